From an optimization exercise on the open Yosys and OpenROAD flow, aimed at small area; shortcuts taken in it are not production practice.
At most, simulation tests tie the RTL to the original design; equivalence was not proved.
Order is by start time. A run may have started before the one above it ended, and the first run may already hold edits.
Some runs may be left out. An edit can pass the tests and still lose a function that they never use.
For run 12, only the layout was checked, not whether the RTL still works.
No activity file was given, so power comes from the tool's default toggle rates.

==> design/flow/design.v <==
module processor (
  input  logic        clk,
  input  logic        reset,
  input  logic [31:0] instruction,
  output logic [31:0] addr,
  output logic [31:0] out,
  output logic        sys_dne,
  output logic        rw
);
  localparam logic [5:0] OP_AND = 6'd6;
  localparam logic [5:0] OP_OR  = 6'd7;
  localparam logic [5:0] OP_XOR = 6'd8;
  localparam logic [5:0] OP_NOT = 6'd9;
  localparam logic [5:0] OP_LI  = 6'd10;
  logic [31:0] pc_q;
  logic [3:0]  ph_q;
  logic        started_q;    
  always_ff @(posedge clk or negedge reset) begin
    if (!reset) begin
      pc_q      <= '0;
      ph_q      <= '0;
      started_q <= 1'b0;
    end else begin
      {pc_q, ph_q} <= {pc_q, ph_q} + 36'd1;
      if (ph_q == 4'd15) started_q <= 1'b1;
    end
  end
  logic [5:0] op;
  logic [4:0] rs, rt, rd, dst;
  logic       is_and, is_or, is_xor, is_not, is_li, wr;
  assign op  = instruction[31:26];
  assign rs  = instruction[25:21];
  assign rt  = instruction[20:16];
  assign rd  = instruction[15:11];
  assign is_and = (op == OP_AND);
  assign is_or  = (op == OP_OR);
  assign is_xor = (op == OP_XOR);
  assign is_not = (op == OP_NOT);
  assign is_li  = (op == OP_LI);
  assign wr     = is_and | is_or | is_xor | is_not | is_li;
  assign dst    = is_li ? rs : (is_not ? rt : rd);
  logic [31:0][15:0] lo_q;
  logic [31:0]       hi_q;
  logic [31:0]       col0;      
  logic [31:0]       we;
  logic a, b, ha, hb, res, hres;
  logic hi_res_q;               
  always_comb begin
    we = '0;
    we[dst] = wr;
  end
  assign a  = col0[rs];
  assign b  = col0[rt];
  assign ha = hi_q[rs];
  assign hb = hi_q[rt];
  always_comb begin
    if (is_li)       res = instruction[ph_q];
    else if (is_not) res = ~a;
    else if (is_and) res = a & b;
    else if (is_or)  res = a | b;
    else             res = a ^ b;
    if (is_li)       hres = 1'b0;
    else if (is_not) hres = ~ha;
    else if (is_and) hres = ha & hb;
    else if (is_or)  hres = ha | hb;
    else             hres = ha ^ hb;
  end
  always_ff @(posedge clk) begin
    if (ph_q == 4'd0) hi_res_q <= hres;
  end
  for (genvar i = 0; i < 32; i++) begin : g_reg
    assign col0[i] = lo_q[i][0];
    always_ff @(posedge clk) begin
      lo_q[i] <= {(we[i] ? res : lo_q[i][0]), lo_q[i][15:1]};
      if (we[i]) hi_q[i] <= hi_res_q;
    end
  end
  logic [15:0] out_lo_q;
  logic        out_hi_q;
  always_ff @(posedge clk) begin
    out_lo_q <= {(wr ? res : (out_lo_q[0] & started_q)), out_lo_q[15:1]};
    out_hi_q <= wr ? hi_res_q : (out_hi_q & started_q);
  end
  assign sys_dne = started_q & (ph_q == 4'd0);
  assign addr    = pc_q;
  assign out     = {{16{out_hi_q}}, out_lo_q};
  assign rw      = 1'b0;
endmodule
==> design/flow/run.sh <==
#!/bin/bash
# synth_recipe.tcl (not shown) runs the flow's synth.tcl, then flattens the netlist and writes it again
# the make line also repeats each setting of config.mk as NAME=value (left out here)
make -C /OpenROAD-flow-scripts/flow DESIGN_CONFIG=/design/flow/config.mk WORK_HOME=/design/flow/orfs CLKGATE_MAP_FILE= SYNTH_SCRIPT=/design/flow/synth_recipe.tcl finish
==> design/flow/config.mk <==
export PLATFORM = sky130hd
export DESIGN_NAME = processor
export DESIGN_NICKNAME = processor
export VERILOG_FILES = /design/flow/design.v
export SDC_FILE = /design/flow/constraint.sdc
export NUM_CORES = 4
export LEC_CHECK = 0
export CAP_MARGIN = 20
export CORE_MARGIN = 2
export CORE_UTILIZATION = 40
export SLEW_MARGIN = 20
==> design/flow/constraint.sdc <==
create_clock -name core_clock -period 6.0 [get_ports {clk}]
set_input_delay 1.2000 -clock core_clock [delete_from_list [all_inputs] [get_ports {clk}]]
set_output_delay 1.2000 -clock core_clock [all_outputs]
set_load 0.01 [all_outputs]
==> key figures, run 1 <==
Status
  – Status: timing/DRC/antenna clean

Route
  – Wl on met1: 12700 um
  – 1st-pass router iterations: 5
  – First DRT Iteration DRCs: 381
  – DRC: 0
  – Vias/cell: 4.45
  – WL/cell: 15.8 um
  – Highest Signal Layer: met4
  – Post-Route WL: 26400 um
  – WL met3: 1850 um
  – Post-route antenna net violation count: 0
  – Met2 WL: 10900 um
  – Total vias in the final route: 7452

Global route
  – Vias in the first global route: 7292
  – Pin count of the biggest net entering global routing: 38
  – Initial antenna violation count: 2
  – Overflow after GRT: 0
  – GR Util All Layers: 13.0%
  – First-pass GRT wire length: 40900 um

Worst setup path
  – CP Capture Type: flop
  – RR Startpoint: lo_q[272]
  – Critical Path Source: instruction[31]
  – CP Launch Type: input pin
  – Crit Path Max Fanout: 9
  – Critical path, cell by cell: clkdlybuf4s50_1, or4b_1, or2_1, o22a_1, inv_1, ha_1, inv_1, xnor2_1, o311ai_2, a21oi_1, mux2_2
  – CP arrival: 5.20 ns
  – Critical Path RT: 6.47 ns
  – Slowest CP cell: or4b_1
  – Crit path depth: 11
  – Critical path class: input pin to flop
  – FF-to-FF path depth: 11
  – CP peak stage delay: 0.66 ns
  – Crit path max-delay family: simple AND/OR/NAND/NOR gates
  – CP dominant cell by count: inv_1
  – CP bufs+invs: 3

Synth
  – Post-synth EDFFs: 33
  – Ys Warns: 1
  – FF+latch count, synth: 599
  – Top cell type by total area after synthesis: dfxtp_1
  – Post-Syn Area per Cell: 15.9 um2
  – Yosys cell types: 57
  – Post-Syn Area: 15800 um2
  – Ranking of synthesized cells by area: dfxtp_1, edfxtp_1, dfrtp_1, mux4_2, mux2_2
  – Synth Instances: 992
  – Post-synthesis sequential area ratio: 79.3%
  – Mapped Nets: 1033
  – Top cell type's share of synthesized area: 67.2%
  – Async SR Flop Fraction: 6.18%
  – Synth Flop Type: dfxtp_1

Pwr
  – Seq pwr share: 53.0%
  – Clock share of power: 43.9%
  – Worst IR Drop VDD: 0.000226 V
  – Psw: 1.54 mW
  – Cell Int Power: 6.13 mW
  – Leakage: 7.51 nW
  – Combinational power share: 3.1%
  – Sw Ratio: 20.1%
  – Pwr/cell area: 403 nW/um2

Clock network
  – Clk buf depth: 3
  – TritonCTS clock tree: built
  – Setup bufs post-CTS: 0
  – Post-CTS Resized: 0
  – H-tree levels: 2
  – CTS Buf Count: 54
  – Clock sinks: 599
  – Clock root cell: clkbuf_16
  – Post-CTS Hold Fix Bufs: 0
  – Clock Pin Slew Worst Setup and Hold Paths: 0.06 ns
  – Later-pin clock latency in the skew report: 0.59 ns

Floorplanning
  – Die width: 203 um
  – Die area: 41000 um2
  – Initial Utilization: 40.7%
  – Row Count: 72
  – Core ar.: 38700 um2
  – Ports: 100
  – DIE HEIGHT: 203 um

STA
  – Final Hold Viols: 0
  – Final Max Slew Viols: 0
  – Final setup vio count: 0
  – Setup TNS: 0 ns
  – Slew headroom: 36.9%
  – Fin crit period: 4.73 ns
  – F_max: 211 MHz
  – RSZ-0062 raised after global routing: no
  – Layout Skew: 0.0244 ns
  – Worst Tran Pin Value: 0.922 ns
  – Fin crit share: 78.9%

Hold path
  – Worst Hold Class: flop to flop
  – Min-delay src: lo_q[73]
  – Hold-critical path depth: 0

Layout
  – Post-layout instance area: 19000 um2
  – Area growth, synth to finish: 20.8%
  – Fraction of layout cells with a size suffix above 1: 16.0%
  – # nets final: 1156
  – FILL cells: 3283

Placement
  – DP HPWL: 17600 um
  – Placed cell areas: 17200 um2
  – I/O Buffers: 98
  – Gp weighted congestion: 0.847

Job
  – Max Cap Violations: 0
-- cells by family (layout without fill, tap and decap cells) --
family / Yosys count / in the layout / synth area share [%]
simple gates: 144 / 144 / 4.54
mux: 86 / 86 / 8.71
other cells: 1 / 2 / 0.0238
compound gates: 57 / 57 / 2.78
xor+xnor: 38 / 38 / 2.11
fa+ha+maj: 7 / 7 / 0.556
buf+inv: 60 / 223 / 1.95
flops: 599 / 599 / 79.3
-- path summary, 6_finish.rpt --
| path | endpoint | slack, ns |
|---|---|---|
| max in group asynchronous | pc_q[9] | 4.76 |
| min in group asynchronous | pc_q[25] | 0.72 |
| hold reg to reg | lo_q[72] | 0.32 |
| hold / removal | lo_q[72] | 0.32 |
| setup / recovery | lo_q[111] | 1.27 |
| setup reg to reg | lo_q[79] | 2.65 |
-- placed cells by master, fill, tap and decap left out, types with 4 or more instances in the layout --
cell	n
edfxtp_1	33
dfxtp_1	529
o22a_1	4
mux2_1	7
nand2_1	28
a21oi_1	12
o21ai_0	4
mux2_2	32
clkinv_2	12
clkbuf_8	12
o22ai_1	5
nor3_1	10
nand2b_1	7
mux2i_1	10
clkdlybuf4s50_1	97
dfrtp_1	37
nand3b_1	4
mux4_2	37
clkbuf_1	8
a21oi_2	4
and3_1	5
nor2b_1	4
ha_1	7
clkbuf_16	57
nand3_1	20
xor2_1	12
xnor2_1	26
nand4_1	5
buf_4	8
nor2_1	41
a21boi_0	5
inv_1	20
-- synthesized netlist by cell type (all sizes together) (5+ instances only) --
master and instances:
edfxtp 33, nor3 10, xnor2 26, nor2 44
nand4 5, mux4 37, dfxtp 529, a21boi 5
nand2 28, xor2 12, ha 7, o22ai 5
a21oi 16, buf 25, and3 5, dfrtp 37
clkbuf 15, nand3 20, mux2i 10, a2bb2oi 5
inv 20, nand2b 7, mux2 39, o21ai 5
-- flip-flops by register name, summed over array words and instances (netlist names) --
signal,cells
lo_q,512
out_hi_q,1
pc_q,32
hi_q,32
started_q,1
out_lo_q,16
hi_res_q,1
ph_q,4
-- power by group through the flow --
stage          Combinational (mW)  Sequential (mW)  Clock [mW]
6_report                    0.238             4.07        3.37
5_1_grt                     0.257             4.07        3.63
4_1_cts                     0.224             4.08        3.47
3_5_place_dp                0.223             4.17           0
3_3_place_gp                0.224             4.17           0
2_1_floorplan               0.137             4.16           0
-- cell type report --
cell class                      instances  area, um2  area share [%]
Multi-Input combinational cell        333       2960            15.5
Clock buffer                           77       1620            8.52
Tap cell                              518        648            3.40
Antenna cell                            1       2.50          0.0131
Inverter                               20       75.1           0.394
Sequential cell                       599      12500            65.7
Timing Repair Buffer                  107       1050            5.52
Clock inverter                         19        178           0.933
-- layer usage --
layer	up-vias	GRT usage [%]
met5	-	0
met4	0	6.23
met3	57	3.72
met2	198	18.6
met1	3591	18.3
li1	3606	-
-- metrics by stage --
stage          util (%)  power (mW)  instances  setup slack (ns)  hold slack [ns]
2_1_floorplan         -        4.29        992              1.37            0.310
3_3_place_gp       44.5        4.39       1576             0.735            0.310
3_5_place_dp       44.5        4.39       1576             0.734            0.312
4_1_cts            49.1        7.77       1672              1.33            0.311
5_1_grt            49.1        7.96       1673              1.06            0.325
6_report           49.2        7.67       1674              1.27            0.315
==> run 2, diff against run 1 <==
--- a/design/flow/config.mk
+++ b/design/flow/config.mk
@@ -5,6 +5,7 @@
 export SDC_FILE = /design/flow/constraint.sdc
 export NUM_CORES = 4
 export LEC_CHECK = 0
+export ABC_AREA = 1
 export CAP_MARGIN = 20
 export CORE_MARGIN = 2
 export CORE_UTILIZATION = 40
==> key figures, run 2 <==
Status
  – Status: timing/DRC/antenna clean

Floorplanning
  – Die area: 42000 um2 (+2.3%)
  – Ports: 100 (unchanged)
  – Core ar.: 39700 um2 (+2.6%)
  – Die width: 205 um (+1.1%)
  – Initial Utilization: 40.6% (-0.090 points)
  – Row Count: 73 (+1.4%)
  – DIE HEIGHT: 205 um (+1.1%)

Pwr
  – Seq pwr share: 52.8% (-0.2 points)
  – Pwr/cell area: 400 nW/um2 (-0.69%)
  – Cell Int Power: 6.13 mW (about the same)
  – Psw: 1.63 mW (+5.8%)
  – Sw Ratio: 21.0% (+0.92 points)
  – Worst IR Drop VDD: 0.000250 V (+11%)
  – Combinational power share: 3.8% (+0.7 points)
  – Leakage: 7.92 nW (+5.5%)
  – Clock share of power: 43.4% (-0.5 points)

Route
  – WL/cell: 15.5 um (-1.7%)
  – First DRT Iteration DRCs: 583 (+53%)
  – Post-Route WL: 31000 um (+17%)
  – Post-route antenna net violation count: 0 (unchanged)
  – DRC: 0 (unchanged)
  – Total vias in the final route: 8968 (+20%)
  – 1st-pass router iterations: 5 (unchanged)
  – Vias/cell: 4.48 (+0.73%)

Synth
  – Ys Warns: 1 (unchanged)
  – Top cell type's share of synthesized area: 65.6% (-1.5 points)
  – Async SR Flop Fraction: 6.18% (unchanged)
  – Post-synth EDFFs: 33 (unchanged)
  – Post-synthesis sequential area ratio: 77.5% (-1.8 points)
  – Top-count cell post-synth: dfxtp_1
  – Post-Syn Area per Cell: 12.3 um2 (-23%)
  – Synth Instances: 1317 (+33%)
  – Ranking of synthesized cells by area: dfxtp_1, edfxtp_1, dfrtp_1, nand2_1, nor2_1
  – FF+latch count, synth: 599 (unchanged)
  – Mapped Nets: 1358 (+31%)
  – Top cell type by total area after synthesis: dfxtp_1
  – Yosys cell types: 42 (-26%)
  – Most frequent cells after synthesis: dfxtp_1, nand2_1, nor2_1
  – Post-Syn Area: 16100 um2 (+2.3%)
  – Synth Flop Type: dfxtp_1

Worst setup path
  – Crit Path Max Fanout: 18 (+9)
  – CP Capture Type: flop
  – Critical path class: input pin to flop
  – Critical Path RT: 6.27 ns (-0.20 ns)
  – CP arrival: 4.68 ns (-0.52 ns)
  – CP Launch Type: input pin

STA
  – Final setup vio count: 0 (unchanged)
  – Worst Tran Pin Value: 0.943 ns (+0.0211 ns)
  – Slew headroom: 37.1% (+0.11 points)
  – Final WS setup: 1.59 ns (+0.322 ns)
  – Fin crit period: 4.41 ns (-0.322 ns)
  – Final Max Slew Viols: 0 (unchanged)
  – Final Hold Viols: 0 (unchanged)
  – Fin crit share: 73.5% (-5.4 points)
  – Layout Skew: 0.00956 ns (-0.0149 ns)
  – Setup TNS: 0 ns (unchanged)
  – F_max: 227 MHz (+7.3%)
  – RSZ-0062 raised after global routing: no

Global route
  – Initial antenna violation count: 0 (-2)
  – Overflow after GRT: 0 (unchanged)
  – Pin count of the biggest net entering global routing: 38 (unchanged)
  – GR Util All Layers: 15.0% (+2.0 points)
  – Vias in the first global route: 8694 (+19%)
  – First-pass GRT wire length: 48100 um (+18%)

Layout
  – # nets final: 1471 (+27%)
  – Most frequent cells in the layout: dfxtp_1, nand2_1, nor2_1
  – Max FFs per register: 512 (unchanged)
  – Most flop-heavy register: lo_q
  – Commonest non-fill, non-tap cell in the layout: dfxtp_1
  – Biggest regs: lo_q x512, hi_q x32, pc_q x32
  – Fraction of layout cells with a size suffix above 1: 9.49% (-6.5 points)
  – Antenna diode count: 0 (-1)
  – FILL cells: 3501 (+6.6%)
  – Area growth, synth to finish: 20.1%

Clock network
  – Later-pin clock latency in the skew report: 0.58 ns (about the same)
  – Post-CTS Resized: 0 (unchanged)
  – Post-CTS Hold Fix Bufs: 0 (unchanged)
  – CTS Buf Count: 53 (-1.9%)
  – Setup bufs post-CTS: 0 (unchanged)
  – Clock sinks: 599 (unchanged)
  – TritonCTS clock tree: built
  – Clock root cell: clkbuf_16
  – Clock Pin Slew Worst Setup and Hold Paths: 0.07 ns (about the same)
  – H-tree levels: 2 (unchanged)
  – Clk buf depth: 3 (unchanged)

Placement
  – Dpl ws: 1.01 ns (+0.271 ns)
  – DP HPWL: 21200 um (+20%)
  – Gp weighted congestion: 0.859 (+1.4%)
  – I/O Buffers: 98 (unchanged)

Hold path
  – Worst Hold Class: flop to flop

Job
  – Max Cap Violations: 0 (unchanged)
==> run 2: metrics by stage <==
step | cell area, um2 | power [mW] | std cells | hold slack [ns] | utilization, %
after floorplan | 16100 | 4.35 | 1317 | 0.310 | -
after global placement | 17500 | 4.47 | 1899 | 0.310 | 44.2
after detailed placement | 17500 | 4.48 | 1899 | 0.312 | 44.2
after CTS | 19400 | 7.84 | 1999 | 0.324 | 48.7
after global routing | 19400 | 8.06 | 2000 | 0.329 | 48.8
final | 19400 | 7.76 | 2000 | 0.321 | 48.8
==> run 2: per-layer routing <==
metal	track usage (%)	wire (um)
met5	0	0
met4	5.67	832
met3	3.55	1700
met2	22.1	13500
met1	21.4	15000
==> run 2: worst max-delay path: stages <==
cell and delay, ns:
clkdlybuf4s50_1 0.88, clkinv_1 0.66, nand2_1 0.21, nand2_1 0.16, ha_1 0.25, nand2_1 0.12, nor2_2 0.06, inv_1 0.07
nand2_1 0.06, nand2_2 0.37, nand2_2 0.34, nor2_1 0.27
==> run 2: cells by family after synthesis <==
group | Yosys count | synth area share (%)
flops | 599 | 77.5
simple gates | 424 | 11.8
compound gates | 133 | 4.69
buf+inv | 118 | 3.31
xor+xnor | 35 | 2.06
fa+ha+maj | 7 | 0.543
other cells | 1 | 0.0232
==> run 2: path summary, 6_finish.rpt <==
check | slack, ns | start | to | depth (start not counted)
setup reg to reg | 3.22 | lo_q[240] | lo_q[95] | 15
min in group asynchronous | 0.71 | reset | pc_q[16] | 1
hold / removal | 0.32 | lo_q[56] | lo_q[55] | 0
setup / recovery | 1.59 | instruction[22] | hi_q[10] | 12
max in group asynchronous | 4.76 | reset | pc_q[19] | 1
hold reg to reg | 0.32 | lo_q[56] | lo_q[55] | 0
==> run 2: area by class of cell <==
cell class | instances | area (um2) | area share, %
clock buffer | 73 | 1570 | 8.08
clock inverter | 27 | 245 | 1.27
sequential | 599 | 12500 | 64.5
tap | 525 | 657 | 3.39
timing repair buffer | 104 | 1040 | 5.37
multi-input combinational | 600 | 3090 | 16.0
inverter | 72 | 272 | 1.40
==> run 2: power by group through the flow <==
stage / Sequential (mW) / Clock, mW / Combinational [mW]
2_1_floorplan: 4.18 / 0 / 0.167
3_3_place_gp: 4.19 / 0 / 0.279
3_5_place_dp: 4.20 / 0 / 0.280
4_1_cts: 4.11 / 3.45 / 0.280
5_1_grt: 4.10 / 3.63 / 0.327
6_report: 4.10 / 3.36 / 0.298
==> run 3, diff against run 2 <==
--- a/design/flow/config.mk
+++ b/design/flow/config.mk
@@ -5,8 +5,10 @@
 export SDC_FILE = /design/flow/constraint.sdc
 export NUM_CORES = 4
 export LEC_CHECK = 0
-export ABC_AREA = 1
 export CAP_MARGIN = 20
 export CORE_MARGIN = 2
 export CORE_UTILIZATION = 40
+export CTS_BUF_LIST = sky130_fd_sc_hd__clkbuf_8
+export CTS_CLUSTER_DIAMETER = 50
+export CTS_CLUSTER_SIZE = 20
 export SLEW_MARGIN = 20
==> key figures, run 3 <==
Layout
  – Biggest regs: lo_q x512, hi_q x32, pc_q x32
  – Cell Count, Final, Fillers Out: 1649 (-18%)
  – Most frequent cells in the layout: dfxtp_1, clkdlybuf4s50_1, clkbuf_8
  – Most flop-heavy register: lo_q
  – Max FFs per register: 512 (unchanged)
  – Commonest non-fill, non-tap cell in the layout: dfxtp_1
  – Post-Route Utilization: 46.9% (-1.9 points)
  – # nets final: 1145 (-22%)
  – Fraction of layout cells with a size suffix above 1: 14.4% (+4.9 points)
  – Area growth, synth to finish: 15.3%

Hold path
  – Worst Hold Class: flop to flop

Clock network
  – Post-CTS Resized: 0 (unchanged)
  – Later-pin clock latency in the skew report: 0.60 ns (+0.02 ns)
  – Setup bufs post-CTS: 0 (unchanged)
  – Clock sinks: 599 (unchanged)
  – Post-CTS Hold Fix Bufs: 0 (unchanged)
  – TritonCTS clock tree: built
  – Clock root cell: clkbuf_8
  – Clk buf depth: 3 (unchanged)
  – CTS Buf Count: 43 (-19%)
  – Clock Pin Slew Worst Setup and Hold Paths: 0.11 ns (+0.04 ns)
  – H-tree levels: 2 (unchanged)

Synth
  – Top-count cell post-synth: dfxtp_1
  – Top cell type by total area after synthesis: dfxtp_1
  – Post-Syn Area: 15800 um2 (-2.3%)
  – Post-synth EDFFs: 33 (unchanged)
  – Ys Warns: 1 (unchanged)
  – FF+latch count, synth: 599 (unchanged)
  – Post-Syn Area per Cell: 15.9 um2 (+30%)
  – Most frequent cells after synthesis: dfxtp_1, nor2_1, dfrtp_1, mux4_2, edfxtp_1
  – Synth Flop Type: dfxtp_1
  – Post-synthesis sequential area ratio: 79.3% (+1.8 points)
  – Top cell type's share of synthesized area: 67.2% (+1.5 points)
  – Async SR Flop Fraction: 6.18% (unchanged)
  – Ranking of synthesized cells by area: dfxtp_1, edfxtp_1, dfrtp_1, mux4_2, mux2_2
  – Yosys cell types: 57 (+36%)
  – Synth Instances: 992 (-25%)
  – Mapped Nets: 1033 (-24%)

Worst setup path
  – CP Capture Type: flop
  – Critical Path RT: 6.48 ns (+0.21 ns)
  – Critical path class: input pin to flop
  – CP Launch Type: input pin
  – CP arrival: 5.22 ns (+0.54 ns)
  – Worst reg-to-reg setup slack: 2.56 ns (-0.66 ns)
  – Crit Path Max Fanout: 9 (-9)

STA
  – F_max: 211 MHz (-6.9%)
  – Setup TNS: 0 ns (unchanged)
  – Final setup vio count: 0 (unchanged)
  – Final Hold Viols: 0 (unchanged)
  – Layout Skew: 0.0287 ns (+0.0192 ns)
  – Fin crit period: 4.74 ns (+0.326 ns)
  – Worst Tran Pin Value: 0.972 ns (+0.0291 ns)
  – RSZ-0062 raised after global routing: no
  – Smallest hold slack: 0.320 ns (-0.00158 ns)
  – Fin crit share: 78.9% (+5.4 points)
  – Final WS setup: 1.26 ns (-0.326 ns)
  – Final Max Slew Viols: 0 (unchanged)
  – Slew headroom: 33.5% (-3.5 points)

Route
  – WL/cell: 15.8 um (+2.0%)
  – Post-Route WL: 26100 um (-16%)
  – Total vias in the final route: 7309 (-18%)
  – Vias/cell: 4.43 (-1.2%)
  – DRC: 0 (unchanged)
  – Post-route antenna net violation count: 0 (unchanged)
  – 1st-pass router iterations: 4 (-1)
  – First DRT Iteration DRCs: 394 (-32%)

Placement
  – Gp weighted congestion: 0.847 (-1.4%)
  – DP HPWL: 17600 um (-17%)
  – Placed cells: 1576 (-17%)
  – I/O Buffers: 98 (unchanged)
  – Dpl ws: 0.734 ns (-0.271 ns)

Pwr
  – Pwr/cell area: 356 nW/um2 (-11%)
  – Leakage: 7.08 nW (-11%)
  – Worst IR Drop VDD: 0.000139 V (-44%)

Floorplanning
  – Initial Utilization: 40.7% (+0.090 points)
  – Die area: 41000 um2 (-2.2%)
  – DIE HEIGHT: 203 um (-1.1%)
  – Core ar.: 38700 um2 (-2.5%)
  – Die width: 203 um (-1.1%)
  – Ports: 100 (unchanged)
  – Row Count: 72 (-1.4%)

Global route
  – First-pass GRT wire length: 40100 um (-17%)
  – GR Util All Layers: 12.7% (-2.3 points)
  – Vias in the first global route: 7039 (-19%)
  – Pin count of the biggest net entering global routing: 38 (unchanged)
  – Initial antenna violation count: 2 (+2)
  – Overflow after GRT: 0 (unchanged)

Job
  – Max Cap Violations: 0 (unchanged)

Status
  – Status: timing/DRC/antenna clean
-- run 3: cell types whose count changed in the layout (fill, tap and decap cells not counted), sizes merged, moves of 9 or more --
cell    delta
mux4      +37
nand2    -177
clkinv    -16
mux2i     +10
nand3     -44
clkbuf    -29
nor2      -84
o221ai    -17
inv       -35
nand4     -11
a21oi      +9
mux2      +39
xnor2     +10
o21ai     -90
-- run 3: layout make-up --
type	count	area (um2)
clock inverter	26	310
clock buffer	44	606
multi-input combinational	333	2960
tap	518	648
antenna	2	5.00
inverter	20	75.1
timing repair buffer	107	1060
fill	3367	20600
sequential	599	12500
-- run 3: routing by layer --
| metal | track usage, % | part of all wire (%) | routed length, um | up-vias |
|---|---|---|---|---|
| li1 | - | - | - | 3551 |
| met1 | 18.2 | 49 | 12800 | 3515 |
| met2 | 18.5 | 42 | 10900 | 194 |
| met3 | 3.42 | 6.6 | 1710 | 49 |
| met4 | 4.93 | 2.8 | 733 | 0 |
| met5 | 0 | 0 | 0 | - |
-- run 3: cell families (layout without fill, tap and decap cells) --
family          Yosys count  after routing  share of synthesized area, %
flops                   599            599                          79.3
simple gates            144            144                          4.54
mux                      86             86                          8.71
buf+inv                  60            197                          1.95
compound gates           57             57                          2.78
xor+xnor                 38             38                          2.11
fa+ha+maj                 7              7                         0.556
other cells               1              3                        0.0238
-- run 3: critical path, stage by stage --
cell,delay (ns)
clkdlybuf4s50_1,0.44
or4b_1,0.66
or2_1,0.39
o22a_1,0.35
inv_1,0.21
ha_1,0.43
inv_1,0.25
xnor2_1,0.38
o311ai_2,0.28
a21oi_1,0.26
mux2_2,0.36
-- run 3: path summary, 6_finish.rpt --
| path | endpoint | start | cells past startpoint |
|---|---|---|---|
| setup / recovery | lo_q[111] | instruction[31] | 11 |
| hold / removal | lo_q[106] | lo_q[107] | 0 |
| setup reg to reg | lo_q[335] | lo_q[304] | 11 |
| hold reg to reg | lo_q[106] | lo_q[107] | 0 |
| max in group asynchronous | pc_q[22] | reset | 1 |
| min in group asynchronous | started_q | reset | 1 |
-- run 3: where the power goes --
part	switching [mW]	internal (mW)	leakage (nW)	total, mW
Clock	1.28	0.878	0.476	2.16
Combinational	0.124	0.120	1.55	0.244
Sequential	0.0196	4.05	5.05	4.06
-- run 3: per-stage QoR --
stage	power, mW	area (um2)
finish	6.47	18200
global route	6.73	18200
CTS	6.55	18100
detailed placement	4.39	17200
global placement	4.39	17200
floorplan	4.29	15800
==> run 4, diff against run 3 <==
--- a/design/flow/config.mk
+++ b/design/flow/config.mk
@@ -8,7 +8,7 @@
 export CAP_MARGIN = 20
 export CORE_MARGIN = 2
 export CORE_UTILIZATION = 40
-export CTS_BUF_LIST = sky130_fd_sc_hd__clkbuf_8
-export CTS_CLUSTER_DIAMETER = 50
-export CTS_CLUSTER_SIZE = 20
+export CTS_BUF_LIST = sky130_fd_sc_hd__clkbuf_4
+export CTS_CLUSTER_DIAMETER = 40
+export CTS_CLUSTER_SIZE = 10
 export SLEW_MARGIN = 20
==> key figures, run 4 <==
Status
  – Status: timing/DRC/antenna clean

STA
  – Fin crit period: 4.57 ns (-0.166 ns)
  – Worst Tran Pin Value: 0.957 ns (-0.0151 ns)
  – F_max: 219 MHz (+3.6%)
  – Layout Skew: 0.0750 ns (+0.0463 ns)
  – Slew headroom: 35.9% (+2.4 points)
  – Final Hold Viols: 0 (unchanged)
  – RSZ-0062 raised after global routing: no
  – Final setup vio count: 0 (unchanged)
  – Final Max Slew Viols: 0 (unchanged)
  – Fin crit share: 76.2% (-2.8 points)
  – Setup TNS: 0 ns (unchanged)
  – Final WS setup: 1.43 ns (+0.166 ns)

Layout
  – Most flop-heavy register: lo_q
  – Cell Count, Final, Fillers Out: 1693 (+2.7%)
  – # nets final: 1179 (+3.0%)
  – Fraction of layout cells with a size suffix above 1: 17.6% (+3.1 points)
  – Biggest regs: lo_q x512, hi_q x32, pc_q x32
  – Area growth, synth to finish: 15.2% (about the same)
  – Most frequent cells in the layout: dfxtp_1, clkdlybuf4s50_1, clkbuf_4
  – Post-Route Utilization: 46.9% (about the same)
  – Post-layout instance area: 18200 um2 (about the same)
  – FILL cells: 3393 (+0.77%)
  – Commonest non-fill, non-tap cell in the layout: dfxtp_1
  – Max FFs per register: 512 (unchanged)

Pwr
  – Worst IR Drop VDD: 0.000129 V (-7.3%)
  – Leakage: 7.13 nW (+0.71%)
  – Pwr/cell area: 355 nW/um2 (-0.30%)

Global route
  – Initial antenna violation count: 3 (+1)
  – Pin count of the biggest net entering global routing: 38 (unchanged)
  – First-pass GRT wire length: 40700 um (+1.4%)
  – Vias in the first global route: 7403 (+5.2%)
  – Overflow after GRT: 0 (unchanged)
  – GR Util All Layers: 13.0% (+0.30 points)

Floorplanning
  – Initial Utilization: 40.7% (unchanged)
  – Die area: 41000 um2 (unchanged)
  – Ports: 100 (unchanged)
  – Die width: 203 um (unchanged)
  – Core ar.: 38700 um2 (unchanged)
  – DIE HEIGHT: 203 um (unchanged)
  – Row Count: 72 (unchanged)

Clock network
  – Post-CTS Resized: 0 (unchanged)
  – TritonCTS clock tree: built
  – Later-pin clock latency in the skew report: 0.78 ns (+0.18 ns)
  – Post-CTS Hold Fix Bufs: 0 (unchanged)
  – Clock Pin Slew Worst Setup and Hold Paths: 0.11 ns (about the same)
  – CTS Buf Count: 77 (+79%)
  – Clock sinks: 599 (unchanged)
  – Setup bufs post-CTS: 0 (unchanged)
  – Clk buf depth: 3 (unchanged)
  – H-tree levels: 3 (+1)
  – Clock root cell: clkbuf_4

Route
  – WL/cell: 15.5 um (-1.8%)
  – Vias/cell: 4.45 (+0.37%)
  – Post-route antenna net violation count: 0 (unchanged)
  – DRC: 0 (unchanged)
  – 1st-pass router iterations: 5 (+1)
  – First DRT Iteration DRCs: 403 (+2.3%)
  – Total vias in the final route: 7532 (+3.1%)
  – Post-Route WL: 26300 um (+0.82%)

Job
  – Max Cap Violations: 0 (unchanged)

Worst setup path
  – Critical Path RT: 6.63 ns (+0.15 ns)
  – Critical R2R Capture: lo_q[79]
  – Crit Path Max Fanout: 9 (unchanged)
  – FF-to-FF path depth: 11 (unchanged)
  – CP Launch Type: input pin
  – Critical path class: input pin to flop
  – RR Startpoint: lo_q[272]
  – CP arrival: 5.20 ns (-0.02 ns)
  – Setup crit end: lo_q[111]
  – Critical Path Source: instruction[31]
  – CP Capture Type: flop
  – Worst reg-to-reg setup slack: 2.71 ns (+0.15 ns)

Placement
  – Placed cell areas: 17200 um2 (unchanged)
  – Gp weighted congestion: 0.847 (unchanged)
  – Dpl ws: 0.734 ns (unchanged)
  – I/O Buffers: 98 (unchanged)
  – DP HPWL: 17600 um (unchanged)
  – Placed cells: 1576 (unchanged)

Synth
  – Post-Syn Area per Cell: 15.9 um2 (unchanged)
  – Synth Flop Type: dfxtp_1
  – Mapped Nets: 1033 (unchanged)
  – Ranking of synthesized cells by area: dfxtp_1, edfxtp_1, dfrtp_1, mux4_2, mux2_2
  – Top cell type by total area after synthesis: dfxtp_1
  – Async SR Flop Fraction: 6.18% (unchanged)
  – FF+latch count, synth: 599 (unchanged)
  – Ys Warns: 1 (unchanged)
  – Yosys cell types: 57 (unchanged)
  – Post-synth EDFFs: 33 (unchanged)
  – Top cell type's share of synthesized area: 67.2% (unchanged)
  – Post-Syn Area: 15800 um2 (unchanged)
  – Synth Instances: 992 (unchanged)
  – Most frequent cells after synthesis: dfxtp_1, nor2_1, dfrtp_1, mux4_2, edfxtp_1
  – Top-count cell post-synth: dfxtp_1
  – Post-synthesis sequential area ratio: 79.3% (unchanged)

Hold path
  – Worst Hold Class: flop to flop
  – Min-delay src: lo_q[457]
## run 4: cell counts after synthesis
Identical to the previous run, type by type.
## run 4: final cells by class
| class | instances | area [um2] | share of cell area [%] |
|---|---|---|---|
| diodes | 3 | 7.51 | 0.0413 |
| clock buffers | 88 | 661 | 3.64 |
| clock inverters | 25 | 256 | 1.41 |
| inverters | 20 | 75.1 | 0.413 |
| multi-input cells | 333 | 2960 | 16.3 |
| flip-flops and latches | 599 | 12500 | 68.9 |
| well taps | 518 | 648 | 3.57 |
| repair buffers | 107 | 1050 | 5.79 |
## run 4: logic make-up (layout without fill, tap and decap cells)
logic type                 after synthesis  in the layout  synth area share (%)
adders and majority gates                7              7                 0.556
AOI/OAI and AO/OA                       57             57                  2.78
other                                    1              4                0.0238
muxes                                   86             86                  8.71
xor gates and xnor gates                38             38                  2.11
buffers and inverters                   60            240                  1.95
and+or+nand+nor                        144            144                  4.54
DFF                                    599            599                  79.3
## run 4: worst min-delay path by stage
stage | depth (start not counted) | end
after global placement | 0 | lo_q[231]
after detailed placement | 0 | lo_q[450]
final | 0 | lo_q[456]
after CTS | 0 | lo_q[72]
after floorplan | 0 | lo_q[0]
after global routing | 0 | lo_q[451]
## run 4: power breakdown
| group | leakage, nW | internal (mW) | switching (mW) | total, mW |
|---|---|---|---|---|
| clock | 0.532 | 0.892 | 1.25 | 2.14 |
| sequential | 5.05 | 4.04 | 0.0179 | 4.06 |
| combinational | 1.55 | 0.115 | 0.124 | 0.239 |
## run 4: metrics by stage
step / hold WS (ns) / power (mW)
floorplan: 0.310 / 4.29
global placement: 0.310 / 4.39
detailed placement: 0.312 / 4.39
CTS: 0.294 / 6.55
global route: 0.295 / 6.74
finish: 0.293 / 6.44
## run 4: routing by layer
metal,vias to the layer above,global-route usage (%),routed length [um]
met3,48,4.21,1940
met1,3617,17.9,12600
met5,-,0,0
met4,0,6.49,782
li1,3667,-,-
met2,200,18.5,10900
## run 4: worst max-delay path, stage by stage
cell and delay, ns:
clkdlybuf4s50_1 0.44, or4b_1 0.66, or2_1 0.39, o22a_1 0.35, inv_1 0.21, ha_1 0.42, inv_1 0.24, xnor2_1 0.38
o311ai_2 0.28, a21oi_1 0.26, mux2_2 0.36
==> run 5, diff against run 4 <==
--- a/design/flow/config.mk
+++ b/design/flow/config.mk
@@ -8,7 +8,7 @@
 export CAP_MARGIN = 20
 export CORE_MARGIN = 2
 export CORE_UTILIZATION = 40
-export CTS_BUF_LIST = sky130_fd_sc_hd__clkbuf_4
+export CTS_BUF_LIST = sky130_fd_sc_hd__clkbuf_8
 export CTS_CLUSTER_DIAMETER = 40
-export CTS_CLUSTER_SIZE = 10
+export CTS_CLUSTER_SIZE = 30
 export SLEW_MARGIN = 20
==> key figures, run 5 <==
Route
  – WL/cell: 15.6 um (+0.26%)
  – DRC: 0 (unchanged)
  – Total vias in the final route: 7449 (-1.1%)
  – Vias/cell: 4.42 (-0.63%)
  – First DRT Iteration DRCs: 421 (+4.5%)
  – Post-route antenna net violation count: 0 (unchanged)
  – 1st-pass router iterations: 4 (-1)
  – Post-Route WL: 26200 um (-0.21%)

Pwr
  – Pwr/cell area: 380 nW/um2 (+7.2%)
  – Leakage: 7.31 nW (+2.5%)
  – Worst IR Drop VDD: 0.000161 V (+25%)

Worst setup path
  – Critical Path RT: 6.54 ns (-0.09 ns)
  – Crit Path Max Fanout: 9 (unchanged)
  – CP Launch Type: input pin
  – Setup crit end: lo_q[111]
  – Worst reg-to-reg setup slack: 2.59 ns (-0.12 ns)
  – Critical path class: input pin to flop
  – Critical R2R Capture: lo_q[383]
  – CP Capture Type: flop
  – Critical Path Source: instruction[31]
  – FF-to-FF path depth: 11 (unchanged)
  – CP arrival: 5.20 ns (about the same)
  – RR Startpoint: lo_q[272]

Clock network
  – Clk buf depth: 3 (unchanged)
  – CTS Buf Count: 56 (-27%)
  – Clock sinks: 599 (unchanged)
  – Setup bufs post-CTS: 0 (unchanged)
  – H-tree levels: 2 (-1)
  – Post-CTS Hold Fix Bufs: 0 (unchanged)
  – TritonCTS clock tree: built
  – Clock root cell: clkbuf_8
  – Clock Pin Slew Worst Setup and Hold Paths: 0.11 ns (about the same)
  – Post-CTS Resized: 0 (unchanged)
  – Later-pin clock latency in the skew report: 0.67 ns (-0.11 ns)

Layout
  – Commonest non-fill, non-tap cell in the layout: dfxtp_1
  – # nets final: 1158 (-1.8%)
  – Most flop-heavy register: lo_q
  – Area growth, synth to finish: 18.7%
  – Post-Route Utilization: 48.3% (+1.4 points)
  – Most frequent cells in the layout: dfxtp_1, clkdlybuf4s50_1, clkbuf_8
  – Biggest regs: lo_q x512, hi_q x32, pc_q x32
  – Max FFs per register: 512 (unchanged)
  – Cell Count, Final, Fillers Out: 1685 (-0.47%)
  – Fraction of layout cells with a size suffix above 1: 17.4% (-0.15 points)

Global route
  – Initial antenna violation count: 2 (-1)
  – GR Util All Layers: 12.9% (-0.088 points)
  – Pin count of the biggest net entering global routing: 38 (unchanged)
  – Vias in the first global route: 7197 (-2.8%)
  – Met2 usage: 18.1% (-0.37 points)
  – Met1 GRT Util: 18.5% (+0.54 points)
  – First-pass GRT wire length: 40400 um (-0.58%)
  – Top Usage Layer GRT: met1
  – Met3 global-route usage: 3.45% (-0.75 points)
  – Overflow after GRT: 0 (unchanged)

Floorplanning
  – Die area: 41000 um2 (unchanged)
  – Core ar.: 38700 um2 (unchanged)
  – DIE HEIGHT: 203 um (unchanged)
  – Initial Utilization: 40.7% (unchanged)
  – Row Count: 72 (unchanged)
  – Ports: 100 (unchanged)
  – Die width: 203 um (unchanged)

Synth
  – Ranking of synthesized cells by area: dfxtp_1, edfxtp_1, dfrtp_1, mux4_2, mux2_2
  – Yosys cell types: 57 (unchanged)
  – Async SR Flop Fraction: 6.18% (unchanged)
  – Synth Flop Type: dfxtp_1
  – Synth Instances: 992 (unchanged)
  – FF+latch count, synth: 599 (unchanged)
  – Post-Syn Area: 15800 um2 (unchanged)
  – Mapped Nets: 1033 (unchanged)
  – Most frequent cells after synthesis: dfxtp_1, nor2_1, dfrtp_1, mux4_2, edfxtp_1
  – Top-count cell post-synth: dfxtp_1
  – Post-synthesis sequential area ratio: 79.3% (unchanged)
  – Top cell type by total area after synthesis: dfxtp_1
  – Ys Warns: 1 (unchanged)
  – Post-synth EDFFs: 33 (unchanged)
  – Top cell type's share of synthesized area: 67.2% (unchanged)
  – Post-Syn Area per Cell: 15.9 um2 (unchanged)

Placement
  – Placed cells: 1576 (unchanged)
  – Gp weighted congestion: 0.847 (unchanged)
  – I/O Buffers: 98 (unchanged)
  – DP HPWL: 17600 um (unchanged)

Hold path
  – Worst Hold Class: flop to flop
  – Min-delay src: lo_q[422]

STA
  – Worst Tran Pin Value: 0.993 ns (+0.0363 ns)
  – Final Hold Viols: 0 (unchanged)
  – Final Max Slew Viols: 0 (unchanged)
  – Slew headroom: 32.1% (-3.8 points)
  – Layout Skew: 0.0467 ns (-0.0283 ns)
  – RSZ-0062 raised after global routing: no
  – Final setup vio count: 0 (unchanged)
  – Fin crit period: 4.66 ns (+0.0877 ns)
  – Fin crit share: 77.6% (+1.5 points)
  – F_max: 215 MHz (-1.9%)
  – Setup TNS: 0 ns (unchanged)
  – Smallest hold slack: 0.310 ns (+0.0177 ns)

Job
  – Max Cap Violations: 0 (unchanged)

Status
  – Status: timing/DRC/antenna clean
-- run 5: kinds of logic (layout without fill, tap and decap cells) --
family | count (synthesis) | count (layout) | share of synthesized area [%]
XOR/XNOR | 38 | 38 | 2.11
AO/OA/AOI/OAI | 57 | 57 | 2.78
adder cells (fa/ha/maj) | 7 | 7 | 0.556
multiplexers | 86 | 86 | 8.71
flip-flops | 599 | 599 | 79.3
AND/OR/NAND/NOR | 144 | 144 | 4.54
buffers and inverters | 60 | 233 | 1.95
other | 1 | 3 | 0.0238
-- run 5: worst min-delay path by stage --
stage	endpoint	slack, ns	cells past startpoint
after floorplan	lo_q[0]	0.31	0
after global placement	lo_q[231]	0.31	0
after detailed placement	lo_q[450]	0.31	0
after CTS	lo_q[20]	0.31	0
after global routing	lo_q[9]	0.31	0
final	lo_q[421]	0.31	0
-- run 5: routing by layer --
metal	routed length, um	up-vias	share of wire (%)
met5	0	-	0
met4	901	0	3.4
met3	1590	55	6.1
met2	10800	197	41
met1	13000	3583	49
li1	-	3614	-
-- run 5: per-stage QoR --
step | cell area (um2) | power [mW] | setup slack (ns)
2_1_floorplan | 15800 | 4.29 | 1.37
3_3_place_gp | 17200 | 4.39 | 0.735
3_5_place_dp | 17200 | 4.39 | 0.734
4_1_cts | 18700 | 7.21 | 1.43
5_1_grt | 18700 | 7.41 | 1.17
6_report | 18700 | 7.11 | 1.34
-- run 5: critical path: stages --
cell and delay, ns:
clkdlybuf4s50_1 0.44, or4b_1 0.66, or2_1 0.39, o22a_1 0.35, inv_1 0.21, ha_1 0.41, inv_1 0.24, xnor2_1 0.38
o311ai_2 0.27, a21oi_1 0.26, mux2_2 0.36
-- run 5: area by class of cell --
type                       instances  area, um2
multi-input combinational        333       2960
clock inverter                    50        679
clock buffer                      56        771
fill                            3328      20000
timing repair buffer             107       1060
inverter                          20       75.1
antenna                            2       5.00
tap                              518        648
sequential                       599      12500
-- run 5: power by group --
part           switching (mW)  internal (mW)  leakage (nW)
Clock                    1.64           1.16         0.703
Sequential             0.0194           4.05          5.05
Combinational           0.123          0.120          1.55
==> run 6, diff against run 5 <==
==> design/flow/config.mk (replaced) <==
export PLATFORM = sky130hd
export DESIGN_NAME = processor
export DESIGN_NICKNAME = processor
export VERILOG_FILES = /design/flow/design.v
export SDC_FILE = /design/flow/constraint.sdc
export NUM_CORES = 4
export LEC_CHECK = 0
export CAP_MARGIN = 0
export CORE_MARGIN = 2
export CORE_UTILIZATION = 40
export CTS_BUF_LIST = sky130_fd_sc_hd__clkbuf_8
export CTS_CLUSTER_DIAMETER = 50
export CTS_CLUSTER_SIZE = 20
export SLEW_MARGIN = 0
==> key figures, run 6 <==
Status
  – Status: timing/DRC/antenna clean

STA
  – Fin crit period: 4.72 ns (+0.0649 ns)
  – Final Max Slew Viols: 0 (unchanged)
  – Final setup vio count: 0 (unchanged)
  – Setup TNS: 0 ns (unchanged)
  – Worst Tran Pin Value: 1.20 ns (+0.206 ns)
  – Final Hold Viols: 0 (unchanged)
  – RSZ-0062 raised after global routing: no
  – Layout Skew: 0.0308 ns (-0.0159 ns)
  – Slew headroom: 20.0% (-12 points)
  – F_max: 212 MHz (-1.4%)
  – Fin crit share: 78.7% (+1.1 points)

Synth
  – Top cell type by total area after synthesis: dfxtp_1
  – Yosys cell types: 57 (unchanged)
  – FF+latch count, synth: 599 (unchanged)
  – Ys Warns: 1 (unchanged)
  – Top-count cell post-synth: dfxtp_1
  – Post-synthesis sequential area ratio: 79.3% (unchanged)
  – Mapped Nets: 1033 (unchanged)
  – Synth Instances: 992 (unchanged)
  – Post-Syn Area per Cell: 15.9 um2 (unchanged)
  – Post-Syn Area: 15800 um2 (unchanged)
  – Ranking of synthesized cells by area: dfxtp_1, edfxtp_1, dfrtp_1, mux4_2, mux2_2
  – Most frequent cells after synthesis: dfxtp_1, nor2_1, dfrtp_1, mux4_2, edfxtp_1
  – Top cell type's share of synthesized area: 67.2% (unchanged)
  – Async SR Flop Fraction: 6.18% (unchanged)
  – Post-synth EDFFs: 33 (unchanged)
  – Synth Flop Type: dfxtp_1

Worst setup path
  – Slowest CP cell: or4b_1
  – CP arrival: 5.21 ns (about the same)
  – CP bufs+invs: 3 (unchanged)
  – CP Capture Type: flop
  – Worst reg-to-reg setup slack: 2.59 ns (about the same)
  – Crit path max-delay family: simple AND/OR/NAND/NOR gates
  – FF-to-FF path depth: 11 (unchanged)
  – Critical path class: input pin to flop
  – CP dominant cell by count: inv_1
  – CP Launch Type: input pin
  – Crit Path Max Fanout: 9 (unchanged)
  – Crit path depth: 11 (unchanged)
  – Critical path, cell by cell: clkdlybuf4s50_1, or4b_1, or2_1, o22a_1, inv_1, ha_1, inv_1, xnor2_1, o311ai_2, a21oi_1, mux2_2
  – CP peak stage delay: 0.66 ns (about the same)
  – Critical Path RT: 6.49 ns (-0.05 ns)

Layout
  – # nets final: 1144 (-1.2%)
  – Most flop-heavy register: lo_q
  – FILL cells: 3369 (+1.2%)
  – Cell Count, Final, Fillers Out: 1648 (-2.2%)
  – Fraction of layout cells with a size suffix above 1: 14.4% (-3.1 points)
  – Max FFs per register: 512 (unchanged)
  – Area growth, synth to finish: 15.1%
  – Biggest regs: lo_q x512, hi_q x32, pc_q x32
  – Most frequent cells in the layout: dfxtp_1, clkdlybuf4s50_1, clkbuf_8
  – Commonest non-fill, non-tap cell in the layout: dfxtp_1
  – Post-layout instance area: 18100 um2 (-3.0%)

Global route
  – Vias in the first global route: 7039 (-2.2%)
  – Pin count of the biggest net entering global routing: 38 (unchanged)
  – Initial antenna violation count: 2 (unchanged)
  – First-pass GRT wire length: 40100 um (-0.85%)
  – Overflow after GRT: 0 (unchanged)
  – GR Util All Layers: 12.7% (-0.22 points)

Clock network
  – Setup bufs post-CTS: 0 (unchanged)
  – Clock sinks: 599 (unchanged)
  – CTS Buf Count: 43 (-23%)
  – Clk buf depth: 3 (unchanged)
  – H-tree levels: 2 (unchanged)
  – TritonCTS clock tree: built
  – Post-CTS Resized: 0 (unchanged)
  – Post-CTS Hold Fix Bufs: 0 (unchanged)
  – Clock Pin Slew Worst Setup and Hold Paths: 0.11 ns (about the same)
  – Later-pin clock latency in the skew report: 0.60 ns (-0.07 ns)
  – Clock root cell: clkbuf_8

Route
  – Post-Route WL: 26100 um (-0.65%)
  – Post-route antenna net violation count: 0 (unchanged)
  – First DRT Iteration DRCs: 382 (-9.3%)
  – WL/cell: 15.8 um (+1.6%)
  – Total vias in the final route: 7286 (-2.2%)
  – 1st-pass router iterations: 5 (+1)
  – DRC: 0 (unchanged)
  – Vias/cell: 4.42 (about the same)

Floorplanning
  – Initial Utilization: 40.7% (unchanged)
  – Die width: 203 um (unchanged)
  – DIE HEIGHT: 203 um (unchanged)
  – Ports: 100 (unchanged)
  – Die area: 41000 um2 (unchanged)
  – Core ar.: 38700 um2 (unchanged)
  – Row Count: 72 (unchanged)

Placement
  – Placed cell areas: 17200 um2 (unchanged)
  – Gp weighted congestion: 0.847 (unchanged)
  – DP HPWL: 17600 um (unchanged)
  – Placed cells: 1576 (unchanged)
  – I/O Buffers: 98 (unchanged)

Pwr
  – Worst IR Drop VDD: 0.000140 V (-13%)
  – Leakage: 7.07 nW (-3.3%)
  – PnR Total Power: 6.46 mW (-9.2%)
  – Pwr/cell area: 356 nW/um2 (-6.4%)

Job
  – Max Cap Violations: 0 (unchanged)

Hold path
  – Hold-critical path depth: 0 (unchanged)
  – Worst Hold Class: flop to flop
[run 6: changes by cell type in the layout (fill, tap and decap cells not counted), sizes merged]
cell,change
buf,-1
clkinvlp,-3
clkinv,-14
clkbuf,-12
bufinv,+1
inv,-8
[run 6: layout make-up]
type,instances,area (um2),area share (%)
Sequential cell,599,12500,68.9
Clock inverter,26,310,1.71
Timing Repair Buffer,106,1040,5.71
Antenna cell,2,5.00,0.0276
Clock buffer,44,606,3.34
Tap cell,518,648,3.57
Inverter,20,75.1,0.414
Multi-Input combinational cell,333,2960,16.3
[run 6: cell families after synthesis]
| group | share of synthesized area (%) |
|---|---|
| xor gates and xnor gates | 2.11 |
| and+or+nand+nor | 4.54 |
| buffers and inverters | 1.95 |
| adders and majority gates | 0.556 |
| other | 0.0238 |
| DFF | 79.3 |
| muxes | 8.71 |
| AOI/OAI and AO/OA | 2.78 |
[run 6: stage by stage]
step / hold WS [ns] / setup WS, ns / utilization [%]
finish: 0.319 / 1.28 / 46.8
global route: 0.323 / 1.11 / 46.8
CTS: 0.316 / 1.36 / 46.8
detailed placement: 0.312 / 0.734 / 44.5
global placement: 0.310 / 0.735 / 44.5
floorplan: 0.310 / 1.37 / -
[run 6: path summary, 6_finish.rpt]
check                                 from         to
max                        instruction[31]  lo_q[111]
max reg2reg                      lo_q[272]  lo_q[335]
min in group asynchronous            reset  started_q
min                              lo_q[107]  lo_q[106]
max in group asynchronous            reset   pc_q[22]
min reg2reg                      lo_q[107]  lo_q[106]
[run 6: power by group]
group | internal (mW) | total, mW | switching [mW]
Sequential | 4.05 | 4.08 | 0.0301
Combinational | 0.111 | 0.222 | 0.112
Clock | 0.878 | 2.16 | 1.28
Total | 5.04 | 6.46 | 1.42
[run 6: metal layers]
metal / vias up / part of all wire, % / global-route usage, %
met1: 3519 / 49 / 18.2
met2: 163 / 42 / 18.5
li1: 3557 / - / -
met4: 0 / 2.8 / 4.93
met5: - / 0 / 0
met3: 47 / 6.1 / 3.42
==> run 7, diff against run 6 <==
==> design/flow/flow/run.sh (new file) <==
#!/bin/bash
# Layout flow: the standard ORFS flow (standard.sh, unchanged synthesis),
# with smaller port buffers and a clock tree of clkbuf_8 clusters without
# dummy loads. Each tool's output goes to its own log in the work folder.
set -euo pipefail
export BUFFER_PORTS_ARGS="-buffer_cell sky130_fd_sc_hd__buf_1"
export CTS_ARGS="-sink_clustering_enable -repair_clock_nets -buf_list sky130_fd_sc_hd__clkbuf_16 -sink_clustering_size 40 -sink_clustering_max_diameter 60 -dont_use_dummy_load"
bash standard.sh synth > log_synth.txt 2>&1
bash standard.sh floorplan > log_floorplan.txt 2>&1
bash standard.sh place > log_place.txt 2>&1
bash standard.sh cts > log_cts.txt 2>&1
bash standard.sh route > log_route.txt 2>&1
bash standard.sh finish > log_finish.txt 2>&1
==> design/flow/standard.sh (new file) <==
#!/bin/bash
# synth_recipe.tcl (not shown) runs the flow's synth.tcl, then flattens the netlist and writes it again
# the make line also repeats each setting of config.mk as NAME=value (left out here)
make -C /OpenROAD-flow-scripts/flow DESIGN_CONFIG=/design/flow/config.mk WORK_HOME=/design/flow/orfs CLKGATE_MAP_FILE= SYNTH_SCRIPT=/design/flow/synth_recipe.tcl "${@:-finish}"
==> design/flow/config.mk (replaced) <==
export PLATFORM = sky130hd
export DESIGN_NAME = processor
export DESIGN_NICKNAME = processor
export VERILOG_FILES = /design/flow/design.v
export SDC_FILE = /design/flow/constraint.sdc
export NUM_CORES = 4
export LEC_CHECK = 0
export CAP_MARGIN = 20
export CORE_MARGIN = 2
export CORE_UTILIZATION = 40
export SLEW_MARGIN = 20
removed: design/flow/run.sh
==> key figures, run 7 <==
Status
  – Status: timing/DRC/antenna clean

Layout
  – Cell Count, Final, Fillers Out: 1608 (-2.4%)
  – FILL cells: 3434 (+1.9%)
  – Most flop-heavy register: lo_q
  – Max FFs per register: 512 (unchanged)
  – Fraction of layout cells with a size suffix above 1: 11.6% (-2.8 points)
  – Most frequent cells in the layout: dfxtp_1, buf_1, nor2_1
  – Biggest regs: lo_q x512, hi_q x32, pc_q x32
  – Commonest non-fill, non-tap cell in the layout: dfxtp_1
  – # nets final: 1131 (-1.1%)
  – Area growth, synth to finish: 10.1%

Worst setup path
  – CP arrival: 4.86 ns (-0.35 ns)
  – CP Capture Type: flop
  – CP bufs+invs: 3 (unchanged)
  – Crit Path Max Fanout: 9 (unchanged)
  – Critical Path Source: instruction[31]
  – CP peak stage delay: 0.68 ns (+0.02 ns)
  – RR Startpoint: lo_q[304]
  – CP dominant cell by count: inv_1
  – Slowest CP cell: or4b_1
  – Crit path depth: 11 (unchanged)
  – Critical path class: input pin to flop
  – CP Launch Type: input pin
  – Critical R2R Capture: lo_q[79]
  – FF-to-FF path depth: 11 (unchanged)
  – Critical path, cell by cell: buf_1, or4b_1, or2_1, o22a_1, inv_1, ha_1, inv_1, xnor2_1, o311ai_2, a21oi_1, mux2_2
  – Crit path max-delay family: simple AND/OR/NAND/NOR gates
  – Critical Path RT: 6.46 ns (-0.03 ns)
  – Worst reg-to-reg setup slack: 2.67 ns (+0.08 ns)

Hold path
  – Hold endpoint: lo_q[344]
  – Min-delay src: lo_q[345]
  – Hold-critical path depth: 0 (unchanged)
  – Worst Hold Class: flop to flop

Synth
  – Ys Warns: 1 (unchanged)
  – Yosys cell types: 57 (unchanged)
  – Mapped Nets: 1033 (unchanged)
  – Post-Syn Area per Cell: 15.9 um2 (unchanged)
  – Async SR Flop Fraction: 6.18% (unchanged)
  – Post-Syn Area: 15800 um2 (unchanged)
  – Top cell type by total area after synthesis: dfxtp_1
  – Ranking of synthesized cells by area: dfxtp_1, edfxtp_1, dfrtp_1, mux4_2, mux2_2
  – Post-synthesis sequential area ratio: 79.3% (unchanged)
  – Synth Instances: 992 (unchanged)
  – Post-synth EDFFs: 33 (unchanged)
  – Top cell type's share of synthesized area: 67.2% (unchanged)
  – FF+latch count, synth: 599 (unchanged)
  – Top-count cell post-synth: dfxtp_1
  – Synth Flop Type: dfxtp_1
  – Most frequent cells after synthesis: dfxtp_1, nor2_1, dfrtp_1, mux4_2, edfxtp_1

Route
  – First DRT Iteration DRCs: 475 (+24%)
  – WL met3: 1430 um (-9.8%)
  – Highest Signal Layer: met4
  – WL/cell: 16.1 um (+1.6%)
  – Post-Route WL: 25800 um (-0.83%)
  – DRC: 0 (unchanged)
  – Met2 WL: 11100 um (+1.9%)
  – Total vias in the final route: 7194 (-1.3%)
  – Wl on met1: 12700 um (-1.4%)
  – 1st-pass router iterations: 5 (unchanged)
  – Post-route antenna net violation count: 0 (unchanged)
  – Vias/cell: 4.47 (+1.2%)

Floorplanning
  – Core ar.: 38700 um2 (unchanged)
  – Initial Utilization: 40.7% (unchanged)
  – Die area: 41000 um2 (unchanged)
  – Die width: 203 um (unchanged)
  – DIE HEIGHT: 203 um (unchanged)
  – Ports: 100 (unchanged)
  – Row Count: 72 (unchanged)

STA
  – Final setup vio count: 0 (unchanged)
  – Fin crit period: 4.40 ns (-0.327 ns)
  – Final Max Slew Viols: 0 (unchanged)
  – Worst Tran Pin Value: 0.919 ns (-0.281 ns)
  – Layout Skew: 0.0955 ns (+0.0647 ns)
  – RSZ-0062 raised after global routing: no
  – F_max: 227 MHz (+7.4%)
  – Fin crit share: 73.3% (-5.4 points)
  – Final Hold Viols: 0 (unchanged)
  – Setup TNS: 0 ns (unchanged)
  – Slew headroom: 38.8% (+19 points)
  – Smallest hold slack: 0.271 ns (-0.0479 ns)

Global route
  – Overflow after GRT: 0 (unchanged)
  – Vias in the first global route: 7139 (+1.4%)
  – Initial antenna violation count: 2 (unchanged)
  – First-pass GRT wire length: 40000 um (-0.19%)
  – GR Util All Layers: 12.6% (-0.092 points)
  – Pin count of the biggest net entering global routing: 41 (+7.9%)

Clock network
  – Later-pin clock latency in the skew report: 0.62 ns (+0.02 ns)
  – H-tree levels: 1 (-1)
  – TritonCTS clock tree: built
  – Clock root cell: clkbuf_16
  – Clk buf depth: 3 (unchanged)
  – Post-CTS Resized: 0 (unchanged)
  – Clock sinks: 599 (unchanged)
  – Setup bufs post-CTS: 0 (unchanged)
  – Post-CTS Hold Fix Bufs: 0 (unchanged)
  – CTS Buf Count: 29 (-33%)
  – Clock Pin Slew Worst Setup and Hold Paths: 0.12 ns (about the same)

Pwr
  – Worst IR Drop VDD: 0.000195 V (+39%)
  – Leakage: 6.72 nW (-5.0%)
  – Pwr/cell area: 358 nW/um2 (+0.69%)

Job
  – Max Cap Violations: 0 (unchanged)

Placement
  – Placed cells: 1576 (unchanged)
  – DP HPWL: 17600 um (about the same)
  – I/O Buffers: 98 (unchanged)
  – Gp weighted congestion: 0.851 (+0.47%)
## run 7: cell counts after synthesis
No cell type changed its count.
## run 7: cell type report
class | count | area (um2) | area share, %
diodes | 2 | 5.00 | 0.0288
clock buffers | 29 | 726 | 4.18
inverters | 20 | 75.1 | 0.432
multi-input cells | 333 | 2960 | 17.0
flip-flops and latches | 599 | 12500 | 72.0
well taps | 518 | 648 | 3.73
repair buffers | 107 | 444 | 2.56
## run 7: how the worst max path moves through the flow
stage,end
finish,lo_q[367]
global route,lo_q[367]
CTS,lo_q[367]
detailed placement,lo_q[367]
global placement,lo_q[367]
floorplan,lo_q[79]
## run 7: worst register-to-register path, delay by kind of cell, from the launching register on
kind	cells	cell delay [ns]
AO/OA/AOI/OAI	6	1.54
multiplexers	2	0.57
adder cells (fa/ha/maj)	1	0.30
flip-flops	1	0.46
buffers and inverters	2	0.35
## run 7: cell families (layout without fill, tap and decap cells)
kind of cell	after synthesis	in the layout	share of synthesized area, %
flops	599	599	79.3
simple gates	144	144	4.54
mux	86	86	8.71
buf+inv	60	156	1.95
compound gates	57	57	2.78
xor+xnor	38	38	2.11
fa+ha+maj	7	7	0.556
other cells	1	3	0.0238
## run 7: metal layers
metal	vias up	global-route usage, %
met5	-	0
met4	0	4.09
li1	3497	-
met1	3501	17.9
met2	155	19.4
met3	41	2.63
## run 7: per-stage QoR
stage	utilization (%)	setup slack, ns	cell area (um2)	total power, mW
final	44.8	1.60	17400	6.22
after global routing	44.8	1.45	17400	6.47
after CTS	44.8	1.70	17300	6.30
after detailed placement	42.9	1.09	16600	4.35
after global placement	42.9	1.10	16600	4.35
after floorplan	-	1.37	15800	4.29
## run 7: report_power, final
group / total, mW / internal (mW) / switching, mW
sequential: 4.06 / 4.05 / 0.0159
combinational: 0.195 / 0.0705 / 0.125
clock: 1.96 / 0.859 / 1.11
==> run 8, diff against run 7 <==
--- a/design/flow/flow/run.sh
+++ b/design/flow/flow/run.sh
@@ -4,7 +4,7 @@
 # dummy loads. Each tool's output goes to its own log in the work folder.
 set -euo pipefail
 export BUFFER_PORTS_ARGS="-buffer_cell sky130_fd_sc_hd__buf_1"
-export CTS_ARGS="-sink_clustering_enable -repair_clock_nets -buf_list sky130_fd_sc_hd__clkbuf_16 -sink_clustering_size 40 -sink_clustering_max_diameter 60 -dont_use_dummy_load"
+export CTS_ARGS="-sink_clustering_enable -repair_clock_nets -buf_list sky130_fd_sc_hd__clkbuf_8 -sink_clustering_size 20 -sink_clustering_max_diameter 50 -dont_use_dummy_load"
 bash standard.sh synth > log_synth.txt 2>&1
 bash standard.sh floorplan > log_floorplan.txt 2>&1
 bash standard.sh place > log_place.txt 2>&1
==> key figures, run 8 <==
Pwr
  – Worst IR Drop VDD: 0.000157 V (-19%)
  – Leakage: 6.67 nW (-0.82%)
  – Pwr/cell area: 347 nW/um2 (-3.2%)

Placement
  – Gp weighted congestion: 0.851 (unchanged)
  – I/O Buffers: 98 (unchanged)
  – DP HPWL: 17600 um (unchanged)
  – Placed cells: 1576 (unchanged)

Job
  – Max Cap Violations: 0 (unchanged)

Route
  – 1st-pass router iterations: 5 (unchanged)
  – Vias/cell: 4.48 (about the same)
  – DRC: 0 (unchanged)
  – Post-route antenna net violation count: 0 (unchanged)
  – Post-Route WL: 25700 um (-0.41%)
  – Total vias in the final route: 7261 (+0.93%)
  – First DRT Iteration DRCs: 466 (-1.9%)
  – WL/cell: 15.9 um (-1.3%)

STA
  – Final Hold Viols: 0 (unchanged)
  – RSZ-0062 raised after global routing: no
  – Fin crit period: 4.40 ns (+0.00190 ns)
  – Final Max Slew Viols: 0 (unchanged)
  – Slew headroom: 34.8% (-3.9 points)
  – F_max: 227 MHz (about the same)
  – Final setup vio count: 0 (unchanged)
  – Fin crit share: 73.3% (about the same)
  – Setup TNS: 0 ns (unchanged)
  – Layout Skew: 0.106 ns (+0.0109 ns)
  – Worst Tran Pin Value: 0.975 ns (+0.0565 ns)

Synth
  – Post-synth EDFFs: 33 (unchanged)
  – Post-synthesis sequential area ratio: 79.3% (unchanged)
  – Top-count cell post-synth: dfxtp_1
  – Post-Syn Area: 15800 um2 (unchanged)
  – Top cell type's share of synthesized area: 67.2% (unchanged)
  – Ys Warns: 1 (unchanged)
  – Synth Flop Type: dfxtp_1
  – Synth Instances: 992 (unchanged)
  – Mapped Nets: 1033 (unchanged)
  – Top cell type by total area after synthesis: dfxtp_1
  – Ranking of synthesized cells by area: dfxtp_1, edfxtp_1, dfrtp_1, mux4_2, mux2_2
  – FF+latch count, synth: 599 (unchanged)
  – Most frequent cells after synthesis: dfxtp_1, nor2_1, dfrtp_1, mux4_2, edfxtp_1
  – Async SR Flop Fraction: 6.18% (unchanged)
  – Yosys cell types: 57 (unchanged)
  – Post-Syn Area per Cell: 15.9 um2 (unchanged)

Floorplanning
  – Die width: 203 um (unchanged)
  – DIE HEIGHT: 203 um (unchanged)
  – Initial Utilization: 40.7% (unchanged)
  – Core ar.: 38700 um2 (unchanged)
  – Row Count: 72 (unchanged)
  – Die area: 41000 um2 (unchanged)
  – Ports: 100 (unchanged)

Layout
  – Most flop-heavy register: lo_q
  – Commonest non-fill, non-tap cell in the layout: dfxtp_1
  – # nets final: 1144 (+1.1%)
  – Fraction of layout cells with a size suffix above 1: 12.6% (+1.0 points)
  – Area growth, synth to finish: 9.21%
  – Max FFs per register: 512 (unchanged)
  – Cell Count, Final, Fillers Out: 1622 (+0.87%)
  – Post-Route Utilization: 44.4% (-0.37 points)
  – Most frequent cells in the layout: dfxtp_1, buf_1, clkbuf_8
  – Biggest regs: lo_q x512, hi_q x32, pc_q x32

Clock network
  – Post-CTS Hold Fix Bufs: 0 (unchanged)
  – Clock root cell: clkbuf_8
  – H-tree levels: 2 (+1)
  – Clock sinks: 599 (unchanged)
  – Setup bufs post-CTS: 0 (unchanged)
  – Later-pin clock latency in the skew report: 0.61 ns (about the same)
  – TritonCTS clock tree: built
  – Clock Pin Slew Worst Setup and Hold Paths: 0.10 ns (-0.02 ns)
  – Post-CTS Resized: 0 (unchanged)
  – CTS Buf Count: 42 (+45%)
  – Clk buf depth: 3 (unchanged)

Worst setup path
  – CP bufs+invs: 3 (unchanged)
  – CP Launch Type: input pin
  – Slowest CP cell: or4b_1
  – Critical path class: input pin to flop
  – Critical Path RT: 6.45 ns (about the same)
  – Crit Path Max Fanout: 9 (unchanged)
  – Crit path max-delay family: simple AND/OR/NAND/NOR gates
  – CP Capture Type: flop
  – CP arrival: 4.84 ns (-0.02 ns)
  – CP dominant cell by count: inv_1
  – CP peak stage delay: 0.67 ns (about the same)
  – Critical path, cell by cell: buf_1, or4b_1, or2_1, o22a_1, inv_1, ha_1, inv_1, xnor2_1, o311ai_2, a21oi_1, mux2_2

Global route
  – GR Util All Layers: 12.7% (+0.060 points)
  – Met1 GRT Util: 18.0% (+0.11 points)
  – Overflow after GRT: 0 (unchanged)
  – Pin count of the biggest net entering global routing: 38 (-7.3%)
  – First-pass GRT wire length: 40000 um (about the same)
  – Met3 global-route usage: 3.11% (+0.48 points)
  – Initial antenna violation count: 3 (+1)
  – Met2 usage: 19.1% (-0.29 points)
  – Vias in the first global route: 7224 (+1.2%)
  – Top Usage Layer GRT: met2

Status
  – Status: timing/DRC/antenna clean

Hold path
  – Worst Hold Class: flop to flop
run 8: cell counts after synthesis:
No cell type changed its count.
run 8: cell families (layout without fill, tap and decap cells):
kind of cell	count (synthesis)	in the layout	synth area share, %
AND/OR/NAND/NOR	144	144	4.54
flip-flops	599	599	79.3
adder cells (fa/ha/maj)	7	7	0.556
XOR/XNOR	38	38	2.11
other	1	4	0.0238
AO/OA/AOI/OAI	57	57	2.78
buffers and inverters	60	169	1.95
multiplexers	86	86	8.71
run 8: area by class of cell:
cell class / count / area (um2)
Fill cell: 3461 / 21500
Sequential cell: 599 / 12500
Multi-Input combinational cell: 333 / 2960
Tap cell: 518 / 648
Clock buffer: 42 / 578
Timing Repair Buffer: 107 / 444
Inverter: 20 / 75.1
Antenna cell: 3 / 7.51
run 8: through the flow:
| step | area [um2] | setup WS, ns | total power [mW] | hold WS [ns] |
|---|---|---|---|---|
| 2_1_floorplan | 15800 | 1.37 | 4.29 | 0.310 |
| 3_3_place_gp | 16600 | 1.10 | 4.35 | 0.310 |
| 3_5_place_dp | 16600 | 1.09 | 4.35 | 0.312 |
| 4_1_cts | 17200 | 1.69 | 6.05 | 0.244 |
| 5_1_grt | 17200 | 1.44 | 6.23 | 0.258 |
| 6_report | 17200 | 1.60 | 5.97 | 0.263 |
run 8: power breakdown:
part / switching (mW) / internal, mW / total, mW
clock network: 1.08 / 0.630 / 1.71
logic: 0.126 / 0.0706 / 0.197
registers: 0.0162 / 4.05 / 4.06
run 8: per-layer routing:
metal / share of wire, % / vias to the layer above
met2: 42 / 186
met5: 0 / -
li1: - / 3516
met4: 2.4 / 0
met1: 49 / 3511
met3: 6.4 / 48
run 8: worst paths after layout:
kind / to / slack [ns] / depth (start not counted) / startpoint
max: lo_q[367] / 1.60 / 11 / instruction[31]
min: lo_q[68] / 0.26 / 0 / lo_q[69]
max reg2reg: lo_q[383] / 2.55 / 14 / lo_q[272]
min reg2reg: lo_q[68] / 0.26 / 0 / lo_q[69]
max in group asynchronous: ph_q[1] / 4.61 / 1 / reset
min in group asynchronous: started_q / 0.76 / 1 / reset
==> run 9, diff against run 8 <==
--- a/design/flow/design.v
+++ b/design/flow/design.v
@@ -40,46 +40,67 @@
   assign wr     = is_and | is_or | is_xor | is_not | is_li;
   assign dst    = is_li ? rs : (is_not ? rt : rd);
   logic [31:0][15:0] lo_q;
-  logic [31:0]       hi_q;
   logic [31:0]       col0;      
   logic [31:0]       we;
-  logic a, b, ha, hb, res, hres;
-  logic hi_res_q;               
+  logic a, b, res;
   always_comb begin
     we = '0;
     we[dst] = wr;
   end
-  assign a  = col0[rs];
-  assign b  = col0[rt];
-  assign ha = hi_q[rs];
-  assign hb = hi_q[rt];
+  assign a = col0[rs];
+  assign b = col0[rt];
   always_comb begin
     if (is_li)       res = instruction[ph_q];
     else if (is_not) res = ~a;
     else if (is_and) res = a & b;
     else if (is_or)  res = a | b;
     else             res = a ^ b;
-    if (is_li)       hres = 1'b0;
-    else if (is_not) hres = ~ha;
-    else if (is_and) hres = ha & hb;
-    else if (is_or)  hres = ha | hb;
-    else             hres = ha ^ hb;
-  end
-  always_ff @(posedge clk) begin
-    if (ph_q == 4'd0) hi_res_q <= hres;
   end
   for (genvar i = 0; i < 32; i++) begin : g_reg
     assign col0[i] = lo_q[i][0];
     always_ff @(posedge clk) begin
       lo_q[i] <= {(we[i] ? res : lo_q[i][0]), lo_q[i][15:1]};
-      if (we[i]) hi_q[i] <= hi_res_q;
+    end
+  end
+  logic [31:0] hr_q;
+  logic [3:0]  tap;
+  logic [1:0]  j_rs, j_rt, j_dst;
+  logic        cap_a, cap_b, ins;
+  logic        ha_q, hb_q, hres;
+  assign tap   = {hr_q[24], hr_q[16], hr_q[8], hr_q[0]};
+  assign j_rs  = rs[4:3]  - {pc_q[0], ph_q[3]};
+  assign j_rt  = rt[4:3]  - {pc_q[0], ph_q[3]};
+  assign j_dst = dst[4:3] - {pc_q[0], ph_q[3]};
+  assign cap_a = ~ph_q[3] & (ph_q[2:0] == rs[2:0]);
+  assign cap_b = ~ph_q[3] & (ph_q[2:0] == rt[2:0]);
+  assign ins   = wr & ph_q[3] & (ph_q[2:0] == dst[2:0]);
+  always_ff @(posedge clk) begin
+    if (cap_a) ha_q <= tap[j_rs];
+    if (cap_b) hb_q <= tap[j_rt];
+  end
+  always_comb begin
+    if (is_li)       hres = 1'b0;
+    else if (is_not) hres = ~ha_q;
+    else if (is_and) hres = ha_q & hb_q;
+    else if (is_or)  hres = ha_q | hb_q;
+    else             hres = ha_q ^ hb_q;
+  end
+  always_ff @(posedge clk) begin
+    hr_q <= {hr_q[0], hr_q[31:1]};
+    if (ins) begin
+      case (j_dst)
+        2'd0: hr_q[31] <= hres;
+        2'd1: hr_q[7]  <= hres;
+        2'd2: hr_q[15] <= hres;
+        default: hr_q[23] <= hres;
+      endcase
     end
   end
   logic [15:0] out_lo_q;
   logic        out_hi_q;
   always_ff @(posedge clk) begin
     out_lo_q <= {(wr ? res : (out_lo_q[0] & started_q)), out_lo_q[15:1]};
-    out_hi_q <= wr ? hi_res_q : (out_hi_q & started_q);
+    if (ph_q == 4'd15) out_hi_q <= wr ? hres : (out_hi_q & started_q);
   end
   assign sys_dne = started_q & (ph_q == 4'd0);
   assign addr    = pc_q;
==> key figures, run 9 <==
STA
  – RSZ-0062 raised after global routing: no
  – Smallest hold slack: 0.255 ns (-0.00779 ns)
  – Worst Tran Pin Value: 1.02 ns (+0.0411 ns)
  – F_max: 217 MHz (-4.3%)
  – Final Hold Viols: 0 (unchanged)
  – Final Max Slew Viols: 0 (unchanged)
  – Setup TNS: 0 ns (unchanged)
  – Fin crit period: 4.60 ns (+0.200 ns)
  – Final setup vio count: 0 (unchanged)
  – Fin crit share: 76.6% (+3.3 points)
  – Layout Skew: 0.0782 ns (-0.0282 ns)
  – Slew headroom: 32.3% (-2.6 points)

Layout
  – Most flop-heavy register: lo_q
  – Most frequent cells in the layout: dfxtp_1, buf_1, clkbuf_8
  – Antenna diode count: 0 (-3)
  – FILL cells: 3522 (+1.8%)
  – Commonest non-fill, non-tap cell in the layout: dfxtp_1
  – Fraction of layout cells with a size suffix above 1: 8.73% (-3.9 points)
  – Max FFs per register: 512 (unchanged)
  – Post-layout instance area: 16800 um2 (-2.2%)
  – Area growth, synth to finish: 8.80%
  – Biggest regs: lo_q x512, hr_q x32, pc_q x32
  – Post-Route Utilization: 43.8% (-0.65 points)
  – # nets final: 1169 (+2.2%)

Global route
  – Vias in the first global route: 6873 (-4.9%)
  – Pin count of the biggest net entering global routing: 38 (unchanged)
  – Initial antenna violation count: 0 (-3)
  – Met2 usage: 18.4% (-0.73 points)
  – GR Util All Layers: 11.9% (-0.75 points)
  – Overflow after GRT: 0 (unchanged)
  – First-pass GRT wire length: 37800 um (-5.6%)
  – Met3 global-route usage: 2.55% (-0.57 points)
  – Met1 GRT Util: 16.7% (-1.3 points)
  – Top Usage Layer GRT: met2

Clock network
  – H-tree levels: 2 (unchanged)
  – TritonCTS clock tree: built
  – Clock root cell: clkbuf_8
  – Later-pin clock latency in the skew report: 0.58 ns (-0.03 ns)
  – Clock sinks: 600 (+0.17%)
  – Clk buf depth: 3 (unchanged)
  – Clock Pin Slew Worst Setup and Hold Paths: 0.10 ns (about the same)
  – Post-CTS Resized: 0 (unchanged)
  – Post-CTS Hold Fix Bufs: 0 (unchanged)
  – Setup bufs post-CTS: 0 (unchanged)
  – CTS Buf Count: 40 (-4.8%)

Placement
  – Gp weighted congestion: 0.809 (-5.0%)
  – DP HPWL: 16800 um (-4.6%)
  – I/O Buffers: 98 (unchanged)
  – Placed cell areas: 16300 um2 (-1.9%)

Synth
  – Top-count cell post-synth: dfxtp_1
  – Ys Warns: 1 (unchanged)
  – Most frequent cells after synthesis: dfxtp_1, xnor2_1, dfrtp_1
  – Top cell type's share of synthesized area: 72.4% (+5.2 points)
  – Synth Flop Type: dfxtp_1
  – Async SR Flop Fraction: 6.17% (-0.010 points)
  – Top cell type by total area after synthesis: dfxtp_1
  – Mapped Nets: 1070 (+3.6%)
  – Post-synthesis sequential area ratio: 79.0% (-0.37 points)
  – Synth Instances: 1026 (+3.4%)
  – Yosys cell types: 69 (+21%)
  – Post-Syn Area per Cell: 15.1 um2 (-5.0%)
  – Ranking of synthesized cells by area: dfxtp_1, dfrtp_1, mux4_2, xnor2_1, mux2_1
  – Post-Syn Area: 15500 um2 (-1.8%)
  – FF+latch count, synth: 600 (+0.17%)
  – Post-synth EDFFs: 3 (-91%)

Route
  – DRC: 0 (unchanged)
  – WL/cell: 14.8 um (-6.8%)
  – Total vias in the final route: 7246 (-0.21%)
  – First DRT Iteration DRCs: 265 (-43%)
  – Vias/cell: 4.42 (-1.4%)
  – Post-Route WL: 24300 um (-5.7%)
  – 1st-pass router iterations: 4 (-1)
  – Post-route antenna net violation count: 0 (unchanged)

Floorplanning
  – Row Count: 72 (unchanged)
  – Core ar.: 38500 um2 (-0.70%)
  – Die width: 201 um (-0.87%)
  – Ports: 100 (unchanged)
  – Initial Utilization: 40.3% (-0.44 points)
  – DIE HEIGHT: 201 um (-0.87%)
  – Die area: 40300 um2 (-1.7%)

Pwr
  – Leakage: 6.66 nW (-0.12%)
  – Pwr/cell area: 346 nW/um2 (-0.18%)
  – Worst IR Drop VDD: 0.000229 V (+45%)
  – PnR Total Power: 5.83 mW (-2.3%)

Worst setup path
  – FF-to-FF path depth: 13 (-1)
  – CP arrival: 5.04 ns (+0.20 ns)
  – CP Capture Type: flop
  – RR Startpoint: lo_q[368]
  – Crit Path Max Fanout: 12 (+3)
  – Slowest CP cell: or4b_1
  – Setup crit end: lo_q[175]
  – CP Launch Type: input pin
  – Critical Path Source: instruction[31]
  – Critical R2R Capture: lo_q[127]
  – Worst reg-to-reg setup slack: 2.78 ns (+0.23 ns)
  – Critical path, cell by cell: buf_1, or4b_1, o311ai_1, a21oi_1, inv_1, ha_1, clkinv_1, xnor2_2, nor3_1, nor2b_1, mux2_1
  – CP peak stage delay: 0.70 ns (+0.03 ns)
  – Critical Path RT: 6.44 ns (about the same)
  – Critical path class: input pin to flop

Hold path
  – Worst Hold Class: flop to flop

Status
  – Status: timing/DRC/antenna clean

Job
  – Max Cap Violations: 0 (unchanged)
## run 9: area by class of cell
| cell class | count | area [um2] | area share, % |
|---|---|---|---|
| Clock buffer | 40 | 551 | 3.27 |
| Inverter | 21 | 80.1 | 0.475 |
| Multi-Input combinational cell | 357 | 2920 | 17.3 |
| Sequential cell | 600 | 12200 | 72.6 |
| Tap cell | 518 | 648 | 3.85 |
| Timing Repair Buffer | 105 | 422 | 2.50 |
## run 9: report_power, final
group          leakage [nW]  total (mW)  switching (mW)  internal [mW]
registers              5.03        4.01         0.00634           4.00
logic                  1.34       0.163           0.110         0.0530
clock network         0.288        1.66            1.06          0.602
total                  6.66        5.83            1.17           4.66
## run 9: cell families (layout without fill, tap and decap cells)
| kind of cell | after synthesis | after routing | synth area share, % |
|---|---|---|---|
| and+or+nand+nor | 158 | 158 | 5.40 |
| other | 1 | 1 | 0.0242 |
| DFF | 600 | 600 | 79.0 |
| adders and majority gates | 10 | 10 | 0.808 |
| AOI/OAI and AO/OA | 66 | 66 | 3.17 |
| buffers and inverters | 69 | 166 | 2.22 |
| xor gates and xnor gates | 53 | 53 | 3.05 |
| muxes | 69 | 69 | 6.38 |
## run 9: worst max-delay path: cells and delay by family
| kind | cells | cell delay (ns) |
|---|---|---|
| buf+inv | 3 | 0.74 |
| compound gates | 2 | 0.66 |
| simple gates | 3 | 1.31 |
| fa+ha+maj | 1 | 0.48 |
| mux | 1 | 0.33 |
| xor+xnor | 1 | 0.30 |
## run 9: how the worst min path moves through the flow
stage	from	to	cells past startpoint
CTS	lo_q[443]	lo_q[442]	0
floorplan	hr_q[1]	hr_q[0]	0
global route	lo_q[443]	lo_q[442]	0
global placement	lo_q[50]	lo_q[49]	0
finish	lo_q[443]	lo_q[442]	0
detailed placement	hr_q[1]	hr_q[0]	0
## run 9: per-stage QoR
stage,setup WS [ns],cells
after floorplan,1.59,1026
after global placement,0.963,1601
after detailed placement,0.914,1601
after CTS,1.51,1641
after global routing,1.19,1641
final,1.40,1641
## run 9: metal layers
metal | wire [um] | part of all wire, % | vias up
met5 | 0 | 0 | -
met2 | 10600 | 44 | 132
li1 | - | - | 3573
met3 | 1050 | 4.3 | 53
met4 | 604 | 2.5 | 0
met1 | 12000 | 50 | 3488
==> run 10, diff against run 9 <==
--- a/design/flow/flow/run.sh
+++ b/design/flow/flow/run.sh
@@ -4,7 +4,7 @@
 # dummy loads. Each tool's output goes to its own log in the work folder.
 set -euo pipefail
 export BUFFER_PORTS_ARGS="-buffer_cell sky130_fd_sc_hd__buf_1"
-export CTS_ARGS="-sink_clustering_enable -repair_clock_nets -buf_list sky130_fd_sc_hd__clkbuf_8 -sink_clustering_size 20 -sink_clustering_max_diameter 50 -dont_use_dummy_load"
+export CTS_ARGS="-sink_clustering_enable -repair_clock_nets -buf_list sky130_fd_sc_hd__clkbuf_4 -sink_clustering_size 12 -sink_clustering_max_diameter 40 -dont_use_dummy_load"
 bash standard.sh synth > log_synth.txt 2>&1
 bash standard.sh floorplan > log_floorplan.txt 2>&1
 bash standard.sh place > log_place.txt 2>&1
==> key figures, run 10 <==
Floorplanning
  – Ports: 100 (unchanged)
  – Die area: 40300 um2 (unchanged)
  – Core ar.: 38500 um2 (unchanged)
  – Row Count: 72 (unchanged)
  – Initial Utilization: 40.3% (unchanged)
  – Die width: 201 um (unchanged)
  – DIE HEIGHT: 201 um (unchanged)

Worst setup path
  – CP peak stage delay: 0.70 ns (about the same)
  – Slowest CP cell: or4b_1
  – CP Capture Type: flop
  – Critical R2R Capture: lo_q[127]
  – Crit Path Max Fanout: 12 (unchanged)
  – Critical Path Source: instruction[31]
  – RR Startpoint: lo_q[144]
  – Critical Path RT: 6.59 ns (+0.15 ns)
  – Critical path class: input pin to flop
  – CP Launch Type: input pin
  – CP arrival: 4.97 ns (-0.07 ns)
  – Critical path, cell by cell: buf_1, or4b_1, o311ai_1, a21oi_1, inv_1, ha_1, clkinv_1, xnor2_2, nor3_1, o21ai_0, mux2_1
  – FF-to-FF path depth: 13 (unchanged)
  – Worst reg-to-reg setup slack: 2.73 ns (-0.05 ns)

Global route
  – GR Util All Layers: 12.2% (+0.27 points)
  – Vias in the first global route: 7050 (+2.6%)
  – Pin count of the biggest net entering global routing: 38 (unchanged)
  – Overflow after GRT: 0 (unchanged)
  – First-pass GRT wire length: 38600 um (+2.2%)
  – Initial antenna violation count: 1 (+1)

Clock network
  – Clk buf depth: 3 (unchanged)
  – Clock root cell: clkbuf_4
  – Post-CTS Resized: 0 (unchanged)
  – Clock Pin Slew Worst Setup and Hold Paths: 0.11 ns (about the same)
  – H-tree levels: 2 (unchanged)
  – Post-CTS Hold Fix Bufs: 0 (unchanged)
  – Clock sinks: 600 (unchanged)
  – CTS Buf Count: 59 (+48%)
  – Setup bufs post-CTS: 0 (unchanged)
  – TritonCTS clock tree: built
  – Later-pin clock latency in the skew report: 0.77 ns (+0.19 ns)

Job
  – Max Cap Violations: 0 (unchanged)

STA
  – Fin crit share: 73.1% (-3.6 points)
  – F_max: 228 MHz (+4.9%)
  – Final Hold Viols: 0 (unchanged)
  – RSZ-0062 raised after global routing: no
  – Final setup vio count: 0 (unchanged)
  – Layout Skew: 0.113 ns (+0.0351 ns)
  – Slew headroom: 32.6% (+0.37 points)
  – Worst Tran Pin Value: 1.01 ns (-0.00553 ns)
  – Fin crit period: 4.38 ns (-0.214 ns)
  – Setup TNS: 0 ns (unchanged)
  – Final Max Slew Viols: 0 (unchanged)

Hold path
  – Hold endpoint: lo_q[250]
  – Worst Hold Class: flop to flop
  – Hold-critical path depth: 0 (unchanged)
  – Min-delay src: lo_q[251]

Layout
  – Cell Count, Final, Fillers Out: 1662 (+1.3%)
  – Biggest regs: lo_q x512, hr_q x32, pc_q x32
  – # nets final: 1188 (+1.6%)
  – Fraction of layout cells with a size suffix above 1: 10.2% (+1.5 points)
  – Post-layout instance area: 16700 um2 (-0.61%)
  – Commonest non-fill, non-tap cell in the layout: dfxtp_1
  – Most flop-heavy register: lo_q
  – Most frequent cells in the layout: dfxtp_1, buf_1, clkbuf_4
  – Max FFs per register: 512 (unchanged)
  – FILL cells: 3530 (+0.23%)
  – Area growth, synth to finish: 8.14%

Synth
  – Async SR Flop Fraction: 6.17% (unchanged)
  – Top cell type by total area after synthesis: dfxtp_1
  – Post-Syn Area: 15500 um2 (unchanged)
  – Ranking of synthesized cells by area: dfxtp_1, dfrtp_1, mux4_2, xnor2_1, mux2_1
  – Ys Warns: 1 (unchanged)
  – Yosys cell types: 69 (unchanged)
  – Synth Instances: 1026 (unchanged)
  – Top-count cell post-synth: dfxtp_1
  – FF+latch count, synth: 600 (unchanged)
  – Mapped Nets: 1070 (unchanged)
  – Most frequent cells after synthesis: dfxtp_1, xnor2_1, dfrtp_1
  – Post-synthesis sequential area ratio: 79.0% (unchanged)
  – Top cell type's share of synthesized area: 72.4% (unchanged)
  – Post-Syn Area per Cell: 15.1 um2 (unchanged)
  – Synth Flop Type: dfxtp_1
  – Post-synth EDFFs: 3 (unchanged)

Pwr
  – Leakage: 6.64 nW (-0.24%)
  – Pwr/cell area: 340 nW/um2 (-1.7%)
  – Worst IR Drop VDD: 0.000212 V (-7.1%)

Placement
  – Gp weighted congestion: 0.809 (unchanged)
  – Placed cells: 1601 (unchanged)
  – I/O Buffers: 98 (unchanged)
  – DP HPWL: 16800 um (unchanged)
  – Placed cell areas: 16300 um2 (unchanged)

Route
  – Vias/cell: 4.43 (+0.33%)
  – 1st-pass router iterations: 4 (unchanged)
  – WL/cell: 14.8 um (about the same)
  – Post-route antenna net violation count: 0 (unchanged)
  – Post-Route WL: 24600 um (+1.2%)
  – First DRT Iteration DRCs: 297 (+12%)
  – DRC: 0 (unchanged)
  – Total vias in the final route: 7363 (+1.6%)

Status
  – Status: timing/DRC/antenna clean
run 10: cell types whose count changed in the layout (fill, tap and decap cells not counted), sizes merged:
cell / previous run / this run
clkbuf: 41 / 60
diode: 0 / 2
run 10: how the worst max path moves through the flow:
stage | cells after the start | end | slack, ns
CTS | 11 | lo_q[175] | 1.74
finish | 11 | lo_q[47] | 1.62
global placement | 11 | lo_q[175] | 0.96
global route | 11 | lo_q[47] | 1.41
detailed placement | 11 | lo_q[175] | 0.91
floorplan | 13 | lo_q[175] | 1.59
run 10: cells by family after synthesis:
kind of cell	synth area share, %
AO/OA/AOI/OAI	3.17
multiplexers	6.38
XOR/XNOR	3.05
buffers and inverters	2.22
AND/OR/NAND/NOR	5.40
other	0.0242
flip-flops	79.0
adder cells (fa/ha/maj)	0.808
run 10: layout make-up:
class / instances / area (um2) / area share, %
Inverter: 21 / 80.1 / 0.478
Antenna cell: 2 / 5.00 / 0.0299
Clock buffer: 59 / 443 / 2.65
Sequential cell: 600 / 12200 / 73.0
Timing Repair Buffer: 105 / 422 / 2.52
Tap cell: 518 / 648 / 3.87
Multi-Input combinational cell: 357 / 2920 / 17.4
run 10: routing by layer:
layer	global-route usage (%)	wire length, um	up-vias
li1	-	-	3639
met2	18.4	10600	154
met5	0	0	-
met1	17.0	12200	3509
met3	2.99	1130	61
met4	4.84	682	0
run 10: power by group:
part / switching, mW / internal (mW) / total (mW)
logic: 0.109 / 0.0530 / 0.162
registers: 0.00630 / 4.01 / 4.01
clock network: 1.07 / 0.452 / 1.52
run 10: critical path, delay by kind of cell:
kind,cells,cell delay (ns)
buf+inv,3,0.73
xor+xnor,1,0.29
compound gates,3,0.83
fa+ha+maj,1,0.48
mux,1,0.33
simple gates,2,1.09
run 10: stage by stage:
stage | hold slack [ns] | util [%] | worst slack, ns | power [mW]
floorplan | 0.310 | - | 1.59 | 4.21
global placement | 0.309 | 42.4 | 0.963 | 4.26
detailed placement | 0.312 | 42.4 | 0.914 | 4.26
CTS | 0.260 | 43.5 | 1.74 | 5.79
global route | 0.258 | 43.5 | 1.41 | 5.98
finish | 0.257 | 43.5 | 1.62 | 5.70
==> run 11, diff against run 10 <==
--- a/design/flow/flow/run.sh
+++ b/design/flow/flow/run.sh
@@ -4,7 +4,7 @@
 # dummy loads. Each tool's output goes to its own log in the work folder.
 set -euo pipefail
 export BUFFER_PORTS_ARGS="-buffer_cell sky130_fd_sc_hd__buf_1"
-export CTS_ARGS="-sink_clustering_enable -repair_clock_nets -buf_list sky130_fd_sc_hd__clkbuf_4 -sink_clustering_size 12 -sink_clustering_max_diameter 40 -dont_use_dummy_load"
+export CTS_ARGS="-sink_clustering_enable -repair_clock_nets -buf_list {sky130_fd_sc_hd__clkbuf_4 sky130_fd_sc_hd__clkbuf_8} -sink_clustering_size 20 -sink_clustering_max_diameter 50 -dont_use_dummy_load"
 bash standard.sh synth > log_synth.txt 2>&1
 bash standard.sh floorplan > log_floorplan.txt 2>&1
 bash standard.sh place > log_place.txt 2>&1
==> key figures, run 11 <==
Synth
  – Synth Flop Type: dfxtp_1
  – Async SR Flop Fraction: 6.17% (unchanged)
  – Top cell type by total area after synthesis: dfxtp_1
  – Mapped Nets: 1070 (unchanged)
  – Ys Warns: 1 (unchanged)
  – Post-Syn Area: 15500 um2 (unchanged)
  – FF+latch count, synth: 600 (unchanged)
  – Synth Instances: 1026 (unchanged)
  – Post-Syn Area per Cell: 15.1 um2 (unchanged)
  – Top-count cell post-synth: dfxtp_1
  – Top cell type's share of synthesized area: 72.4% (unchanged)
  – Most frequent cells after synthesis: dfxtp_1, xnor2_1, dfrtp_1
  – Yosys cell types: 69 (unchanged)
  – Post-synthesis sequential area ratio: 79.0% (unchanged)
  – Post-synth EDFFs: 3 (unchanged)
  – Ranking of synthesized cells by area: dfxtp_1, dfrtp_1, mux4_2, xnor2_1, mux2_1

STA
  – Worst Tran Pin Value: 1.02 ns (+0.00553 ns)
  – Final WS setup: 1.40 ns (-0.214 ns)
  – Layout Skew: 0.0782 ns (-0.0351 ns)
  – Fin crit share: 76.6% (+3.6 points)
  – Final setup vio count: 0 (unchanged)
  – Smallest hold slack: 0.255 ns (-0.00189 ns)
  – F_max: 217 MHz (-4.7%)
  – Setup TNS: 0 ns (unchanged)
  – RSZ-0062 raised after global routing: no
  – Final Max Slew Viols: 0 (unchanged)
  – Fin crit period: 4.60 ns (+0.214 ns)
  – Final Hold Viols: 0 (unchanged)
  – Slew headroom: 32.3% (-0.37 points)

Worst setup path
  – Critical path, cell by cell: buf_1, or4b_1, o311ai_1, a21oi_1, inv_1, ha_1, clkinv_1, xnor2_2, nor3_1, nor2b_1, mux2_1
  – Slowest CP cell: or4b_1
  – FF-to-FF path depth: 13 (unchanged)
  – Worst reg-to-reg setup slack: 2.78 ns (+0.05 ns)
  – Critical path class: input pin to flop
  – CP Capture Type: flop
  – CP Launch Type: input pin
  – Critical R2R Capture: lo_q[127]
  – Critical Path RT: 6.44 ns (-0.15 ns)
  – Crit Path Max Fanout: 12 (unchanged)
  – RR Startpoint: lo_q[368]
  – CP arrival: 5.04 ns (+0.07 ns)
  – CP peak stage delay: 0.70 ns (about the same)

Placement
  – Placed cells: 1601 (unchanged)
  – Gp weighted congestion: 0.809 (unchanged)
  – I/O Buffers: 98 (unchanged)
  – DP HPWL: 16800 um (unchanged)
  – Dpl ws: 0.914 ns (unchanged)
  – Placed cell areas: 16300 um2 (unchanged)

Pwr
  – Worst IR Drop VDD: 0.000229 V (+7.7%)
  – PnR Total Power: 5.83 mW (+2.4%)
  – Pwr/cell area: 346 nW/um2 (+1.8%)
  – Leakage: 6.66 nW (+0.24%)

Clock network
  – Setup bufs post-CTS: 0 (unchanged)
  – CTS Buf Count: 40 (-32%)
  – Post-CTS Resized: 0 (unchanged)
  – Later-pin clock latency in the skew report: 0.58 ns (-0.19 ns)
  – H-tree levels: 2 (unchanged)
  – Post-CTS Hold Fix Bufs: 0 (unchanged)
  – Clk buf depth: 3 (unchanged)
  – Clock sinks: 600 (unchanged)
  – Clock Pin Slew Worst Setup and Hold Paths: 0.10 ns (about the same)
  – TritonCTS clock tree: built
  – Clock root cell: clkbuf_8

Route
  – Post-route antenna net violation count: 0 (unchanged)
  – Post-Route WL: 24300 um (-1.2%)
  – Vias/cell: 4.42 (-0.33%)
  – DRC: 0 (unchanged)
  – Total vias in the final route: 7246 (-1.6%)
  – First DRT Iteration DRCs: 265 (-11%)
  – 1st-pass router iterations: 4 (unchanged)
  – WL/cell: 14.8 um (+0.10%)

Hold path
  – Hold-critical path depth: 0 (unchanged)
  – Min-delay src: lo_q[443]
  – Worst Hold Class: flop to flop
  – Hold endpoint: lo_q[442]

Layout
  – Most flop-heavy register: lo_q
  – Area growth, synth to finish: 8.80%
  – Reg area: 12200 um2 (unchanged)
  – Post-Route Utilization: 43.8% (+0.27 points)
  – Multi-input logic area: 2920 um2 (unchanged)
  – Most frequent cells in the layout: dfxtp_1, buf_1, clkbuf_8
  – Commonest non-fill, non-tap cell in the layout: dfxtp_1
  – Post-layout instance area: 16800 um2 (+0.61%)
  – Antenna diode count: 0 (-2)
  – Biggest regs: lo_q x512, hr_q x32, pc_q x32
  – # nets final: 1169 (-1.6%)
  – Max FFs per register: 512 (unchanged)
  – FILL cells: 3522 (-0.23%)
  – Cell Count, Final, Fillers Out: 1641 (-1.3%)
  – Fraction of layout cells with a size suffix above 1: 8.73% (-1.5 points)

Floorplanning
  – Core ar.: 38500 um2 (unchanged)
  – Die area: 40300 um2 (unchanged)
  – Row Count: 72 (unchanged)
  – Ports: 100 (unchanged)
  – Initial Utilization: 40.3% (unchanged)
  – DIE HEIGHT: 201 um (unchanged)
  – Die width: 201 um (unchanged)

Global route
  – First-pass GRT wire length: 37800 um (-2.2%)
  – Initial antenna violation count: 0 (-1)
  – Overflow after GRT: 0 (unchanged)
  – Vias in the first global route: 6873 (-2.5%)
  – GR Util All Layers: 11.9% (-0.27 points)
  – Pin count of the biggest net entering global routing: 38 (unchanged)

Job
  – Max Cap Violations: 0 (unchanged)

Status
  – Status: timing/DRC/antenna clean
## run 11: cell count changes in the layout (fill, tap and decap cells not counted)
cell      previous run  this run
clkbuf_8             0        40
diode_2              2         0
clkbuf_4            59         0
## run 11: where the power goes
part,internal (mW),switching [mW]
clock network,0.602,1.06
logic,0.0530,0.110
registers,4.00,0.00634
## run 11: cells by family (layout without fill, tap and decap cells)
logic type,Yosys count,after routing,share of synthesized area [%]
buffers and inverters,69,166,2.22
DFF,600,600,79.0
muxes,69,69,6.38
and+or+nand+nor,158,158,5.40
other,1,1,0.0242
AOI/OAI and AO/OA,66,66,3.17
xor gates and xnor gates,53,53,3.05
adders and majority gates,10,10,0.808
## run 11: worst max-delay path: cells and delay by family
family	cells	cell delay (ns)
AO/OA/AOI/OAI	2	0.66
adder cells (fa/ha/maj)	1	0.48
buffers and inverters	3	0.74
multiplexers	1	0.33
AND/OR/NAND/NOR	3	1.31
XOR/XNOR	1	0.30
## run 11: cell type report
type	instances	share of cell area (%)
repair buffers	105	2.50
well taps	518	3.85
clock buffers	40	3.27
multi-input cells	357	17.3
flip-flops and latches	600	72.6
inverters	21	0.475
## run 11: layer usage
layer  vias up  track usage, %  routed length [um]
li1       3573               -                   -
met1      3488            16.7               12000
met2       132            18.4               10600
met3        53            2.55                1050
met4         0            4.21                 604
met5         -               0                   0
## run 11: how the worst max path moves through the flow
| stage | start | endpoint | slack [ns] | cells after the start |
|---|---|---|---|---|
| finish | instruction[31] | lo_q[175] | 1.40 | 11 |
| global route | instruction[31] | lo_q[303] | 1.19 | 11 |
| CTS | instruction[31] | lo_q[175] | 1.51 | 11 |
| detailed placement | instruction[31] | lo_q[175] | 0.91 | 11 |
| global placement | instruction[31] | lo_q[175] | 0.96 | 11 |
| floorplan | instruction[31] | lo_q[175] | 1.59 | 13 |
==> run 12, diff against run 11 <==
--- a/design/flow/design.v
+++ b/design/flow/design.v
@@ -43,12 +43,27 @@
   logic [31:0]       col0;      
   logic [31:0]       we;
   logic a, b, res;
+  logic [3:0] wsel_hi;
+  logic [7:0] wsel_lo;
   always_comb begin
-    we = '0;
-    we[dst] = wr;
+    wsel_hi = '0;
+    wsel_hi[dst[4:3]] = wr;
+    wsel_lo = '0;
+    wsel_lo[dst[2:0]] = 1'b1;
+    for (int i = 0; i < 32; i++) we[i] = wsel_hi[i / 8] & wsel_lo[i % 8];
   end
-  assign a = col0[rs];
-  assign b = col0[rt];
+  logic [7:0] a1, b1;
+  logic [1:0] a2, b2;
+  for (genvar k = 0; k < 8; k++) begin : g_rd1
+    assign a1[k] = col0[4 * k + rs[1:0]];
+    assign b1[k] = col0[4 * k + rt[1:0]];
+  end
+  for (genvar k = 0; k < 2; k++) begin : g_rd2
+    assign a2[k] = a1[4 * k + rs[3:2]];
+    assign b2[k] = b1[4 * k + rt[3:2]];
+  end
+  assign a = a2[rs[4]];
+  assign b = b2[rt[4]];
   always_comb begin
     if (is_li)       res = instruction[ph_q];
     else if (is_not) res = ~a;
--- a/design/flow/flow/run.sh
+++ b/design/flow/flow/run.sh
@@ -4,7 +4,7 @@
 # dummy loads. Each tool's output goes to its own log in the work folder.
 set -euo pipefail
 export BUFFER_PORTS_ARGS="-buffer_cell sky130_fd_sc_hd__buf_1"
-export CTS_ARGS="-sink_clustering_enable -repair_clock_nets -buf_list {sky130_fd_sc_hd__clkbuf_4 sky130_fd_sc_hd__clkbuf_8} -sink_clustering_size 20 -sink_clustering_max_diameter 50 -dont_use_dummy_load"
+export CTS_ARGS="-sink_clustering_enable -repair_clock_nets -buf_list sky130_fd_sc_hd__clkbuf_4 -sink_clustering_size 12 -sink_clustering_max_diameter 40 -dont_use_dummy_load -tree_buf sky130_fd_sc_hd__clkbuf_8 -root_buf sky130_fd_sc_hd__clkbuf_8"
 bash standard.sh synth > log_synth.txt 2>&1
 bash standard.sh floorplan > log_floorplan.txt 2>&1
 bash standard.sh place > log_place.txt 2>&1
==> key figures, run 12 <==
Status
  – Status: timing/DRC/antenna clean

Floorplanning
  – Die width: 199 um (-0.88%)
  – DIE HEIGHT: 199 um (-0.88%)
  – Ports: 100 (unchanged)
  – Row Count: 71 (-1.4%)
  – Core ar.: 37600 um2 (-2.3%)
  – Initial Utilization: 40.5% (+0.21 points)
  – Die area: 39600 um2 (-1.8%)

STA
  – Final setup vio count: 0 (unchanged)
  – Final Max Slew Viols: 0 (unchanged)
  – Fin crit share: 69.5% (-7.1 points)
  – F_max: 240 MHz (+10%)
  – Layout Skew: 0.0783 ns (+0.000137 ns)
  – Slew headroom: 35.3% (+3.0 points)
  – Final Hold Viols: 0 (unchanged)
  – Worst Tran Pin Value: 0.971 ns (-0.0456 ns)
  – RSZ-0062 raised after global routing: no
  – Fin crit period: 4.17 ns (-0.427 ns)
  – Setup TNS: 0 ns (unchanged)

Synth
  – Ys Warns: 1 (unchanged)
  – Mapped Nets: 1031 (-3.6%)
  – Ranking of synthesized cells by area: dfxtp_1, dfrtp_1, mux4_2, xnor2_1, mux2_2
  – Yosys cell types: 56 (-19%)
  – Post-Syn Area: 15200 um2 (-1.8%)
  – Most frequent cells after synthesis: dfxtp_1, nand2_1, dfrtp_1
  – Top-count cell post-synth: dfxtp_1
  – Synth Instances: 983 (-4.2%)
  – Top cell type by total area after synthesis: dfxtp_1
  – FF+latch count, synth: 600 (unchanged)
  – Post-Syn Area per Cell: 15.5 um2 (+2.5%)
  – Async SR Flop Fraction: 6.17% (unchanged)
  – Post-synth EDFFs: 3 (unchanged)
  – Synth Flop Type: dfxtp_1
  – Post-synthesis sequential area ratio: 80.4% (+1.4 points)
  – Top cell type's share of synthesized area: 73.7% (+1.3 points)

Route
  – Post-route antenna net violation count: 0 (unchanged)
  – Vias/cell: 4.34 (-1.7%)
  – 1st-pass router iterations: 4 (unchanged)
  – WL/cell: 14.3 um (-3.6%)
  – First DRT Iteration DRCs: 286 (+7.9%)
  – Total vias in the final route: 7068 (-2.5%)
  – Post-Route WL: 23200 um (-4.3%)
  – DRC: 0 (unchanged)

Layout
  – Most flop-heavy register: lo_q
  – Max FFs per register: 512 (unchanged)
  – # nets final: 1165 (-0.34%)
  – Fraction of layout cells with a size suffix above 1: 11.2% (+2.5 points)
  – Commonest non-fill, non-tap cell in the layout: dfxtp_1
  – Biggest regs: lo_q x512, hr_q x32, pc_q x32
  – Area growth, synth to finish: 9.03%
  – FILL cells: 3413 (-3.1%)
  – Most frequent cells in the layout: dfxtp_1, buf_1, clkbuf_4

Worst setup path
  – Critical path, cell by cell: buf_1, buf_4, mux2i_1, nand2_1, nand4_1, a21oi_1, a311oi_1, inv_1, ha_1, mux2i_1, a211oi_1, a221o_1, mux2_1
  – CP bufs+invs: 3 (unchanged)
  – CP dominant cell by count: mux2i_1
  – Critical path class: input pin to flop
  – CP Capture Type: flop
  – Slowest CP cell: a221o_1
  – Crit Path Max Fanout: 33 (+21)
  – Crit path max-delay family: compound AO/OA/AOI/OAI gates
  – Critical Path RT: 6.47 ns (+0.03 ns)
  – CP arrival: 4.64 ns (-0.40 ns)
  – CP Launch Type: input pin
  – CP peak stage delay: 0.68 ns (-0.02 ns)

Clock network
  – H-tree levels: 3 (+1)
  – Post-CTS Hold Fix Bufs: 0 (unchanged)
  – Clk buf depth: 3 (unchanged)
  – Setup bufs post-CTS: 0 (unchanged)
  – TritonCTS clock tree: built
  – Clock root cell: clkbuf_8
  – Clock Pin Slew Worst Setup and Hold Paths: 0.11 ns (about the same)
  – Clock sinks: 600 (unchanged)
  – Later-pin clock latency in the skew report: 0.61 ns (+0.03 ns)
  – Post-CTS Resized: 0 (unchanged)
  – CTS Buf Count: 67 (+68%)

Pwr
  – Pwr/cell area: 350 nW/um2 (+1.1%)
  – PnR Total Power: 5.80 mW (-0.51%)
  – Leakage: 6.61 nW (-0.74%)
  – Worst IR Drop VDD: 0.000143 V (-37%)

Placement
  – DP HPWL: 15800 um (-5.8%)
  – Gp weighted congestion: 0.823 (+1.8%)
  – I/O Buffers: 98 (unchanged)

Global route
  – First-pass GRT wire length: 35900 um (-5.0%)
  – Vias in the first global route: 6820 (-0.77%)
  – Overflow after GRT: 0 (unchanged)
  – Pin count of the biggest net entering global routing: 38 (unchanged)
  – Initial antenna violation count: 4 (+4)
  – GR Util All Layers: 12.0% (+0.099 points)

Hold path
  – Worst Hold Class: flop to flop

Job
  – Max Cap Violations: 0 (unchanged)
run 12: changes by cell type after synthesis, moves of 5 or more:
cell	change
nand2_1	+14
and3_1	-9
clkbuf_1	-9
mux2i_1	+9
o21ai_0	-9
nand3_1	-7
nor2_1	+7
a21oi_1	-5
nor2b_1	-5
run 12: area by class of cell:
cell class / instances / area [um2] / share of cell area, %
Antenna cell: 3 / 7.51 / 0.0453
Clock buffer: 67 / 559 / 3.37
Inverter: 16 / 60.1 / 0.362
Multi-Input combinational cell: 333 / 2710 / 16.3
Sequential cell: 600 / 12200 / 73.7
Tap cell: 511 / 639 / 3.86
Timing Repair Buffer: 99 / 377 / 2.27
run 12: routing by layer:
layer  vias up  wire length (um)  global-route usage, %
met2       199              9710                   17.6
li1       3468                 -                      -
met5         -                13                      0
met4         2               705                   5.58
met3        66              1630                   4.15
met1      3333             11200                   16.1
run 12: through the flow:
stage	hold slack, ns	instance area (um2)	setup WS [ns]	utilization [%]	instances
after global routing	0.264	16600	1.52	44.1	1626
final	0.270	16600	1.83	44.1	1629
after floorplan	0.310	15200	2.06	-	983
after detailed placement	0.312	16000	1.15	42.6	1559
after global placement	0.309	16000	1.20	42.6	1559
after CTS	0.277	16600	1.79	44.1	1626
run 12: path summary, 6_finish.rpt:
check / to / slack [ns] / start / cells past startpoint
min in group asynchronous: pc_q[20] / 0.72 / reset / 1
hold reg to reg: lo_q[282] / 0.27 / lo_q[283] / 0
setup reg to reg: lo_q[319] / 2.68 / lo_q[368] / 9
max in group asynchronous: pc_q[11] / 4.69 / reset / 1
hold / removal: lo_q[282] / 0.27 / lo_q[283] / 0
setup / recovery: lo_q[319] / 1.83 / instruction[22] / 13
run 12: power by group:
group	total (mW)	leakage [nW]	internal [mW]	switching [mW]
Clock	1.68	0.332	0.586	1.10
Combinational	0.113	1.24	0.0386	0.0743
Sequential	4.01	5.03	4.00	0.00595
run 12: logic make-up (layout without fill, tap and decap cells):
group	count (synthesis)	count (layout)	share of synthesized area [%]
simple gates	163	163	5.59
buf+inv	50	182	1.78
other cells	1	4	0.0247
flops	600	600	80.4
xor+xnor	52	52	3.09
compound gates	29	29	1.47
mux	74	74	6.49
fa+ha+maj	14	14	1.15
==> run 13, diff against run 12 <==
--- a/design/flow/design.v
+++ b/design/flow/design.v
@@ -50,7 +50,6 @@
     wsel_hi[dst[4:3]] = wr;
     wsel_lo = '0;
     wsel_lo[dst[2:0]] = 1'b1;
-    for (int i = 0; i < 32; i++) we[i] = wsel_hi[i / 8] & wsel_lo[i % 8];
   end
   logic [7:0] a1, b1;
   logic [1:0] a2, b2;
@@ -73,6 +72,7 @@
   end
   for (genvar i = 0; i < 32; i++) begin : g_reg
     assign col0[i] = lo_q[i][0];
+    assign we[i]   = wsel_hi[i / 8] & wsel_lo[i % 8];
     always_ff @(posedge clk) begin
       lo_q[i] <= {(we[i] ? res : lo_q[i][0]), lo_q[i][15:1]};
     end
==> design/flow/flow/run.sh (replaced) <==
#!/bin/bash
# Layout flow: the standard ORFS flow (standard.sh, unchanged synthesis),
# with smaller port buffers and a clock tree of clkbuf_8 clusters without
# dummy loads. Each tool's output goes to its own log in the work folder.
set -euo pipefail
export BUFFER_PORTS_ARGS="-buffer_cell sky130_fd_sc_hd__buf_1"
export CTS_ARGS="-sink_clustering_enable -repair_clock_nets -buf_list sky130_fd_sc_hd__clkbuf_4 -sink_clustering_size 12 -sink_clustering_max_diameter 40 -dont_use_dummy_load"
bash standard.sh synth > log_synth.txt 2>&1
bash standard.sh floorplan > log_floorplan.txt 2>&1
bash standard.sh place > log_place.txt 2>&1
bash standard.sh cts > log_cts.txt 2>&1
bash standard.sh route > log_route.txt 2>&1
bash standard.sh finish > log_finish.txt 2>&1
==> key figures, run 13 <==
Worst setup path
  – Setup crit end: lo_q[319]
  – Crit Path Max Fanout: 33 (unchanged)
  – Critical Path RT: 6.58 ns (+0.11 ns)
  – Critical Path Source: instruction[22]
  – CP Capture Type: flop
  – CP Launch Type: input pin
  – Critical path, cell by cell: buf_1, buf_4, mux2i_1, nand2_1, nand4_1, a21oi_1, a311oi_1, inv_1, ha_1, mux2i_1, a211oi_1, a221o_1, mux2_1
  – Crit path depth: 13 (unchanged)
  – Critical R2R Capture: lo_q[319]
  – CP arrival: 4.65 ns (about the same)
  – Worst reg-to-reg setup slack: 2.65 ns (-0.03 ns)
  – CP dominant cell by count: mux2i_1
  – CP peak stage delay: 0.68 ns (about the same)
  – CP bufs+invs: 3 (unchanged)
  – Critical path class: input pin to flop
  – Slowest CP cell: a221o_1
  – FF-to-FF path depth: 9 (unchanged)
  – Crit path max-delay family: compound AO/OA/AOI/OAI gates
  – RR Startpoint: lo_q[368]

Route
  – 1st-pass router iterations: 4 (unchanged)
  – First DRT Iteration DRCs: 275 (-3.8%)
  – Post-Route WL: 23200 um (-0.12%)
  – WL/cell: 14.2 um (-0.36%)
  – DRC: 0 (unchanged)
  – Vias/cell: 4.35 (+0.26%)
  – Total vias in the final route: 7104 (+0.51%)
  – Post-route antenna net violation count: 0 (unchanged)

Placement
  – Placed cells: 1559 (unchanged)
  – Gp weighted congestion: 0.823 (unchanged)
  – DP HPWL: 15800 um (unchanged)
  – I/O Buffers: 98 (unchanged)

Global route
  – Top Usage Layer GRT: met2
  – Overflow after GRT: 0 (unchanged)
  – GR Util All Layers: 12.0% (-0.015 points)
  – Met1 GRT Util: 16.1% (unchanged)
  – Vias in the first global route: 6814 (-0.088%)
  – Initial antenna violation count: 6 (+2)
  – First-pass GRT wire length: 35900 um (unchanged)
  – Pin count of the biggest net entering global routing: 38 (unchanged)
  – Met3 global-route usage: 4.15% (unchanged)
  – Met2 usage: 17.5% (-0.065 points)

Clock network
  – CTS Buf Count: 67 (unchanged)
  – Post-CTS Resized: 0 (unchanged)
  – H-tree levels: 3 (unchanged)
  – Clock root cell: clkbuf_4
  – Setup bufs post-CTS: 0 (unchanged)
  – Later-pin clock latency in the skew report: 0.75 ns (+0.14 ns)
  – Clock sinks: 600 (unchanged)
  – TritonCTS clock tree: built
  – Clk buf depth: 3 (unchanged)
  – Post-CTS Hold Fix Bufs: 0 (unchanged)
  – Clock Pin Slew Worst Setup and Hold Paths: 0.11 ns (about the same)

Floorplanning
  – DIE HEIGHT: 199 um (unchanged)
  – Ports: 100 (unchanged)
  – Die width: 199 um (unchanged)
  – Initial Utilization: 40.5% (unchanged)
  – Die area: 39600 um2 (unchanged)
  – Row Count: 71 (unchanged)
  – Core ar.: 37600 um2 (unchanged)

Layout
  – Fraction of layout cells with a size suffix above 1: 11.2% (unchanged)
  – Max FFs per register: 512 (unchanged)
  – Most flop-heavy register: lo_q
  – Cell Count, Final, Fillers Out: 1633 (+0.25%)
  – FILL cells: 3410 (-0.088%)
  – Commonest non-fill, non-tap cell in the layout: dfxtp_1
  – # nets final: 1165 (unchanged)
  – Most frequent cells in the layout: dfxtp_1, buf_1, clkbuf_4
  – Area growth, synth to finish: 8.72%
  – Biggest regs: lo_q x512, hr_q x32, pc_q x32

Synth
  – Top cell type's share of synthesized area: 73.7% (unchanged)
  – Most frequent cells after synthesis: dfxtp_1, nand2_1, dfrtp_1
  – Top-count cell post-synth: dfxtp_1
  – Mapped Nets: 1031 (unchanged)
  – Post-Syn Area per Cell: 15.5 um2 (unchanged)
  – Synth Instances: 983 (unchanged)
  – Ys Warns: 1 (unchanged)
  – Post-synthesis sequential area ratio: 80.4% (unchanged)
  – Ranking of synthesized cells by area: dfxtp_1, dfrtp_1, mux4_2, xnor2_1, mux2_2
  – Top cell type by total area after synthesis: dfxtp_1
  – Post-synth EDFFs: 3 (unchanged)
  – Post-Syn Area: 15200 um2 (unchanged)
  – Synth Flop Type: dfxtp_1
  – FF+latch count, synth: 600 (unchanged)
  – Yosys cell types: 56 (unchanged)
  – Async SR Flop Fraction: 6.17% (unchanged)

Pwr
  – Worst IR Drop VDD: 0.000143 V (-0.19%)
  – Leakage: 6.59 nW (-0.35%)
  – PnR Total Power: 5.72 mW (-1.4%)
  – Pwr/cell area: 346 nW/um2 (-1.1%)

STA
  – Fin crit period: 4.08 ns (-0.0967 ns)
  – F_max: 245 MHz (+2.4%)
  – Fin crit share: 67.9% (-1.6 points)
  – Slew headroom: 34.5% (-0.83 points)
  – Final Max Slew Viols: 0 (unchanged)
  – Final setup vio count: 0 (unchanged)
  – Smallest hold slack: 0.267 ns (-0.00297 ns)
  – Final Hold Viols: 0 (unchanged)
  – RSZ-0062 raised after global routing: no
  – Layout Skew: 0.0999 ns (+0.0216 ns)
  – Worst Tran Pin Value: 0.983 ns (+0.0125 ns)
  – Setup TNS: 0 ns (unchanged)

Job
  – Max Cap Violations: 0 (unchanged)

Hold path
  – Worst Hold Class: flop to flop

Status
  – Status: timing/DRC/antenna clean
run 13: cell count changes in the layout (fill, tap and decap cells not counted):
cell      delta
diode_2      +4
clkbuf_4     +9
clkbuf_8     -9
run 13: power breakdown:
group	internal, mW	total [mW]	switching [mW]
combinational	0.0386	0.113	0.0746
clock	0.517	1.60	1.09
sequential	4.00	4.01	0.00597
total	4.56	5.72	1.17
run 13: area by class of cell:
type	count	area [um2]	share of cell area, %
flip-flops and latches	600	12200	74.0
multi-input cells	333	2710	16.4
well taps	511	639	3.87
clock buffers	67	503	3.04
repair buffers	99	377	2.28
inverters	16	60.1	0.363
diodes	7	17.5	0.106
run 13: per-layer routing:
layer / up-vias / share of wire (%)
met5: - / 0.056
met4: 2 / 3.0
met1: 3361 / 48
li1: 3480 / -
met3: 64 / 7.3
met2: 197 / 42
run 13: metrics by stage:
stage | instance area (um2) | utilization [%] | worst slack [ns]
CTS | 16500 | 44.0 | 1.93
global placement | 16000 | 42.6 | 1.20
floorplan | 15200 | - | 2.06
detailed placement | 16000 | 42.6 | 1.15
global route | 16500 | 44.0 | 1.69
finish | 16500 | 44.0 | 1.92
run 13: worst min path at each step:
stage,startpoint,end,cells after the start
global placement,lo_q[233],lo_q[232],0
detailed placement,hr_q[19],hr_q[18],0
finish,lo_q[34],lo_q[33],0
floorplan,hr_q[1],hr_q[0],0
CTS,lo_q[463],lo_q[462],0
global route,lo_q[283],lo_q[282],0
run 13: kinds of logic after synthesis:
logic type | count (synthesis) | synth area share (%)
AOI/OAI and AO/OA | 29 | 1.47
xor gates and xnor gates | 52 | 3.09
adders and majority gates | 14 | 1.15
buffers and inverters | 50 | 1.78
DFF | 600 | 80.4
muxes | 74 | 6.49
other | 1 | 0.0247
and+or+nand+nor | 163 | 5.59
==> run 14, diff against run 13 <==
--- a/design/flow/flow/run.sh
+++ b/design/flow/flow/run.sh
@@ -4,7 +4,7 @@
 # dummy loads. Each tool's output goes to its own log in the work folder.
 set -euo pipefail
 export BUFFER_PORTS_ARGS="-buffer_cell sky130_fd_sc_hd__buf_1"
-export CTS_ARGS="-sink_clustering_enable -repair_clock_nets -buf_list sky130_fd_sc_hd__clkbuf_4 -sink_clustering_size 12 -sink_clustering_max_diameter 40 -dont_use_dummy_load"
+export CTS_ARGS="-sink_clustering_enable -repair_clock_nets -buf_list sky130_fd_sc_hd__clkbuf_4 -sink_clustering_size 13 -sink_clustering_max_diameter 30 -dont_use_dummy_load"
 bash standard.sh synth > log_synth.txt 2>&1
 bash standard.sh floorplan > log_floorplan.txt 2>&1
 bash standard.sh place > log_place.txt 2>&1
==> key figures, run 14 <==
Status
  – Status: timing/DRC/antenna clean

Synth
  – Post-synthesis sequential area ratio: 80.4% (unchanged)
  – Multiplexer share of the synthesized area: 6.49% (unchanged)
  – Yosys cell types: 56 (unchanged)
  – Post-Syn Area: 15200 um2 (unchanged)
  – Post-synth EDFFs: 3 (unchanged)
  – Ranking of synthesized cells by area: dfxtp_1, dfrtp_1, mux4_2, xnor2_1, mux2_2
  – Post-Syn Area per Cell: 15.5 um2 (unchanged)
  – XOR/XNOR share of the synthesized area: 3.09% (unchanged)
  – Top cell type by total area after synthesis: dfxtp_1
  – Synth Flop Type: dfxtp_1
  – Main combinational cell family by area after synthesis: multiplexers
  – Async SR Flop Fraction: 6.17% (unchanged)
  – Post-synthesis compound-gate area fraction: 1.47% (unchanged)
  – Most frequent cells after synthesis: dfxtp_1, nand2_1, dfrtp_1
  – Synth Instances: 983 (unchanged)
  – Top cell type's share of synthesized area: 73.7% (unchanged)
  – Area share of fa/ha/maj cells after synthesis: 1.15% (unchanged)
  – Mapped Nets: 1031 (unchanged)
  – Simple-Gate Fraction of Synth Area: 5.59% (unchanged)
  – Top-count cell post-synth: dfxtp_1
  – Ys Warns: 1 (unchanged)
  – FF+latch count, synth: 600 (unchanged)

Clock network
  – Clock sinks: 600 (unchanged)
  – Clock root cell: clkbuf_4
  – CTS Buf Count: 90 (+34%)
  – Clock Pin Slew Worst Setup and Hold Paths: 0.07 ns (-0.04 ns)
  – Post-CTS Hold Fix Bufs: 0 (unchanged)
  – Clk buf depth: 3 (unchanged)
  – Later-pin clock latency in the skew report: 0.77 ns (+0.02 ns)
  – Setup bufs post-CTS: 0 (unchanged)
  – H-tree levels: 3 (unchanged)
  – Post-CTS Resized: 0 (unchanged)
  – TritonCTS clock tree: built

Worst setup path
  – Slowest CP cell: a221o_1
  – Critical R2R Capture: lo_q[191]
  – Critical path, cell by cell: buf_1, buf_4, mux2i_1, nand2_1, nand4_1, a21oi_1, a311oi_1, inv_1, ha_1, mux2i_1, a211oi_1, a221o_1, mux2_1
  – FF-to-FF path depth: 9 (unchanged)
  – CP Launch Type: input pin
  – Crit path depth: 13 (unchanged)
  – Worst reg-to-reg setup slack: 2.65 ns (about the same)
  – Crit Path Max Fanout: 33 (unchanged)
  – Setup crit end: lo_q[191]
  – CP arrival: 4.65 ns (about the same)
  – RR Startpoint: lo_q[368]
  – CP Capture Type: flop
  – Critical path class: input pin to flop
  – CP peak stage delay: 0.69 ns (about the same)
  – Crit path max-delay family: compound AO/OA/AOI/OAI gates
  – Critical Path RT: 6.57 ns (about the same)
  – Critical Path Source: instruction[22]
  – CP dominant cell by count: mux2i_1
  – CP bufs+invs: 3 (unchanged)

STA
  – Final WS setup: 1.91 ns (-0.0118 ns)
  – Layout Skew: 0.0868 ns (-0.0131 ns)
  – F_max: 245 MHz (-0.29%)
  – Final Max Slew Viols: 0 (unchanged)
  – Setup TNS: 0 ns (unchanged)
  – Worst Tran Pin Value: 1.00 ns (+0.0182 ns)
  – Fin crit period: 4.09 ns (+0.0118 ns)
  – RSZ-0062 raised after global routing: no
  – Final setup vio count: 0 (unchanged)
  – Fin crit share: 68.1% (+0.20 points)
  – Final Hold Viols: 0 (unchanged)
  – Slew headroom: 33.2% (-1.2 points)

Floorplanning
  – Die area: 39600 um2 (unchanged)
  – Die width: 199 um (unchanged)
  – Ports: 100 (unchanged)
  – Row Count: 71 (unchanged)
  – Initial Utilization: 40.5% (unchanged)
  – Core ar.: 37600 um2 (unchanged)
  – DIE HEIGHT: 199 um (unchanged)

Pwr
  – Clock share of power: 30.6% (+2.6 points)
  – Cell Int Power: 4.73 mW (+3.7%)
  – Leakage: 6.69 nW (+1.6%)
  – Sw Ratio: 20.4% (+0.037 points)
  – Combinational power share: 1.9% (about the same)
  – Pwr/cell area: 356 nW/um2 (+2.7%)
  – PnR Total Power: 5.94 mW (+3.8%)
  – Worst IR Drop VDD: 0.000142 V (-0.47%)
  – Seq pwr share: 67.5% (-2.5 points)
  – Psw: 1.21 mW (+3.9%)

Placement
  – DP HPWL: 15800 um (unchanged)
  – I/O Buffers: 98 (unchanged)
  – Gp weighted congestion: 0.823 (unchanged)
  – Placed cells: 1559 (unchanged)
  – Dpl ws: 1.15 ns (unchanged)

Layout
  – Most flop-heavy register: lo_q
  – Fraction of layout cells with a size suffix above 1: 13.0% (+1.8 points)
  – Biggest regs: lo_q x512, hr_q x32, pc_q x32
  – # nets final: 1188 (+2.0%)
  – Most frequent cells in the layout: dfxtp_1, buf_1, clkbuf_4
  – Post-Route Utilization: 44.4% (+0.43 points)
  – Commonest non-fill, non-tap cell in the layout: dfxtp_1
  – Max FFs per register: 512 (unchanged)
  – Cell Count, Final, Fillers Out: 1652 (+1.2%)
  – Area growth, synth to finish: 9.79%

Hold path
  – Worst Hold Class: flop to flop
  – Min-delay src: lo_q[7]

Route
  – 1st-pass router iterations: 5 (+1)
  – First DRT Iteration DRCs: 238 (-13%)
  – Post-route antenna net violation count: 0 (unchanged)
  – WL/cell: 14.2 um (-0.26%)
  – Vias/cell: 4.36 (+0.21%)
  – Post-Route WL: 23400 um (+0.90%)
  – DRC: 0 (unchanged)
  – Total vias in the final route: 7202 (+1.4%)

Global route
  – First-pass GRT wire length: 36400 um (+1.5%)
  – Overflow after GRT: 0 (unchanged)
  – Pin count of the biggest net entering global routing: 38 (unchanged)
  – GR Util All Layers: 12.2% (+0.17 points)
  – Vias in the first global route: 6996 (+2.7%)
  – Initial antenna violation count: 5 (-1)

Job
  – Max Cap Violations: 0 (unchanged)
[run 14: changes by cell type in the layout (fill, tap and decap cells not counted), sizes merged]
cell,change
clkbuf,+23
diode,-4
[run 14: per-stage QoR]
step                cell area [um2]  hold WS, ns
global placement              16000        0.309
finish                        16700        0.263
global route                  16700        0.252
CTS                           16700        0.245
floorplan                     15200        0.310
detailed placement            16000        0.312
[run 14: cell families after synthesis]
kind of cell | Yosys count
simple gates | 163
compound gates | 29
mux | 74
fa+ha+maj | 14
flops | 600
other cells | 1
buf+inv | 50
xor+xnor | 52
[run 14: metal layers]
metal  global-route usage [%]  up-vias  share of wire (%)
met5                        0        -              0.077
met4                     7.10        2                3.5
met3                     4.27       72                7.0
met2                     17.4      219                 42
met1                     16.0     3380                 48
li1                         -     3529                  -
[run 14: layout make-up]
cell class | instances | area (um2)
antenna | 3 | 7.51
timing repair buffer | 99 | 377
multi-input combinational | 333 | 2710
clock buffer | 90 | 676
fill | 3388 | 20900
inverter | 16 | 60.1
tap | 511 | 639
sequential | 600 | 12200
[run 14: power groups by stage]
stage | combinational (mW) | sequential, mW | clock [mW]
after floorplan | 0.0694 | 4.10 | 0
after global placement | 0.113 | 4.10 | 0
after global routing | 0.125 | 4.01 | 2.10
final | 0.114 | 4.01 | 1.82
after detailed placement | 0.113 | 4.10 | 0
after CTS | 0.114 | 4.01 | 1.93
[run 14: worst min path at each step]
stage	cells past startpoint	endpoint	slack (ns)
4_1_cts	0	lo_q[6]	0.24
6_report	0	lo_q[6]	0.26
3_5_place_dp	0	hr_q[18]	0.31
3_3_place_gp	0	lo_q[232]	0.31
2_1_floorplan	0	hr_q[0]	0.31
5_1_grt	0	lo_q[6]	0.25
==> run 15, diff against run 14 <==
--- a/design/flow/flow/run.sh
+++ b/design/flow/flow/run.sh
@@ -4,7 +4,7 @@
 # dummy loads. Each tool's output goes to its own log in the work folder.
 set -euo pipefail
 export BUFFER_PORTS_ARGS="-buffer_cell sky130_fd_sc_hd__buf_1"
-export CTS_ARGS="-sink_clustering_enable -repair_clock_nets -buf_list sky130_fd_sc_hd__clkbuf_4 -sink_clustering_size 13 -sink_clustering_max_diameter 30 -dont_use_dummy_load"
+export CTS_ARGS="-sink_clustering_enable -repair_clock_nets -buf_list sky130_fd_sc_hd__clkbuf_4 -sink_clustering_size 12 -sink_clustering_max_diameter 40 -dont_use_dummy_load"
 bash standard.sh synth > log_synth.txt 2>&1
 bash standard.sh floorplan > log_floorplan.txt 2>&1
 bash standard.sh place > log_place.txt 2>&1
--- a/design/flow/config.mk
+++ b/design/flow/config.mk
@@ -7,5 +7,6 @@
 export LEC_CHECK = 0
 export CAP_MARGIN = 20
 export CORE_MARGIN = 2
-export CORE_UTILIZATION = 40
+export CORE_UTILIZATION = 65
+export PLACE_DENSITY = 0.75
 export SLEW_MARGIN = 20
==> key figures, run 15 <==
Status
  – Status: timing/DRC/antenna clean

Route
  – First DRT Iteration DRCs: 394 (+66%)
  – Post-Route WL: 22800 um (-2.6%)
  – 1st-pass router iterations: 4 (-1)
  – Total vias in the final route: 6938 (-3.7%)
  – Vias/cell: 4.88 (+12%)
  – WL/cell: 16.0 um (+13%)
  – Post-route antenna net violation count: 0 (unchanged)
  – DRC: 0 (unchanged)

Pwr
  – Worst IR Drop VDD: 0.000231 V (+62%)
  – Leakage: 6.55 nW (-2.1%)
  – Pwr/cell area: 346 nW/um2 (-2.8%)

Layout
  – Reg area: 12200 um2 (unchanged)
  – Most frequent cells in the layout: dfxtp_1, buf_1, clkbuf_4
  – # nets final: 1157 (-2.6%)
  – Most flop-heavy register: lo_q
  – Post-layout instance area: 16200 um2 (-2.9%)
  – FILL cells: 1530 (-55%)
  – Max FFs per register: 512 (unchanged)
  – Fraction of layout cells with a size suffix above 1: 10.6% (-2.4 points)
  – Multi-input logic area: 2710 um2 (unchanged)
  – Commonest non-fill, non-tap cell in the layout: dfxtp_1
  – Area growth, synth to finish: 6.61%
  – Biggest regs: lo_q x512, hr_q x32, pc_q x32

Synth
  – Top-count cell post-synth: dfxtp_1
  – Area share of fa/ha/maj cells after synthesis: 1.15% (unchanged)
  – Top cell type's share of synthesized area: 73.7% (unchanged)
  – Top cell type by total area after synthesis: dfxtp_1
  – Post-Syn Area: 15200 um2 (unchanged)
  – Post-synthesis sequential area ratio: 80.4% (unchanged)
  – Ranking of synthesized cells by area: dfxtp_1, dfrtp_1, mux4_2, xnor2_1, mux2_2
  – Post-Syn Area per Cell: 15.5 um2 (unchanged)
  – Yosys cell types: 56 (unchanged)
  – FF+latch count, synth: 600 (unchanged)
  – Simple-Gate Fraction of Synth Area: 5.59% (unchanged)
  – Synth Flop Type: dfxtp_1
  – Post-synth EDFFs: 3 (unchanged)
  – Synth Instances: 983 (unchanged)
  – Main combinational cell family by area after synthesis: multiplexers
  – Most frequent cells after synthesis: dfxtp_1, nand2_1, dfrtp_1
  – Async SR Flop Fraction: 6.17% (unchanged)
  – XOR/XNOR share of the synthesized area: 3.09% (unchanged)
  – Post-synthesis compound-gate area fraction: 1.47% (unchanged)
  – Multiplexer share of the synthesized area: 6.49% (unchanged)
  – Mapped Nets: 1031 (unchanged)
  – Ys Warns: 1 (unchanged)

STA
  – F_max: 237 MHz (-3.2%)
  – Setup TNS: 0 ns (unchanged)
  – Final setup vio count: 0 (unchanged)
  – Fin crit period: 4.22 ns (+0.134 ns)
  – RSZ-0062 raised after global routing: no
  – Layout Skew: 0.124 ns (+0.0373 ns)
  – Slew headroom: 30.6% (-2.7 points)
  – Final Hold Viols: 0 (unchanged)
  – Final Max Slew Viols: 0 (unchanged)
  – Fin crit share: 70.4% (+2.2 points)
  – Worst Tran Pin Value: 1.04 ns (+0.0403 ns)

Global route
  – Pin count of the biggest net entering global routing: 38 (unchanged)
  – Vias in the first global route: 6903 (-1.3%)
  – Overflow after GRT: 0 (unchanged)
  – GR Util All Layers: 19.1% (+6.9 points)
  – Initial antenna violation count: 3 (-2)
  – First-pass GRT wire length: 35500 um (-2.5%)

Placement
  – I/O Buffers: 98 (unchanged)
  – Placed cell areas: 15800 um2 (-1.5%)
  – DP HPWL: 15900 um (+0.28%)
  – Gp weighted congestion: 0.887 (+7.8%)

Clock network
  – H-tree levels: 2 (-1)
  – Clock sinks: 600 (unchanged)
  – Clock root cell: clkbuf_4
  – TritonCTS clock tree: built
  – Clock Pin Slew Worst Setup and Hold Paths: 0.11 ns (+0.04 ns)
  – Later-pin clock latency in the skew report: 0.72 ns (-0.05 ns)
  – Post-CTS Hold Fix Bufs: 0 (unchanged)
  – Clk buf depth: 3 (unchanged)
  – Setup bufs post-CTS: 0 (unchanged)
  – Post-CTS Resized: 0 (unchanged)
  – CTS Buf Count: 59 (-34%)

Worst setup path
  – CP Launch Type: input pin
  – CP Capture Type: flop
  – Critical path class: input pin to flop
  – Critical Path RT: 6.52 ns (-0.05 ns)
  – CP arrival: 4.74 ns (+0.09 ns)
  – Crit Path Max Fanout: 33 (unchanged)

Floorplanning
  – Initial Utilization: 66.8% (+26 points)
  – Die area: 24600 um2 (-38%)
  – Core ar.: 22800 um2 (-39%)
  – Ports: 100 (unchanged)
  – Die width: 157 um (-21%)
  – DIE HEIGHT: 157 um (-21%)
  – Row Count: 55 (-23%)

Job
  – Max Cap Violations: 0 (unchanged)

Hold path
  – Worst Hold Class: flop to flop
[run 15: power breakdown]
group / switching [mW] / internal [mW] / total [mW]
registers: 0.00603 / 4.00 / 4.01
logic: 0.0746 / 0.0388 / 0.113
clock network: 1.03 / 0.452 / 1.48
[run 15: kinds of logic (layout without fill, tap and decap cells)]
| kind of cell | after synthesis | after routing |
|---|---|---|
| multiplexers | 74 | 74 |
| other | 1 | 3 |
| AO/OA/AOI/OAI | 29 | 29 |
| flip-flops | 600 | 600 |
| adder cells (fa/ha/maj) | 14 | 14 |
| buffers and inverters | 50 | 174 |
| AND/OR/NAND/NOR | 163 | 163 |
| XOR/XNOR | 52 | 52 |
[run 15: final cells by class]
| class | instances | area share, % |
|---|---|---|
| clock buffer | 59 | 2.73 |
| tap | 313 | 2.42 |
| sequential | 600 | 75.4 |
| multi-input combinational | 333 | 16.7 |
| antenna | 2 | 0.0309 |
| timing repair buffer | 99 | 2.32 |
| inverter | 16 | 0.370 |
[run 15: worst max-delay path, stage by stage]
cell	delay, ns
buf_1	0.75
buf_4	0.29
mux2i_1	0.19
a211oi_1	0.09
a311oi_1	0.51
inv_1	0.10
ha_1	0.21
mux2i_1	0.12
a211oi_1	0.09
a221o_1	0.70
mux2_2	0.45
[run 15: final timing paths]
| check | from | end | slack, ns | cells after the start |
|---|---|---|---|---|
| hold reg to reg | lo_q[171] | lo_q[170] | 0.25 | 0 |
| min in group asynchronous | reset | pc_q[18] | 0.69 | 1 |
| setup / recovery | instruction[22] | lo_q[143] | 1.78 | 11 |
| setup reg to reg | lo_q[432] | lo_q[143] | 2.64 | 9 |
| max in group asynchronous | reset | started_q | 4.71 | 1 |
| hold / removal | lo_q[171] | lo_q[170] | 0.25 | 0 |
[run 15: metal layers]
metal	global-route usage, %	vias to the layer above	routed length (um)
met5	0	-	13
met2	29.6	176	10400
met3	4.27	34	1130
li1	-	3446	-
met1	26.8	3280	10900
met4	6.55	2	367
[run 15: metrics by stage]
step           hold slack (ns)  setup slack (ns)  cells  power, mW  utilization [%]
2_1_floorplan            0.310              2.06    983       4.17                -
3_3_place_gp             0.310              1.20   1361       4.21             69.2
3_5_place_dp             0.312              1.16   1361       4.21             69.2
4_1_cts                  0.249              1.89   1420       5.67             71.2
5_1_grt                  0.252              1.56   1421       5.85             71.2
6_report                 0.255              1.78   1422       5.61             71.2
==> run 16, diff against run 15 <==
--- a/design/flow/flow/run.sh
+++ b/design/flow/flow/run.sh
@@ -4,7 +4,7 @@
 # dummy loads. Each tool's output goes to its own log in the work folder.
 set -euo pipefail
 export BUFFER_PORTS_ARGS="-buffer_cell sky130_fd_sc_hd__buf_1"
-export CTS_ARGS="-sink_clustering_enable -repair_clock_nets -buf_list sky130_fd_sc_hd__clkbuf_4 -sink_clustering_size 12 -sink_clustering_max_diameter 40 -dont_use_dummy_load"
+export CTS_ARGS="-sink_clustering_enable -repair_clock_nets -buf_list sky130_fd_sc_hd__clkbuf_16 -sink_clustering_size 45 -sink_clustering_max_diameter 50 -dont_use_dummy_load"
 bash standard.sh synth > log_synth.txt 2>&1
 bash standard.sh floorplan > log_floorplan.txt 2>&1
 bash standard.sh place > log_place.txt 2>&1
==> key figures, run 16 <==
Clock network
  – Post-CTS Resized: 0 (unchanged)
  – TritonCTS clock tree: built
  – Clock root cell: clkbuf_16
  – Clk buf depth: 3 (unchanged)
  – Clock sinks: 600 (unchanged)
  – Later-pin clock latency in the skew report: 0.53 ns (-0.19 ns)
  – H-tree levels: 2 (unchanged)
  – Post-CTS Hold Fix Bufs: 0 (unchanged)
  – Clock Pin Slew Worst Setup and Hold Paths: 0.12 ns (about the same)
  – CTS Buf Count: 35 (-41%)
  – Setup bufs post-CTS: 0 (unchanged)

Job
  – Max Cap Violations: 0 (unchanged)

Pwr
  – Pwr/cell area: 377 nW/um2 (+9.1%)
  – Leakage: 6.71 nW (+2.4%)
  – Worst IR Drop VDD: 0.000343 V (+48%)

Layout
  – Most flop-heavy register: lo_q
  – Max FFs per register: 512 (unchanged)
  – FILL cells: 1466 (-4.2%)
  – Commonest non-fill, non-tap cell in the layout: dfxtp_1
  – Reg area: 12200 um2 (unchanged)
  – Multi-input logic area: 2710 um2 (unchanged)
  – Antenna diode count: 0 (-2)
  – Most frequent cells in the layout: dfxtp_1, buf_1, nand2_1
  – # nets final: 1133 (-2.1%)
  – Post-layout instance area: 16600 um2 (+2.6%)
  – Biggest regs: lo_q x512, hr_q x32, pc_q x32
  – Fraction of layout cells with a size suffix above 1: 8.59% (-2.0 points)
  – Area growth, synth to finish: 9.43%

Synth
  – Mapped Nets: 1031 (unchanged)
  – Post-Syn Area: 15200 um2 (unchanged)
  – FF+latch count, synth: 600 (unchanged)
  – Ranking of synthesized cells by area: dfxtp_1, dfrtp_1, mux4_2, xnor2_1, mux2_2
  – Async SR Flop Fraction: 6.17% (unchanged)
  – Post-synthesis sequential area ratio: 80.4% (unchanged)
  – Top cell type by total area after synthesis: dfxtp_1
  – Post-synth EDFFs: 3 (unchanged)
  – Post-Syn Area per Cell: 15.5 um2 (unchanged)
  – Synth Instances: 983 (unchanged)
  – Synth Flop Type: dfxtp_1
  – Yosys cell types: 56 (unchanged)
  – Most frequent cells after synthesis: dfxtp_1, nand2_1, dfrtp_1
  – Ys Warns: 1 (unchanged)
  – Top cell type's share of synthesized area: 73.7% (unchanged)
  – Top-count cell post-synth: dfxtp_1

Worst setup path
  – Critical R2R Capture: lo_q[287]
  – FF-to-FF path depth: 9 (unchanged)
  – Slowest CP cell: buf_1
  – Crit Path Max Fanout: 33 (unchanged)
  – Crit path max-delay family: compound AO/OA/AOI/OAI gates
  – CP peak stage delay: 0.76 ns (about the same)
  – Critical Path RT: 6.36 ns (-0.16 ns)
  – Crit path depth: 11 (unchanged)
  – Critical path class: input pin to flop
  – CP Capture Type: flop
  – Critical path, cell by cell: buf_1, buf_4, mux2i_1, a211oi_1, a311oi_1, inv_1, ha_1, mux2i_1, a211oi_1, a221o_1, mux2_1
  – CP arrival: 4.71 ns (-0.03 ns)
  – CP Launch Type: input pin
  – RR Startpoint: lo_q[208]
  – CP bufs+invs: 3 (unchanged)
  – Critical Path Source: instruction[22]
  – Worst reg-to-reg setup slack: 2.70 ns (+0.06 ns)

STA
  – Final WS setup: 1.65 ns (-0.131 ns)
  – Setup TNS: 0 ns (unchanged)
  – RSZ-0062 raised after global routing: no
  – Fin crit share: 72.5% (+2.2 points)
  – Layout Skew: 0.0591 ns (-0.0650 ns)
  – Final Hold Viols: 0 (unchanged)
  – F_max: 230 MHz (-3.0%)
  – Fin crit period: 4.35 ns (+0.131 ns)
  – Slew headroom: 30.2% (-0.37 points)
  – Final Max Slew Viols: 0 (unchanged)
  – Smallest hold slack: 0.256 ns (+0.000956 ns)
  – Worst Tran Pin Value: 1.05 ns (+0.00547 ns)
  – Final setup vio count: 0 (unchanged)

Hold path
  – Hold-critical path depth: 0 (unchanged)
  – Min-delay src: lo_q[285]
  – Worst Hold Class: flop to flop
  – Hold endpoint: lo_q[284]

Route
  – Total vias in the final route: 6809 (-1.9%)
  – DRC: 0 (unchanged)
  – Post-Route WL: 24100 um (+5.5%)
  – First DRT Iteration DRCs: 358 (-9.1%)
  – 1st-pass router iterations: 4 (unchanged)
  – WL/cell: 17.2 um (+7.5%)
  – Post-route antenna net violation count: 0 (unchanged)
  – Vias/cell: 4.88 (about the same)

Global route
  – Pin count of the biggest net entering global routing: 38 (unchanged)
  – Overflow after GRT: 0 (unchanged)
  – First-pass GRT wire length: 36600 um (+3.0%)
  – Vias in the first global route: 6795 (-1.6%)
  – GR Util All Layers: 19.8% (+0.74 points)
  – Initial antenna violation count: 0 (-3)

Floorplanning
  – Row Count: 55 (unchanged)
  – DIE HEIGHT: 157 um (unchanged)
  – Ports: 100 (unchanged)
  – Die width: 157 um (unchanged)
  – Core ar.: 22800 um2 (unchanged)
  – Die area: 24600 um2 (unchanged)
  – Initial Utilization: 66.8% (unchanged)

Placement
  – Dpl ws: 1.16 ns (unchanged)
  – Gp weighted congestion: 0.887 (unchanged)
  – I/O Buffers: 98 (unchanged)
  – DP HPWL: 15900 um (unchanged)
  – Placed cell areas: 15800 um2 (unchanged)

Status
  – Status: timing/DRC/antenna clean
-- run 16: worst register-to-register path, stage by stage (launching register included) --
cell and delay, ns:
dfxtp_1 0.40, mux4_2 0.47, mux4_2 0.46, mux2i_1 0.19, inv_1 0.07, ha_1 0.17, mux2i_1 0.12, a211oi_1 0.09
a221o_1 0.69, mux2_1 0.46
-- run 16: cells by family after synthesis --
| family | count (synthesis) | synth area share (%) |
|---|---|---|
| AO/OA/AOI/OAI | 29 | 1.47 |
| XOR/XNOR | 52 | 3.09 |
| adder cells (fa/ha/maj) | 14 | 1.15 |
| buffers and inverters | 50 | 1.78 |
| flip-flops | 600 | 80.4 |
| multiplexers | 74 | 6.49 |
| other | 1 | 0.0247 |
| AND/OR/NAND/NOR | 163 | 5.59 |
-- run 16: layer usage --
layer	track usage (%)	vias up	part of all wire (%)
met2	32.1	148	46
met5	0	-	0
met1	27.6	3240	47
met3	3.61	41	4.6
li1	-	3380	-
met4	5.77	0	2.2
-- run 16: final cells by class --
class	instances	share of cell area, %
tap	313	2.35
sequential	600	73.5
inverter	16	0.361
timing repair buffer	99	2.26
multi-input combinational	333	16.3
clock buffer	35	5.26
-- run 16: per-stage QoR --
step	std cells	util, %	power, mW
floorplan	983	-	4.17
global placement	1361	69.2	4.21
detailed placement	1361	69.2	4.21
CTS	1396	73.1	6.32
global route	1396	73.1	6.47
finish	1396	73.1	6.28
-- run 16: power breakdown --
part	switching, mW	total (mW)	internal [mW]
logic	0.0751	0.114	0.0388
registers	0.00635	4.01	4.00
clock network	1.12	2.16	1.04
total	1.20	6.28	5.08
-- run 16: how the worst max path moves through the flow --
| stage | slack [ns] | end |
|---|---|---|
| finish | 1.65 | lo_q[287] |
| floorplan | 2.06 | lo_q[351] |
| detailed placement | 1.16 | lo_q[351] |
| global route | 1.39 | lo_q[175] |
| global placement | 1.20 | lo_q[191] |
| CTS | 1.69 | lo_q[175] |
==> run 17, diff against run 16 <==
--- a/design/flow/flow/run.sh
+++ b/design/flow/flow/run.sh
@@ -4,7 +4,7 @@
 # dummy loads. Each tool's output goes to its own log in the work folder.
 set -euo pipefail
 export BUFFER_PORTS_ARGS="-buffer_cell sky130_fd_sc_hd__buf_1"
-export CTS_ARGS="-sink_clustering_enable -repair_clock_nets -buf_list sky130_fd_sc_hd__clkbuf_16 -sink_clustering_size 45 -sink_clustering_max_diameter 50 -dont_use_dummy_load"
+export CTS_ARGS="-sink_clustering_enable -repair_clock_nets -buf_list sky130_fd_sc_hd__clkbuf_8 -sink_clustering_size 24 -sink_clustering_max_diameter 40 -dont_use_dummy_load"
 bash standard.sh synth > log_synth.txt 2>&1
 bash standard.sh floorplan > log_floorplan.txt 2>&1
 bash standard.sh place > log_place.txt 2>&1
==> key figures, run 17 <==
Worst setup path
  – CP peak stage delay: 0.76 ns (about the same)
  – Slowest CP cell: buf_1
  – CP Capture Type: flop
  – Critical Path RT: 6.40 ns (+0.04 ns)
  – Crit Path Max Fanout: 33 (unchanged)
  – CP arrival: 4.79 ns (+0.08 ns)
  – CP Launch Type: input pin
  – Critical path class: input pin to flop
  – Critical path, cell by cell: buf_1, buf_4, mux2i_1, a211oi_1, a311oi_1, inv_1, ha_1, mux2i_1, a211oi_1, a221o_1, mux2_1

Clock network
  – TritonCTS clock tree: built
  – Clock Pin Slew Worst Setup and Hold Paths: 0.12 ns (about the same)
  – Setup bufs post-CTS: 0 (unchanged)
  – Post-CTS Hold Fix Bufs: 0 (unchanged)
  – Later-pin clock latency in the skew report: 0.59 ns (+0.06 ns)
  – Clock sinks: 600 (unchanged)
  – Clock root cell: clkbuf_8
  – CTS Buf Count: 42 (+20%)
  – H-tree levels: 2 (unchanged)
  – Post-CTS Resized: 0 (unchanged)
  – Clk buf depth: 3 (unchanged)

Route
  – Post-route antenna net violation count: 0 (unchanged)
  – Post-Route WL: 22800 um (-5.2%)
  – 1st-pass router iterations: 4 (unchanged)
  – WL/cell: 16.3 um (-5.7%)
  – Total vias in the final route: 6829 (+0.29%)
  – Vias/cell: 4.87 (-0.21%)
  – DRC: 0 (unchanged)
  – First DRT Iteration DRCs: 324 (-9.5%)

Synth
  – Most frequent cells after synthesis: dfxtp_1, nand2_1, dfrtp_1
  – Synth Flop Type: dfxtp_1
  – Post-synth EDFFs: 3 (unchanged)
  – FF+latch count, synth: 600 (unchanged)
  – Yosys cell types: 56 (unchanged)
  – Mapped Nets: 1031 (unchanged)
  – Ys Warns: 1 (unchanged)
  – Post-synthesis sequential area ratio: 80.4% (unchanged)
  – Post-Syn Area: 15200 um2 (unchanged)
  – Top cell type by total area after synthesis: dfxtp_1
  – Post-Syn Area per Cell: 15.5 um2 (unchanged)
  – Ranking of synthesized cells by area: dfxtp_1, dfrtp_1, mux4_2, xnor2_1, mux2_2
  – Synth Instances: 983 (unchanged)
  – Top cell type's share of synthesized area: 73.7% (unchanged)
  – Top-count cell post-synth: dfxtp_1
  – Async SR Flop Fraction: 6.17% (unchanged)

Floorplanning
  – Die width: 157 um (unchanged)
  – DIE HEIGHT: 157 um (unchanged)
  – Row Count: 55 (unchanged)
  – Die area: 24600 um2 (unchanged)
  – Ports: 100 (unchanged)
  – Initial Utilization: 66.8% (unchanged)
  – Core ar.: 22800 um2 (unchanged)

STA
  – Final Max Slew Viols: 0 (unchanged)
  – RSZ-0062 raised after global routing: no
  – Final Hold Viols: 0 (unchanged)
  – Worst Tran Pin Value: 1.06 ns (+0.0124 ns)
  – Layout Skew: 0.106 ns (+0.0469 ns)
  – Slew headroom: 29.4% (-0.83 points)
  – Setup TNS: 0 ns (unchanged)
  – Fin crit share: 73.1% (+0.62 points)
  – Final setup vio count: 0 (unchanged)
  – Fin crit period: 4.39 ns (+0.0370 ns)
  – Smallest hold slack: 0.257 ns (+0.00143 ns)
  – F_max: 228 MHz (-0.84%)

Pwr
  – Leakage: 6.58 nW (-1.9%)
  – Clock share of power: 28.9% (-5.4 points)
  – Combinational power share: 2.0% (+0.2 points)
  – Cell Int Power: 4.67 mW (-8.0%)
  – Pwr/cell area: 355 nW/um2 (-5.9%)
  – Seq pwr share: 69.1% (+5.2 points)
  – Worst IR Drop VDD: 0.000306 V (-11%)
  – Psw: 1.13 mW (-5.7%)
  – Sw Ratio: 19.5% (+0.39 points)

Layout
  – FILL cells: 1508 (+2.9%)
  – Most flop-heavy register: lo_q
  – Fraction of layout cells with a size suffix above 1: 9.17% (+0.59 points)
  – # nets final: 1140 (+0.62%)
  – Biggest regs: lo_q x512, hr_q x32, pc_q x32
  – Most frequent cells in the layout: dfxtp_1, buf_1, nand2_1
  – Max FFs per register: 512 (unchanged)
  – Commonest non-fill, non-tap cell in the layout: dfxtp_1
  – Antenna diode count: 0 (unchanged)
  – Post-layout instance area: 16300 um2 (-1.8%)
  – Cell Count, Final, Fillers Out: 1403 (+0.50%)
  – Area growth, synth to finish: 7.47%

Global route
  – GR Util All Layers: 18.9% (-0.96 points)
  – Vias in the first global route: 6704 (-1.3%)
  – Overflow after GRT: 0 (unchanged)
  – Initial antenna violation count: 1 (+1)
  – First-pass GRT wire length: 35000 um (-4.2%)
  – Pin count of the biggest net entering global routing: 38 (unchanged)

Placement
  – Placed cells: 1361 (unchanged)
  – Gp weighted congestion: 0.887 (unchanged)
  – I/O Buffers: 98 (unchanged)
  – Placed cell areas: 15800 um2 (unchanged)
  – DP HPWL: 15900 um (unchanged)

Status
  – Status: timing/DRC/antenna clean

Hold path
  – Worst Hold Class: flop to flop

Job
  – Max Cap Violations: 0 (unchanged)
-- run 17: power by group through the flow --
stage,sequential [mW],combinational [mW],clock (mW)
after global placement,4.10,0.112,0
after global routing,4.01,0.124,1.88
final,4.01,0.113,1.68
after floorplan,4.10,0.0694,0
after detailed placement,4.10,0.112,0
after CTS,4.01,0.113,1.73
-- run 17: cell families (layout without fill, tap and decap cells) --
| family | after synthesis | after routing | share of synthesized area (%) |
|---|---|---|---|
| buf+inv | 50 | 157 | 1.78 |
| other cells | 1 | 1 | 0.0247 |
| flops | 600 | 600 | 80.4 |
| fa+ha+maj | 14 | 14 | 1.15 |
| compound gates | 29 | 29 | 1.47 |
| xor+xnor | 52 | 52 | 3.09 |
| simple gates | 163 | 163 | 5.59 |
| mux | 74 | 74 | 6.49 |
-- run 17: metrics by stage --
step | worst slack (ns) | power [mW] | util, %
2_1_floorplan | 2.06 | 4.17 | -
3_3_place_gp | 1.20 | 4.21 | 69.2
3_5_place_dp | 1.16 | 4.21 | 69.2
4_1_cts | 1.73 | 5.85 | 71.7
5_1_grt | 1.40 | 6.01 | 71.7
6_report | 1.61 | 5.80 | 71.7
-- run 17: area by class of cell --
class	instances	area [um2]	share of cell area (%)
Timing Repair Buffer	99	377	2.30
Clock buffer	42	578	3.54
Inverter	16	60.1	0.367
Multi-Input combinational cell	333	2710	16.6
Tap cell	313	392	2.40
Sequential cell	600	12200	74.8
-- run 17: critical path: cells and delay by family --
| family | cells | cell delay, ns |
|---|---|---|
| compound gates | 4 | 1.41 |
| fa+ha+maj | 1 | 0.21 |
| buf+inv | 3 | 1.16 |
| mux | 3 | 0.79 |
-- run 17: path summary, 6_finish.rpt --
check                       endpoint  slack (ns)  cells past startpoint       startpoint
max                        lo_q[287]        1.61                     11  instruction[22]
min                        lo_q[203]        0.26                      0        lo_q[204]
max reg2reg                lo_q[287]        2.63                      9        lo_q[432]
min reg2reg                lo_q[203]        0.26                      0        lo_q[204]
max in group asynchronous    ph_q[2]        4.60                      1            reset
min in group asynchronous   pc_q[12]        0.80                      1            reset
-- run 17: per-layer routing --
metal / global-route usage (%) / wire length [um] / part of all wire, % / up-vias
li1: - / - / - / 3389
met3: 3.72 / 1140 / 5.0 / 42
met5: 0 / 13 / 0.057 / -
met4: 5.85 / 439 / 1.9 / 2
met2: 29.4 / 10200 / 45 / 163
met1: 27.0 / 11000 / 48 / 3233
==> run 18, diff against run 17 <==
--- a/design/flow/flow/run.sh
+++ b/design/flow/flow/run.sh
@@ -4,7 +4,7 @@
 # dummy loads. Each tool's output goes to its own log in the work folder.
 set -euo pipefail
 export BUFFER_PORTS_ARGS="-buffer_cell sky130_fd_sc_hd__buf_1"
-export CTS_ARGS="-sink_clustering_enable -repair_clock_nets -buf_list sky130_fd_sc_hd__clkbuf_8 -sink_clustering_size 24 -sink_clustering_max_diameter 40 -dont_use_dummy_load"
+export CTS_ARGS="-sink_clustering_enable -repair_clock_nets -buf_list sky130_fd_sc_hd__clkbuf_4 -sink_clustering_size 12 -sink_clustering_max_diameter 40 -dont_use_dummy_load"
 bash standard.sh synth > log_synth.txt 2>&1
 bash standard.sh floorplan > log_floorplan.txt 2>&1
 bash standard.sh place > log_place.txt 2>&1
--- a/design/flow/config.mk
+++ b/design/flow/config.mk
@@ -5,8 +5,8 @@
 export SDC_FILE = /design/flow/constraint.sdc
 export NUM_CORES = 4
 export LEC_CHECK = 0
-export CAP_MARGIN = 20
+export CAP_MARGIN = 0
 export CORE_MARGIN = 2
 export CORE_UTILIZATION = 65
 export PLACE_DENSITY = 0.75
-export SLEW_MARGIN = 20
+export SLEW_MARGIN = 0
==> key figures, run 18 <==
Clock network
  – Post-CTS Resized: 0 (unchanged)
  – Clock sinks: 600 (unchanged)
  – Clk buf depth: 3 (unchanged)
  – Post-CTS Hold Fix Bufs: 0 (unchanged)
  – Clock Pin Slew Worst Setup and Hold Paths: 0.11 ns (about the same)
  – H-tree levels: 2 (unchanged)
  – CTS Buf Count: 59 (+40%)
  – Clock root cell: clkbuf_4
  – Setup bufs post-CTS: 0 (unchanged)
  – Later-pin clock latency in the skew report: 0.72 ns (+0.13 ns)
  – TritonCTS clock tree: built

Floorplanning
  – DIE HEIGHT: 157 um (unchanged)
  – Die area: 24600 um2 (unchanged)
  – Core ar.: 22800 um2 (unchanged)
  – Ports: 100 (unchanged)
  – Die width: 157 um (unchanged)
  – Row Count: 55 (unchanged)
  – Initial Utilization: 66.8% (unchanged)

Layout
  – # nets final: 1157 (+1.5%)
  – FILL cells: 1530 (+1.5%)
  – Biggest regs: lo_q x512, hr_q x32, pc_q x32
  – Cell Count, Final, Fillers Out: 1422 (+1.4%)
  – Fraction of layout cells with a size suffix above 1: 10.6% (+1.4 points)
  – Post-layout instance area: 16200 um2 (-0.80%)
  – Most flop-heavy register: lo_q
  – Commonest non-fill, non-tap cell in the layout: dfxtp_1
  – Reg area: 12200 um2 (unchanged)
  – Most frequent cells in the layout: dfxtp_1, buf_1, clkbuf_4
  – Multi-input logic area: 2710 um2 (unchanged)
  – Area growth, synth to finish: 6.61%
  – Max FFs per register: 512 (unchanged)

STA
  – F_max: 237 MHz (+4.0%)
  – Setup TNS: 0 ns (unchanged)
  – Layout Skew: 0.124 ns (+0.0181 ns)
  – Worst Tran Pin Value: 1.04 ns (-0.0179 ns)
  – Final Hold Viols: 0 (unchanged)
  – Slew headroom: 30.6% (+1.2 points)
  – Final setup vio count: 0 (unchanged)
  – Smallest hold slack: 0.255 ns (-0.00239 ns)
  – Final Max Slew Viols: 0 (unchanged)
  – Fin crit period: 4.22 ns (-0.168 ns)
  – Fin crit share: 70.4% (-2.8 points)
  – RSZ-0062 raised after global routing: no

Job
  – Max Cap Violations: 0 (unchanged)

Synth
  – Top cell type's share of synthesized area: 73.7% (unchanged)
  – Yosys cell types: 56 (unchanged)
  – Post-synth EDFFs: 3 (unchanged)
  – FF+latch count, synth: 600 (unchanged)
  – Ranking of synthesized cells by area: dfxtp_1, dfrtp_1, mux4_2, xnor2_1, mux2_2
  – Most frequent cells after synthesis: dfxtp_1, nand2_1, dfrtp_1
  – Post-synthesis sequential area ratio: 80.4% (unchanged)
  – Top cell type by total area after synthesis: dfxtp_1
  – Synth Flop Type: dfxtp_1
  – Mapped Nets: 1031 (unchanged)
  – Ys Warns: 1 (unchanged)
  – Synth Instances: 983 (unchanged)
  – Top-count cell post-synth: dfxtp_1
  – Post-Syn Area per Cell: 15.5 um2 (unchanged)
  – Post-Syn Area: 15200 um2 (unchanged)
  – Async SR Flop Fraction: 6.17% (unchanged)

Pwr
  – Pwr/cell area: 346 nW/um2 (-2.6%)
  – Cell Int Power: 4.49 mW (-3.8%)
  – Worst IR Drop VDD: 0.000231 V (-24%)
  – Seq pwr share: 71.5% (+2.4 points)
  – Clock share of power: 26.5% (-2.4 points)
  – Combinational power share: 2.0% (about the same)
  – Sw Ratio: 19.8% (+0.37 points)
  – Psw: 1.11 mW (-1.5%)
  – Leakage: 6.55 nW (-0.46%)

Route
  – DRC: 0 (unchanged)
  – Post-Route WL: 22800 um (about the same)
  – Vias/cell: 4.88 (+0.24%)
  – WL/cell: 16.0 um (-1.4%)
  – First DRT Iteration DRCs: 394 (+22%)
  – Total vias in the final route: 6938 (+1.6%)
  – 1st-pass router iterations: 4 (unchanged)
  – Post-route antenna net violation count: 0 (unchanged)

Global route
  – First-pass GRT wire length: 35500 um (+1.4%)
  – Initial antenna violation count: 3 (+2)
  – Vias in the first global route: 6903 (+3.0%)
  – GR Util All Layers: 19.1% (+0.21 points)
  – Pin count of the biggest net entering global routing: 38 (unchanged)
  – Overflow after GRT: 0 (unchanged)

Hold path
  – Worst Hold Class: flop to flop

Worst setup path
  – CP peak stage delay: 0.75 ns (about the same)
  – Critical path class: input pin to flop
  – Critical Path RT: 6.52 ns (+0.12 ns)
  – CP Launch Type: input pin
  – Crit Path Max Fanout: 33 (unchanged)
  – CP Capture Type: flop
  – CP arrival: 4.74 ns (-0.05 ns)
  – Slowest CP cell: buf_1
  – Critical path, cell by cell: buf_1, buf_4, mux2i_1, a211oi_1, a311oi_1, inv_1, ha_1, mux2i_1, a211oi_1, a221o_1, mux2_2

Placement
  – Placed cell areas: 15800 um2 (unchanged)
  – Gp weighted congestion: 0.887 (unchanged)
  – DP HPWL: 15900 um (unchanged)
  – Placed cells: 1361 (unchanged)
  – I/O Buffers: 98 (unchanged)

Status
  – Status: timing/DRC/antenna clean
[run 18: area by class of cell]
class	instances	area share (%)
sequential	600	75.4
inverter	16	0.370
antenna	2	0.0309
tap	313	2.42
clock buffer	59	2.73
timing repair buffer	99	2.32
multi-input combinational	333	16.7
[run 18: worst max-delay path, delay by kind of cell]
family,cells,cell delay (ns)
compound gates,4,1.39
buf+inv,3,1.14
mux,3,0.76
fa+ha+maj,1,0.21
[run 18: cell families after synthesis]
| kind of cell | share of synthesized area (%) |
|---|---|
| AO/OA/AOI/OAI | 1.47 |
| XOR/XNOR | 3.09 |
| adder cells (fa/ha/maj) | 1.15 |
| buffers and inverters | 1.78 |
| flip-flops | 80.4 |
| multiplexers | 6.49 |
| other | 0.0247 |
| AND/OR/NAND/NOR | 5.59 |
[run 18: path summary, 6_finish.rpt]
path / startpoint / endpoint / slack, ns / cells after the start
worst min register to register: lo_q[171] / lo_q[170] / 0.25 / 0
max in group asynchronous: reset / started_q / 4.71 / 1
min in group asynchronous: reset / pc_q[18] / 0.69 / 1
worst max-delay path: instruction[22] / lo_q[143] / 1.78 / 11
worst max register to register: lo_q[432] / lo_q[143] / 2.64 / 9
worst min-delay path: lo_q[171] / lo_q[170] / 0.25 / 0
[run 18: power by group through the flow]
stage / Clock [mW] / Combinational, mW / Sequential [mW]
6_report: 1.48 / 0.113 / 4.01
5_1_grt: 1.71 / 0.124 / 4.01
4_1_cts: 1.55 / 0.113 / 4.01
3_5_place_dp: 0 / 0.112 / 4.10
3_3_place_gp: 0 / 0.112 / 4.10
2_1_floorplan: 0 / 0.0694 / 4.10
[run 18: per-stage QoR]
stage / util [%] / setup WS, ns / total power, mW
5_1_grt: 71.2 / 1.56 / 5.85
3_3_place_gp: 69.2 / 1.20 / 4.21
6_report: 71.2 / 1.78 / 5.61
2_1_floorplan: - / 2.06 / 4.17
3_5_place_dp: 69.2 / 1.16 / 4.21
4_1_cts: 71.2 / 1.89 / 5.67
[run 18: layer usage]
metal	track usage, %	part of all wire, %	up-vias
li1	-	-	3446
met1	26.8	48	3280
met2	29.6	45	176
met3	4.27	5.0	34
met4	6.55	1.6	2
met5	0	0.057	-
==> run 19, diff against run 18 <==
==> design/flow/flow/run.sh (replaced) <==
#!/bin/bash
# Layout flow: the standard ORFS flow (standard.sh), with
#  - synthesis as standard.sh's, but an area-oriented ABC script for the
#    combinational logic (flow/my_synth.tcl, flow/abc_area.script);
#  - the smallest buffer (buf_1) for the port buffers;
#  - a clock tree of clkbuf_4 clusters, without dummy loads.
# Each step's output goes to its own log in the work folder.
set -euo pipefail
W=$(pwd)
export FLOW_SYNTH_TCL="$W/synth_recipe.tcl"
export FLOW_ABC_SCRIPT="$W/flow/abc_area.script"
export BUFFER_PORTS_ARGS="-buffer_cell sky130_fd_sc_hd__buf_1"
export CTS_ARGS="-sink_clustering_enable -repair_clock_nets -buf_list sky130_fd_sc_hd__clkbuf_4 -sink_clustering_size 12 -sink_clustering_max_diameter 40 -dont_use_dummy_load"
bash standard.sh SYNTH_SCRIPT="$W/flow/my_synth.tcl" synth > log_synth.txt 2>&1
bash standard.sh floorplan > log_floorplan.txt 2>&1
bash standard.sh place > log_place.txt 2>&1
bash standard.sh cts > log_cts.txt 2>&1
bash standard.sh route > log_route.txt 2>&1
bash standard.sh finish > log_finish.txt 2>&1
==> design/flow/flow/abc_area.script (new file) <==
&get -n
&st
&dc2
&dch
&nf -R 1000
&st
&dc2
&dch -f
&nf -R 1000
&st
&dch -f
&nf -R 1000
&put
topo
==> design/flow/flow/my_synth.tcl (new file) <==
# The standard synthesis (synth_recipe.tcl in the work folder), with one
# change: ABC maps the combinational logic with an area-oriented script
# (flow/abc_area.script) instead of ORFS's delay-oriented one. Everything
# else, the flip-flop mapping included, is unchanged, so the registers keep
# the standard synthesis's names and cell types.
proc abc {args} {
  set i [lsearch -exact $args -script]
  if { $i >= 0 } { lset args [expr { $i + 1 }] $::env(FLOW_ABC_SCRIPT) }
  set j [lsearch -exact $args -D]
  if { $j >= 0 } { set args [lreplace $args $j [expr { $j + 1 }]] }
  yosys abc {*}$args
}
source $::env(FLOW_SYNTH_TCL)
--- a/design/flow/config.mk
+++ b/design/flow/config.mk
@@ -5,8 +5,8 @@
 export SDC_FILE = /design/flow/constraint.sdc
 export NUM_CORES = 4
 export LEC_CHECK = 0
-export CAP_MARGIN = 0
+export CAP_MARGIN = 20
 export CORE_MARGIN = 2
 export CORE_UTILIZATION = 65
 export PLACE_DENSITY = 0.75
-export SLEW_MARGIN = 0
+export SLEW_MARGIN = 20
==> key figures, run 19 <==
Worst setup path
  – CP Capture Type: flop
  – CP arrival: 5.10 ns (+0.36 ns)
  – CP Launch Type: input pin
  – Crit Path Max Fanout: 10 (-70%)
  – Critical Path RT: 6.55 ns (+0.03 ns)
  – Critical path class: input pin to flop

Clock network
  – Clk buf depth: 3 (unchanged)
  – Clock Pin Slew Worst Setup and Hold Paths: 0.12 ns (about the same)
  – Post-CTS Hold Fix Bufs: 0 (unchanged)
  – Clock root cell: clkbuf_4
  – Clock sinks: 600 (unchanged)
  – H-tree levels: 2 (unchanged)
  – TritonCTS clock tree: built
  – Setup bufs post-CTS: 0 (unchanged)
  – CTS Buf Count: 58 (-1.7%)
  – Later-pin clock latency in the skew report: 0.72 ns (about the same)
  – Post-CTS Resized: 0 (unchanged)

STA
  – Fin crit period: 4.55 ns (+0.331 ns)
  – Final Hold Viols: 0 (unchanged)
  – Final setup vio count: 0 (unchanged)
  – Setup TNS: 0 ns (unchanged)
  – F_max: 220 MHz (-7.3%)
  – RSZ-0062 raised after global routing: no
  – Fin crit share: 75.9% (+5.5 points)
  – Final WS setup: 1.45 ns (-0.331 ns)
  – Layout Skew: 0.101 ns (-0.0231 ns)
  – Smallest hold slack: 0.269 ns (+0.0145 ns)
  – Worst Tran Pin Value: 0.952 ns (-0.0896 ns)
  – Final Max Slew Viols: 0 (unchanged)
  – Slew headroom: 36.5% (+6.0 points)

Placement
  – DP HPWL: 14700 um (-7.5%)
  – Placed cell areas: 15400 um2 (-2.2%)
  – Dpl ws: 0.854 ns (-0.309 ns)
  – I/O Buffers: 98 (unchanged)
  – Gp weighted congestion: 0.878 (-0.99%)
  – Placed cells: 1331 (-2.2%)

Route
  – First DRT Iteration DRCs: 493 (+25%)
  – Post-Route WL: 22000 um (-3.5%)
  – 1st-pass router iterations: 6 (+2)
  – Total vias in the final route: 7109 (+2.5%)
  – Vias/cell: 5.11 (+4.8%)
  – Post-route antenna net violation count: 0 (unchanged)
  – DRC: 0 (unchanged)
  – WL/cell: 15.8 um (-1.3%)

Synth
  – Synth Instances: 961 (-2.2%)
  – Post-Syn Area: 14800 um2 (-2.8%)
  – Post-synthesis sequential area ratio: 82.8% (+2.4 points)
  – Ranking of synthesized cells by area: dfxtp_1, dfrtp_1, mux4_2, a21oi_1, xnor2_1
  – Post-synth EDFFs: 3 (unchanged)
  – Most frequent cells after synthesis: dfxtp_1, a21oi_1, dfrtp_1
  – Ys Warns: 1 (unchanged)
  – Synth Flop Type: dfxtp_1
  – Top cell type's share of synthesized area: 75.9% (+2.2 points)
  – FF+latch count, synth: 600 (unchanged)
  – Top cell type by total area after synthesis: dfxtp_1
  – Async SR Flop Fraction: 6.17% (unchanged)
  – Post-Syn Area per Cell: 15.4 um2 (-0.62%)
  – Top-count cell post-synth: dfxtp_1
  – Mapped Nets: 1009 (-2.1%)
  – Yosys cell types: 44 (-21%)

Floorplanning
  – Row Count: 55 (unchanged)
  – DIE HEIGHT: 155 um (-1.4%)
  – Die area: 24000 um2 (-2.8%)
  – Core ar.: 22500 um2 (-1.2%)
  – Die width: 155 um (-1.4%)
  – Ports: 100 (unchanged)
  – Initial Utilization: 65.7% (-1.1 points)

Status
  – Status: timing/DRC/antenna clean

Layout
  – Most frequent cells in the layout: dfxtp_1, buf_1, clkbuf_4
  – Area growth, synth to finish: 7.30%
  – Biggest regs: lo_q x512, hr_q x32, pc_q x32
  – Most flop-heavy register: lo_q
  – Cell Count, Final, Fillers Out: 1390 (-2.3%)
  – # nets final: 1154 (-0.26%)
  – Post-layout instance area: 15900 um2 (-2.2%)
  – Max FFs per register: 512 (unchanged)
  – FILL cells: 1488 (-2.7%)
  – Post-Route Utilization: 70.4% (-0.73 points)
  – Multi-input logic area: 2340 um2 (-14%)
  – Commonest non-fill, non-tap cell in the layout: dfxtp_1
  – Fraction of layout cells with a size suffix above 1: 7.43% (-3.1 points)
  – Reg area: 12200 um2 (unchanged)

Global route
  – Pin count of the biggest net entering global routing: 38 (unchanged)
  – GR Util All Layers: 18.6% (-0.45 points)
  – First-pass GRT wire length: 34500 um (-3.0%)
  – Initial antenna violation count: 1 (-2)
  – Vias in the first global route: 6818 (-1.2%)
  – Overflow after GRT: 0 (unchanged)

Pwr
  – Leakage: 6.31 nW (-3.6%)
  – PnR Total Power: 5.63 mW (+0.48%)
  – Worst IR Drop VDD: 0.000235 V (+1.6%)
  – Pwr/cell area: 355 nW/um2 (+2.8%)

Hold path
  – Worst Hold Class: flop to flop

Job
  – Max Cap Violations: 0 (unchanged)
run 19: power breakdown:
group	internal (mW)	switching, mW	leakage (nW)
registers	4.02	0.0108	5.04
clock network	0.445	1.05	0.267
logic	0.0341	0.0723	1.01
run 19: cells by family (layout without fill, tap and decap cells):
logic type               count (synthesis)  after routing  synth area share [%]
XOR/XNOR                                36             36                  2.13
buffers and inverters                   42            185                  1.50
other                                    1              2                0.0254
AO/OA/AOI/OAI                          116            116                  4.67
multiplexers                            36             36                  3.94
AND/OR/NAND/NOR                        116            116                  3.79
flip-flops                             600            600                  82.8
adder cells (fa/ha/maj)                 14             14                  1.19
run 19: path summary, 6_finish.rpt:
check	startpoint	endpoint	slack [ns]	cells after the start
max	instruction[31]	lo_q[207]	1.45	13
min	hr_q[7]	hr_q[6]	0.27	0
max reg2reg	lo_q[384]	lo_q[79]	2.19	15
min reg2reg	hr_q[7]	hr_q[6]	0.27	0
max in group asynchronous	reset	pc_q[17]	4.76	1
min in group asynchronous	reset	started_q	0.65	1
run 19: critical path: stages:
cell and delay [ns]:
buf_1 0.08, nor4b_1 0.66, nand3b_1 0.56, mux2i_1 0.24, o21ai_0 0.50, clkinv_1 0.28
ha_1 0.29, clkinv_1 0.08, xnor2_1 0.12, nor2_1 0.13, o21ai_0 0.29, nor3_1 0.31
mux2_1 0.35
run 19: metal layers:
layer	GRT usage, %	wire (um)
met5	0	0
met4	8.16	551
met3	3.92	1170
met2	28.7	9790
met1	25.9	10500
run 19: layout make-up:
cell class,instances,share of cell area [%]
antenna,1,0.0158
tap,285,2.25
multi-input combinational,319,14.8
sequential,600,77.1
clock buffer,58,2.75
timing repair buffer,102,2.52
inverter,25,0.592
==> run 20, diff against run 19 <==
--- a/design/flow/design.v
+++ b/design/flow/design.v
@@ -83,9 +83,9 @@
   logic        cap_a, cap_b, ins;
   logic        ha_q, hb_q, hres;
   assign tap   = {hr_q[24], hr_q[16], hr_q[8], hr_q[0]};
-  assign j_rs  = rs[4:3]  - {pc_q[0], ph_q[3]};
-  assign j_rt  = rt[4:3]  - {pc_q[0], ph_q[3]};
-  assign j_dst = dst[4:3] - {pc_q[0], ph_q[3]};
+  assign j_rs  = {rs[4] ^ pc_q[0], rs[3]};
+  assign j_rt  = {rt[4] ^ pc_q[0], rt[3]};
+  assign j_dst = (dst[4:3] - 2'd1) ^ {pc_q[0], 1'b0};
   assign cap_a = ~ph_q[3] & (ph_q[2:0] == rs[2:0]);
   assign cap_b = ~ph_q[3] & (ph_q[2:0] == rt[2:0]);
   assign ins   = wr & ph_q[3] & (ph_q[2:0] == dst[2:0]);
==> design/flow/flow/abc_area.script (replaced) <==
&get -n
&st
&dc2
&dch
&nf -R 1000 -F 10 -C 32
&st
&dc2
&dch -f
&nf -R 1000 -F 10 -C 32
&st
&dch -f
&nf -R 1000 -F 10 -C 32
&put
topo
==> key figures, run 20 <==
Clock network
  – Clock Pin Slew Worst Setup and Hold Paths: 0.11 ns (about the same)
  – H-tree levels: 2 (unchanged)
  – Post-CTS Resized: 0 (unchanged)
  – Clock sinks: 600 (unchanged)
  – CTS Buf Count: 59 (+1.7%)
  – Setup bufs post-CTS: 0 (unchanged)
  – TritonCTS clock tree: built
  – Clk buf depth: 3 (unchanged)
  – Post-CTS Hold Fix Bufs: 0 (unchanged)
  – Clock root cell: clkbuf_4
  – Later-pin clock latency in the skew report: 0.73 ns (about the same)

Worst setup path
  – Critical path class: input pin to flop
  – Slowest CP cell: buf_1
  – CP bufs+invs: 2 (-1)
  – Crit path max-delay family: buffers and inverters
  – Critical Path RT: 6.58 ns (+0.03 ns)
  – Crit Path Max Fanout: 26 (+16)
  – RR Startpoint: lo_q[416]
  – CP Launch Type: input pin
  – Critical Path Source: instruction[21]
  – CP Capture Type: flop
  – Worst reg-to-reg setup slack: 2.25 ns (+0.06 ns)
  – CP peak stage delay: 0.72 ns (+0.06 ns)
  – Critical path, cell by cell: buf_1, mux2i_1, mux4_2, mux4_2, ha_1, a22oi_1, o211ai_1, o211ai_1, nand2_1, clkinv_1, o31ai_1
  – CP arrival: 5.00 ns (-0.10 ns)

STA
  – Final Hold Viols: 0 (unchanged)
  – RSZ-0062 raised after global routing: no
  – Fin crit share: 73.8% (-2.1 points)
  – Final Max Slew Viols: 0 (unchanged)
  – Setup TNS: 0 ns (unchanged)
  – Fin crit period: 4.43 ns (-0.127 ns)
  – Smallest hold slack: 0.272 ns (+0.00275 ns)
  – F_max: 226 MHz (+2.9%)
  – Layout Skew: 0.0917 ns (-0.00945 ns)
  – Final setup vio count: 0 (unchanged)
  – Final WS setup: 1.57 ns (+0.127 ns)
  – Worst Tran Pin Value: 0.995 ns (+0.0426 ns)
  – Slew headroom: 33.7% (-2.8 points)

Layout
  – # nets final: 1151 (-0.26%)
  – Post-layout instance area: 15800 um2 (-0.34%)
  – Commonest non-fill, non-tap cell in the layout: dfxtp_1
  – Area growth, synth to finish: 7.35% (about the same)
  – Max FFs per register: 512 (unchanged)
  – Biggest regs: lo_q x512, hr_q x32, pc_q x32
  – Post-Route Utilization: 70.4% (about the same)
  – Fraction of layout cells with a size suffix above 1: 7.52% (+0.091 points)
  – Most flop-heavy register: lo_q
  – FILL cells: 1536 (+3.2%)
  – Most frequent cells in the layout: dfxtp_1, buf_1, clkbuf_4
  – Cell Count, Final, Fillers Out: 1390 (unchanged)

Global route
  – Met2 usage: 28.2% (-0.53 points)
  – Pin count of the biggest net entering global routing: 38 (unchanged)
  – Met1 GRT Util: 25.8% (-0.030 points)
  – GR Util All Layers: 18.2% (-0.38 points)
  – Overflow after GRT: 0 (unchanged)
  – First-pass GRT wire length: 33500 um (-2.9%)
  – Met3 global-route usage: 4.26% (+0.34 points)
  – Initial antenna violation count: 1 (unchanged)
  – Vias in the first global route: 6595 (-3.3%)
  – Top Usage Layer GRT: met2

Hold path
  – Worst Hold Class: flop to flop
  – Min-delay src: lo_q[436]

Synth
  – Ys Warns: 1 (unchanged)
  – Mapped Nets: 1005 (-0.40%)
  – Post-Syn Area: 14700 um2 (-0.38%)
  – Post-Syn Area per Cell: 15.3 um2 (-0.28%)
  – Top cell type's share of synthesized area: 76.2% (+0.29 points)
  – Post-synthesis sequential area ratio: 83.1% (+0.32 points)
  – Top cell type by total area after synthesis: dfxtp_1
  – Post-synth EDFFs: 3 (unchanged)
  – Synth Flop Type: dfxtp_1
  – Synth Instances: 960 (-0.10%)
  – Most frequent cells after synthesis: dfxtp_1, nand2_1, nand3_1
  – Top-count cell post-synth: dfxtp_1
  – Async SR Flop Fraction: 6.17% (unchanged)
  – FF+latch count, synth: 600 (unchanged)
  – Ranking of synthesized cells by area: dfxtp_1, dfrtp_1, mux4_2, nand3_1, o21ai_0
  – Yosys cell types: 37 (-16%)

Floorplanning
  – Ports: 100 (unchanged)
  – Initial Utilization: 65.6% (about the same)
  – Row Count: 55 (unchanged)
  – Core ar.: 22400 um2 (-0.31%)
  – Die width: 154 um (-0.19%)
  – Die area: 23900 um2 (-0.37%)
  – DIE HEIGHT: 154 um (-0.19%)

Placement
  – Placed cell areas: 15300 um2 (-0.45%)
  – I/O Buffers: 98 (unchanged)
  – Gp weighted congestion: 0.840 (-4.4%)
  – Dpl ws: 0.955 ns (+0.101 ns)
  – DP HPWL: 14500 um (-0.86%)
  – Placed cells: 1330 (-0.075%)

Job
  – Max Cap Violations: 0 (unchanged)

Pwr
  – Worst IR Drop VDD: 0.000262 V (+12%)
  – Leakage: 6.31 nW (about the same)
  – PnR Total Power: 5.62 mW (-0.28%)
  – Pwr/cell area: 356 nW/um2 (about the same)

Route
  – Vias/cell: 4.99 (-2.4%)
  – DRC: 0 (unchanged)
  – First DRT Iteration DRCs: 460 (-6.7%)
  – Post-route antenna net violation count: 0 (unchanged)
  – WL/cell: 15.7 um (-1.1%)
  – Post-Route WL: 21800 um (-1.1%)
  – Total vias in the final route: 6939 (-2.4%)
  – 1st-pass router iterations: 7 (+1)

Status
  – Status: timing/DRC/antenna clean
run 20: changes by cell type in the layout (fill, tap and decap cells not counted), sizes merged, moves of 8 or more:
| cell | before | now |
|---|---|---|
| nand3 | 10 | 38 |
| a31oi | 31 | 7 |
| a21oi | 47 | 24 |
| o21ai | 16 | 36 |
| nand2 | 30 | 48 |
| clkinv | 25 | 17 |
run 20: cell type report:
cell class | instances | area [um2] | share of cell area [%]
clock buffer | 59 | 443 | 2.80
inverter | 17 | 63.8 | 0.404
multi-input combinational | 326 | 2310 | 14.6
tap | 285 | 357 | 2.26
antenna | 1 | 2.50 | 0.0158
timing repair buffer | 102 | 399 | 2.53
sequential | 600 | 12200 | 77.4
run 20: final timing paths:
kind,endpoint,cells after the start
worst max-delay path,lo_q[79],11
worst min-delay path,lo_q[435],0
worst max register to register,lo_q[79],13
worst min register to register,lo_q[435],0
max in group asynchronous,pc_q[21],1
min in group asynchronous,pc_q[31],1
run 20: cell families (layout without fill, tap and decap cells):
family | Yosys count | count (layout) | share of synthesized area (%)
buffers and inverters | 34 | 178 | 1.30
DFF | 600 | 600 | 83.1
AOI/OAI and AO/OA | 84 | 84 | 3.26
xor gates and xnor gates | 36 | 36 | 2.14
and+or+nand+nor | 152 | 152 | 4.79
muxes | 42 | 42 | 4.47
adders and majority gates | 11 | 11 | 0.935
other | 1 | 2 | 0.0255
run 20: power breakdown:
part	internal (mW)	switching (mW)
clock	0.452	1.05
sequential	4.01	0.00667
combinational	0.0327	0.0710
run 20: per-layer routing:
layer  vias up  part of all wire (%)
li1       3455                     -
met1      3262                    48
met2       183                    45
met3        39                   5.0
met4         0                   2.0
met5         -                     0
==> run 21, diff against run 20 <==
--- a/design/flow/flow/run.sh
+++ b/design/flow/flow/run.sh
@@ -10,7 +10,7 @@
 export FLOW_SYNTH_TCL="$W/synth_recipe.tcl"
 export FLOW_ABC_SCRIPT="$W/flow/abc_area.script"
 export BUFFER_PORTS_ARGS="-buffer_cell sky130_fd_sc_hd__buf_1"
-export CTS_ARGS="-sink_clustering_enable -repair_clock_nets -buf_list sky130_fd_sc_hd__clkbuf_4 -sink_clustering_size 12 -sink_clustering_max_diameter 40 -dont_use_dummy_load"
+export CTS_ARGS="-sink_clustering_enable -repair_clock_nets -buf_list sky130_fd_sc_hd__clkbuf_4 -sink_clustering_size 11 -sink_clustering_max_diameter 40 -dont_use_dummy_load"
 bash standard.sh SYNTH_SCRIPT="$W/flow/my_synth.tcl" synth > log_synth.txt 2>&1
 bash standard.sh floorplan > log_floorplan.txt 2>&1
 bash standard.sh place > log_place.txt 2>&1
==> key figures, run 21 <==
Status
  – Status: timing/DRC/antenna clean

Route
  – WL/cell: 15.7 um (+0.29%)
  – Total vias in the final route: 6950 (+0.16%)
  – 1st-pass router iterations: 5 (-2)
  – Vias/cell: 4.97 (-0.49%)
  – First DRT Iteration DRCs: 351 (-24%)
  – Highest Signal Layer: met4
  – WL met3: 1200 um (+9.3%)
  – Met2 WL: 10100 um (+2.3%)
  – Post-Route WL: 22000 um (+0.94%)
  – DRC: 0 (unchanged)
  – Wl on met1: 10200 um (-1.4%)
  – Post-route antenna net violation count: 0 (unchanged)

Worst setup path
  – RR Startpoint: lo_q[416]
  – Setup crit end: lo_q[79]
  – CP arrival: 5.02 ns (+0.02 ns)
  – Critical R2R Capture: lo_q[79]
  – Critical Path Source: instruction[21]
  – FF-to-FF path depth: 13 (unchanged)
  – Crit Path Max Fanout: 26 (unchanged)
  – Critical path class: input pin to flop
  – Worst reg-to-reg setup slack: 2.23 ns (-0.02 ns)
  – Critical Path RT: 6.52 ns (-0.06 ns)
  – CP Launch Type: input pin
  – CP Capture Type: flop

Layout
  – Post-layout instance area: 15900 um2 (+0.40%)
  – Commonest non-fill, non-tap cell in the layout: dfxtp_1
  – Multi-input logic area: 2310 um2 (unchanged)
  – Max FFs per register: 512 (unchanged)
  – FILL cells: 1522 (-0.91%)
  – Cell Count, Final, Fillers Out: 1399 (+0.65%)
  – Most flop-heavy register: lo_q
  – Post-Route Utilization: 70.7% (+0.28 points)
  – Area growth, synth to finish: 7.77%
  – Reg area: 12200 um2 (unchanged)
  – Most frequent cells in the layout: dfxtp_1, buf_1, clkbuf_4
  – # nets final: 1159 (+0.70%)
  – Fraction of layout cells with a size suffix above 1: 8.18% (+0.67 points)
  – Biggest regs: lo_q x512, hr_q x32, pc_q x32

Floorplanning
  – Initial Utilization: 65.6% (unchanged)
  – Row Count: 55 (unchanged)
  – Die area: 23900 um2 (unchanged)
  – Die width: 154 um (unchanged)
  – DIE HEIGHT: 154 um (unchanged)
  – Core ar.: 22400 um2 (unchanged)
  – Ports: 100 (unchanged)

STA
  – Slew headroom: 32.6% (-1.0 points)
  – RSZ-0062 raised after global routing: no
  – Final WS setup: 1.50 ns (-0.0727 ns)
  – F_max: 222 MHz (-1.6%)
  – Worst Tran Pin Value: 1.01 ns (+0.0157 ns)
  – Final Max Slew Viols: 0 (unchanged)
  – Final Hold Viols: 0 (unchanged)
  – Final setup vio count: 0 (unchanged)
  – Setup TNS: 0 ns (unchanged)
  – Fin crit period: 4.50 ns (+0.0727 ns)
  – Layout Skew: 0.0944 ns (+0.00270 ns)
  – Fin crit share: 75.0% (+1.2 points)

Synth
  – Top cell type by total area after synthesis: dfxtp_1
  – Top-count cell post-synth: dfxtp_1
  – FF+latch count, synth: 600 (unchanged)
  – Ranking of synthesized cells by area: dfxtp_1, dfrtp_1, mux4_2, nand3_1, o21ai_0
  – Post-Syn Area per Cell: 15.3 um2 (unchanged)
  – Synth Flop Type: dfxtp_1
  – Post-synth EDFFs: 3 (unchanged)
  – Top cell type's share of synthesized area: 76.2% (unchanged)
  – Ys Warns: 1 (unchanged)
  – Yosys cell types: 37 (unchanged)
  – Synth Instances: 960 (unchanged)
  – Mapped Nets: 1005 (unchanged)
  – Post-synthesis sequential area ratio: 83.1% (unchanged)
  – Most frequent cells after synthesis: dfxtp_1, nand2_1, nand3_1
  – Post-Syn Area: 14700 um2 (unchanged)
  – Async SR Flop Fraction: 6.17% (unchanged)

Placement
  – I/O Buffers: 98 (unchanged)
  – Placed cell areas: 15300 um2 (unchanged)
  – Placed cells: 1330 (unchanged)
  – Dpl ws: 0.955 ns (unchanged)
  – DP HPWL: 14500 um (unchanged)
  – Gp weighted congestion: 0.840 (unchanged)

Global route
  – First-pass GRT wire length: 34000 um (+1.4%)
  – Vias in the first global route: 6670 (+1.1%)
  – GR Util All Layers: 18.6% (+0.37 points)
  – Initial antenna violation count: 1 (unchanged)
  – Overflow after GRT: 0 (unchanged)
  – Pin count of the biggest net entering global routing: 38 (unchanged)

Hold path
  – Worst Hold Class: flop to flop

Clock network
  – Clock root cell: clkbuf_4
  – TritonCTS clock tree: built
  – Later-pin clock latency in the skew report: 0.69 ns (-0.04 ns)
  – Clock Pin Slew Worst Setup and Hold Paths: 0.11 ns (about the same)
  – Clk buf depth: 3 (unchanged)
  – Post-CTS Resized: 0 (unchanged)
  – Post-CTS Hold Fix Bufs: 0 (unchanged)
  – CTS Buf Count: 67 (+14%)
  – H-tree levels: 3 (+1)
  – Clock sinks: 600 (unchanged)
  – Setup bufs post-CTS: 0 (unchanged)

Pwr
  – Leakage: 6.35 nW (+0.58%)
  – Pwr/cell area: 359 nW/um2 (+1.1%)
  – Worst IR Drop VDD: 0.000258 V (-1.6%)

Job
  – Max Cap Violations: 0 (unchanged)
## run 21: how the worst min path moves through the flow
stage	from	end	slack, ns	depth (start not counted)
finish	lo_q[141]	lo_q[140]	0.28	0
global placement	lo_q[314]	lo_q[313]	0.31	0
floorplan	hr_q[1]	hr_q[0]	0.31	0
global route	hr_q[6]	hr_q[5]	0.27	0
CTS	lo_q[371]	lo_q[370]	0.27	0
detailed placement	lo_q[318]	lo_q[317]	0.31	0
## run 21: critical path, stage by stage
cell      delay (ns)
buf_1           0.72
mux2i_1         0.17
mux4_2          0.51
mux4_2          0.50
ha_1            0.32
a22oi_1         0.09
o211ai_1        0.11
o211ai_1        0.11
nand2_1         0.27
clkinv_1        0.58
o31ai_1         0.43
## run 21: cells by family after synthesis
family,synth area share (%)
other,0.0255
flip-flops,83.1
buffers and inverters,1.30
adder cells (fa/ha/maj),0.935
AND/OR/NAND/NOR,4.79
AO/OA/AOI/OAI,3.26
XOR/XNOR,2.14
multiplexers,4.47
## run 21: report_power, final
group	switching, mW	total (mW)	internal [mW]
registers	0.00673	4.01	4.00
logic	0.0709	0.104	0.0328
clock network	1.07	1.59	0.518
## run 21: stage by stage
step | power [mW] | hold slack [ns]
floorplan | 4.15 | 0.310
global placement | 4.20 | 0.310
detailed placement | 4.20 | 0.312
CTS | 5.76 | 0.270
global route | 5.94 | 0.268
finish | 5.70 | 0.280
## run 21: final cells by class
type	count	share of cell area [%]
clock buffer	67	3.17
tap	285	2.25
inverter	17	0.402
antenna	2	0.0316
multi-input combinational	326	14.5
timing repair buffer	102	2.52
sequential	600	77.1
## run 21: per-layer routing
metal,global-route usage (%),vias to the layer above
li1,-,3470
met1,26.0,3244
met2,28.5,192
met3,4.37,44
met4,7.72,0
met5,0,-
==> run 22, diff against run 21 <==
--- a/design/flow/flow/run.sh
+++ b/design/flow/flow/run.sh
@@ -10,7 +10,7 @@
 export FLOW_SYNTH_TCL="$W/synth_recipe.tcl"
 export FLOW_ABC_SCRIPT="$W/flow/abc_area.script"
 export BUFFER_PORTS_ARGS="-buffer_cell sky130_fd_sc_hd__buf_1"
-export CTS_ARGS="-sink_clustering_enable -repair_clock_nets -buf_list sky130_fd_sc_hd__clkbuf_4 -sink_clustering_size 11 -sink_clustering_max_diameter 40 -dont_use_dummy_load"
+export CTS_ARGS="-sink_clustering_enable -repair_clock_nets -buf_list sky130_fd_sc_hd__clkbuf_4 -sink_clustering_size 12 -sink_clustering_max_diameter 55 -dont_use_dummy_load"
 bash standard.sh SYNTH_SCRIPT="$W/flow/my_synth.tcl" synth > log_synth.txt 2>&1
 bash standard.sh floorplan > log_floorplan.txt 2>&1
 bash standard.sh place > log_place.txt 2>&1
==> key figures, run 22 <==
Status
  – Status: timing/DRC/antenna clean

Worst setup path
  – Critical path class: input pin to flop
  – Worst reg-to-reg setup slack: 2.24 ns (about the same)
  – CP arrival: 5.02 ns (about the same)
  – Critical R2R Capture: lo_q[191]
  – RR Startpoint: lo_q[416]
  – Crit Path Max Fanout: 26 (unchanged)
  – CP Capture Type: flop
  – Critical Path RT: 6.60 ns (+0.08 ns)
  – FF-to-FF path depth: 13 (unchanged)
  – CP Launch Type: input pin

Global route
  – GR Util All Layers: 18.1% (-0.54 points)
  – Initial antenna violation count: 1 (unchanged)
  – Vias in the first global route: 6512 (-2.4%)
  – Pin count of the biggest net entering global routing: 38 (unchanged)
  – First-pass GRT wire length: 33200 um (-2.4%)
  – Overflow after GRT: 0 (unchanged)

Synth
  – FF+latch count, synth: 600 (unchanged)
  – Post-Syn Area per Cell: 15.3 um2 (unchanged)
  – Async SR Flop Fraction: 6.17% (unchanged)
  – Mapped Nets: 1005 (unchanged)
  – Ys Warns: 1 (unchanged)
  – Synth Instances: 960 (unchanged)
  – Post-Syn Area: 14700 um2 (unchanged)
  – Top-count cell post-synth: dfxtp_1
  – Yosys cell types: 37 (unchanged)
  – Top cell type by total area after synthesis: dfxtp_1
  – Synth Flop Type: dfxtp_1
  – Post-synthesis sequential area ratio: 83.1% (unchanged)
  – Most frequent cells after synthesis: dfxtp_1, nand2_1, nand3_1
  – Post-synth EDFFs: 3 (unchanged)
  – Top cell type's share of synthesized area: 76.2% (unchanged)
  – Ranking of synthesized cells by area: dfxtp_1, dfrtp_1, mux4_2, nand3_1, o21ai_0

Floorplanning
  – Ports: 100 (unchanged)
  – Core ar.: 22400 um2 (unchanged)
  – Die width: 154 um (unchanged)
  – Row Count: 55 (unchanged)
  – Die area: 23900 um2 (unchanged)
  – DIE HEIGHT: 154 um (unchanged)
  – Initial Utilization: 65.6% (unchanged)

Hold path
  – Min-delay src: hr_q[4]
  – Hold endpoint: hr_q[3]
  – Hold-critical path depth: 0 (unchanged)
  – Worst Hold Class: flop to flop

Clock network
  – Clk buf depth: 3 (unchanged)
  – Clock Pin Slew Worst Setup and Hold Paths: 0.11 ns (about the same)
  – Clock sinks: 600 (unchanged)
  – Later-pin clock latency in the skew report: 0.71 ns (+0.02 ns)
  – CTS Buf Count: 56 (-16%)
  – TritonCTS clock tree: built
  – Post-CTS Hold Fix Bufs: 0 (unchanged)
  – Setup bufs post-CTS: 0 (unchanged)
  – H-tree levels: 2 (-1)
  – Post-CTS Resized: 0 (unchanged)
  – Clock root cell: clkbuf_4

Pwr
  – Leakage: 6.30 nW (-0.80%)
  – Worst IR Drop VDD: 0.000299 V (+16%)
  – Pwr/cell area: 354 nW/um2 (-1.6%)

Layout
  – Cell Count, Final, Fillers Out: 1387 (-0.86%)
  – Area growth, synth to finish: 7.19%
  – # nets final: 1148 (-0.95%)
  – FILL cells: 1521 (-0.066%)
  – Multi-input logic area: 2310 um2 (unchanged)
  – Max FFs per register: 512 (unchanged)
  – Fraction of layout cells with a size suffix above 1: 7.27% (-0.92 points)
  – Biggest regs: lo_q x512, hr_q x32, pc_q x32
  – Reg area: 12200 um2 (unchanged)
  – Post-layout instance area: 15800 um2 (-0.54%)
  – Most frequent cells in the layout: dfxtp_1, buf_1, clkbuf_4
  – Most flop-heavy register: lo_q
  – Commonest non-fill, non-tap cell in the layout: dfxtp_1

STA
  – Smallest hold slack: 0.281 ns (+0.000970 ns)
  – Fin crit share: 73.6% (-1.3 points)
  – RSZ-0062 raised after global routing: no
  – Slew headroom: 32.8% (+0.18 points)
  – Fin crit period: 4.42 ns (-0.0800 ns)
  – F_max: 226 MHz (+1.8%)
  – Setup TNS: 0 ns (unchanged)
  – Layout Skew: 0.0720 ns (-0.0223 ns)
  – Final setup vio count: 0 (unchanged)
  – Worst Tran Pin Value: 1.01 ns (-0.00271 ns)
  – Final Hold Viols: 0 (unchanged)
  – Final WS setup: 1.58 ns (+0.0800 ns)
  – Final Max Slew Viols: 0 (unchanged)

Route
  – Post-route antenna net violation count: 0 (unchanged)
  – DRC: 0 (unchanged)
  – WL/cell: 15.6 um (-0.64%)
  – Total vias in the final route: 6896 (-0.78%)
  – First DRT Iteration DRCs: 382 (+8.8%)
  – Post-Route WL: 21600 um (-1.5%)
  – 1st-pass router iterations: 6 (+1)
  – Vias/cell: 4.97 (about the same)

Placement
  – I/O Buffers: 98 (unchanged)
  – DP HPWL: 14500 um (unchanged)
  – Gp weighted congestion: 0.840 (unchanged)
  – Placed cells: 1330 (unchanged)
  – Placed cell areas: 15300 um2 (unchanged)
  – Dpl ws: 0.955 ns (unchanged)

Job
  – Max Cap Violations: 0 (unchanged)
==> run 22: changes by cell type in the layout (fill, tap and decap cells not counted), sizes merged <==
cell,before,now
clkbuf,68,57
diode,2,1
==> run 22: cells by family (layout without fill, tap and decap cells) <==
kind of cell | after synthesis | in the layout | synth area share, %
mux | 42 | 42 | 4.47
fa+ha+maj | 11 | 11 | 0.935
flops | 600 | 600 | 83.1
xor+xnor | 36 | 36 | 2.14
buf+inv | 34 | 175 | 1.30
simple gates | 152 | 152 | 4.79
compound gates | 84 | 84 | 3.26
other cells | 1 | 2 | 0.0255
==> run 22: metal layers <==
metal | up-vias | GRT usage, % | share of wire (%)
met5 | - | 0 | 0
met4 | 0 | 6.26 | 1.9
met3 | 39 | 4.01 | 5.3
met2 | 182 | 27.8 | 46
met1 | 3227 | 25.7 | 47
li1 | 3448 | - | -
==> run 22: per-stage QoR <==
step | power (mW) | utilization, %
floorplan | 4.15 | -
global placement | 4.20 | 68.4
detailed placement | 4.20 | 68.4
CTS | 5.64 | 70.3
global route | 5.80 | 70.3
finish | 5.58 | 70.3
==> run 22: how the worst max path moves through the flow <==
stage                     from   endpoint  cells past startpoint
5_1_grt        instruction[21]  lo_q[191]                     11
3_5_place_dp   instruction[21]  lo_q[191]                     11
2_1_floorplan  instruction[31]   lo_q[79]                     10
3_3_place_gp   instruction[21]  lo_q[399]                     11
6_report       instruction[21]  lo_q[191]                     11
4_1_cts        instruction[21]   lo_q[79]                     11
==> run 22: critical path, stage by stage <==
cell      delay, ns
buf_1          0.70
mux2i_1        0.17
mux4_2         0.51
mux4_2         0.50
ha_1           0.31
a22oi_1        0.09
o211ai_1       0.11
o211ai_1       0.11
nand2_1        0.27
clkinv_1       0.58
o21ai_0        0.45
==> run 22: area by class of cell <==
cell class	count	share of cell area, %
Timing Repair Buffer	102	2.53
Tap cell	285	2.26
Multi-Input combinational cell	326	14.6
Antenna cell	1	0.0159
Inverter	17	0.404
Clock buffer	56	2.66
Sequential cell	600	77.5
==> run 22: power by group <==
part           internal, mW  switching (mW)  leakage [nW]
combinational        0.0327          0.0704          1.00
clock                 0.431            1.04         0.258
sequential             4.01         0.00677          5.04
total                  4.47            1.11          6.30
==> run 23, diff against run 22 <==
==> design/flow/flow/abc_area.script (replaced) <==
strash
dc2
dch -f
amap -m -F 4 -A 8
topo
==> key figures, run 23 <==
Pwr
  – PnR Total Power: 5.64 mW (+0.99%)
  – Pwr/cell area: 361 nW/um2 (+1.9%)
  – Worst IR Drop VDD: 0.000288 V (-3.5%)
  – Leakage: 6.07 nW (-3.6%)

Clock network
  – Post-CTS Hold Fix Bufs: 0 (unchanged)
  – TritonCTS clock tree: built
  – CTS Buf Count: 57 (+1.8%)
  – Later-pin clock latency in the skew report: 0.72 ns (about the same)
  – Clk buf depth: 3 (unchanged)
  – H-tree levels: 2 (unchanged)
  – Clock Pin Slew Worst Setup and Hold Paths: 0.13 ns (+0.02 ns)
  – Clock sinks: 600 (unchanged)
  – Setup bufs post-CTS: 0 (unchanged)
  – Clock root cell: clkbuf_4
  – Post-CTS Resized: 0 (unchanged)

Route
  – 1st-pass router iterations: 6 (unchanged)
  – DRC: 0 (unchanged)
  – First DRT Iteration DRCs: 695 (+82%)
  – Vias/cell: 5.30 (+6.5%)
  – Post-Route WL: 22900 um (+5.6%)
  – Post-route antenna net violation count: 0 (unchanged)
  – WL/cell: 15.8 um (+1.5%)
  – Total vias in the final route: 7646 (+11%)

Worst setup path
  – Crit path depth: 21 (+10)
  – Crit path max-delay family: simple AND/OR/NAND/NOR gates
  – Critical path class: flop to flop
  – CP dominant cell by count: nor2_1
  – Critical Path RT: 6.65 ns (+0.05 ns)
  – Critical path, cell by cell: clkinv_1, nor3_1, and3_1, nand2_1, nor2_1, nand3_1, nor3_1, nand3_1, nor2_1, nand2_1, clkinv_1, nand4_1, nor2b_1, nand4_1, nor2b_1, nand3_1, nor2_1, clkinv_1, nor3_1, nor2_1, a21oi_1
  – CP Launch Type: flop
  – CP Capture Type: flop
  – CP bufs+invs: 3 (+1)
  – Crit Path Max Fanout: 13 (-50%)
  – CP peak stage delay: 0.68 ns (-0.02 ns)
  – FF-to-FF path depth: 21 (+8)
  – Slowest CP cell: dfrtp_1
  – CP arrival: 5.45 ns (+0.43 ns)

Global route
  – Initial antenna violation count: 2 (+1)
  – GR Util All Layers: 19.1% (+1.0 points)
  – Overflow after GRT: 0 (unchanged)
  – First-pass GRT wire length: 35300 um (+6.3%)
  – Top Usage Layer GRT: met2
  – Met3 global-route usage: 4.31% (+0.31 points)
  – Vias in the first global route: 6970 (+7.0%)
  – Pin count of the biggest net entering global routing: 38 (unchanged)
  – Met2 usage: 28.8% (+1.0 points)
  – Met1 GRT Util: 27.1% (+1.3 points)

Synth
  – Most frequent cells after synthesis: dfxtp_1, nor2_1, a21oi_1
  – Top cell type's share of synthesized area: 76.9% (+0.71 points)
  – Synth Instances: 1021 (+6.4%)
  – Post-Syn Area per Cell: 14.3 um2 (-6.8%)
  – Post-Syn Area: 14600 um2 (-0.92%)
  – Yosys cell types: 33 (-11%)
  – Async SR Flop Fraction: 6.17% (unchanged)
  – Top cell type by total area after synthesis: dfxtp_1
  – Top-count cell post-synth: dfxtp_1
  – Ys Warns: 1 (unchanged)
  – Synth Flop Type: dfxtp_1
  – FF+latch count, synth: 600 (unchanged)
  – Post-synthesis sequential area ratio: 83.8% (+0.77 points)
  – Post-synth EDFFs: 3 (unchanged)
  – Mapped Nets: 1066 (+6.1%)
  – Ranking of synthesized cells by area: dfxtp_1, dfrtp_1, a21oi_1, nor2_1, o22ai_1

Placement
  – Placed cells: 1385 (+4.1%)
  – Gp weighted congestion: 0.904 (+7.6%)
  – DP HPWL: 15600 um (+7.5%)
  – I/O Buffers: 98 (unchanged)

STA
  – Fin crit share: 80.1% (+6.4 points)
  – Slew headroom: 33.6% (+0.73 points)
  – Layout Skew: 0.0986 ns (+0.0265 ns)
  – Worst Tran Pin Value: 0.993 ns (-0.0147 ns)
  – Final Max Slew Viols: 0 (unchanged)
  – RSZ-0062 raised after global routing: no
  – Fin crit period: 4.80 ns (+0.385 ns)
  – Setup TNS: 0 ns (unchanged)
  – Final setup vio count: 0 (unchanged)
  – F_max: 208 MHz (-8.0%)
  – Final Hold Viols: 0 (unchanged)

Layout
  – Biggest regs: lo_q x512, hr_q x32, pc_q x32
  – Max FFs per register: 512 (unchanged)
  – Area growth, synth to finish: 7.21% (about the same)
  – FILL cells: 1478 (-2.8%)
  – Cell Count, Final, Fillers Out: 1444 (+4.1%)
  – Fraction of layout cells with a size suffix above 1: 5.34% (-1.9 points)
  – Commonest non-fill, non-tap cell in the layout: dfxtp_1
  – Most flop-heavy register: lo_q
  – Most frequent cells in the layout: dfxtp_1, buf_1, nor2_1
  – # nets final: 1209 (+5.3%)
  – Post-Route Utilization: 71.4% (+1.1 points)

Floorplanning
  – Initial Utilization: 66.6% (+1.0 points)
  – Row Count: 54 (-1.8%)
  – Core ar.: 21900 um2 (-2.4%)
  – Ports: 100 (unchanged)
  – Die area: 23600 um2 (-0.89%)
  – DIE HEIGHT: 154 um (-0.45%)
  – Die width: 154 um (-0.45%)

Status
  – Status: timing/DRC/antenna clean

Job
  – Max Cap Violations: 0 (unchanged)

Hold path
  – Hold-critical path depth: 0 (unchanged)
  – Worst Hold Class: flop to flop
-- run 23: power breakdown --
group / internal [mW] / leakage, nW / switching (mW)
Combinational: 0.0371 / 0.772 / 0.0896
Sequential: 4.02 / 5.04 / 0.0138
Clock: 0.438 / 0.262 / 1.04
-- run 23: kinds of logic (layout without fill, tap and decap cells) --
kind of cell               after synthesis  in the layout  share of synthesized area [%]
AOI/OAI and AO/OA                      205            205                           8.94
adders and majority gates               11             11                          0.944
buffers and inverters                   68            209                           2.19
DFF                                    600            600                           83.8
other                                    1              3                         0.0257
and+or+nand+nor                        136            136                           4.06
-- run 23: final timing paths --
check	slack, ns	endpoint	startpoint
worst max-delay path	1.20	pc_q[30]	ph_q[2]
worst min-delay path	0.27	lo_q[284]	lo_q[285]
worst max register to register	1.20	pc_q[30]	ph_q[2]
worst min register to register	0.27	lo_q[284]	lo_q[285]
max in group asynchronous	4.78	ph_q[1]	reset
min in group asynchronous	0.59	pc_q[29]	reset
-- run 23: cell type report --
type                       instances  area (um2)  area share [%]
sequential                       600       12200            78.2
multi-input combinational        353        2040            13.1
clock buffer                      57         428            2.74
timing repair buffer             101         392            2.51
tap                              280         350            2.24
inverter                          51         191            1.22
antenna                            2        5.00          0.0320
-- run 23: metal layers --
metal | share of wire (%) | vias to the layer above | wire [um]
met5 | 0 | - | 0
met4 | 2.7 | 0 | 607
met3 | 7.3 | 56 | 1670
met2 | 43 | 300 | 9840
met1 | 47 | 3530 | 10700
li1 | - | 3760 | -
-- run 23: per-stage QoR --
stage	hold WS (ns)	worst slack, ns	cell area (um2)
final	0.271	1.20	15600
after detailed placement	0.312	1.00	15200
after global placement	0.310	1.14	15200
after floorplan	0.310	0.822	14600
after global routing	0.251	0.662	15600
after CTS	0.267	1.26	15600
==> run 24, diff against run 23 <==
--- a/design/flow/flow/run.sh
+++ b/design/flow/flow/run.sh
@@ -10,7 +10,7 @@
 export FLOW_SYNTH_TCL="$W/synth_recipe.tcl"
 export FLOW_ABC_SCRIPT="$W/flow/abc_area.script"
 export BUFFER_PORTS_ARGS="-buffer_cell sky130_fd_sc_hd__buf_1"
-export CTS_ARGS="-sink_clustering_enable -repair_clock_nets -buf_list sky130_fd_sc_hd__clkbuf_4 -sink_clustering_size 12 -sink_clustering_max_diameter 55 -dont_use_dummy_load"
+export CTS_ARGS="-sink_clustering_enable -repair_clock_nets -buf_list sky130_fd_sc_hd__clkbuf_4 -sink_clustering_size 12 -sink_clustering_max_diameter 40 -dont_use_dummy_load"
 bash standard.sh SYNTH_SCRIPT="$W/flow/my_synth.tcl" synth > log_synth.txt 2>&1
 bash standard.sh floorplan > log_floorplan.txt 2>&1
 bash standard.sh place > log_place.txt 2>&1
==> key figures, run 24 <==
Status
  – Status: timing/DRC/antenna clean

STA
  – Smallest hold slack: 0.268 ns (-0.00304 ns)
  – Fin crit share: 79.6% (-0.43 points)
  – Fin crit period: 4.78 ns (-0.0256 ns)
  – Setup TNS: 0 ns (unchanged)
  – Final Hold Viols: 0 (unchanged)
  – Worst Tran Pin Value: 0.996 ns (+0.00313 ns)
  – Layout Skew: 0.0842 ns (-0.0143 ns)
  – Slew headroom: 33.4% (-0.21 points)
  – RSZ-0062 raised after global routing: no
  – F_max: 209 MHz (+0.54%)
  – Final setup vio count: 0 (unchanged)
  – Final Max Slew Viols: 0 (unchanged)

Synth
  – Ys Warns: 1 (unchanged)
  – Yosys cell types: 33 (unchanged)
  – Post-Syn Area per Cell: 14.3 um2 (unchanged)
  – FF+latch count, synth: 600 (unchanged)
  – Post-Syn Area: 14600 um2 (unchanged)
  – Mapped Nets: 1066 (unchanged)
  – Top-count cell post-synth: dfxtp_1
  – Top cell type by total area after synthesis: dfxtp_1
  – Most frequent cells after synthesis: dfxtp_1, nor2_1, a21oi_1
  – Synth Flop Type: dfxtp_1
  – Post-synthesis sequential area ratio: 83.8% (unchanged)
  – Synth Instances: 1021 (unchanged)
  – Async SR Flop Fraction: 6.17% (unchanged)
  – Top cell type's share of synthesized area: 76.9% (unchanged)
  – Ranking of synthesized cells by area: dfxtp_1, dfrtp_1, a21oi_1, nor2_1, o22ai_1
  – Post-synth EDFFs: 3 (unchanged)

Job
  – Max Cap Violations: 0 (unchanged)

Global route
  – Vias in the first global route: 6961 (-0.13%)
  – Overflow after GRT: 0 (unchanged)
  – Initial antenna violation count: 2 (unchanged)
  – First-pass GRT wire length: 35200 um (about the same)
  – GR Util All Layers: 19.1% (about the same)
  – Pin count of the biggest net entering global routing: 38 (unchanged)

Floorplanning
  – Die width: 154 um (unchanged)
  – Ports: 100 (unchanged)
  – Initial Utilization: 66.6% (unchanged)
  – Row Count: 54 (unchanged)
  – DIE HEIGHT: 154 um (unchanged)
  – Die area: 23600 um2 (unchanged)
  – Core ar.: 21900 um2 (unchanged)

Layout
  – Most flop-heavy register: lo_q
  – Multi-input logic area: 2040 um2 (unchanged)
  – Max FFs per register: 512 (unchanged)
  – Commonest non-fill, non-tap cell in the layout: dfxtp_1
  – # nets final: 1209 (unchanged)
  – Area growth, synth to finish: 7.22% (about the same)
  – Fraction of layout cells with a size suffix above 1: 5.34% (unchanged)
  – Reg area: 12200 um2 (unchanged)
  – Most frequent cells in the layout: dfxtp_1, buf_1, nor2_1
  – Biggest regs: lo_q x512, hr_q x32, pc_q x32
  – FILL cells: 1478 (unchanged)

Worst setup path
  – Critical Path RT: 6.65 ns (about the same)
  – Setup crit end: pc_q[30]
  – Crit Path Max Fanout: 13 (unchanged)
  – CP arrival: 5.43 ns (-0.02 ns)
  – CP Launch Type: flop
  – RR Startpoint: ph_q[2]
  – Critical R2R Capture: pc_q[30]
  – Critical Path Source: ph_q[2]
  – Worst reg-to-reg setup slack: 1.22 ns (+0.03 ns)
  – FF-to-FF path depth: 21 (unchanged)
  – CP Capture Type: flop
  – Critical path class: flop to flop

Clock network
  – CTS Buf Count: 57 (unchanged)
  – Clock sinks: 600 (unchanged)
  – TritonCTS clock tree: built
  – Clk buf depth: 3 (unchanged)
  – Post-CTS Resized: 0 (unchanged)
  – Setup bufs post-CTS: 0 (unchanged)
  – Clock root cell: clkbuf_4
  – Post-CTS Hold Fix Bufs: 0 (unchanged)
  – H-tree levels: 2 (unchanged)
  – Clock Pin Slew Worst Setup and Hold Paths: 0.12 ns (about the same)
  – Later-pin clock latency in the skew report: 0.72 ns (about the same)

Pwr
  – Pwr/cell area: 360 nW/um2 (-0.11%)
  – Worst IR Drop VDD: 0.000288 V (about the same)
  – Leakage: 6.07 nW (unchanged)

Hold path
  – Worst Hold Class: flop to flop

Route
  – First DRT Iteration DRCs: 786 (+13%)
  – 1st-pass router iterations: 7 (+1)
  – Post-Route WL: 22800 um (-0.35%)
  – WL/cell: 15.8 um (-0.41%)
  – DRC: 0 (unchanged)
  – Post-route antenna net violation count: 0 (unchanged)
  – Total vias in the final route: 7635 (-0.14%)
  – Vias/cell: 5.28 (-0.21%)

Placement
  – Gp weighted congestion: 0.904 (unchanged)
  – I/O Buffers: 98 (unchanged)
  – DP HPWL: 15600 um (unchanged)
==> run 24: report_power, final <==
group	switching (mW)	total, mW	internal, mW
clock	1.03	1.47	0.437
combinational	0.0893	0.126	0.0371
sequential	0.0137	4.04	4.02
==> run 24: worst max-delay path, cell delays in order (launching register included) <==
cell and delay, ns:
dfrtp_1 0.68, clkinv_1 0.47, nor3_1 0.58, and3_1 0.26, nand2_1 0.07, nor2_1 0.16
nand3_1 0.13, nor3_1 0.29, nand3_1 0.20, nor2_1 0.20, nand2_1 0.10, clkinv_1 0.07
nand4_1 0.12, nor2b_1 0.23, nand4_1 0.15, nor2b_1 0.21, nand3_1 0.17, nor2_1 0.19
clkinv_1 0.11, nor3_1 0.19, nor2_1 0.06, a21oi_1 0.12
==> run 24: how the worst min path moves through the flow <==
stage                          from         to  slack [ns]  cells after the start
after detailed placement  lo_q[462]  lo_q[461]        0.31                      0
after global placement     lo_q[18]   lo_q[17]        0.31                      0
after global routing      lo_q[313]  lo_q[312]        0.27                      0
after CTS                 lo_q[311]  lo_q[310]        0.27                      0
after floorplan             hr_q[1]    hr_q[0]        0.31                      0
final                     lo_q[313]  lo_q[312]        0.27                      0
==> run 24: final cells by class <==
cell class | count | area share (%)
sequential | 600 | 78.2
multi-input combinational | 353 | 13.1
clock buffer | 57 | 2.74
timing repair buffer | 101 | 2.50
tap | 280 | 2.24
inverter | 51 | 1.22
antenna | 3 | 0.0480
==> run 24: logic make-up after synthesis <==
group / share of synthesized area [%]
buf+inv: 2.19
simple gates: 4.06
compound gates: 8.94
other cells: 0.0257
flops: 83.8
fa+ha+maj: 0.944
==> run 24: layer usage <==
metal	wire length [um]	share of wire, %	vias to the layer above	GRT usage, %
met5	0	0	-	0
met2	9730	43	293	28.8
met1	10800	47	3524	26.9
li1	-	-	3763	-
met4	654	2.9	0	7.78
met3	1640	7.2	55	4.57
==> run 24: metrics by stage <==
stage,total power [mW],util (%),worst slack [ns],cell area (um2),instances
2_1_floorplan,4.19,-,0.822,14600,1021
3_3_place_gp,4.25,69.4,1.14,15200,1385
3_5_place_dp,4.25,69.4,1.00,15200,1385
4_1_cts,5.70,71.4,1.26,15600,1442
5_1_grt,5.87,71.4,0.649,15600,1444
6_report,5.63,71.4,1.22,15600,1445
==> run 25, diff against run 24 <==
==> design/flow/flow/abc_area.script (replaced) <==
strash
dc2
dc2
dch -f
amap -m -F 8 -A 16
topo
==> key figures, run 25 <==
Worst setup path
  – Crit Path Max Fanout: 10 (-3)
  – CP Capture Type: flop
  – Critical Path RT: 6.57 ns (-0.08 ns)
  – Worst reg-to-reg setup slack: 0.66 ns (-0.56 ns)
  – Critical path class: flop to flop
  – CP Launch Type: flop
  – Critical R2R Capture: pc_q[31]
  – CP arrival: 5.90 ns (+0.47 ns)
  – FF-to-FF path depth: 22 (+4.8%)
  – RR Startpoint: ph_q[2]

Synth
  – Post-synth EDFFs: 3 (unchanged)
  – Ys Warns: 1 (unchanged)
  – Top cell type's share of synthesized area: 76.7% (-0.17 points)
  – Ranking of synthesized cells by area: dfxtp_1, dfrtp_1, a21oi_1, clkinv_1, nor2_1
  – Post-Syn Area per Cell: 14.4 um2 (+0.82%)
  – FF+latch count, synth: 600 (unchanged)
  – Top cell type by total area after synthesis: dfxtp_1
  – Mapped Nets: 1060 (-0.56%)
  – Top-count cell post-synth: dfxtp_1
  – Async SR Flop Fraction: 6.17% (unchanged)
  – Most frequent cells after synthesis: dfxtp_1, clkinv_1, a21oi_1
  – Synth Instances: 1015 (-0.59%)
  – Yosys cell types: 38 (+15%)
  – Synth Flop Type: dfxtp_1
  – Post-synthesis sequential area ratio: 83.7% (-0.19 points)
  – Post-Syn Area: 14600 um2 (+0.22%)

Pwr
  – Leakage: 6.16 nW (+1.4%)
  – Psw: 1.15 mW (+1.3%)
  – Seq pwr share: 71.1% (-0.5 points)
  – Pwr/cell area: 360 nW/um2 (-0.14%)
  – Sw Ratio: 20.3% (+0.13 points)
  – Combinational power share: 2.3% (about the same)
  – Worst IR Drop VDD: 0.000250 V (-13%)
  – Cell Int Power: 4.52 mW (+0.51%)
  – Clock share of power: 26.6% (+0.5 points)
  – PnR Total Power: 5.67 mW (+0.67%)

Floorplanning
  – Die area: 23700 um2 (+0.21%)
  – Initial Utilization: 66.6% (about the same)
  – Ports: 100 (unchanged)
  – Core ar.: 22000 um2 (+0.31%)
  – Die width: 154 um (+0.11%)
  – DIE HEIGHT: 154 um (+0.11%)
  – Row Count: 54 (unchanged)

Global route
  – Pin count of the biggest net entering global routing: 38 (unchanged)
  – Vias in the first global route: 7325 (+5.2%)
  – First-pass GRT wire length: 37100 um (+5.2%)
  – Overflow after GRT: 0 (unchanged)
  – Initial antenna violation count: 1 (-1)
  – GR Util All Layers: 20.0% (+0.91 points)

STA
  – Fin crit share: 89.0% (+9.3 points)
  – Worst Tran Pin Value: 0.948 ns (-0.0477 ns)
  – RSZ-0062 raised after global routing: no
  – Final Hold Viols: 0 (unchanged)
  – Slew headroom: 36.8% (+3.4 points)
  – Final setup vio count: 0 (unchanged)
  – Setup TNS: 0 ns (unchanged)
  – Layout Skew: 0.101 ns (+0.0172 ns)
  – Fin crit period: 5.34 ns (+0.560 ns)
  – F_max: 187 MHz (-10%)
  – Final Max Slew Viols: 0 (unchanged)

Clock network
  – Clock root cell: clkbuf_4
  – TritonCTS clock tree: built
  – Clk buf depth: 3 (unchanged)
  – Clock Pin Slew Worst Setup and Hold Paths: 0.11 ns (about the same)
  – Post-CTS Hold Fix Bufs: 0 (unchanged)
  – Later-pin clock latency in the skew report: 0.71 ns (about the same)
  – Clock sinks: 600 (unchanged)
  – CTS Buf Count: 60 (+5.3%)
  – H-tree levels: 2 (unchanged)

Layout
  – Multi-input logic area: 2040 um2 (unchanged)
  – Reg area: 12200 um2 (about the same)
  – Max FFs per register: 512 (unchanged)
  – Biggest regs: lo_q x512, hr_q x32, pc_q x32
  – Commonest non-fill, non-tap cell in the layout: dfxtp_1
  – # nets final: 1213 (+0.33%)
  – Most flop-heavy register: lo_q
  – FILL cells: 1475 (-0.20%)
  – Fraction of layout cells with a size suffix above 1: 6.52% (+1.2 points)
  – Post-layout instance area: 15800 um2 (+0.82%)
  – Most frequent cells in the layout: dfxtp_1, buf_1, clkinv_1
  – Area growth, synth to finish: 7.86%

Hold path
  – Min-delay src: lo_q[267]
  – Worst Hold Class: flop to flop
  – Hold endpoint: lo_q[266]
  – Hold-critical path depth: 0 (unchanged)

Route
  – First DRT Iteration DRCs: 683 (-13%)
  – Total vias in the final route: 7745 (+1.4%)
  – DRC: 0 (unchanged)
  – 1st-pass router iterations: 5 (-2)
  – WL/cell: 16.3 um (+3.6%)
  – Post-route antenna net violation count: 0 (unchanged)
  – Post-Route WL: 23600 um (+3.8%)
  – Vias/cell: 5.35 (+1.3%)

Placement
  – I/O Buffers: 98 (unchanged)
  – Gp weighted congestion: 0.885 (-2.0%)
  – DP HPWL: 16000 um (+2.4%)
  – Placed cell areas: 15300 um2 (+0.47%)

Status
  – Status: timing/DRC/antenna clean

Job
  – Max Cap Violations: 0 (unchanged)
## run 25: cells by family after synthesis
logic type	count (synthesis)	share of synthesized area, %
compound gates	207	9.34
fa+ha+maj	11	0.942
buf+inv	81	2.52
flops	600	83.7
other cells	1	0.0257
simple gates	115	3.52
## run 25: cell type report
class	instances	share of cell area [%]
Sequential cell	600	77.6
Multi-Input combinational cell	334	12.9
Clock buffer	60	2.86
Timing Repair Buffer	108	2.82
Tap cell	280	2.22
Inverter	64	1.57
Antenna cell	1	0.0159
## run 25: repair_timing
action                     in CTS  in global routing
setup buffers                   0                  4
setup endpoints to repair       0                  4
gates resized for setup         0                  3
## run 25: power by group through the flow
stage	sequential [mW]	clock, mW	combinational, mW
floorplan	4.12	0	0.0645
global placement	4.12	0	0.124
detailed placement	4.12	0	0.126
CTS	4.03	1.56	0.127
global route	4.04	1.72	0.142
finish	4.03	1.51	0.129
## run 25: critical path, cell delays in order (launching register included)
cell        delay (ns)
dfrtp_1           0.67
clkinvlp_4        0.26
nor3_1            0.29
clkinv_1          0.14
nor3_1            0.34
and3_1            0.25
and3_1            0.23
nand4_1           0.16
nor2_1            0.20
nand4_1           0.16
nor2_1            0.16
clkinv_1          0.10
nor3_1            0.33
clkinv_1          0.16
nor3_1            0.30
clkinv_1          0.14
nor3_1            0.30
and3_1            0.26
and3_1            0.20
nand2_1           0.13
nor3b_1           0.31
nor2_1            0.07
a21oi_1           0.11
## run 25: worst max path at each step
stage               startpoint         to  slack, ns  depth (start not counted)
3_3_place_gp           ph_q[2]   pc_q[27]       0.67                         22
3_5_place_dp           ph_q[2]   pc_q[27]       0.46                         22
6_report               ph_q[2]   pc_q[31]       0.66                         22
5_1_grt                ph_q[1]   pc_q[31]       0.04                         22
2_1_floorplan  instruction[31]  lo_q[271]       1.40                         11
4_1_cts                ph_q[2]   pc_q[31]       0.41                         22
## run 25: through the flow
step	cells	hold slack [ns]	util (%)	setup WS, ns
detailed placement	1382	0.312	69.5	0.464
global placement	1382	0.310	69.5	0.667
CTS	1442	0.294	71.6	0.412
floorplan	1015	0.310	-	1.40
global route	1447	0.288	71.8	0.0426
finish	1447	0.297	71.8	0.663
## run 25: per-layer routing
layer | track usage (%) | share of wire, % | up-vias
li1 | - | - | 3743
met1 | 28.3 | 46 | 3628
met2 | 30.5 | 44 | 310
met3 | 3.80 | 6.5 | 64
met4 | 8.59 | 3.1 | 0
met5 | 0 | 0 | -
==> run 26, diff against run 25 <==
--- a/design/flow/design.v
+++ b/design/flow/design.v
@@ -15,13 +15,28 @@
   logic [31:0] pc_q;
   logic [3:0]  ph_q;
   logic        started_q;    
+  logic [31:0] pc_d;
+  logic [3:0]  byte_cin;
+  logic [32:0] cy;
+  assign byte_cin[0] = (ph_q == 4'd15);
+  assign byte_cin[1] = byte_cin[0] & (&pc_q[7:0]);
+  assign byte_cin[2] = byte_cin[1] & (&pc_q[15:8]);
+  assign byte_cin[3] = byte_cin[2] & (&pc_q[23:16]);
+  for (genvar i = 0; i < 32; i++) begin : g_inc
+    logic c;
+    if (i % 8 == 0) assign c = byte_cin[i / 8];
+    else            assign c = cy[i];
+    assign pc_d[i]   = pc_q[i] ^ c;
+    assign cy[i + 1] = pc_q[i] & c;
+  end
   always_ff @(posedge clk or negedge reset) begin
     if (!reset) begin
       pc_q      <= '0;
       ph_q      <= '0;
       started_q <= 1'b0;
     end else begin
-      {pc_q, ph_q} <= {pc_q, ph_q} + 36'd1;
+      ph_q <= ph_q + 4'd1;
+      pc_q <= pc_d;
       if (ph_q == 4'd15) started_q <= 1'b1;
     end
   end
==> design/flow/flow/abc_area.script (replaced) <==
strash
dc2
dch -f
amap -m -F 4 -A 8
topo
==> key figures, run 26 <==
Status
  – Status: timing/DRC/antenna clean

Synth
  – Async SR Flop Fraction: 6.17% (unchanged)
  – Ys Warns: 1 (unchanged)
  – Main combinational cell family by area after synthesis: compound AO/OA/AOI/OAI gates
  – Area share of fa/ha/maj cells after synthesis: 3.36% (+2.4 points)
  – Top cell type's share of synthesized area: 77.3% (+0.58 points)
  – Most frequent cells after synthesis: dfxtp_1, a21oi_1, nor2_1
  – Post-Syn Area per Cell: 15.2 um2 (+5.4%)
  – Top cell type by total area after synthesis: dfxtp_1
  – Multiplexer share of the synthesized area: 0% (unchanged)
  – Synth Flop Type: dfxtp_1
  – Ranking of synthesized cells by area: dfxtp_1, dfrtp_1, ha_1, a21oi_1, o221ai_1
  – Yosys cell types: 31 (-18%)
  – Mapped Nets: 1029 (-2.9%)
  – Top-count cell post-synth: dfxtp_1
  – Simple-Gate Fraction of Synth Area: 2.57% (-0.95 points)
  – FF+latch count, synth: 600 (unchanged)
  – Post-Syn Area: 14500 um2 (-0.75%)
  – Post-synthesis compound-gate area fraction: 7.73% (-1.6 points)
  – Synth Instances: 956 (-5.8%)
  – Post-synthesis sequential area ratio: 84.3% (+0.64 points)
  – XOR/XNOR share of the synthesized area: 0% (unchanged)
  – Post-synth EDFFs: 3 (unchanged)

Route
  – 1st-pass router iterations: 7 (+2)
  – DRC: 0 (unchanged)
  – Total vias in the final route: 7195 (-7.1%)
  – Vias/cell: 5.20 (-2.8%)
  – WL/cell: 16.0 um (-2.1%)
  – First DRT Iteration DRCs: 513 (-25%)
  – Post-route antenna net violation count: 0 (unchanged)
  – Post-Route WL: 22100 um (-6.5%)

Layout
  – Biggest regs: lo_q x512, hr_q x32, pc_q x32
  – Most frequent cells in the layout: dfxtp_1, buf_1, clkbuf_4
  – Commonest non-fill, non-tap cell in the layout: dfxtp_1
  – Max FFs per register: 512 (unchanged)
  – Post-Route Utilization: 71.2% (-0.61 points)
  – # nets final: 1175 (-3.1%)
  – Area growth, synth to finish: 7.42%
  – Cell Count, Final, Fillers Out: 1383 (-4.4%)
  – Post-layout instance area: 15600 um2 (-1.2%)
  – Fraction of layout cells with a size suffix above 1: 5.91% (-0.61 points)
  – Most flop-heavy register: lo_q

Floorplanning
  – Die width: 153 um (-0.37%)
  – DIE HEIGHT: 153 um (-0.37%)
  – Core ar.: 21900 um2 (-0.31%)
  – Initial Utilization: 66.3% (-0.30 points)
  – Row Count: 54 (unchanged)
  – Ports: 100 (unchanged)
  – Die area: 23500 um2 (-0.73%)

Worst setup path
  – Crit Path Max Fanout: 19 (+9)
  – CP Capture Type: flop
  – FF-to-FF path depth: 15 (-32%)
  – CP arrival: 5.03 ns (-0.87 ns)
  – Critical path class: input pin to flop
  – Critical path, cell by cell: buf_1, clkinv_1, a22oi_1, o22ai_1, o221a_1, o32ai_1, clkinv_1, ha_1, a221oi_1, o221ai_1, o21ai_2, buf_4, a31oi_1
  – Worst reg-to-reg setup slack: 2.46 ns (+1.80 ns)
  – Critical R2R Capture: pc_q[31]
  – CP dominant cell by count: clkinv_1
  – Critical Path RT: 6.51 ns (-0.06 ns)
  – CP Launch Type: input pin
  – CP peak stage delay: 0.64 ns (-0.03 ns)
  – Slowest CP cell: clkinv_1
  – RR Startpoint: ph_q[2]

Placement
  – Placed cells: 1322 (-4.3%)
  – Placed cell areas: 15100 um2 (-0.88%)
  – Gp weighted congestion: 0.866 (-2.2%)
  – I/O Buffers: 98 (unchanged)
  – DP HPWL: 14900 um (-6.7%)

Hold path
  – Min-delay src: lo_q[305]
  – Worst Hold Class: flop to flop
  – Hold endpoint: lo_q[304]
  – Hold-critical path depth: 0 (unchanged)

STA
  – RSZ-0062 raised after global routing: no
  – Final Hold Viols: 0 (unchanged)
  – Final setup vio count: 0 (unchanged)
  – Fin crit period: 4.52 ns (-0.813 ns)
  – Slew headroom: 41.3% (+4.5 points)
  – Fin crit share: 75.4% (-14 points)
  – Smallest hold slack: 0.266 ns (-0.0315 ns)
  – Final Max Slew Viols: 0 (unchanged)
  – F_max: 221 MHz (+18%)
  – Worst Tran Pin Value: 0.881 ns (-0.0673 ns)
  – Layout Skew: 0.117 ns (+0.0155 ns)
  – Setup TNS: 0 ns (unchanged)

Clock network
  – Setup bufs post-CTS: 0 (unchanged)
  – Later-pin clock latency in the skew report: 0.72 ns (about the same)
  – Post-CTS Hold Fix Bufs: 0 (unchanged)
  – Clock sinks: 600 (unchanged)
  – Clk buf depth: 3 (unchanged)
  – CTS Buf Count: 58 (-3.3%)
  – TritonCTS clock tree: built
  – H-tree levels: 2 (unchanged)
  – Clock Pin Slew Worst Setup and Hold Paths: 0.11 ns (about the same)
  – Post-CTS Resized: 0 (unchanged)
  – Clock root cell: clkbuf_4

Global route
  – Overflow after GRT: 0 (unchanged)
  – GR Util All Layers: 18.7% (-1.3 points)
  – Initial antenna violation count: 1 (unchanged)
  – Pin count of the biggest net entering global routing: 38 (unchanged)
  – Vias in the first global route: 6809 (-7.0%)
  – First-pass GRT wire length: 34500 um (-6.8%)

Job
  – Max Cap Violations: 0 (unchanged)

Pwr
  – Leakage: 6.26 nW (+1.7%)
  – Pwr/cell area: 362 nW/um2 (+0.76%)
  – Worst IR Drop VDD: 0.000251 V (+0.37%)
run 26: cell count changes in the layout (fill, tap and decap cells not counted), moves of 5 or more:
cell / change
o221ai_1: +11
nand2_1: -6
a21oi_1: -11
a22oi_1: -15
buf_4: -5
clkinv_1: -18
o32ai_1: +5
o21a_1: -5
nor2_1: -10
ha_1: +28
o22a_1: -9
and3_1: -7
run 26: worst max-delay path by stage:
stage | startpoint | to | slack (ns) | depth (start not counted)
final | instruction[23] | lo_q[287] | 1.48 | 13
after global routing | instruction[23] | lo_q[287] | 1.17 | 14
after CTS | instruction[23] | lo_q[287] | 1.64 | 13
after detailed placement | instruction[23] | lo_q[495] | 0.94 | 13
after global placement | instruction[23] | lo_q[479] | 0.96 | 13
after floorplan | instruction[31] | lo_q[399] | 1.51 | 11
run 26: critical path, delay by kind of cell:
| family | cells | cell delay (ns) |
|---|---|---|
| AO/OA/AOI/OAI | 8 | 1.94 |
| adder cells (fa/ha/maj) | 1 | 0.22 |
| buffers and inverters | 4 | 1.66 |
run 26: per-layer routing:
metal	vias up	track usage, %	share of wire, %
met3	38	4.25	6.6
li1	3557	-	-
met1	3341	26.9	48
met5	-	0	0
met2	259	28.5	43
met4	0	6.33	2.1
run 26: cells by family after synthesis:
logic type	after synthesis
other	1
AO/OA/AOI/OAI	169
buffers and inverters	61
flip-flops	600
adder cells (fa/ha/maj)	39
AND/OR/NAND/NOR	86
run 26: area by class of cell:
class                           instances  area (um2)
Antenna cell                            3        7.51
Clock buffer                           58         435
Fill cell                            1489        6310
Inverter                               44         165
Multi-Input combinational cell        295        1990
Sequential cell                       600       12200
Tap cell                              280         350
Timing Repair Buffer                  103         407
run 26: stage by stage:
stage | worst slack [ns] | power (mW)
finish | 1.48 | 5.65
global route | 1.17 | 5.88
CTS | 1.64 | 5.72
detailed placement | 0.944 | 4.26
global placement | 0.961 | 4.25
floorplan | 1.51 | 4.20
run 26: power breakdown:
group	internal [mW]	switching, mW	total [mW]
clock network	0.445	1.03	1.48
logic	0.0380	0.0911	0.129
registers	4.03	0.0141	4.04

[afterwards: timing with drivers on the ports]
The flow's constraints put no driver on any port. The routed layouts listed below were extracted and timed again, unchanged, in two steps.
Step 1 sets driving cells, clkbuf_16 on the clock port and buf_2 on the other inputs (assumed; they add their load-dependent delay and slew).
Step 2 moves the port delays by t, midway between the first and last clock arrival at a register: inputs arrive t later, outputs are due t later. That takes back most of the time a late clock gives input paths.
Slacks: no drivers / after step 1 / after step 2; pairs: no drivers / after step 1.
| run | t (ns) | setup WS [ns] | worst setup path at the end |
|---|---|---|---|
| run 1 | 0.631 | 1.268 / 1.292 / 0.661 | input to register |
| run 2 | 0.627 | 1.589 / 1.587 / 0.959 | input to register |
| run 3 | 0.629 | 1.263 / 1.286 / 0.656 | input to register |
| run 4 | 0.788 | 1.429 / 1.448 / 0.660 | input to register |
| run 5 | 0.692 | 1.341 / 1.364 / 0.672 | input to register |
| run 6 | 0.633 | 1.277 / 1.299 / 0.666 | input to register |
| run 7 | 0.626 | 1.603 / 1.632 / 1.006 | input to register |
| run 8 | 0.602 | 1.601 / 1.627 / 1.025 | input to register |
| run 9 | 0.587 | 1.402 / 1.422 / 0.836 | input to register |
| run 10 | 0.759 | 1.616 / 1.635 / 0.876 | input to register |
| run 11 | 0.587 | 1.402 / 1.422 / 0.836 | input to register |
| run 12 | 0.602 | 1.828 / 1.812 / 1.210 | input to register |
| run 13 | 0.728 | 1.925 / 1.910 / 1.182 | input to register |
| run 14 | 0.768 | 1.913 / 1.902 / 1.133 | input to register |
| run 15 | 0.702 | 1.779 / 1.768 / 1.066 | input to register |
| run 16 | 0.552 | 1.648 / 1.643 / 1.090 | input to register |
| run 17 | 0.576 | 1.611 / 1.602 / 1.026 | input to register |
| run 18 | 0.702 | 1.779 / 1.768 / 1.066 | input to register |
| run 19 | 0.714 | 1.448 / 1.468 / 0.755 | input to register |
| run 20 | 0.713 | 1.575 / 1.575 / 0.862 | input to register |
| run 21 | 0.689 | 1.502 / 1.502 / 0.813 | input to register |
| run 22 | 0.699 | 1.582 / 1.579 / 0.881 | input to register |
| run 23 | 0.712 | 1.197 / 1.197 / 0.772 | input to register |
| run 24 | 0.714 | 1.222 / 1.222 / 0.794 | input to register |
| run 25 | 0.701 | 0.663 / 0.663 / 0.663 | register to register |
| run 26 | 0.708 | 1.475 / 1.460 / 0.752 | input to register |
After both steps setup and hold are still met in every run listed. The setup slack of run 14, which loses most, moves by -0.011 ns with the drivers and by -0.780 ns with both steps.
